Context: an optimization exercise on an open-source flow, tuned for a short achievable clock period and few clock cycles. The choices shown serve that exercise and are no tape-out recipe.
Function was checked by simulation only, so behaviour that the tests miss may differ from the original.
Runs are listed by start time; runs that overlapped did not see each other's results, and the first one shown may already differ from the original design.
Not every run is shown, and edits may drop behaviour that the tests do not exercise.
Power is estimated from default activity; no workload was simulated.

==> flow/design.v <==
package riscv_isa_pkg;
    typedef logic [6:0] opcode_t;
    typedef logic [2:0] funct3_t;
    localparam opcode_t OPC_OP     = 7'b011_0011;
    localparam opcode_t OPC_OP_IMM = 7'b001_0011;
    localparam opcode_t OPC_LUI    = 7'b011_0111;
    localparam opcode_t OPC_LOAD   = 7'b000_0011;
    localparam opcode_t OPC_STORE  = 7'b010_0011;
    localparam opcode_t OPC_BRANCH = 7'b110_0011;
    localparam opcode_t OPC_JAL    = 7'b110_1111;
    localparam funct3_t F3_ADD_SUB = 3'b000;
    localparam funct3_t F3_SLT     = 3'b010;
    localparam funct3_t F3_XOR     = 3'b100;
    localparam funct3_t F3_OR      = 3'b110;
    localparam funct3_t F3_AND     = 3'b111;
    localparam funct3_t F3_BNE = 3'b001;
    typedef enum logic [2:0] {
        ALU_ADD    = 3'd0,
        ALU_SUB    = 3'd1,
        ALU_AND    = 3'd2,
        ALU_OR     = 3'd3,
        ALU_XOR    = 3'd4,
        ALU_SLT    = 3'd5,
        ALU_PASS_B = 3'd6
    } alu_op_t;
endpackage
package riscv_pipe_pkg;
    typedef logic [32-1:0] word_t;
    typedef logic [$clog2(32)-1:0] reg_idx_t;
    typedef logic [32-1:0] imm_t;
    typedef enum logic [1:0] {
        RES_ALU = 2'd0,
        RES_MEM = 2'd1,
        RES_PC4 = 2'd2
    } result_src_t;
    typedef enum logic [1:0] {
        FWD_NONE = 2'd0,
        FWD_WB   = 2'd1,
        FWD_MEM  = 2'd2
    } fwd_sel_t;
endpackage
`timescale 1ns/1ps
module instr_decode (
    input  logic                        clk,
    input  logic                        rst,
    input  riscv_pipe_pkg::word_t       instr_d,
    input  logic                        reg_write_w,
    input  riscv_pipe_pkg::reg_idx_t    rd_w,
    input  riscv_pipe_pkg::word_t       result_w,
    output riscv_pipe_pkg::word_t       rd1_d,
    output riscv_pipe_pkg::word_t       rd2_d,
    output riscv_pipe_pkg::reg_idx_t    rs1_d,
    output riscv_pipe_pkg::reg_idx_t    rs2_d,
    output riscv_pipe_pkg::reg_idx_t    rd_d,
    output riscv_pipe_pkg::imm_t        imm_d,
    output riscv_isa_pkg::alu_op_t      alu_op_d,
    output logic                        alu_src_d,
    output logic                        reg_write_d,
    output logic                        mem_write_d,
    output logic                        branch_d,
    output logic                        branch_ne_d,
    output logic                        jump_d,
    output riscv_pipe_pkg::result_src_t result_src_d
);
    riscv_isa_pkg::opcode_t opcode;
    riscv_isa_pkg::funct3_t funct3;
    riscv_pipe_pkg::word_t   regs [1:32-1];
    logic    write_en;
    assign opcode = instr_d[6:0];
    assign funct3 = instr_d[14:12];
    assign rs1_d  = instr_d[19:15];
    assign rs2_d  = instr_d[24:20];
    assign rd_d   = instr_d[11:7];
    function automatic riscv_isa_pkg::alu_op_t alu_from_funct3(riscv_isa_pkg::funct3_t f3, logic sub);
        case (f3)
            riscv_isa_pkg::F3_ADD_SUB: alu_from_funct3 = sub ? riscv_isa_pkg::ALU_SUB : riscv_isa_pkg::ALU_ADD;
            riscv_isa_pkg::F3_SLT:     alu_from_funct3 = riscv_isa_pkg::ALU_SLT;
            riscv_isa_pkg::F3_XOR:     alu_from_funct3 = riscv_isa_pkg::ALU_XOR;
            riscv_isa_pkg::F3_OR:      alu_from_funct3 = riscv_isa_pkg::ALU_OR;
            riscv_isa_pkg::F3_AND:     alu_from_funct3 = riscv_isa_pkg::ALU_AND;
            default:    alu_from_funct3 = riscv_isa_pkg::ALU_ADD;
        endcase
    endfunction
    always_comb begin
        alu_op_d     = riscv_isa_pkg::ALU_ADD;
        alu_src_d    = 1'b0;
        reg_write_d  = 1'b0;
        mem_write_d  = 1'b0;
        branch_d     = 1'b0;
        branch_ne_d  = 1'b0;
        jump_d       = 1'b0;
        result_src_d = riscv_pipe_pkg::RES_ALU;
        imm_d        = {{20{instr_d[31]}}, instr_d[31:20]};
        case (opcode)
            riscv_isa_pkg::OPC_OP: begin
                reg_write_d = 1'b1;
                alu_op_d    = alu_from_funct3(funct3, instr_d[30]);
            end
            riscv_isa_pkg::OPC_OP_IMM: begin
                reg_write_d = 1'b1;
                alu_src_d   = 1'b1;
                alu_op_d    = alu_from_funct3(funct3, 1'b0);
            end
            riscv_isa_pkg::OPC_LUI: begin
                reg_write_d = 1'b1;
                alu_src_d   = 1'b1;
                alu_op_d    = riscv_isa_pkg::ALU_PASS_B;
                imm_d       = {instr_d[31:12], 12'b0};
            end
            riscv_isa_pkg::OPC_LOAD: begin
                reg_write_d  = 1'b1;
                alu_src_d    = 1'b1;
                result_src_d = riscv_pipe_pkg::RES_MEM;
            end
            riscv_isa_pkg::OPC_STORE: begin
                mem_write_d = 1'b1;
                alu_src_d   = 1'b1;
                imm_d       = {{20{instr_d[31]}}, instr_d[31:25], instr_d[11:7]};
            end
            riscv_isa_pkg::OPC_BRANCH: begin
                branch_d    = 1'b1;
                branch_ne_d = (funct3 == riscv_isa_pkg::F3_BNE);
                imm_d       = {{19{instr_d[31]}}, instr_d[31], instr_d[7],
                               instr_d[30:25], instr_d[11:8], 1'b0};
            end
            riscv_isa_pkg::OPC_JAL: begin
                jump_d       = 1'b1;
                reg_write_d  = 1'b1;
                result_src_d = riscv_pipe_pkg::RES_PC4;
                imm_d        = {{11{instr_d[31]}}, instr_d[31], instr_d[19:12],
                                instr_d[20], instr_d[30:21], 1'b0};
            end
            default: ;
        endcase
    end
    assign write_en = reg_write_w && !rst && (rd_w != '0);
    always_ff @(posedge clk) begin
        if (write_en) begin
            regs[rd_w] <= result_w;
        end
    end
    assign rd1_d = (rs1_d == '0) ? '0 :
                   (write_en && rd_w == rs1_d) ? result_w : regs[rs1_d];
    assign rd2_d = (rs2_d == '0) ? '0 :
                   (write_en && rd_w == rs2_d) ? result_w : regs[rs2_d];
endmodule
`timescale 1ns/1ps
module exec (
    input  riscv_pipe_pkg::word_t    rd1_e,
    input  riscv_pipe_pkg::word_t    rd2_e,
    input  riscv_pipe_pkg::word_t    pc_e,
    input  riscv_pipe_pkg::imm_t     imm_e,
    input  riscv_isa_pkg::alu_op_t   alu_op_e,
    input  logic                     alu_src_e,
    input  logic                     branch_e,
    input  logic                     branch_ne_e,
    input  logic                     jump_e,
    input  riscv_pipe_pkg::fwd_sel_t forward_a_e,
    input  riscv_pipe_pkg::fwd_sel_t forward_b_e,
    input  riscv_pipe_pkg::word_t    alu_result_m,
    input  riscv_pipe_pkg::word_t    result_w,
    output riscv_pipe_pkg::word_t    alu_result_e,
    output riscv_pipe_pkg::word_t    write_data_e,
    output riscv_pipe_pkg::word_t    pc_target_e,
    output logic                     pc_src_e
);
    riscv_pipe_pkg::word_t src_a;
    riscv_pipe_pkg::word_t src_b;
    logic  equal;
    function automatic riscv_pipe_pkg::word_t fwd_mux(riscv_pipe_pkg::fwd_sel_t sel, riscv_pipe_pkg::word_t reg_val, riscv_pipe_pkg::word_t mem_val,
                                      riscv_pipe_pkg::word_t wb_val);
        case (sel)
            riscv_pipe_pkg::FWD_MEM: fwd_mux = mem_val;
            riscv_pipe_pkg::FWD_WB:  fwd_mux = wb_val;
            default: fwd_mux = reg_val;
        endcase
    endfunction
    assign src_a        = fwd_mux(forward_a_e, rd1_e, alu_result_m, result_w);
    assign write_data_e = fwd_mux(forward_b_e, rd2_e, alu_result_m, result_w);
    assign src_b        = alu_src_e ? imm_e : write_data_e;
    always_comb begin
        case (alu_op_e)
            riscv_isa_pkg::ALU_ADD:    alu_result_e = src_a + src_b;
            riscv_isa_pkg::ALU_SUB:    alu_result_e = src_a - src_b;
            riscv_isa_pkg::ALU_AND:    alu_result_e = src_a & src_b;
            riscv_isa_pkg::ALU_OR:     alu_result_e = src_a | src_b;
            riscv_isa_pkg::ALU_XOR:    alu_result_e = src_a ^ src_b;
            riscv_isa_pkg::ALU_SLT:    alu_result_e = riscv_pipe_pkg::word_t'($signed(src_a) < $signed(src_b));
            riscv_isa_pkg::ALU_PASS_B: alu_result_e = src_b;
            default:    alu_result_e = src_b;
        endcase
    end
    assign equal       = (src_a == write_data_e);
    assign pc_src_e    = jump_e | (branch_e & (equal ^ branch_ne_e));
    assign pc_target_e = pc_e + imm_e;
endmodule
`timescale 1ns/1ps
module hazard_unit (
    input  riscv_pipe_pkg::reg_idx_t    rs1_d,
    input  riscv_pipe_pkg::reg_idx_t    rs2_d,
    input  riscv_pipe_pkg::reg_idx_t    rs1_e,
    input  riscv_pipe_pkg::reg_idx_t    rs2_e,
    input  riscv_pipe_pkg::reg_idx_t    rd_e,
    input  riscv_pipe_pkg::reg_idx_t    rd_m,
    input  riscv_pipe_pkg::reg_idx_t    rd_w,
    input  riscv_pipe_pkg::result_src_t result_src_e,
    input  logic                        reg_write_m,
    input  logic                        reg_write_w,
    input  logic                        pc_src_e,
    output riscv_pipe_pkg::fwd_sel_t    forward_a_e,
    output riscv_pipe_pkg::fwd_sel_t    forward_b_e,
    output logic                        stall_f,
    output logic                        stall_d,
    output logic                        flush_d,
    output logic                        flush_e
);
    logic load_use;
    function automatic riscv_pipe_pkg::fwd_sel_t fwd_select(riscv_pipe_pkg::reg_idx_t rs);
        if (rs == '0) begin
            fwd_select = riscv_pipe_pkg::FWD_NONE;
        end else if (reg_write_m && rd_m == rs) begin
            fwd_select = riscv_pipe_pkg::FWD_MEM;
        end else if (reg_write_w && rd_w == rs) begin
            fwd_select = riscv_pipe_pkg::FWD_WB;
        end else begin
            fwd_select = riscv_pipe_pkg::FWD_NONE;
        end
    endfunction
    assign forward_a_e = fwd_select(rs1_e);
    assign forward_b_e = fwd_select(rs2_e);
    assign load_use = (result_src_e == riscv_pipe_pkg::RES_MEM) && (rd_e != '0) &&
                      (rd_e == rs1_d || rd_e == rs2_d);
    assign stall_f = load_use;
    assign stall_d = load_use;
    assign flush_d = pc_src_e;
    assign flush_e = load_use | pc_src_e;
endmodule
`timescale 1ns/1ps
module io_regs (
    input  logic                  clk,
    input  logic                  rst,
    input  logic                  mem_write_m,
    input  riscv_pipe_pkg::word_t alu_result_m,
    input  riscv_pipe_pkg::word_t write_data_m,
    input  riscv_pipe_pkg::word_t read_data,
    output logic                  data_we,
    output riscv_pipe_pkg::word_t data_addr,
    output riscv_pipe_pkg::word_t din,
    output riscv_pipe_pkg::word_t read_data_m,
    output riscv_pipe_pkg::word_t status,
    output riscv_pipe_pkg::word_t result_bytes
);
    logic is_io;
    logic hit_status;
    logic hit_result;
    assign is_io      = (alu_result_m[31:8] == 32'hFFFF_FF00 >> 8);
    assign hit_status = (alu_result_m == (32'hFFFF_FF00 + 32'h0000_0000));
    assign hit_result = (alu_result_m == (32'hFFFF_FF00 + 32'h0000_0004));
    assign data_we   = mem_write_m & ~is_io;
    assign data_addr = alu_result_m;
    assign din       = write_data_m;
    always_ff @(posedge clk) begin
        if (rst) begin
            status       <= '0;
            result_bytes <= '0;
        end else if (mem_write_m) begin
            if (hit_status) begin
                status <= write_data_m;
            end
            if (hit_result) begin
                result_bytes <= write_data_m;
            end
        end
    end
    always_comb begin
        if (!is_io) begin
            read_data_m = read_data;
        end else if (hit_status) begin
            read_data_m = status;
        end else if (hit_result) begin
            read_data_m = result_bytes;
        end else begin
            read_data_m = '0;
        end
    end
endmodule
`timescale 1ns/1ps
module riscv_pipeline (
    input  logic                  clk,
    input  logic                  rst,
    input  riscv_pipe_pkg::word_t instr,
    output riscv_pipe_pkg::word_t pc,
    input  riscv_pipe_pkg::word_t read_data,
    output logic                  data_we,
    output riscv_pipe_pkg::word_t data_addr,
    output riscv_pipe_pkg::word_t din,
    output riscv_pipe_pkg::word_t status,
    output riscv_pipe_pkg::word_t result_bytes
);
    riscv_pipe_pkg::word_t       pc_plus4_f, pc_next_f;
    riscv_pipe_pkg::word_t       instr_d, pc_d, pc4_d;
    riscv_pipe_pkg::word_t       rd1_d, rd2_d;
    riscv_pipe_pkg::reg_idx_t    rs1_d, rs2_d, rd_d;
    riscv_pipe_pkg::imm_t        imm_d;
    riscv_isa_pkg::alu_op_t     alu_op_d;
    logic        alu_src_d, reg_write_d, mem_write_d, branch_d, branch_ne_d, jump_d;
    riscv_pipe_pkg::result_src_t result_src_d;
    logic        reg_write_e, mem_write_e, branch_e, branch_ne_e, jump_e, alu_src_e;
    riscv_isa_pkg::alu_op_t     alu_op_e;
    riscv_pipe_pkg::result_src_t result_src_e;
    riscv_pipe_pkg::word_t       rd1_e, rd2_e, pc_e, pc4_e;
    riscv_pipe_pkg::reg_idx_t    rs1_e, rs2_e, rd_e;
    riscv_pipe_pkg::imm_t        imm_e;
    riscv_pipe_pkg::word_t       alu_result_e, write_data_e, pc_target_e;
    logic        pc_src_e;
    logic        reg_write_m, mem_write_m;
    riscv_pipe_pkg::result_src_t result_src_m;
    riscv_pipe_pkg::word_t       alu_result_m, write_data_m, pc4_m, read_data_m;
    riscv_pipe_pkg::reg_idx_t    rd_m;
    logic        reg_write_w;
    riscv_pipe_pkg::result_src_t result_src_w;
    riscv_pipe_pkg::word_t       alu_result_w, read_data_w, pc4_w, result_w;
    riscv_pipe_pkg::reg_idx_t    rd_w;
    riscv_pipe_pkg::fwd_sel_t    forward_a_e, forward_b_e;
    logic        stall_f, stall_d, flush_d, flush_e;
    assign pc_plus4_f = pc + 32'd4;
    assign pc_next_f  = pc_src_e ? pc_target_e : pc_plus4_f;
    always_ff @(posedge clk) begin
        if (rst) begin
            pc <= 32'h0000_0000;
        end else if (!stall_f) begin
            pc <= pc_next_f;
        end
    end
    always_ff @(posedge clk) begin
        if (rst || flush_d) begin
            instr_d <= '0;
        end else if (!stall_d) begin
            instr_d <= instr;
        end
    end
    always_ff @(posedge clk) begin
        if (!stall_d) begin
            pc_d  <= pc;
            pc4_d <= pc_plus4_f;
        end
    end
    instr_decode instr_decode_i (
        .clk          (clk),
        .rst          (rst),
        .instr_d      (instr_d),
        .reg_write_w  (reg_write_w),
        .rd_w         (rd_w),
        .result_w     (result_w),
        .rd1_d        (rd1_d),
        .rd2_d        (rd2_d),
        .rs1_d        (rs1_d),
        .rs2_d        (rs2_d),
        .rd_d         (rd_d),
        .imm_d        (imm_d),
        .alu_op_d     (alu_op_d),
        .alu_src_d    (alu_src_d),
        .reg_write_d  (reg_write_d),
        .mem_write_d  (mem_write_d),
        .branch_d     (branch_d),
        .branch_ne_d  (branch_ne_d),
        .jump_d       (jump_d),
        .result_src_d (result_src_d)
    );
    always_ff @(posedge clk) begin
        if (rst || flush_e) begin
            reg_write_e  <= 1'b0;
            mem_write_e  <= 1'b0;
            branch_e     <= 1'b0;
            branch_ne_e  <= 1'b0;
            jump_e       <= 1'b0;
            alu_src_e    <= 1'b0;
            alu_op_e     <= riscv_isa_pkg::ALU_ADD;
            result_src_e <= riscv_pipe_pkg::RES_ALU;
        end else begin
            reg_write_e  <= reg_write_d;
            mem_write_e  <= mem_write_d;
            branch_e     <= branch_d;
            branch_ne_e  <= branch_ne_d;
            jump_e       <= jump_d;
            alu_src_e    <= alu_src_d;
            alu_op_e     <= alu_op_d;
            result_src_e <= result_src_d;
        end
    end
    always_ff @(posedge clk) begin
        rd1_e <= rd1_d;
        rd2_e <= rd2_d;
        pc_e  <= pc_d;
        pc4_e <= pc4_d;
        rs1_e <= rs1_d;
        rs2_e <= rs2_d;
        rd_e  <= rd_d;
        imm_e <= imm_d;
    end
    exec exec_i (
        .rd1_e        (rd1_e),
        .rd2_e        (rd2_e),
        .pc_e         (pc_e),
        .imm_e        (imm_e),
        .alu_op_e     (alu_op_e),
        .alu_src_e    (alu_src_e),
        .branch_e     (branch_e),
        .branch_ne_e  (branch_ne_e),
        .jump_e       (jump_e),
        .forward_a_e  (forward_a_e),
        .forward_b_e  (forward_b_e),
        .alu_result_m (alu_result_m),
        .result_w     (result_w),
        .alu_result_e (alu_result_e),
        .write_data_e (write_data_e),
        .pc_target_e  (pc_target_e),
        .pc_src_e     (pc_src_e)
    );
    always_ff @(posedge clk) begin
        if (rst) begin
            reg_write_m <= 1'b0;
            mem_write_m <= 1'b0;
        end else begin
            reg_write_m <= reg_write_e;
            mem_write_m <= mem_write_e;
        end
    end
    always_ff @(posedge clk) begin
        result_src_m <= result_src_e;
        alu_result_m <= alu_result_e;
        write_data_m <= write_data_e;
        rd_m         <= rd_e;
        pc4_m        <= pc4_e;
    end
    io_regs io_regs_i (
        .clk          (clk),
        .rst          (rst),
        .mem_write_m  (mem_write_m),
        .alu_result_m (alu_result_m),
        .write_data_m (write_data_m),
        .read_data    (read_data),
        .data_we      (data_we),
        .data_addr    (data_addr),
        .din          (din),
        .read_data_m  (read_data_m),
        .status       (status),
        .result_bytes (result_bytes)
    );
    always_ff @(posedge clk) begin
        if (rst) begin
            reg_write_w <= 1'b0;
        end else begin
            reg_write_w <= reg_write_m;
        end
    end
    always_ff @(posedge clk) begin
        result_src_w <= result_src_m;
        alu_result_w <= alu_result_m;
        read_data_w  <= read_data_m;
        rd_w         <= rd_m;
        pc4_w        <= pc4_m;
    end
    always_comb begin
        case (result_src_w)
            riscv_pipe_pkg::RES_MEM: result_w = read_data_w;
            riscv_pipe_pkg::RES_PC4: result_w = pc4_w;
            default: result_w = alu_result_w;
        endcase
    end
    hazard_unit hazard_unit_i (
        .rs1_d        (rs1_d),
        .rs2_d        (rs2_d),
        .rs1_e        (rs1_e),
        .rs2_e        (rs2_e),
        .rd_e         (rd_e),
        .rd_m         (rd_m),
        .rd_w         (rd_w),
        .result_src_e (result_src_e),
        .reg_write_m  (reg_write_m),
        .reg_write_w  (reg_write_w),
        .pc_src_e     (pc_src_e),
        .forward_a_e  (forward_a_e),
        .forward_b_e  (forward_b_e),
        .stall_f      (stall_f),
        .stall_d      (stall_d),
        .flush_d      (flush_d),
        .flush_e      (flush_e)
    );
endmodule
==> flow/run.sh <==
#!/bin/bash
# synth_recipe.tcl (not shown) runs the flow's synth.tcl, then flattens the netlist and writes it again
# the make line also repeats each setting of config.mk as NAME=value (left out here)
make -C /OpenROAD-flow-scripts/flow DESIGN_CONFIG=/design/flow/config.mk WORK_HOME=/design/flow/orfs CLKGATE_MAP_FILE= SYNTH_SCRIPT=/design/flow/synth_recipe.tcl finish
==> flow/config.mk <==
export PLATFORM = sky130hd
export DESIGN_NAME = riscv_pipeline
export DESIGN_NICKNAME = riscv_pipeline
export VERILOG_FILES = /design/flow/design.v
export SDC_FILE = /design/flow/constraint.sdc
export NUM_CORES = 4
export LEC_CHECK = 0
export CAP_MARGIN = 20
export CORE_MARGIN = 2
export CORE_UTILIZATION = 40
export SLEW_MARGIN = 20
==> flow/constraint.sdc <==
create_clock -name core_clock -period 7.0 [get_ports {clk}]
set_input_delay 1.4000 -clock core_clock [delete_from_list [all_inputs] [get_ports {clk}]]
set_output_delay 1.4000 -clock core_clock [all_outputs]
set_load 0.01 [all_outputs]
==> results of run 1 <==
[power groups by stage]
stage | logic [uW] | clock network (uW) | registers (uW)
3_3_place_gp | 3710 | 0 | 11600
5_1_grt | 4050 | 9650 | 11400
2_1_floorplan | 2120 | 0 | 11300
4_1_cts | 3750 | 9290 | 11400
3_5_place_dp | 3740 | 0 | 11600
6_report | 3800 | 9180 | 11400
[critical path, delay by kind of cell (launching register included)]
| family | cells | cell delay (ps) |
|---|---|---|
| xor gates and xnor gates | 1 | 190 |
| DFF | 1 | 630 |
| AOI/OAI and AO/OA | 13 | 3580 |
| and+or+nand+nor | 3 | 800 |
| adders and majority gates | 2 | 770 |
| buffers and inverters | 3 | 510 |
[routing by layer]
layer | GRT usage, % | wire length, um | vias to the layer above
met1 | 36.8 | 105000 | 26155
met3 | 4.47 | 20900 | 494
li1 | - | - | 21646
met2 | 43.1 | 120000 | 2484
met4 | 10.4 | 10400 | 0
met5 | 0 | 0 | -
[area by class of cell]
class	count	area share [%]
Antenna cell	4	0.0118
Clock buffer	229	5.64
Clock inverter	81	1.06
Inverter	129	0.571
Multi-Input combinational cell	3373	35.0
Sequential cell	1575	49.7
Tap cell	2385	3.52
Timing Repair Buffer	407	4.51
[metrics by stage]
step	total power [uW]	hold slack (ps)	area (um2)	util, %	setup WS, ps
2_1_floorplan	13400	310	73300	-	1870
5_1_grt	25100	326	84700	46.4	80.5
4_1_cts	24400	322	84700	46.4	456
6_report	24400	318	84800	46.4	373
3_3_place_gp	15300	310	79000	43.3	527
3_5_place_dp	15300	312	79000	43.3	504
[how the worst max path moves through the flow]
stage                    startpoint                       end  slack (ps)  cells after the start
floorplan           rd_w[2]$_DFF_P_  alu_result_m[23]$_DFF_P_        1870                     24
detailed placement  rd_w[2]$_DFF_P_  alu_result_m[23]$_DFF_P_         500                     19
global route        rd_w[2]$_DFF_P_  alu_result_m[31]$_DFF_P_          80                     22
global placement    rd_w[2]$_DFF_P_  alu_result_m[23]$_DFF_P_         530                     19
CTS                 rd_w[2]$_DFF_P_  alu_result_m[23]$_DFF_P_         460                     19
finish              rd_w[2]$_DFF_P_  alu_result_m[23]$_DFF_P_         370                     22
[cells by family after synthesis]
kind of cell / share of synthesized area (%)
buf+inv: 2.73
fa+ha+maj: 2.47
flops: 57.4
compound gates: 11.0
xor+xnor: 1.22
simple gates: 7.46
mux: 17.7
[registers in the layout, summed over array words and instances (netlist names), 3 cells and up]
| register | cells |
|---|---|
| alu_result_w | 32 |
| imm_e | 32 |
| pc_e | 30 |
| rd_w | 5 |
| rs1_e | 5 |
| read_data_w | 32 |
| pc_d | 32 |
| rd1_e | 32 |
| rs2_e | 5 |
| instr_d | 32 |
| rd_m | 5 |
| pc4_e | 32 |
| io_regs_i.result_bytes | 32 |
| pc | 32 |
| alu_op_e | 3 |
| io_regs_i.status | 32 |
| pc4_d | 30 |
| alu_result_m | 32 |
| rd_e | 5 |
| instr_decode_i.regs | 992 |
| pc4_w | 32 |
| rd2_e | 32 |
| pc4_m | 32 |
| write_data_m | 32 |
[layout by cell type (no fill, tap or decap), drive strengths merged, types with 19 or more instances in the layout]
master / count
and2: 49
o21ai: 180
nand4: 25
o31ai: 85
nor2: 303
a211oi: 58
mux4: 440
o31a: 36
dfxtp: 521
nor3: 124
nand3: 49
mux2i: 229
o21bai: 19
o211ai: 28
ha: 140
buf: 182
xor2: 37
mux2: 71
inv: 136
nand2b: 53
xnor2: 65
clkdlybuf4s50: 225
edfxtp: 1054
o221ai: 48
nor2b: 105
a21oi: 486
clkinv: 56
nand2: 348
clkbuf: 229
nor4b: 19
a221oi: 104
a21o: 48
==> out/summary.md, run 1 <==
Power spread over the standard cell area amounts to 288 mW/mm2. The run finished with no timing, DRC or antenna violations. The most used flip-flop cell after synthesis is sky130_fd_sc_hd__edfxtp_1. The via count of the first global-routing pass is 50.0k. The number of resized instances in the post-cts repair step was 0; the maximum level of the CTS H-tree was 4. Area of combinational cells with multiple inputs: 0.0297 mm2. Via total after detailed routing: 50.8k. Dividing the detail-routed wire length by the instance count gives 31.3 um. After detailed routing, the number of remaining DRC violations is 0. The tools report the type of element launching the critical path as a flip-flop.

The logs give 131 for the largest net degree at the start of global routing and 7280 ps for the arrival time of the worst setup path. The routed design could run at a clock period as short as 6630 ps. The final-layout setup total negative slack came out at 0 ps. The top cell type by area accounts for 43.2% of the synthesized area.

The via density per instance came out at 6.21. Setup repair after global routing left no endpoint under its margin. The worst-path maximum fanout is 13, and the count of nets left with antenna violations after detail routing is 0. The post-synthesis async set-or-reset flop share is 0%, and the clock tree skew after final layout is 61.0 ps. The tools report the effective utilization at floorplan as 40.2%. The tools report the number of hold buffers added after CTS as 0. sky130_fd_sc_hd__edfxtp_1 is the most common cell in the netlist.

In the global route stage, overall resource usage came out at 27.0%. The tools report the initial antenna violation count as 9. In this run the core area contains 157 standard-cell rows. The run gives 0 as the count of final max-slew check failures. Synthesis handed over a netlist of 5464 instances. The floorplan die width is 432 um. The count of cells along the worst register-to-register path was 22. The clock tree root buffer cell is sky130_fd_sc_hd__clkbuf_16. The clock sink count was 1575.

The run gives 370 ps as the reg2reg setup slack. Input and output buffers added on the ports amount to 226. Clock latency on the worst-skew pair, taken at its later pin, is 830 ps. The sequential cells in the finished layout cover a total of 0.0421 mm2. STA puts the critical path data required time at 7650 ps.

Setup violations remaining at the end of the flow were counted as 0. The area growth from synthesis to layout is 15.7%. The HPWL after detailed placement is 166 mm.

The analysis attributes to cell leakage a power of 0.0288 uW. The final critical path takes up 94.7% of the cycle. The number of nets handed over by synthesis was 5673. The critical path in this run is classified as flip-flop to flip-flop.

The first TritonRoute pass finished after 7 iterations. At the end of routability-driven placement, the weighted congestion stood at 0.958. The tools report the startpoint of the worst register-to-register path as rd_w[2]$_DFF_P_. The path class of the tightest hold or removal check is flip-flop to flip-flop.

The combinational cell fraction of total power came out at 15.6%. The die is 432 um tall. The aggregate routed wire length is 256 mm, and the layout cell share with drive strength beyond 1 is 18.5%.

The number of max-capacitance violations reported is 0. Most prevalent standard cell on the critical path: sky130_fd_sc_hd__a21oi_1. Based on the critical path, the design can be clocked at up to 151 MHz.

TritonCTS built the clock tree. Across the VDD grid, the largest voltage drop is 0.199 mV. The average cell area after synthesis came out at 13.4 um2.

The clock network burns 37.7% of the power. Synthesis instantiated 79 different standard cells from the library. The post-synthesis register bit count is 1575. Along the worst hold path, the cell count comes to 0.

Final-layout fill cell count: 16.0k. The worst register-to-register path ends at alu_result_m[23]$_DFF_P_. The worst pin sits at a relative slew slack of 22.9%. In this design, the stage delay of the slowest critical-path cell is 660 ps. Post-CTS timing repair inserted 0 buffers for setup. The first global-routing pass estimated 363 mm of wire.

Cell internal power was estimated by the tool at 17500 uW. Critical path capture point type: a flip-flop. The total placed cells including tap cells was 7868; the worst-margin pin slew was 1150 ps.

The total overflow left after global routing is 0. The net total in the final layout was 5864; the switching share of power was 28.1%. The cell with the largest stage delay on the worst path was sky130_fd_sc_hd__nor4_1. Counting flops with a built-in enable in the synthesized netlist gives 1054. The tools report the synthesis warning total as 5. The run gives 6290 as the number of DRC violations after detailed-routing iteration 0. For hold timing, the worst endpoint is pc4_m[3]$_DFF_P_.

After clock tree synthesis, the clock-pin slew on the worst setup and hold paths is 60 ps. Once layout is complete, the cells apart from fillers number 8183. The largest buffer count on any clock path was 3. The die area is 0.187 mm2. The total area inside the core boundary comes to 0.182 mm2. Ranked by total cell area, the synthesized netlist is headed by sky130_fd_sc_hd__edfxtp_1, sky130_fd_sc_hd__dfxtp_1, sky130_fd_sc_hd__mux4_2.

Per report_power, the sequential group accounts for 46.7% of the total. The analysis attributes to net switching a power of 6850 uW. The post-synthesis sequential area ratio was 57.4%.

Summing every instance area after synthesis gives 0.0733 mm2. For this design the top-level I/O count stands at 227. The run gives 0 as the number of hold violations in the final report. The commonest cells after synthesis are sky130_fd_sc_hd__edfxtp_1, sky130_fd_sc_hd__dfxtp_1, sky130_fd_sc_hd__a21oi_1, sky130_fd_sc_hd__mux4_2, sky130_fd_sc_hd__nand2_1. Number of buffers added by the clock tree synthesis step: 169. The largest total area in the synthesized netlist belongs to sky130_fd_sc_hd__edfxtp_1.

In this run the most critical hold path is launched from pc4_e[3]$_DFF_P_. Walking the worst path, the cells encountered are xnor2_1 -> nand2_1 -> nor4_1 -> inv_1 -> ha_1 -> buf_4 -> a21oi_1 -> o31a_1 -> nor3_1 -> a21oi_1 -> inv_1 -> ha_1 -> o21ai_0 -> o211a_1 -> o21ai_0 -> a211oi_1 -> o31ai_2 -> o31a_1 -> a31o_2 -> a221o_1 -> a222oi_1 -> a21oi_1.
Testbench counts, summed over its fixed seeds: cycles 87,325.
==> run 2: changes to the inputs <==
--- a/flow/config.mk
+++ b/flow/config.mk
@@ -6,6 +6,8 @@
 export NUM_CORES = 4
 export LEC_CHECK = 0
+export ABC_CLOCK_PERIOD_IN_PS = 2500
 export CAP_MARGIN = 20
 export CORE_MARGIN = 2
 export CORE_UTILIZATION = 40
+export SETUP_SLACK_MARGIN = 4
 export SLEW_MARGIN = 20
==> out/summary.md, run 2 <==
The effective utilization at floorplan is 40.2%. Data on the critical path is required at its endpoint by 7710 ps. The layout cell share with drive strength beyond 1 was 29.1%. Before antenna repair, the detailed router went through 7 iterations.

The number of buffers added by the clock tree synthesis step was 165; the leakage dissipation was 0.0313 uW. The via count of the first global-routing pass is 51.0k, and the final hold slack is 278 ps. The placed instances occupy a cell area of 0.0794 mm2. Max-cap violations in this run came to 0.

The post-synthesis to final-layout area growth is 22.7%. In this run the core area contains 157 standard-cell rows. In the global route stage, overall resource usage came out at 28.1%. The logs give 15 for the initial antenna violation count and 1575 for the clock sink count. The number of nets handed over by synthesis was 5673.

The slowest stage of the critical path is the sky130_fd_sc_hd__nor4_4 cell. The flip-flop count of the largest register, all copies and words added is 992, and the instance count along the most critical hold path is 0. Setup repair after global routing could not meet its margin everywhere. The finished cells cover 0.0899 mm2. The Yosys step of the flow raised 5 warnings.

The count of flip-flops with a built-in enable after synthesis works out to 1054. The worst hold path belongs to the class flip-flop to flip-flop. Before CTS, the worst setup slack after placement is 1170 ps.

The signal on the critical path passes through xor2_1 -> nor4_1 -> and3_2 -> nor4_4 -> ha_4 -> clkinvlp_4 -> o31a_1 -> or2_4 -> inv_2 -> ha_4 -> inv_2 -> fa_2 -> nand3b_1 -> a21boi_2 -> o211ai_1 -> nand3b_1 -> a31oi_4 -> o21ai_4 -> nand2_1 -> o311a_1 -> a211o_1 -> a22oi_1. No sink is reached through more buffers than the 3 on the longest clock path. After synthesis, flip-flops and latches occupy 57.4% of the total area. After synthesis, the largest area contributor takes up 43.2% of total cell area. In this run the remaining antenna-violating nets after routing total 0. The floorplan step defined a die boundary enclosing 0.187 mm2. The tools report the net total in the final layout as 6104. After floorplanning, the core was sized to cover 0.182 mm2.

The highest cell delay on the worst timing path is 380 ps. In this run, the number of DRC markers left after iteration 0 of detailed routing was 6332. Measured along the y axis, the die boundary spans 432 um. The gate count of the mapped netlist came out at 5464.

The share of total power dissipated in the clock network is 35.7%. STA classifies the critical path startpoint as a flip-flop. The placer congestion estimate is 0.984.

Detailed placement ended at an HPWL of 166 mm. The clock arrives with 80.1 ps of skew. The number of hold violations in the final report came out at 0. Power density over the cells: 276 mW/mm2. After detailed routing, the number of vias per cell comes to 6.24. In the synthesized netlist, the cells that appear most often are sky130_fd_sc_hd__edfxtp_1, sky130_fd_sc_hd__dfxtp_1, sky130_fd_sc_hd__a21oi_1, sky130_fd_sc_hd__mux4_2, sky130_fd_sc_hd__nand2_1. The run gives 0 ps as the final-layout setup total negative slack. The count of final max-slew check failures was 0; the number of I/O pins was 227.

The largest register by flop count was instr_decode_i.regs. The routed layout has 52.5k vias. The maximum resistive drop on vdd came out at 0.208 mV. Final-layout fill cell count: 15.5k.

The worst setup path is captured at a flip-flop. Along the worst path, the maximum fanout reaches 4. The post-synth design cell area is 0.0733 mm2. The worst register-to-register path begins at rs1_e[4]$_DFF_P_. After detailed routing, the average wire length per cell comes to 32.0 um. The worst hold path terminates at result_src_w[1]$_DFF_P_. Average cell area after synthesis: 13.4 um2. Worst-margin pin slew: 1180 ps. The most area-hungry cell type in the Yosys netlist is sky130_fd_sc_hd__edfxtp_1. The floorplan step set the die width to 432 um. The flow ran to the end and the layout has no timing, DRC or antenna violations. Measured on the finished design, the core utilization comes to 49.3%.

The most critical setup path has its startpoint at rs1_e[4]$_DFF_P_. TritonCTS built the clock tree. Post-synthesis async set-or-reset flop share: 0%.

The tools report the first-pass GRT wire length as 376 mm. Yosys instantiated no cell more often than sky130_fd_sc_hd__edfxtp_1. The internal portion of the total power is 17600 uW. Terminus of the critical flop-to-flop path: alu_result_m[30]$_DFF_P_. The most used flip-flop cell after synthesis is sky130_fd_sc_hd__edfxtp_1. The reg2reg setup slack is 2030 ps, and the clock transition at the registers of the reported paths is 60 ps. The run gives 5680 ps as the arrival time of the worst setup path. Setup violations remaining at the end of the flow were counted as 0.

The run gives 0 as the total DRC errors in the routed layout. The run gives 0 as the global-route congestion overflow total. The fraction of the cycle the final worst path needs is 71.0%, and the combinational cell fraction of total power is 18.4%. By area the synthesized netlist is led by sky130_fd_sc_hd__edfxtp_1, sky130_fd_sc_hd__dfxtp_1, sky130_fd_sc_hd__mux4_2. In this run the tightest slew margin relative to its limit is 20.8%. The largest net degree at the start of global routing is 132, and the aggregate routed wire length is 269 mm. The setup slack of the critical path after layout was 2030 ps. Kind of critical path: flip-flop to flip-flop.

For the worst-skew pair, the clock arrives at the later sink with an insertion delay of 850 ps. After synthesis the netlist holds a flip-flop and latch count of 1575. Leaving out fill and tap cells, the most frequent cells in the layout are sky130_fd_sc_hd__edfxtp_1, sky130_fd_sc_hd__mux4_2, sky130_fd_sc_hd__dfxtp_1, sky130_fd_sc_hd__a21oi_1, sky130_fd_sc_hd__nand2_1. The synthesized netlist contains 79 unique library cells. During placement, the flow inserted port buffers numbering 226. Of the total power, the share spent switching nets is 29.1%. The time the final worst path needs with I/O delays and setup works out to 4970 ps. The clock tree root buffer cell is sky130_fd_sc_hd__clkbuf_16. Power dissipated by switching net loads: 7210 uW. The number of hold buffers added after CTS was 0. The logs give 45.9% for the part of the power in registers and 201 MHz for the highest achievable clock rate. Most common library cell in the layout ignoring fill and taps: sky130_fd_sc_hd__edfxtp_1.

The maximum level of the CTS H-tree is 4, and the count of cells along the worst register-to-register path is 22. In this run the most critical hold path is launched from result_src_m[1]$_DFF_P_.
==> run 2: cell families (layout without fill, tap and decap cells) <==
kind of cell | count (synthesis) | in the layout | synth area share, %
other | 0 | 5 | 0
AND/OR/NAND/NOR | 1152 | 1161 | 7.46
buffers and inverters | 516 | 1069 | 2.73
AO/OA/AOI/OAI | 1236 | 1236 | 11.0
adder cells (fa/ha/maj) | 143 | 143 | 2.47
XOR/XNOR | 102 | 102 | 1.22
flip-flops | 1575 | 1575 | 57.4
multiplexers | 740 | 740 | 17.7
==> run 2: power groups by stage <==
| stage | Combinational, uW | Sequential, uW | Clock [uW] |
|---|---|---|---|
| 3_5_place_dp | 3770 | 11500 | 0 |
| 3_3_place_gp | 3730 | 11500 | 0 |
| 5_1_grt | 4790 | 11400 | 9310 |
| 2_1_floorplan | 2210 | 11300 | 0 |
| 4_1_cts | 4190 | 11400 | 8950 |
| 6_report | 4550 | 11400 | 8850 |
==> run 2: worst max-delay path by stage <==
stage	depth (start not counted)	slack, ps	end
after floorplan	23	2310	alu_result_m[23]$_DFF_P_
after global placement	18	1230	alu_result_m[31]$_DFF_P_
after detailed placement	17	1170	alu_result_m[22]$_DFF_P_
after CTS	23	2150	alu_result_m[14]$_DFF_P_
after global routing	23	1820	alu_result_m[14]$_DFF_P_
final	22	2030	alu_result_m[30]$_DFF_P_
==> run 2: what timing repair did <==
action,4_1_cts,5_1_grt
setup endpoints to repair,915,261
resized for setup,728,159
setup buffers,168,56
pin swaps,127,88
cloned,25,3
endpoints found under the hold margin,0,0
==> run 2: area by class of cell <==
class                           count  area, um2  share of cell area, %
Clock inverter                     86        933                   1.04
Timing Repair Buffer              638       6460                   7.19
Tap cell                         2385       2980                   3.32
Sequential cell                  1575      42400                   47.2
Timing Repair inverter              4       30.0                 0.0334
Multi-Input combinational cell   3382      32100                   35.7
Inverter                          129        495                  0.551
Antenna cell                        5       12.5                 0.0139
Clock buffer                      212       4500                   5.01
==> run 2: critical path: cells and delay by family (launching register included) <==
kind | cells | cell delay, ps
compound gates | 8 | 1750
xor+xnor | 1 | 170
fa+ha+maj | 3 | 790
buf+inv | 3 | 270
flops | 1 | 370
simple gates | 7 | 1470
==> run 2: layer usage <==
metal,vias up,GRT usage [%],routed length (um)
met5,-,0,107
met4,14,12.9,13900
met3,636,5.52,25500
met2,2877,44.0,124000
met1,26851,37.8,106000
li1,22150,-,-
==> run 2: stage by stage <==
step	total power [uW]	instances
floorplan	13500	5464
global placement	15300	7853
detailed placement	15300	7860
CTS	24500	8351
global route	25500	8412
finish	24800	8416
==> run 3: changes to the inputs <==
==> flow/design.v (replaced) <==
package riscv_isa_pkg;
    typedef logic [6:0] opcode_t;
    typedef logic [2:0] funct3_t;
    localparam opcode_t OPC_OP     = 7'b011_0011;
    localparam opcode_t OPC_OP_IMM = 7'b001_0011;
    localparam opcode_t OPC_LUI    = 7'b011_0111;
    localparam opcode_t OPC_LOAD   = 7'b000_0011;
    localparam opcode_t OPC_STORE  = 7'b010_0011;
    localparam opcode_t OPC_BRANCH = 7'b110_0011;
    localparam opcode_t OPC_JAL    = 7'b110_1111;
    localparam funct3_t F3_ADD_SUB = 3'b000;
    localparam funct3_t F3_SLT     = 3'b010;
    localparam funct3_t F3_XOR     = 3'b100;
    localparam funct3_t F3_OR      = 3'b110;
    localparam funct3_t F3_AND     = 3'b111;
    localparam funct3_t F3_BNE = 3'b001;
    typedef enum logic [2:0] {
        ALU_ADD    = 3'd0,
        ALU_SUB    = 3'd1,
        ALU_AND    = 3'd2,
        ALU_OR     = 3'd3,
        ALU_XOR    = 3'd4,
        ALU_SLT    = 3'd5,
        ALU_PASS_B = 3'd6
    } alu_op_t;
endpackage
package riscv_pipe_pkg;
    typedef logic [32-1:0] word_t;
    typedef logic [$clog2(32)-1:0] reg_idx_t;
    typedef logic [32-1:0] imm_t;
    typedef enum logic [1:0] {
        RES_ALU = 2'd0,
        RES_MEM = 2'd1,
        RES_PC4 = 2'd2
    } result_src_t;
    typedef enum logic [1:0] {
        FWD_NONE = 2'd0,
        FWD_WB   = 2'd1,
        FWD_MEM  = 2'd2
    } fwd_sel_t;
endpackage
`timescale 1ns/1ps
module ks_add32 (
    input  logic [31:0] a,
    input  logic [31:0] b,
    input  logic        cin,
    output logic [31:0] sum
);
    logic [31:0] p0, g [0:5], p [0:5];
    assign p0   = a ^ b;
    assign g[0] = (a & b) | {31'b0, p0[0] & cin};
    assign p[0] = {p0[31:1], 1'b0};
    genvar l, i;
    generate
        for (l = 0; l < 5; l++) begin : lvl
            for (i = 0; i < 32; i++) begin : bit_
                if (i >= (1 << l)) begin : comb
                    assign g[l+1][i] = g[l][i] | (p[l][i] & g[l][i-(1<<l)]);
                    assign p[l+1][i] = p[l][i] & p[l][i-(1<<l)];
                end else begin : pass
                    assign g[l+1][i] = g[l][i];
                    assign p[l+1][i] = p[l][i];
                end
            end
        end
    endgenerate
    assign sum = p0 ^ {g[5][30:0], cin};
endmodule
module exec (
    input  logic [31:0] rd1_e,
    input  logic [31:0] rd2_e,
    input  logic [31:0] opb_e,       
    input  logic        fa_e,        
    input  logic        fb_e,        
    input  logic        fbalu_e,     
    input  logic        sub_e,
    input  logic [5:0]  sel_e,       
    input  logic [31:0] alu_result_m,
    output logic [31:0] alu_result_e,
    output logic [31:0] store_e,
    output logic        equal_e,
    output logic        is_io_e      
);
    logic [31:0] a, b, sum, bt;
    logic        slt;
    assign a       = fa_e ? alu_result_m : rd1_e;
    assign store_e = fb_e ? alu_result_m : rd2_e;
    assign b       = fbalu_e ? (alu_result_m ^ {32{sub_e}}) : opb_e;
    ks_add32 add_i (.a(a), .b(b), .cin(sub_e), .sum(sum));
    assign bt  = b ^ {32{sub_e}};
    assign slt = (a[31] ^ bt[31]) ? a[31] : sum[31];
    assign alu_result_e = ({32{sel_e[0]}} & sum)
                        | {31'b0, sel_e[1] & slt}
                        | ({32{sel_e[2]}} & (a & b))
                        | ({32{sel_e[3]}} & (a | b))
                        | ({32{sel_e[4]}} & (a ^ b))
                        | ({32{sel_e[5]}} & b);
    logic eq_rr, eq_mr, eq_rm;
    assign eq_rr   = (rd1_e == rd2_e);
    assign eq_mr   = (alu_result_m == rd2_e);
    assign eq_rm   = (rd1_e == alu_result_m);
    assign equal_e = fa_e ? (fb_e | eq_mr) : (fb_e ? eq_rm : eq_rr);
    logic [31:0] ox, oa;
    logic [8:0]  c;
    assign ox = a ^ opb_e;
    assign oa = a & opb_e;
    always_comb begin
        c[0] = 1'b0;
        for (int k = 0; k < 8; k++) c[k+1] = oa[k] | (ox[k] & c[k]);
    end
    assign is_io_e = (~ox[31:8] == {oa[30:8], c[8]});
endmodule
`timescale 1ns/1ps
module riscv_pipeline (
    input  logic                  clk,
    input  logic                  rst,
    input  riscv_pipe_pkg::word_t instr,
    output riscv_pipe_pkg::word_t pc,
    input  riscv_pipe_pkg::word_t read_data,
    output logic                  data_we,
    output riscv_pipe_pkg::word_t data_addr,
    output riscv_pipe_pkg::word_t din,
    output riscv_pipe_pkg::word_t status,
    output riscv_pipe_pkg::word_t result_bytes
);
    localparam int BN = 8;              
    localparam int TB = 14;             
    logic [BN-1:0] btb_valid, btb_pt, btb_back;
    logic [TB-1:0] btb_tag [BN];
    logic [31:0]   btb_tgt [BN];
    logic [1:0]    btb_ctr [BN];
    logic [3:0]    btb_cnt [BN];
    logic [3:0]    btb_trip [BN];
    logic [31:0] pc_f, pc_next, instr_d, pc_d, btb_tgt_d;
    logic        valid_d_r, valid_d, took_d, hit_d, kill;
    logic        back_e, bne_e, pred_e, tgt_bad_e, trust_e;
    logic        valid_e_r, reg_write_e_r, mem_write_e_r, load_e_r, branch_e_r, jal_e_r;
    logic        valid_e, reg_write_e, mem_write_e, load_e, branch_e, jal_e;
    logic        fa_e, fb_e, fbalu_e, sub_e;
    logic [5:0]  sel_e;
    logic [31:0] rd1_e, rd2_e, opb_e, pc_e, alt_e, target_e, btb_tgt_e;
    logic [4:0]  rd_e;
    logic        reg_write_m, mem_write_m, load_m;
    logic [31:0] alu_result_m, store_m;
    logic [4:0]  rd_m;
    logic        upd_v, upd_taken, upd_inval, upd_jal, upd_back;
    logic [31:0] upd_pc, upd_target;
    logic [31:0] regs [1:31];
    logic [BN-1:0] match_f;
    logic          took_f, hit_f;
    logic [31:0]   tgt_f, pc4_f;
    always_comb begin
        tgt_f = '0;
        for (int k = 0; k < BN; k++) begin
            match_f[k] = btb_valid[k] && btb_tag[k] == pc_f[TB+1:2];
            tgt_f      = tgt_f | ({32{match_f[k]}} & btb_tgt[k]);
        end
    end
    assign hit_f  = |match_f;
    assign took_f = |(match_f & btb_pt);
    assign pc4_f  = {pc_f[31:2] + 30'd1, pc_f[1:0]};
    logic [6:0]  opc;
    logic [4:0]  rs1_d, rs2_d, rd_d;
    logic        is_op, is_opi, is_lui, is_load, is_store, is_branch, is_jal, is_cf;
    logic        use1, use2, stall, d_redir, pred_d, btb_ok;
    logic [31:0] imm_i, imm_s, imm_b, imm_j, imm_u, imm_t, pc4_d, target_d;
    logic [31:0] rd1_d, rd2_d, result_m, read_data_m, opb_d;
    logic        sub_d;
    logic [5:0]  sel_d;
    logic [2:0]  f3;
    logic        mispredict, taken_e, equal_e, is_io_e;
    logic [31:0] alu_result_e, store_e;
    assign opc   = instr_d[6:0];
    assign f3    = instr_d[14:12];
    assign rs1_d = instr_d[19:15];
    assign rs2_d = instr_d[24:20];
    assign rd_d  = instr_d[11:7];
    assign is_op     = (opc == riscv_isa_pkg::OPC_OP);
    assign is_opi    = (opc == riscv_isa_pkg::OPC_OP_IMM);
    assign is_lui    = (opc == riscv_isa_pkg::OPC_LUI);
    assign is_load   = (opc == riscv_isa_pkg::OPC_LOAD);
    assign is_store  = (opc == riscv_isa_pkg::OPC_STORE);
    assign is_branch = (opc == riscv_isa_pkg::OPC_BRANCH);
    assign is_jal    = (opc == riscv_isa_pkg::OPC_JAL);
    assign is_cf     = is_branch | is_jal;
    assign use1 = is_op | is_opi | is_load | is_store | is_branch;
    assign use2 = is_op | is_store | is_branch;
    assign imm_i = {{20{instr_d[31]}}, instr_d[31:20]};
    assign imm_s = {{20{instr_d[31]}}, instr_d[31:25], instr_d[11:7]};
    assign imm_b = {{19{instr_d[31]}}, instr_d[31], instr_d[7], instr_d[30:25], instr_d[11:8], 1'b0};
    assign imm_j = {{11{instr_d[31]}}, instr_d[31], instr_d[19:12], instr_d[20], instr_d[30:21], 1'b0};
    assign imm_u = {instr_d[31:12], 12'b0};
    assign imm_t = instr_d[3] ? imm_j : imm_b;
    assign pc4_d = {pc_d[31:2] + 30'd1, pc_d[1:0]};
    ks_add32 target_add_i (.a(pc_d), .b(imm_t), .cin(1'b0), .sum(target_d));
    assign stall = valid_d & load_e & (rd_e != 5'd0) &
                   ((use1 && rd_e == rs1_d) || (use2 && rd_e == rs2_d));
    assign btb_ok  = hit_d & is_cf;
    assign pred_d  = is_jal | (is_branch & (btb_ok ? took_d : instr_d[31]));
    assign d_redir = valid_d & !stall & ((pred_d != took_d) | (took_d & !btb_ok));
    assign result_m = load_m ? read_data_m : alu_result_m;
    always_ff @(posedge clk) begin
        if (reg_write_m && rd_m != 5'd0) begin
            regs[rd_m] <= result_m;
        end
    end
    assign rd1_d = (rs1_d == 5'd0) ? 32'd0 :
                   (reg_write_m && rd_m == rs1_d) ? result_m : regs[rs1_d];
    assign rd2_d = (rs2_d == 5'd0) ? 32'd0 :
                   (reg_write_m && rd_m == rs2_d) ? result_m : regs[rs2_d];
    always_comb begin
        sel_d = 6'b000001;
        sub_d = 1'b0;
        if (is_op | is_opi) begin
            case (f3)
                riscv_isa_pkg::F3_ADD_SUB: begin sel_d = 6'b000001; sub_d = is_op & instr_d[30]; end
                riscv_isa_pkg::F3_SLT:     begin sel_d = 6'b000010; sub_d = 1'b1; end
                riscv_isa_pkg::F3_XOR:     sel_d = 6'b010000;
                riscv_isa_pkg::F3_OR:      sel_d = 6'b001000;
                riscv_isa_pkg::F3_AND:     sel_d = 6'b000100;
                default:                   sel_d = 6'b000001;
            endcase
        end else if (is_lui | is_jal) begin
            sel_d = 6'b100000;
        end
    end
    always_comb begin
        if (is_op | is_branch)  opb_d = rd2_d;
        else if (is_lui)        opb_d = imm_u;
        else if (is_jal)        opb_d = pc4_d;
        else if (is_store)      opb_d = imm_s;
        else                    opb_d = imm_i;
    end
    exec exec_i (
        .rd1_e        (rd1_e),
        .rd2_e        (rd2_e),
        .opb_e        (opb_e),
        .fa_e         (fa_e),
        .fb_e         (fb_e),
        .fbalu_e      (fbalu_e),
        .sub_e        (sub_e),
        .sel_e        (sel_e),
        .alu_result_m (alu_result_m),
        .alu_result_e (alu_result_e),
        .store_e      (store_e),
        .equal_e      (equal_e),
        .is_io_e      (is_io_e)
    );
    logic [31:0] data_addr_n, din_n;
    always_ff @(posedge clk) begin
        if (rst) begin
            data_we <= 1'b0;
        end else begin
            data_we <= mem_write_e & !is_io_e;
        end
        data_addr_n <= ~alu_result_e;
        din_n       <= ~store_e;
    end
    assign data_addr = ~data_addr_n;
    assign din       = ~din_n;
    assign taken_e    = jal_e | (branch_e & (equal_e ^ bne_e));
    assign tgt_bad_e  = trust_e & (btb_tgt_e != target_e);
    assign mispredict = valid_e & (tgt_bad_e | (branch_e & (taken_e ^ pred_e)));
    logic is_io, hit_status, hit_result;
    assign hit_status = is_io & (alu_result_m[7:0] == 8'h00);
    assign hit_result = is_io & (alu_result_m[7:0] == 8'h04);
    assign read_data_m = !is_io    ? read_data :
                         hit_status ? status :
                         hit_result ? result_bytes : 32'd0;
    always_ff @(posedge clk) begin
        if (rst) begin
            status       <= '0;
            result_bytes <= '0;
        end else if (mem_write_m) begin
            if (hit_status) status <= store_m;
            if (hit_result) result_bytes <= store_m;
        end
    end
    always_comb begin
        if (rst) begin
            pc_next = 32'h0000_0000;
        end else if (mispredict) begin
            pc_next = tgt_bad_e ? pc_e : alt_e;
        end else if (stall) begin
            pc_next = pc_f;
        end else if (d_redir) begin
            pc_next = pred_d ? target_d : pc4_d;
        end else if (took_f) begin
            pc_next = tgt_f;
        end else begin
            pc_next = pc4_f;
        end
    end
    logic [31:0] pc_n;
    always_ff @(posedge clk) begin
        pc_f <= pc_next;
        pc_n <= ~pc_next;
    end
    assign pc = ~pc_n;
    always_ff @(posedge clk) begin
        if (rst) begin
            valid_d_r <= 1'b0;
            kill      <= 1'b0;
        end else begin
            if (!stall) valid_d_r <= !d_redir;
            kill <= mispredict;
        end
    end
    always_ff @(posedge clk) begin
        if (!stall) begin
            instr_d   <= instr;
            pc_d      <= pc_f;
            took_d    <= took_f;
            hit_d     <= hit_f;
            btb_tgt_d <= tgt_f;
        end
    end
    logic go_e;
    assign go_e        = valid_d & !stall;
    assign valid_d     = valid_d_r & !kill;
    assign valid_e     = valid_e_r & !kill;
    assign reg_write_e = reg_write_e_r & !kill;
    assign mem_write_e = mem_write_e_r & !kill;
    assign load_e      = load_e_r & !kill;
    assign branch_e    = branch_e_r & !kill;
    assign jal_e       = jal_e_r & !kill;
    always_ff @(posedge clk) begin
        if (rst) begin
            valid_e_r   <= 1'b0;
            reg_write_e_r <= 1'b0;
            mem_write_e_r <= 1'b0;
            load_e_r    <= 1'b0;
            branch_e_r  <= 1'b0;
            jal_e_r     <= 1'b0;
        end else begin
            valid_e_r   <= go_e;
            reg_write_e_r <= go_e & (is_op | is_opi | is_lui | is_load | is_jal) & (rd_d != 5'd0);
            mem_write_e_r <= go_e & is_store;
            load_e_r    <= go_e & is_load;
            branch_e_r  <= go_e & is_branch;
            jal_e_r     <= go_e & is_jal;
        end
    end
    always_ff @(posedge clk) begin
        bne_e     <= (f3 == riscv_isa_pkg::F3_BNE);
        back_e    <= is_branch & instr_d[31];
        pred_e    <= pred_d;
        trust_e   <= took_d & btb_ok;
        btb_tgt_e <= btb_tgt_d;
        alt_e     <= pred_d ? pc4_d : target_d;
        target_e  <= target_d;
        pc_e      <= pc_d;
        rd_e      <= rd_d;
        rd1_e     <= rd1_d;
        rd2_e     <= rd2_d;
        opb_e     <= opb_d ^ {32{sub_d}};
        sub_e     <= sub_d;
        sel_e     <= sel_d;
        fa_e      <= reg_write_e & (rd_e == rs1_d);
        fb_e      <= reg_write_e & (rd_e == rs2_d);
        fbalu_e   <= reg_write_e & (rd_e == rs2_d) & (is_op | is_branch);
    end
    always_ff @(posedge clk) begin
        if (rst) begin
            reg_write_m <= 1'b0;
            mem_write_m <= 1'b0;
            load_m      <= 1'b0;
            upd_v       <= 1'b0;
        end else begin
            reg_write_m <= reg_write_e;
            mem_write_m <= mem_write_e;
            load_m      <= load_e;
            upd_v       <= branch_e | jal_e;
        end
    end
    always_ff @(posedge clk) begin
        alu_result_m <= alu_result_e;
        is_io        <= is_io_e;
        store_m      <= store_e;
        rd_m         <= rd_e;
        upd_pc       <= pc_e;
        upd_taken    <= taken_e;
        upd_inval    <= tgt_bad_e;
        upd_jal      <= jal_e;
        upd_back     <= back_e;
        upd_target   <= target_e;
    end
    logic [BN-1:0] e_match, upd_match, upd_sel, rr, wr;
    logic          e_hit, upd_hit, upd_write;
    logic [1:0]    e_ctr, upd_ctr, new_ctr;
    logic [3:0]    e_cnt, e_trip, upd_cnt, upd_trip, new_cnt, new_trip;
    always_comb begin
        e_ctr  = '0;
        e_cnt  = '0;
        e_trip = '0;
        for (int k = 0; k < BN; k++) begin
            if (wr[k]) begin
                e_match[k] = upd_pc[TB+1:2] == pc_e[TB+1:2];
                e_ctr  = e_ctr  | ({2{e_match[k]}} & new_ctr);
                e_cnt  = e_cnt  | ({4{e_match[k]}} & new_cnt);
                e_trip = e_trip | ({4{e_match[k]}} & new_trip);
            end else begin
                e_match[k] = btb_valid[k] && btb_tag[k] == pc_e[TB+1:2];
                e_ctr  = e_ctr  | ({2{e_match[k]}} & btb_ctr[k]);
                e_cnt  = e_cnt  | ({4{e_match[k]}} & btb_cnt[k]);
                e_trip = e_trip | ({4{e_match[k]}} & btb_trip[k]);
            end
        end
    end
    assign e_hit = |e_match;
    always_ff @(posedge clk) begin
        upd_hit   <= e_hit;
        upd_match <= e_match;
        upd_ctr   <= e_ctr;
        upd_cnt   <= e_cnt;
        upd_trip  <= e_trip;
    end
    assign upd_write = upd_v && !upd_inval && (upd_hit || upd_taken || upd_back);
    assign upd_sel   = upd_hit ? upd_match : rr;
    assign wr        = upd_write ? upd_sel : '0;
    always_comb begin
        if (upd_hit) begin
            new_ctr  = upd_taken ? ((upd_ctr == 2'b11) ? 2'b11 : upd_ctr + 2'b01)
                                 : ((upd_ctr == 2'b00) ? 2'b00 : upd_ctr - 2'b01);
            new_cnt  = upd_taken ? ((upd_cnt == 4'hF) ? 4'hF : upd_cnt + 4'h1) : 4'h0;
            new_trip = upd_taken ? upd_trip : upd_cnt;
        end else begin
            new_ctr  = upd_taken ? (upd_jal ? 2'b11 : 2'b10) : 2'b01;
            new_cnt  = upd_taken ? 4'h1 : 4'h0;
            new_trip = upd_taken ? 4'hF : 4'h0;
        end
    end
    always_ff @(posedge clk) begin
        if (rst) begin
            btb_valid <= '0;
            rr        <= {{(BN-1){1'b0}}, 1'b1};
        end else begin
            if (upd_v && upd_inval) begin
                btb_valid <= btb_valid & ~upd_match;
            end else begin
                btb_valid <= btb_valid | wr;
            end
            if (upd_write && !upd_hit) begin
                rr <= {rr[BN-2:0], rr[BN-1]};
            end
        end
    end
    always_ff @(posedge clk) begin
        for (int k = 0; k < BN; k++) begin
            if (wr[k]) begin
                btb_tag[k]  <= upd_pc[TB+1:2];
                btb_tgt[k]  <= upd_target;
                btb_back[k] <= upd_back;
                btb_ctr[k]  <= new_ctr;
                btb_cnt[k]  <= new_cnt;
                btb_trip[k] <= new_trip;
                btb_pt[k]   <= new_ctr[1] && !(upd_back && new_trip != 4'hF && new_cnt == new_trip);
            end
        end
    end
endmodule
--- a/flow/config.mk
+++ b/flow/config.mk
@@ -6,8 +6,9 @@
 export NUM_CORES = 4
 export LEC_CHECK = 0
-export ABC_CLOCK_PERIOD_IN_PS = 2500
+export ABC_CLOCK_PERIOD_IN_PS = 2000
 export CAP_MARGIN = 20
 export CORE_MARGIN = 2
 export CORE_UTILIZATION = 40
-export SETUP_SLACK_MARGIN = 4
+export SETUP_SLACK_MARGIN = 4.5
 export SLEW_MARGIN = 20
+export TNS_END_PERCENT = 5
==> out/summary.md, run 3 <==
Clock tree synthesis found a total of 2152 sinks. Measured along the x axis, the die boundary spans 495 um. For this run, the leading register cell type out of synthesis is sky130_fd_sc_hd__edfxtp_1. Across all layers, the routed design uses 65.7k vias.

In the global route stage, overall resource usage came out at 27.6%. Of the cells placed in the final design, the portion with a size suffix greater than 1 is 26.6%. The multiplexer share of the synthesized area was 15.5%. The setup check on the worst reg-to-reg path leaves a slack of 3320 ps. The flow ran to the end and the layout has no timing, DRC or antenna violations.

The tools report the maximum resistive drop on vdd as 0.222 mV. The analysis attributes to net switching a power of 8490 uW. Input and output buffers added on the ports amount to 226. Summed over all nets, the half-perimeter wirelength after detailed placement is 209 mm.

The net total in the final layout is 7512, and the number of max-capacitance violations reported is 0. For this run, the number of Yosys warnings is 10. Worst hold path startpoint: btb_tgt_d[5]$_DFFE_PN_. The average instance in the mapped netlist occupies 14.2 um2. In this run the vertical extent of the chip is 495 um. After synthesis, the most frequently instantiated cells are sky130_fd_sc_hd__edfxtp_1, sky130_fd_sc_hd__dfxtp_1, sky130_fd_sc_hd__mux4_2, sky130_fd_sc_hd__nand2_1, sky130_fd_sc_hd__xnor2_1.

The routed design could run at a clock period as short as 3680 ps. The number of search-and-repair iterations in the first detailed-routing pass was 8; the first-pass GRT wire length was 483 mm. The type of element launching the critical path is a flip-flop.

For the internal cell power, the log shows 23300 uW. Setup repair after global routing could not meet its margin everywhere. In the synthesized netlist, the number of instances is 6818.

Sequential cells burn 48.0% of the power. The clock arrives with 81.2 ps of skew. Summed over all nets, wire length on met2 after detailed routing comes to 157 mm. The data required time of the critical path is 7790 ps. The post-synthesis register bit count is 2152, and the net count after synthesis is 7014. Yosys attributes the largest share of cell area to sky130_fd_sc_hd__edfxtp_1, sky130_fd_sc_hd__dfxtp_1, sky130_fd_sc_hd__mux4_2.

The logs give 63.5k for the via count of the first global-routing pass and 900 ps for the latest clock arrival within the worst-skew pair. The library cell used most frequently in the layout, excluding fill and tap cells, is sky130_fd_sc_hd__edfxtp_1. Of all nets on the critical path, the largest fanout is 6. The worst-case headroom to the max-slew limit is 15.7%, and the worst-margin pin slew is 1250 ps.

The kind of critical path is flip-flop to flip-flop. The number of placement rows is 180. In this run the biggest area consumer among cell types represents 48.1% of the synthesized area. Fraction of the cycle the final worst path needs: 52.6%. The biggest area contributor in the post-synthesis netlist is sky130_fd_sc_hd__edfxtp_1.

Switching share of power: 26.7%. The run gives 227 as the number of I/O pins. The dominant cell by count in the synthesized netlist is sky130_fd_sc_hd__edfxtp_1. The logs give 88 for the number of distinct library cells after synthesis and 0.103 mm2 for the area after detailed placement.

The critical path capture point type is a flip-flop. The via density per instance works out to 6.13. In this run the worst setup path begins at fa_e$_DFF_P_. After Yosys synthesis, XOR and XNOR cells account for 4.83% of the synthesized area.

The congestion estimate from routability-driven global placement came to 0.960. The H-tree generated during clock tree synthesis spans 4 levels. For the initial antenna violation count, the log shows 11.

The share of the Yosys chip area taken by registers is 60.7%. The startpoint of the worst register-to-register path is fa_e$_DFF_P_. After Yosys synthesis, and, or, nand and nor cells account for 6.05% of the synthesized area. After Yosys synthesis, full adders, half adders and majority gates account for 1.73% of the synthesized area.

Summed over all cells, the static leakage comes to 0.0411 uW. The logs give 0.240 mm2 for the core area and 0 for the count of final max-slew check failures. The register with the most flip-flops in the layout has 992 of them. Largest family of logic cells by synthesized area: multiplexers. For the final-layout setup total negative slack, the log shows 0 ps. Entering global routing, the biggest net connects 70 pins. Counting along the longest clock path gives a buffer depth of 3. In the final layout, the registers with the most flip-flops are regs: 992 flops, btb_tgt: 256 flops, btb_tag: 112 flops. The clock network accounts for 38.5% of the total power. At the worst endpoint, the arrival time is 4470 ps.

Met3 wirelength from detailed routing: 34.7 mm. Summing all non-filler instances in the final layout gives an area of 0.119 mm2. The number of hold violations in the final report was 0; the highest achievable clock rate was 272 MHz. Per report_power, the combinational group accounts for 13.5% of the total. The logs give 0.0965 mm2 for the post-synth design cell area and 0 for the number of hold buffers added after CTS.

The tools report the clock tree root buffer cell as sky130_fd_sc_hd__clkbuf_16. The logs give 40.2% for the effective utilization at floorplan and 0 for the count of nets left with antenna violations after detail routing. The run gives 8368 as the number of DRC violations after detailed-routing iteration 0.

The fraction of the mapped netlist area in compound gates works out to 8.29%. TritonCTS built the clock tree. The clock transition at the registers of the reported paths works out to 60 ps. The topmost layer with routed signal wires was met5. The final-report setup violation count was 0.

After global routing the overflow that remains totals 0. After detailed routing, the average wire length per cell comes to 32.5 um. In the synthesized netlist the async set-or-reset flop fraction comes to 0%. The routed design has 348 mm of wire. The largest register by flop count is regs. The worst hold path belongs to the class flip-flop to flip-flop.

Yosys mapped a number of flops with a built-in enable equal to 1546. After detailed routing, the number of remaining DRC violations is 0. The library cells used most frequently in the layout, excluding fill and tap cells, are sky130_fd_sc_hd__edfxtp_1, sky130_fd_sc_hd__dfxtp_1, sky130_fd_sc_hd__mux4_2, sky130_fd_sc_hd__nand2_1, sky130_fd_sc_hd__xnor2_1. The power density over the cells came out at 268 mW/mm2. After detailed routing, the wire length on met1 is 139 mm. The die covers 0.245 mm2. The post-synthesis to final-layout area growth came out at 23.0%. Buffers inserted during clock tree synthesis total 221.
## run 3: worst paths after layout
path | to | depth (start not counted)
min | btb_tgt_e[5]$_DFF_P_ | 0
min reg2reg | btb_tgt_e[5]$_DFF_P_ | 0
max | alu_result_m[0]$_DFF_P_ | 14
max reg2reg | alu_result_m[0]$_DFF_P_ | 14
## run 3: metrics by stage
step / hold slack [ps] / setup WS (ps) / utilization [%] / power, uW / instances
6_report: 286 / 3320 / 49.4 / 31800 / 10708
5_1_grt: 306 / 3250 / 49.4 / 32600 / 10704
4_1_cts: 284 / 3410 / 48.6 / 31600 / 10622
3_5_place_dp: 319 / 2000 / 42.9 / 19000 / 9967
3_3_place_gp: 324 / 2060 / 42.9 / 19000 / 9967
2_1_floorplan: 310 / 3100 / - / 17200 / 6818
## run 3: metal layers
metal | GRT usage, % | vias to the layer above
met1 | 37.9 | 33859
met2 | 42.1 | 3813
li1 | - | 27289
met5 | 0 | -
met4 | 13.1 | 6
met3 | 5.50 | 705
## run 3: logic make-up (layout without fill, tap and decap cells)
logic type,after synthesis,in the layout
AND/OR/NAND/NOR,1241,1242
AO/OA/AOI/OAI,1190,1192
flip-flops,2152,2152
XOR/XNOR,532,532
multiplexers,839,839
other,0,8
buffers and inverters,732,1426
adder cells (fa/ha/maj),132,132
## run 3: critical path, stage by stage, from the launching register on
cell	delay, ps
sky130_fd_sc_hd__dfxtp_4	460
sky130_fd_sc_hd__buf_4	160
sky130_fd_sc_hd__buf_8	140
sky130_fd_sc_hd__buf_16	160
sky130_fd_sc_hd__mux2_4	350
sky130_fd_sc_hd__ha_4	300
sky130_fd_sc_hd__and3_4	210
sky130_fd_sc_hd__and3_4	200
sky130_fd_sc_hd__o311ai_4	110
sky130_fd_sc_hd__a211oi_2	310
sky130_fd_sc_hd__nor4b_2	90
sky130_fd_sc_hd__a311o_1	340
sky130_fd_sc_hd__xnor2_2	160
sky130_fd_sc_hd__maj3_2	320
sky130_fd_sc_hd__a221o_1	290
## run 3: cell type report
class | instances | area (um2)
Antenna cell | 8 | 20.0
Clock buffer | 284 | 5990
Clock inverter | 138 | 1560
Fill cell | 20084 | 122000
Inverter | 299 | 1160
Multi-Input combinational cell | 3937 | 39100
Sequential cell | 2152 | 58700
Tap cell | 3185 | 3990
Timing Repair Buffer | 705 | 8300
## run 3: power by group through the flow
| stage | Sequential, uW | Combinational, uW | Clock (uW) |
|---|---|---|---|
| 3_3_place_gp | 15500 | 3500 | 0 |
| 4_1_cts | 15200 | 4030 | 12300 |
| 3_5_place_dp | 15500 | 3550 | 0 |
| 2_1_floorplan | 15100 | 2130 | 0 |
| 6_report | 15300 | 4280 | 12200 |
| 5_1_grt | 15300 | 4480 | 12800 |
## run 3: timing repair
item | in CTS | in global routing
gates cloned | 43 | 5
setup buffers | 190 | 73
pin swaps | 135 | 98
setup endpoints to repair | 2586 | 2389
resized for setup | 659 | 246
Testbench counts for the RTL of run 3, summed over its fixed seeds: cycles 70,241.
==> run 4: changes to the inputs <==
--- a/flow/design.v
+++ b/flow/design.v
@@ -71,10 +71,6 @@
     input  logic [31:0] rd2_e,
     input  logic [31:0] opb_e,       
-    input  logic        fa_e,        
-    input  logic        fb_e,        
-    input  logic        fbalu_e,     
     input  logic        sub_e,
     input  logic [5:0]  sel_e,       
-    input  logic [31:0] alu_result_m,
     output logic [31:0] alu_result_e,
     output logic [31:0] store_e,
@@ -82,12 +78,11 @@
     output logic        is_io_e      
 );
-    logic [31:0] a, b, sum, bt;
+    logic [31:0] a, b, sum;
     logic        slt;
-    assign a       = fa_e ? alu_result_m : rd1_e;
-    assign store_e = fb_e ? alu_result_m : rd2_e;
-    assign b       = fbalu_e ? (alu_result_m ^ {32{sub_e}}) : opb_e;
-    ks_add32 add_i (.a(a), .b(b), .cin(sub_e), .sum(sum));
-    assign bt  = b ^ {32{sub_e}};
-    assign slt = (a[31] ^ bt[31]) ? a[31] : sum[31];
+    assign a       = rd1_e;
+    assign b       = opb_e;
+    assign store_e = rd2_e;
+    ks_add32 add_i (.a(a), .b(b ^ {32{sub_e}}), .cin(sub_e), .sum(sum));
+    assign slt = (a[31] ^ b[31]) ? a[31] : sum[31];
     assign alu_result_e = ({32{sel_e[0]}} & sum)
                         | {31'b0, sel_e[1] & slt}
@@ -96,13 +91,9 @@
                         | ({32{sel_e[4]}} & (a ^ b))
                         | ({32{sel_e[5]}} & b);
-    logic eq_rr, eq_mr, eq_rm;
-    assign eq_rr   = (rd1_e == rd2_e);
-    assign eq_mr   = (alu_result_m == rd2_e);
-    assign eq_rm   = (rd1_e == alu_result_m);
-    assign equal_e = fa_e ? (fb_e | eq_mr) : (fb_e ? eq_rm : eq_rr);
+    assign equal_e = (rd1_e == rd2_e);
     logic [31:0] ox, oa;
     logic [8:0]  c;
-    assign ox = a ^ opb_e;
-    assign oa = a & opb_e;
+    assign ox = a ^ b;
+    assign oa = a & b;
     always_comb begin
         c[0] = 1'b0;
@@ -133,14 +124,19 @@
     logic [3:0]    btb_trip [BN];
     logic [31:0] pc_f, pc_next, instr_d, pc_d, btb_tgt_d;
-    logic        valid_d_r, valid_d, took_d, hit_d, kill;
+    logic        valid_d_r, valid_d, took_d, kill;
+    logic        is_op, is_opi, is_lui, is_load, is_store, is_branch, is_jal;
+    logic        btb_ok, pred_d, need_d;
+    logic [31:0] raw1_d, raw2_d;
     logic        back_e, bne_e, pred_e, tgt_bad_e, trust_e;
     logic        valid_e_r, reg_write_e_r, mem_write_e_r, load_e_r, branch_e_r, jal_e_r;
     logic        valid_e, reg_write_e, mem_write_e, load_e, branch_e, jal_e;
-    logic        fa_e, fb_e, fbalu_e, sub_e;
+    logic        sub_e;
     logic [5:0]  sel_e;
     logic [31:0] rd1_e, rd2_e, opb_e, pc_e, alt_e, target_e, btb_tgt_e;
     logic [4:0]  rd_e;
     logic        reg_write_m, mem_write_m, load_m;
-    logic [31:0] alu_result_m, store_m;
+    logic [31:0] alu_result_m, store_m, alu_result_m_n, store_m_n;
+    assign alu_result_m = ~alu_result_m_n;
+    assign store_m      = ~store_m_n;
     logic [4:0]  rd_m;
     logic        upd_v, upd_taken, upd_inval, upd_jal, upd_back;
@@ -158,11 +154,55 @@
     end
     assign hit_f  = |match_f;
+    logic [12:0] imm_b;
+    logic [20:0] imm_j;
+    logic [13:0] lo_b;
+    logic [21:0] lo_j;
+    logic [18:0] hi_b;
+    logic [10:0] hi_j;
+    logic [31:0] target_f;
+    assign imm_b = {instr[31], instr[7], instr[30:25], instr[11:8], 1'b0};
+    assign imm_j = {instr[31], instr[19:12], instr[20], instr[30:21], 1'b0};
+    assign lo_b  = {1'b0, pc_f[12:0]} + {1'b0, imm_b};
+    assign lo_j  = {1'b0, pc_f[20:0]} + {1'b0, imm_j};
+    logic [18:0] inc_b, dec_b;
+    logic [10:0] inc_j, dec_j;
+    always_comb begin
+        for (int k = 0; k < 19; k++) begin
+            inc_b[k] = pc_f[13+k] ^ ((pc_f[31:13] | ~(19'h7FFFF >> (19 - k))) == 19'h7FFFF);
+            dec_b[k] = pc_f[13+k] ^ ((pc_f[31:13] & (19'h7FFFF >> (19 - k))) == 19'h0);
+        end
+        for (int k = 0; k < 11; k++) begin
+            inc_j[k] = pc_f[21+k] ^ ((pc_f[31:21] | ~(11'h7FF >> (11 - k))) == 11'h7FF);
+            dec_j[k] = pc_f[21+k] ^ ((pc_f[31:21] & (11'h7FF >> (11 - k))) == 11'h0);
+        end
+    end
+    assign hi_b  = (lo_b[13] == imm_b[12]) ? pc_f[31:13] : lo_b[13] ? inc_b : dec_b;
+    assign hi_j  = (lo_j[21] == imm_j[20]) ? pc_f[31:21] : lo_j[21] ? inc_j : dec_j;
+    assign target_f = instr[3] ? {hi_j, lo_j[20:0]} : {hi_b, lo_b[12:0]};
+    logic [6:0]  opc_f;
+    logic [4:0]  rs1_f, rs2_f;
+    logic        op_f, opi_f, lui_f, load_f, store_f, branch_f, jal_f, ok_f, pred_f;
+    logic [31:0] raw1_f, raw2_f;
+    assign opc_f    = instr[6:0];
+    assign rs1_f    = instr[19:15];
+    assign rs2_f    = instr[24:20];
+    assign op_f     = (opc_f == riscv_isa_pkg::OPC_OP);
+    assign opi_f    = (opc_f == riscv_isa_pkg::OPC_OP_IMM);
+    assign lui_f    = (opc_f == riscv_isa_pkg::OPC_LUI);
+    assign load_f   = (opc_f == riscv_isa_pkg::OPC_LOAD);
+    assign store_f  = (opc_f == riscv_isa_pkg::OPC_STORE);
+    assign branch_f = (opc_f == riscv_isa_pkg::OPC_BRANCH);
+    assign jal_f    = (opc_f == riscv_isa_pkg::OPC_JAL);
+    assign ok_f   = hit_f & (branch_f | jal_f);
+    assign pred_f = jal_f | (branch_f & (ok_f ? took_f : instr[31]));
+    assign raw1_f = (rs1_f == 5'd0) ? 32'd0 :
+                    (reg_write_m && rd_m == rs1_f) ? result_m : regs[rs1_f];
+    assign raw2_f = (rs2_f == 5'd0) ? 32'd0 :
+                    (reg_write_m && rd_m == rs2_f) ? result_m : regs[rs2_f];
     assign took_f = |(match_f & btb_pt);
     assign pc4_f  = {pc_f[31:2] + 30'd1, pc_f[1:0]};
-    logic [6:0]  opc;
     logic [4:0]  rs1_d, rs2_d, rd_d;
-    logic        is_op, is_opi, is_lui, is_load, is_store, is_branch, is_jal, is_cf;
-    logic        use1, use2, stall, d_redir, pred_d, btb_ok;
-    logic [31:0] imm_i, imm_s, imm_b, imm_j, imm_u, imm_t, pc4_d, target_d;
+    logic        use1, use2, stall, d_redir, fa_d, fb_d;
+    logic [31:0] imm_i, imm_s, imm_u, pc4_d, target_d;
     logic [31:0] rd1_d, rd2_d, result_m, read_data_m, opb_d;
     logic        sub_d;
@@ -171,32 +211,18 @@
     logic        mispredict, taken_e, equal_e, is_io_e;
     logic [31:0] alu_result_e, store_e;
-    assign opc   = instr_d[6:0];
     assign f3    = instr_d[14:12];
     assign rs1_d = instr_d[19:15];
     assign rs2_d = instr_d[24:20];
     assign rd_d  = instr_d[11:7];
-    assign is_op     = (opc == riscv_isa_pkg::OPC_OP);
-    assign is_opi    = (opc == riscv_isa_pkg::OPC_OP_IMM);
-    assign is_lui    = (opc == riscv_isa_pkg::OPC_LUI);
-    assign is_load   = (opc == riscv_isa_pkg::OPC_LOAD);
-    assign is_store  = (opc == riscv_isa_pkg::OPC_STORE);
-    assign is_branch = (opc == riscv_isa_pkg::OPC_BRANCH);
-    assign is_jal    = (opc == riscv_isa_pkg::OPC_JAL);
-    assign is_cf     = is_branch | is_jal;
     assign use1 = is_op | is_opi | is_load | is_store | is_branch;
     assign use2 = is_op | is_store | is_branch;
     assign imm_i = {{20{instr_d[31]}}, instr_d[31:20]};
     assign imm_s = {{20{instr_d[31]}}, instr_d[31:25], instr_d[11:7]};
-    assign imm_b = {{19{instr_d[31]}}, instr_d[31], instr_d[7], instr_d[30:25], instr_d[11:8], 1'b0};
-    assign imm_j = {{11{instr_d[31]}}, instr_d[31], instr_d[19:12], instr_d[20], instr_d[30:21], 1'b0};
     assign imm_u = {instr_d[31:12], 12'b0};
-    assign imm_t = instr_d[3] ? imm_j : imm_b;
-    assign pc4_d = {pc_d[31:2] + 30'd1, pc_d[1:0]};
-    ks_add32 target_add_i (.a(pc_d), .b(imm_t), .cin(1'b0), .sum(target_d));
+    assign fa_d = reg_write_e & (rd_e == rs1_d);
+    assign fb_d = reg_write_e & (rd_e == rs2_d);
     assign stall = valid_d & load_e & (rd_e != 5'd0) &
                    ((use1 && rd_e == rs1_d) || (use2 && rd_e == rs2_d));
-    assign btb_ok  = hit_d & is_cf;
-    assign pred_d  = is_jal | (is_branch & (btb_ok ? took_d : instr_d[31]));
-    assign d_redir = valid_d & !stall & ((pred_d != took_d) | (took_d & !btb_ok));
+    assign d_redir = valid_d & !stall & need_d;
     assign result_m = load_m ? read_data_m : alu_result_m;
     always_ff @(posedge clk) begin
@@ -205,8 +231,6 @@
         end
     end
-    assign rd1_d = (rs1_d == 5'd0) ? 32'd0 :
-                   (reg_write_m && rd_m == rs1_d) ? result_m : regs[rs1_d];
-    assign rd2_d = (rs2_d == 5'd0) ? 32'd0 :
-                   (reg_write_m && rd_m == rs2_d) ? result_m : regs[rs2_d];
+    assign rd1_d = (reg_write_m && rd_m == rs1_d) ? result_m : raw1_d;
+    assign rd2_d = (reg_write_m && rd_m == rs2_d) ? result_m : raw2_d;
     always_comb begin
         sel_d = 6'b000001;
@@ -236,10 +260,6 @@
         .rd2_e        (rd2_e),
         .opb_e        (opb_e),
-        .fa_e         (fa_e),
-        .fb_e         (fb_e),
-        .fbalu_e      (fbalu_e),
         .sub_e        (sub_e),
         .sel_e        (sel_e),
-        .alu_result_m (alu_result_m),
         .alu_result_e (alu_result_e),
         .store_e      (store_e),
@@ -247,5 +267,4 @@
         .is_io_e      (is_io_e)
     );
-    logic [31:0] data_addr_n, din_n;
     always_ff @(posedge clk) begin
         if (rst) begin
@@ -254,9 +273,7 @@
             data_we <= mem_write_e & !is_io_e;
         end
-        data_addr_n <= ~alu_result_e;
-        din_n       <= ~store_e;
+        data_addr <= alu_result_e;
+        din       <= store_e;
     end
-    assign data_addr = ~data_addr_n;
-    assign din       = ~din_n;
     assign taken_e    = jal_e | (branch_e & (equal_e ^ bne_e));
     assign tgt_bad_e  = trust_e & (btb_tgt_e != target_e);
@@ -292,10 +309,10 @@
         end
     end
-    logic [31:0] pc_n;
+    logic [31:0] pc_f_n;
     always_ff @(posedge clk) begin
-        pc_f <= pc_next;
-        pc_n <= ~pc_next;
+        pc   <= pc_next;
+        pc_f_n <= ~pc_next;
     end
-    assign pc = ~pc_n;
+    assign pc_f = ~pc_f_n;
     always_ff @(posedge clk) begin
         if (rst) begin
@@ -311,7 +328,23 @@
             instr_d   <= instr;
             pc_d      <= pc_f;
+            pc4_d     <= pc4_f;
+            target_d  <= target_f;
             took_d    <= took_f;
-            hit_d     <= hit_f;
             btb_tgt_d <= tgt_f;
+            is_op     <= op_f;
+            is_opi    <= opi_f;
+            is_lui    <= lui_f;
+            is_load   <= load_f;
+            is_store  <= store_f;
+            is_branch <= branch_f;
+            is_jal    <= jal_f;
+            btb_ok    <= ok_f;
+            pred_d    <= pred_f;
+            need_d    <= (pred_f != took_f) | (took_f & !ok_f);
+            raw1_d    <= raw1_f;
+            raw2_d    <= raw2_f;
+        end else begin
+            raw1_d    <= rd1_d;
+            raw2_d    <= rd2_d;
         end
     end
@@ -352,12 +385,9 @@
         pc_e      <= pc_d;
         rd_e      <= rd_d;
-        rd1_e     <= rd1_d;
-        rd2_e     <= rd2_d;
-        opb_e     <= opb_d ^ {32{sub_d}};
+        rd1_e     <= fa_d ? alu_result_e : rd1_d;
+        rd2_e     <= fb_d ? alu_result_e : rd2_d;
+        opb_e     <= (fb_d & (is_op | is_branch)) ? alu_result_e : opb_d;
         sub_e     <= sub_d;
         sel_e     <= sel_d;
-        fa_e      <= reg_write_e & (rd_e == rs1_d);
-        fb_e      <= reg_write_e & (rd_e == rs2_d);
-        fbalu_e   <= reg_write_e & (rd_e == rs2_d) & (is_op | is_branch);
     end
     always_ff @(posedge clk) begin
@@ -375,7 +405,7 @@
     end
     always_ff @(posedge clk) begin
-        alu_result_m <= alu_result_e;
+        alu_result_m_n <= ~alu_result_e;
         is_io        <= is_io_e;
-        store_m      <= store_e;
+        store_m_n    <= ~store_e;
         rd_m         <= rd_e;
         upd_pc       <= pc_e;
@@ -395,15 +425,8 @@
         e_trip = '0;
         for (int k = 0; k < BN; k++) begin
-            if (wr[k]) begin
-                e_match[k] = upd_pc[TB+1:2] == pc_e[TB+1:2];
-                e_ctr  = e_ctr  | ({2{e_match[k]}} & new_ctr);
-                e_cnt  = e_cnt  | ({4{e_match[k]}} & new_cnt);
-                e_trip = e_trip | ({4{e_match[k]}} & new_trip);
-            end else begin
-                e_match[k] = btb_valid[k] && btb_tag[k] == pc_e[TB+1:2];
-                e_ctr  = e_ctr  | ({2{e_match[k]}} & btb_ctr[k]);
-                e_cnt  = e_cnt  | ({4{e_match[k]}} & btb_cnt[k]);
-                e_trip = e_trip | ({4{e_match[k]}} & btb_trip[k]);
-            end
+            e_match[k] = btb_valid[k] && btb_tag[k] == pc_e[TB+1:2];
+            e_ctr  = e_ctr  | ({2{e_match[k]}} & btb_ctr[k]);
+            e_cnt  = e_cnt  | ({4{e_match[k]}} & btb_cnt[k]);
+            e_trip = e_trip | ({4{e_match[k]}} & btb_trip[k]);
         end
     end
==> out/summary.md, run 4 <==
The flow ran to the end and the layout has no timing, DRC or antenna violations. The kind of critical path is flip-flop to flip-flop. The run gives 491 mm as the first-pass GRT wire length.

The startpoint identified for the worst register-to-register timing path is sub_e$_SDFF_PP0_. The later pin in the worst-skew pair is clocked with a latency of 920 ps. The run gives 42 as the initial antenna violation count. Setup repair after global routing could not meet its margin everywhere. Routability-driven placement finished with a final weighted congestion of 0.942.

The final-layout setup total negative slack came out at 0 ps. Type of element launching the critical path: a flip-flop. The register with the most flip-flops in the layout has 992 of them. The tree built by TritonCTS fans out to 2272 sinks. Cells fill 49.0% of the core in the end.

The register with the most flip-flops in the final layout is regs. In this run the mean area of a mapped cell was 15.1 um2. The number of placement rows was 182. Counting cells, the worst reg-to-reg path comes to 15. STA classifies the critical path endpoint as a flip-flop. Setup violations remaining at the end of the flow were counted as 0. The layer flagged by global routing as most heavily used is met2. The floorplan die width was 501 um; the worst-case headroom to the max-slew limit was 27.4%. Summing the areas of all compound-gate instances in the mapped netlist gives 7.05% of the synthesized area. The most common library cell in the layout ignoring fill and taps is sky130_fd_sc_hd__edfxtp_1. In the layout the commonest cells are sky130_fd_sc_hd__edfxtp_1, sky130_fd_sc_hd__dfxtp_1, sky130_fd_sc_hd__mux4_2, sky130_fd_sc_hd__nor2_1, sky130_fd_sc_hd__buf_4. The tools report the number of max-capacitance violations reported as 0. The count of final max-slew check failures is 0, and the share of Yosys cell area claimed by the top area cell type is 49.0%. Based on the critical path, the design can be clocked at up to 298 MHz. The tools report the terminus of the critical flop-to-flop path as rd1_e[17]$_DFF_P_. From synthesis to final layout, the design area changed by 22.0%. Counting flops with an async set or reset pin after synthesis yields a share of 0%. The clock transition at the registers of the reported paths is 70 ps. In the global route stage, met1 resource usage came out at 37.9%.

Xor and xnor area share after synthesis: 4.19%. In this run the power spent charging and discharging nets is 8720 uW. The die covers 0.251 mm2. After clock tree synthesis, the flow added hold-fix buffers numbering 0.

Dividing the detail-routed wire length by the instance count gives 34.2 um. Across every metal layer, demand over resource in global routing totals 27.7%. For this design the static power due to leakage is 0.0421 uW. The routed layout has 65.6k vias. The time the final worst path needs with I/O delays and setup is 3360 ps. Yosys printed 10 warnings. The biggest area contributor in the post-synthesis netlist is sky130_fd_sc_hd__edfxtp_1.

After synthesis the netlist holds a flip-flop and latch count of 2272. After synthesis, the cell types taking the most area are sky130_fd_sc_hd__edfxtp_1, sky130_fd_sc_hd__dfxtp_1, sky130_fd_sc_hd__mux4_2. After detailed routing, the number of vias per cell comes to 6.24. The netlist uses 88 different library cells.

The total DRC errors in the routed layout came out at 0. Count of nets left with antenna violations after detail routing: 0. The most used flip-flop cell after synthesis was sky130_fd_sc_hd__edfxtp_1. Traced cell by cell, the critical path runs through buf_4 -> xor2_1 -> ha_1 -> a21oi_2 -> nor2b_2 -> or4b_4 -> buf_6 -> a311oi_4 -> buf_4 -> o21ai_1 -> nand2_1 -> xnor2_2 -> a21oi_4 -> buf_6 -> mux2i_1.

The synthesized design contains 1609 enable-type register cells. The via count of the first global-routing pass was 63.2k; the layout cell share with drive strength beyond 1 was 27.7%. In this run, the number of DRC markers left after iteration 0 of detailed routing was 8726. The worst-margin pin slew is 1060 ps, and the largest net degree at the start of global routing is 72.

sky130_fd_sc_hd__edfxtp_1 is the most common cell in the netlist. The internal cell power was 24200 uW. The total half-perimeter wirelength after legalization and detailed placement was 207 mm; the fraction of the cycle the final worst path needs was 47.9%. The tools report the gate count of the mapped netlist as 6514.

Combinational logic is responsible for 14.0% of the overall power. Of all nets on the critical path, the largest fanout is 8. STA puts the critical path data arrival time at 4100 ps.

The cell with the largest stage delay on the worst path is sky130_fd_sc_hd__or4b_4. Broken down by cell family, the worst path's largest delay share belongs to compound AO/OA/AOI/OAI gates. TritonCTS built the clock tree. The logs give 8 for the number of search-and-repair iterations in the first detailed-routing pass and 7740 ps for the data required time of the critical path.

In the final layout, the registers with the most flip-flops are regs: 992 flops, btb_tgt: 256 flops, btb_tag: 112 flops. The global routing usage on met2 came out at 42.3%. The number of I/O pins is 227, and the reg2reg setup slack is 3640 ps. The largest buffer count on any clock path is 3, and the number of input and output port buffers inserted is 226.

For hold timing, the worst endpoint is pc_e[17]$_DFF_P_. Sequential elements use 62.4% of the synthesized area. After Yosys synthesis, and, or, nand and nor cells account for 5.00% of the synthesized area.

The H-tree was split into 4 levels. The logs give 6.19% for the routing usage on met3 and 7255 for the net total in the final layout. The initial utilization of the core area, before any placement, comes to 40.2%.

Summing every instance area after synthesis gives 0.0986 mm2. The aggregate routed wire length is 359 mm. The worst hold path belongs to the class flip-flop to flip-flop. The switching share of power works out to 26.4%. Core area: 0.245 mm2. The tree is rooted in a sky130_fd_sc_hd__clkbuf_16. By count the netlist is led by sky130_fd_sc_hd__edfxtp_1, sky130_fd_sc_hd__dfxtp_1, sky130_fd_sc_hd__mux4_2, sky130_fd_sc_hd__mux2i_1, sky130_fd_sc_hd__nor2_1. Across the VDD grid, the largest voltage drop is 0.245 mV. The die is 501 um tall. The total buffers and inverters traversed by the critical path is 4. The worst hold path passes through 0 cells.

The net count after synthesis is 6705. After Yosys synthesis, full adders, half adders and majority gates account for 1.62% of the synthesized area. The multiplexer share of the synthesized area was 17.3%.

In this run the most critical hold path is launched from pc_d[17]$_DFFE_PN_. The number of hold violations in the final report was 0. By area, the combinational part of the netlist is dominated by multiplexers. The clock arrives with 69.4 ps of skew. The power density over the cells was 274 mW/mm2.

Global routing finished with a remaining overflow of 0. The number of clock buffers added by TritonCTS is 227. The clock network accounts for 37.1% of the total power. The highest cell delay on the worst timing path was 550 ps; the part of the power in registers was 48.9%.
## run 4: cell count changes in the layout (fill, tap and decap cells not counted), sizes merged, moves of 73 or more
cell           before  now
xor2              147  248
clkdlybuf4s50     224  151
mux2i             235  360
inv               306  186
nand2             410  294
xnor2             385  224
o22ai               4  112
a21oi             359  223
## run 4: cell type report
class | count | area, um2
inverters | 183 | 754
diodes | 14 | 35.0
clock buffers | 309 | 6240
repair inverters | 5 | 53.8
flip-flops and latches | 2272 | 61700
multi-input cells | 3649 | 37800
fillers | 20456 | 125000
repair buffers | 726 | 8450
well taps | 3220 | 4030
clock inverters | 121 | 1220
## run 4: how the worst max path moves through the flow
stage	from	endpoint	slack [ps]	cells after the start
4_1_cts	status[27]$_SDFFE_PP0P_	status[27]	3700	1
5_1_grt	sub_e$_SDFF_PP0_	rd1_e[19]$_DFF_P_	3580	11
2_1_floorplan	instr[21]	target_d[23]$_DFFE_PN_	3320	11
3_5_place_dp	instr[24]	target_d[26]$_DFFE_PN_	2300	11
6_report	sub_e$_SDFF_PP0_	rd1_e[17]$_DFF_P_	3640	15
3_3_place_gp	instr[24]	target_d[23]$_DFFE_PN_	2280	11
## run 4: what timing repair did
item | CTS | global route
endpoints found under the setup margin | 2471 | 2028
pin swaps | 206 | 27
gates resized for setup | 772 | 107
cloned | 45 | 21
setup buffers | 235 | 53
## run 4: through the flow
| stage | hold slack [ps] | worst slack (ps) | cells | power (uW) | area, um2 |
|---|---|---|---|---|---|
| 5_1_grt | 303 | 3580 | 10490 | 33800 | 120000 |
| 2_1_floorplan | 310 | 3320 | 6514 | 18100 | 98800 |
| 6_report | 300 | 3640 | 10499 | 33000 | 120000 |
| 4_1_cts | 306 | 3700 | 10410 | 32800 | 119000 |
| 3_3_place_gp | 320 | 2280 | 9699 | 20000 | 105000 |
| 3_5_place_dp | 321 | 2300 | 9700 | 20000 | 105000 |
## run 4: cells by family (layout without fill, tap and decap cells)
kind of cell | after synthesis | in the layout
xor gates and xnor gates | 472 | 472
DFF | 2272 | 2272
adders and majority gates | 126 | 126
other | 0 | 14
AOI/OAI and AO/OA | 1027 | 1028
buffers and inverters | 604 | 1344
muxes | 975 | 980
and+or+nand+nor | 1038 | 1043
## run 4: worst register-to-register path: cells and delay by family (launching register included)
| family | cells | cell delay [ps] |
|---|---|---|
| adder cells (fa/ha/maj) | 1 | 370 |
| XOR/XNOR | 2 | 250 |
| AND/OR/NAND/NOR | 3 | 720 |
| buffers and inverters | 4 | 620 |
| AO/OA/AOI/OAI | 4 | 770 |
| flip-flops | 1 | 400 |
| multiplexers | 1 | 60 |
## run 4: routing by layer
layer  wire length, um  vias up
met3             38900      790
met1            140000    34064
met2            163000     4048
met4             17700       28
met5               200        -
li1                  -    26624
## run 4: power groups by stage
stage / logic (uW) / registers, uW / clock network, uW
after floorplan: 2020 / 16100 / 0
after global placement: 3630 / 16300 / 0
after detailed placement: 3690 / 16300 / 0
after CTS: 4370 / 16100 / 12300
after global routing: 4830 / 16100 / 12900
final: 4620 / 16100 / 12200
Testbench counts for the RTL of run 4, summed over its fixed seeds: cycles 70,241.
==> run 5: changes to the inputs <==
--- a/flow/design.v
+++ b/flow/design.v
@@ -83,6 +83,6 @@
     assign b       = opb_e;
     assign store_e = rd2_e;
-    ks_add32 add_i (.a(a), .b(b ^ {32{sub_e}}), .cin(sub_e), .sum(sum));
-    assign slt = (a[31] ^ b[31]) ? a[31] : sum[31];
+    ks_add32 add_i (.a(a), .b(b), .cin(sub_e), .sum(sum));
+    assign slt = (a[31] ^ b[31] ^ sub_e) ? a[31] : sum[31];
     assign alu_result_e = ({32{sel_e[0]}} & sum)
                         | {31'b0, sel_e[1] & slt}
@@ -222,6 +222,7 @@
     assign fa_d = reg_write_e & (rd_e == rs1_d);
     assign fb_d = reg_write_e & (rd_e == rs2_d);
-    assign stall = valid_d & load_e & (rd_e != 5'd0) &
-                   ((use1 && rd_e == rs1_d) || (use2 && rd_e == rs2_d));
+    assign stall = valid_d & ((load_e & (rd_e != 5'd0) &
+                               ((use1 && rd_e == rs1_d) || (use2 && rd_e == rs2_d))) |
+                              (is_op & sub_d & fb_d));
     assign d_redir = valid_d & !stall & need_d;
     assign result_m = load_m ? read_data_m : alu_result_m;
@@ -387,5 +388,5 @@
         rd1_e     <= fa_d ? alu_result_e : rd1_d;
         rd2_e     <= fb_d ? alu_result_e : rd2_d;
-        opb_e     <= (fb_d & (is_op | is_branch)) ? alu_result_e : opb_d;
+        opb_e     <= (fb_d & (is_op | is_branch)) ? alu_result_e : (opb_d ^ {32{sub_d}});
         sub_e     <= sub_d;
         sel_e     <= sel_d;
==> out/summary.md, run 5 <==
Fraction of the mapped netlist area in compound gates: 7.12%. The gate count of the mapped netlist is 6561, and the post-detailed-route wirelength per cell is 33.5 um. IR analysis of the VDD net gives a maximum drop of 0.272 mV. The first global-routing pass estimated 485 mm of wire. The effective utilization at floorplan was 40.2%; the clock sink count was 2272.

The core area is 0.246 mm2, and the number of placement rows is 182. The total overflow left after global routing is 0. The synthesized design contains 2272 register bits. The count of final max-slew check failures came out at 0. Of the total synthesized cell area, the portion taken by AND, OR, NAND and NOR gates is 5.02%. The highest cell delay on the worst timing path was 470 ps; the fraction of the cycle the final worst path needs was 48.7%. The cell with the largest stage delay on the worst path is sky130_fd_sc_hd__or4b_1. The kind of cell adding the most delay to the critical path is simple AND/OR/NAND/NOR gates. The number of distinct library cells after synthesis was 86. TritonCTS built the clock tree. The register with the most flip-flops in the layout has 992 of them.

The number of search-and-repair iterations in the first detailed-routing pass came out at 8. The placer congestion estimate is 0.928. For the pin with the worst max-slew slack, the measured transition is 1320 ps.

Counting the fill cells in the layout gives 20.5k. The tools report the via count of the first global-routing pass as 62.7k. The post-synthesis sequential area ratio came out at 62.4%.

Setup violations remaining at the end of the flow were counted as 0. At the worst endpoint, the required time is 7790 ps. Of the post-synthesis cell area, the part taken by muxes is 17.6%. The logs give 14 for the initial antenna violation count and 6745 for the net count after synthesis.

After detailed routing, the number of remaining DRC violations is 0. The count of flip-flops with a built-in enable after synthesis was 1609. The run finished with no timing, DRC or antenna violations. Layout cell share with drive strength beyond 1: 27.3%. The clock period could shrink to 3410 ps. Of all flip-flops after synthesis, the portion carrying an async set or reset was 0%.

Setup repair after global routing could not meet its margin everywhere. The number of input and output port buffers inserted was 226. The arithmetic-cell share of the synthesized area counting full adders, half adders and majority gates came out at 1.70%. The critical path goes through xor2_1 -> nor4_2 -> nand4_1 -> nor2_4 -> xnor2_2 -> or4b_1 -> and3_4 -> a21oi_4 -> buf_12 -> buf_12 -> mux2_4 -> or2_1. The H-tree generated during clock tree synthesis spans 4 levels. Sorting the synthesized cells by area gives the leading types as sky130_fd_sc_hd__edfxtp_1, sky130_fd_sc_hd__dfxtp_1, sky130_fd_sc_hd__mux4_2. The post-synth design cell area is 0.0987 mm2. For the number of buffers added by the clock tree synthesis step, the log shows 231.

The type of element launching the critical path was a flip-flop. Entering global routing, the biggest net connects 82 pins. Most used flip-flop cell after synthesis: sky130_fd_sc_hd__edfxtp_1.

The die area is 0.251 mm2. The tool flagged a number of max-cap violations equal to 0. More flip-flops sit in one register than any other, and that register is regs. For the final routed database, the setup TNS stands at 0 ps. The top cell type by area accounts for 48.9% of the synthesized area.

In this run, the number of DRC markers left after iteration 0 of detailed routing was 8792. In this run the horizontal extent of the chip is 501 um. Each instance of the synthesized netlist takes up on average 15.1 um2. The count of nets left with antenna violations after detail routing was 0. Clock tree synthesis selected as its root buffer the cell sky130_fd_sc_hd__clkbuf_16. The clock passes through at most 3 buffers. In this run the critical register-to-register path is launched from rd1_e[26]$_DFF_P_. The total routing usage reported by global routing is 27.3%. The worst-path maximum fanout was 8; the latest clock arrival within the worst-skew pair was 920 ps.

The leakage dissipation came out at 0.0418 uW. By startpoint and endpoint, the worst setup path is classified as flip-flop to flip-flop. Die extent in y: 501 um. The worst hold path class is flip-flop to flip-flop. Summed over all nets, the half-perimeter wirelength after detailed placement is 201 mm.

By instance count, the leading cell after synthesis is sky130_fd_sc_hd__edfxtp_1. The worst pin sits at a relative slew slack of 12.1%. The worst setup path is captured at a flip-flop.

The net count of the finished layout is 7252. The most critical setup path has its startpoint at rd1_e[26]$_DFF_P_. The number of I/O pins is 227, and the highest achievable clock rate is 293 MHz. Cells fill 49.0% of the core in the end. The area growth from synthesis to layout is 21.9%.

The number of buffers and inverters on the critical path is 2. The aggregate routed wire length is 352 mm. By area, the combinational part of the netlist is dominated by multiplexers. For this block, the via count after detailed routing is 65.0k.

In the layout the commonest cells are sky130_fd_sc_hd__edfxtp_1, sky130_fd_sc_hd__mux4_2, sky130_fd_sc_hd__dfxtp_1, sky130_fd_sc_hd__mux2i_1, sky130_fd_sc_hd__nor2_1. The arrival time of the worst setup path was 4200 ps; the clock tree skew after final layout was 92.9 ps. The most common library cell in the layout ignoring fill and taps was sky130_fd_sc_hd__edfxtp_1.

The design draws 33400 uW. Of the total synthesized cell area, the portion taken by XOR and XNOR cells is 3.65%. Counting instances in the post-synthesis netlist gives the leading cell types as sky130_fd_sc_hd__edfxtp_1, sky130_fd_sc_hd__dfxtp_1, sky130_fd_sc_hd__mux4_2, sky130_fd_sc_hd__mux2i_1, sky130_fd_sc_hd__nor2_1.

Yosys printed 10 warnings. The tools report the worst hold path startpoint as pc_d[26]$_DFFE_PN_. The largest total area in the synthesized netlist belongs to sky130_fd_sc_hd__edfxtp_1. The tools report the number of hold violations in the final report as 0.

After detailed routing, the number of vias per cell comes to 6.19. In this design, the critical path's most frequently occurring cell is sky130_fd_sc_hd__buf_12. The power density over the cells is 277 mW/mm2, and the clock transition at the registers of the reported paths is 70 ps. The largest registers in the layout are regs: 992 flops, btb_tgt: 256 flops, btb_tag: 112 flops.
[run 5: cell families after synthesis]
logic type	after synthesis
xor+xnor	412
flops	2272
buf+inv	636
mux	1008
compound gates	1068
fa+ha+maj	119
simple gates	1046
[run 5: final cells by class]
| class | instances | area (um2) | area share (%) |
|---|---|---|---|
| Timing Repair Buffer | 682 | 7950 | 6.61 |
| Tap cell | 3220 | 4030 | 3.35 |
| Inverter | 212 | 855 | 0.710 |
| Multi-Input combinational cell | 3666 | 37400 | 31.1 |
| Clock buffer | 314 | 6580 | 5.47 |
| Sequential cell | 2272 | 61800 | 51.4 |
| Clock inverter | 126 | 1630 | 1.35 |
| Timing Repair inverter | 3 | 37.5 | 0.0312 |
| Antenna cell | 5 | 12.5 | 0.0104 |
[run 5: worst paths after layout]
path                        endpoint  slack (ps)  cells past startpoint
setup reg to reg  pc_f_n[24]$_DFF_P_        3590                     12
hold reg to reg     pc_e[26]$_DFF_P_         270                      0
hold / removal      pc_e[26]$_DFF_P_         270                      0
setup / recovery  pc_f_n[24]$_DFF_P_        3590                     12
[run 5: what timing repair did]
item                                     CTS  global route
hold buffers                               0             0
setup buffers                            199            61
pin swaps                                114            55
cloned                                    59             5
resized for setup                        624           136
endpoints found under the setup margin  2788          2038
[run 5: layer usage]
layer | wire length (um) | global-route usage [%] | share of wire (%)
met1 | 135000 | 36.1 | 38
met2 | 165000 | 43.4 | 47
met3 | 33900 | 5.57 | 9.6
met4 | 18900 | 12.5 | 5.4
met5 | 109 | 0 | 0.031
[run 5: report_power, final]
group / internal [uW] / switching, uW / total, uW / leakage (uW)
logic: 1630 / 2630 / 4260 / 0.0175
clock network: 7660 / 5510 / 13200 / 0.00399
registers: 15500 / 484 / 15900 / 0.0203
[run 5: per-stage QoR]
stage	cells	setup WS, ps	area (um2)	hold slack [ps]
detailed placement	9731	1830	105000	327
global route	10496	3620	120000	298
floorplan	6561	3130	98900	310
finish	10500	3590	120000	268
global placement	9731	1700	105000	323
CTS	10429	3680	119000	261
Testbench counts for the RTL of run 5, summed over its fixed seeds: cycles 70,339.
==> run 6: changes to the inputs <==
--- a/flow/design.v
+++ b/flow/design.v
@@ -128,10 +128,10 @@
     logic        btb_ok, pred_d, need_d;
     logic [31:0] raw1_d, raw2_d;
-    logic        back_e, bne_e, pred_e, tgt_bad_e, trust_e;
+    logic        back_e, bne_e, pred_e, tgt_bad_e;
     logic        valid_e_r, reg_write_e_r, mem_write_e_r, load_e_r, branch_e_r, jal_e_r;
     logic        valid_e, reg_write_e, mem_write_e, load_e, branch_e, jal_e;
     logic        sub_e;
     logic [5:0]  sel_e;
-    logic [31:0] rd1_e, rd2_e, opb_e, pc_e, alt_e, target_e, btb_tgt_e;
+    logic [31:0] rd1_e, rd2_e, opb_e, pc_e, alt_e, target_e;
     logic [4:0]  rd_e;
     logic        reg_write_m, mem_write_m, load_m;
@@ -278,6 +278,9 @@
     end
     assign taken_e    = jal_e | (branch_e & (equal_e ^ bne_e));
-    assign tgt_bad_e  = trust_e & (btb_tgt_e != target_e);
-    assign mispredict = valid_e & (tgt_bad_e | (branch_e & (taken_e ^ pred_e)));
+    logic mis_eq, mis_ne;
+    logic [31:0] pc_next_eq, pc_next_ne;
+    assign mis_eq     = valid_e & (tgt_bad_e | (branch_e & !(bne_e ^ pred_e)));
+    assign mis_ne     = valid_e & (tgt_bad_e | (branch_e & (bne_e ^ pred_e)));
+    assign mispredict = equal_e ? mis_eq : mis_ne;
     logic is_io, hit_status, hit_result;
     assign hit_status = is_io & (alu_result_m[7:0] == 8'h00);
@@ -295,19 +298,22 @@
         end
     end
+    logic [31:0] pc_norm, pc_redir;
     always_comb begin
         if (rst) begin
-            pc_next = 32'h0000_0000;
-        end else if (mispredict) begin
-            pc_next = tgt_bad_e ? pc_e : alt_e;
+            pc_norm = 32'h0000_0000;
         end else if (stall) begin
-            pc_next = pc_f;
+            pc_norm = pc_f;
         end else if (d_redir) begin
-            pc_next = pred_d ? target_d : pc4_d;
+            pc_norm = pred_d ? target_d : pc4_d;
         end else if (took_f) begin
-            pc_next = tgt_f;
+            pc_norm = tgt_f;
         end else begin
-            pc_next = pc4_f;
+            pc_norm = pc4_f;
         end
     end
+    assign pc_redir   = tgt_bad_e ? pc_e : alt_e;
+    assign pc_next_eq = (mis_eq & !rst) ? pc_redir : pc_norm;
+    assign pc_next_ne = (mis_ne & !rst) ? pc_redir : pc_norm;
+    assign pc_next    = equal_e ? pc_next_eq : pc_next_ne;
     logic [31:0] pc_f_n;
     always_ff @(posedge clk) begin
@@ -380,6 +386,5 @@
         back_e    <= is_branch & instr_d[31];
         pred_e    <= pred_d;
-        trust_e   <= took_d & btb_ok;
-        btb_tgt_e <= btb_tgt_d;
+        tgt_bad_e <= took_d & btb_ok & (btb_tgt_d != target_d);
         alt_e     <= pred_d ? pc4_d : target_d;
         target_e  <= target_d;
==> out/summary.md, run 6 <==
By area the synthesized netlist is led by sky130_fd_sc_hd__edfxtp_1, sky130_fd_sc_hd__mux4_2, sky130_fd_sc_hd__dfxtp_1. The flow ran to the end and the layout has no timing, DRC or antenna violations. The clock sink count is 2240, and the worst-margin pin slew is 1150 ps. Most area-hungry cell type in the Yosys netlist: sky130_fd_sc_hd__edfxtp_1. For the footprint of the flip-flops and latches, the log shows 0.0612 mm2.

The initial utilization of the core area, before any placement, comes to 40.1%. The data required time of the critical path was 7790 ps; the number of distinct library cells after synthesis was 93. Static timing analysis puts the maximum clock frequency at 296 MHz. The post-synthesis async set-or-reset flop share works out to 0%. In the final layout, the registers with the most flip-flops are regs: 992 flops, btb_tgt: 256 flops, btb_tag: 112 flops.

In this design, the stage delay of the slowest critical-path cell is 1000 ps. The average cell area after synthesis was 15.0 um2; the number of I/O pins was 227. The analysis attributes to cell leakage a power of 0.0433 uW. For the clock tree skew after final layout, the log shows 84.7 ps. The min-delay analysis places its worst path in the category flip-flop to flip-flop. In the routed layout, each cell is associated on average with a via count of 6.33.

The first global-routing pass estimated 514 mm of wire. The H-tree was split into 4 levels. Summing the areas of all and, or, nand and nor instances in the mapped netlist gives 5.06% of the synthesized area. The post-synthesis sequential area ratio came out at 61.9%. The most prevalent standard cell on the critical path was sky130_fd_sc_hd__buf_4. From left edge to right edge, the die measures 500 um. The worst-path maximum fanout is 27, and the maximum resistive drop on vdd is 0.222 mV.

Setup repair after global routing could not meet its margin everywhere. Cells with a size suffix above 1 make up 32.3% of the layout. The number of input and output port buffers inserted is 226. TritonCTS created 225 clock buffers. The cell area after layout was 0.124 mm2; the largest buffer count on any clock path was 3. The time the final worst path needs with I/O delays and setup works out to 3370 ps. By area, the combinational part of the netlist is dominated by multiplexers. Global routing consumed, over all layers together, 29.3% of the routing resources.

The post-synth design cell area was 0.0985 mm2; the power density over the cells was 264 mW/mm2. The post-synthesis register bit count is 2240, and the met3 wirelength from detailed routing is 42.1 mm. The tools report the final-layout setup total negative slack as 0 ps. The total overflow left after global routing is 0. The register with the most flip-flops in the layout has 992 of them. The logs give 22.7% for the worst-case headroom to the max-slew limit and 0.250 mm2 for the die area.

The congestion estimate from routability-driven global placement came to 0.955. Final-layout fill cell count: 20.1k. Across all register-to-register paths, the minimum setup slack is 3630 ps.

The first routing iteration left 10.1k violations. The setup path with the least slack is of type flip-flop to flip-flop. Of the total synthesized cell area, the portion taken by XOR and XNOR cells is 3.59%.

Walking the worst path, the cells encountered are buf_4 -> nor2_2 -> buf_4 -> nand2_1 -> a221oi_1 -> nor2_1 -> a22o_1 -> a221oi_2. The aggregate routed wire length is 376 mm, and the fraction of the cycle the final worst path needs is 48.2%. The register with the most flip-flops in the final layout is regs. Max-cap violations in this run came to 0. In this design, the largest share of critical-path delay is due to compound AO/OA/AOI/OAI gates. The tools report the number of non-filler instances in the completed layout as 10.7k. On the critical path, the stage with the largest delay is an instance of sky130_fd_sc_hd__a221oi_1.

Count of nets left with antenna violations after detail routing: 0. Count of final max-slew check failures: 0. Setup violations remaining at the end of the flow were counted as 0. Dividing the detail-routed wire length by the instance count gives 35.0 um. The initial antenna violation count is 15.

Of the post-synthesis cell area, the dominant cell type holds 49.1%. Number of placement rows: 182. The type of element launching the critical path was a flip-flop. The latest clock arrival within the worst-skew pair is 920 ps.

The total DRC errors in the routed layout is 0. In the synthesized netlist, the cells that appear most often are sky130_fd_sc_hd__edfxtp_1, sky130_fd_sc_hd__dfxtp_1, sky130_fd_sc_hd__mux4_2, sky130_fd_sc_hd__mux2i_1, sky130_fd_sc_hd__nor2_1. The library cell used most frequently in the layout, excluding fill and tap cells, is sky130_fd_sc_hd__edfxtp_1. The fraction of the mapped netlist area in compound gates is 7.47%. TritonCTS built the clock tree. The tools report the met2 routed wirelength as 170 mm. The detailed router put a total of 138 mm of wire on met1.

The area after detailed placement is 0.105 mm2. Summing all multi-input logic gate instances after layout gives 0.0392 mm2. Entering global routing, the biggest net connects 65 pins.

The run gives 6560 as the gate count of the mapped netlist. For this run, the leading register cell type out of synthesis is sky130_fd_sc_hd__edfxtp_1. The area growth from synthesis to layout is 25.9%. The net count after synthesis is 6744, and the total placed cells including tap cells is 9752. From bottom edge to top edge, the die measures 500 um.

The critical path contains buffers and inverters numbering 2 combined. The multiplexer share of the synthesized area was 17.7%. The dominant cell by count in the synthesized netlist was sky130_fd_sc_hd__edfxtp_1.

The net total in the final layout was 7476. The count of flip-flops with a built-in enable after synthesis is 1609. The Yosys step of the flow raised 10 warnings. Final hold analysis gives a worst-case slack of 303 ps.

Hold repair after CTS inserted 0 buffers. Setup slack closes at 3630 ps. Clock tree root buffer cell: sky130_fd_sc_hd__clkbuf_16.

In the layout the commonest cells are sky130_fd_sc_hd__edfxtp_1, sky130_fd_sc_hd__mux4_2, sky130_fd_sc_hd__dfxtp_1, sky130_fd_sc_hd__buf_4, sky130_fd_sc_hd__nor2_1. The arrival time of the worst setup path came out at 4160 ps. The run gives 0 as the number of hold violations in the final report. After clock tree synthesis, the clock-pin slew on the worst setup and hold paths is 70 ps. The core region is 0.245 mm2.

The via total after detailed routing was 67.9k; the arithmetic-cell share of the synthesized area counting full adders, half adders and majority gates was 1.71%. The total half-perimeter wirelength after legalization and detailed placement was 210 mm. STA classifies the critical path endpoint as a flip-flop.

Via count of the first global-routing pass: 65.4k. The tools report the pre-CTS setup slack as 2180 ps. The first TritonRoute pass finished after 7 iterations. After detailed routing, no signal wire sits above met5.
## run 6: cell types whose count changed after synthesis, sizes merged, moves of 11 or more
cell,delta
nand3,-11
mux2i,-11
a211oi,-23
a22oi,+54
nor3,-24
xor2,-68
clkbuf,+12
dfxtp,-32
nand4,+72
xnor2,+60
nor2,-13
mux2,+17
## run 6: per-stage QoR
| stage | total power [uW] | utilization [%] |
|---|---|---|
| after floorplan | 17700 | - |
| after global placement | 19400 | 43.0 |
| after detailed placement | 19400 | 43.0 |
| after CTS | 32500 | 50.1 |
| after global routing | 33500 | 50.5 |
| final | 32700 | 50.6 |
## run 6: kinds of logic after synthesis
kind of cell	count (synthesis)
compound gates	1106
flops	2240
fa+ha+maj	119
buf+inv	640
xor+xnor	404
mux	1014
simple gates	1037
## run 6: layout make-up
type / count / share of cell area (%)
Sequential cell: 2240 / 49.3
Multi-Input combinational cell: 3697 / 31.6
Timing Repair Buffer: 911 / 8.79
Clock buffer: 312 / 5.15
Tap cell: 3220 / 3.25
Clock inverter: 117 / 1.07
Inverter: 213 / 0.732
Timing Repair inverter: 4 / 0.0272
Antenna cell: 13 / 0.0262
## run 6: per-layer routing
metal / global-route usage (%) / vias up
li1: - / 27289
met1: 37.9 / 35127
met2: 45.2 / 4518
met3: 7.19 / 920
met4: 15.9 / 10
met5: 0 / -
## run 6: final timing paths
| path | end | start | cells past startpoint |
|---|---|---|---|
| max reg2reg | opb_e[13]$_DFF_P_ | is_branch$_DFFE_PN_ | 8 |
| max | opb_e[13]$_DFF_P_ | is_branch$_DFFE_PN_ | 8 |
| min | pc_e[19]$_DFF_P_ | pc_d[19]$_DFFE_PN_ | 0 |
| min reg2reg | pc_e[19]$_DFF_P_ | pc_d[19]$_DFFE_PN_ | 0 |
## run 6: report_power, final
group          switching [uW]  internal (uW)  total (uW)  leakage, uW
clock network            5380           7190       12600      0.00381
logic                    2710           1730        4440       0.0193
registers                 486          15200       15700       0.0202
total                    8570          24200       32700       0.0433
## run 6: timing repair
action | 4_1_cts | 5_1_grt
setup endpoints to repair | 3023 | 1849
gates resized for setup | 1155 | 144
gates cloned | 86 | 8
setup buffers | 379 | 60
pin swaps | 268 | 73
Testbench counts for the RTL of run 6, summed over its fixed seeds: cycles 70,339.
==> run 7: changes to the inputs <==
--- a/flow/design.v
+++ b/flow/design.v
@@ -200,11 +200,35 @@
     assign raw2_f = (rs2_f == 5'd0) ? 32'd0 :
                     (reg_write_m && rd_m == rs2_f) ? result_m : regs[rs2_f];
+    logic [5:0]  sel_f;
+    logic        sub_f;
+    logic [31:0] immx_f;
+    always_comb begin
+        sel_f = 6'b000001;
+        sub_f = 1'b0;
+        if (op_f | opi_f) begin
+            case (instr[14:12])
+                riscv_isa_pkg::F3_ADD_SUB: begin sel_f = 6'b000001; sub_f = op_f & instr[30]; end
+                riscv_isa_pkg::F3_SLT:     begin sel_f = 6'b000010; sub_f = 1'b1; end
+                riscv_isa_pkg::F3_XOR:     sel_f = 6'b010000;
+                riscv_isa_pkg::F3_OR:      sel_f = 6'b001000;
+                riscv_isa_pkg::F3_AND:     sel_f = 6'b000100;
+                default:                   sel_f = 6'b000001;
+            endcase
+        end else if (lui_f | jal_f) begin
+            sel_f = 6'b100000;
+        end
+        if (lui_f)        immx_f = {instr[31:12], 12'b0};
+        else if (jal_f)   immx_f = pc4_f;
+        else if (store_f) immx_f = {{20{instr[31]}}, instr[31:25], instr[11:7]};
+        else              immx_f = {{20{instr[31]}}, instr[31:20]};
+        immx_f = immx_f ^ {32{sub_f}};
+    end
     assign took_f = |(match_f & btb_pt);
     assign pc4_f  = {pc_f[31:2] + 30'd1, pc_f[1:0]};
     logic [4:0]  rs1_d, rs2_d, rd_d;
     logic        use1, use2, stall, d_redir, fa_d, fb_d;
-    logic [31:0] imm_i, imm_s, imm_u, pc4_d, target_d;
-    logic [31:0] rd1_d, rd2_d, result_m, read_data_m, opb_d;
-    logic        sub_d;
+    logic [31:0] pc4_d, target_d, immx_d;
+    logic [31:0] rd1_d, rd2_d, result_m, read_data_m;
+    logic        sub_d, rs2b_d;
     logic [5:0]  sel_d;
     logic [2:0]  f3;
@@ -217,7 +241,4 @@
     assign use1 = is_op | is_opi | is_load | is_store | is_branch;
     assign use2 = is_op | is_store | is_branch;
-    assign imm_i = {{20{instr_d[31]}}, instr_d[31:20]};
-    assign imm_s = {{20{instr_d[31]}}, instr_d[31:25], instr_d[11:7]};
-    assign imm_u = {instr_d[31:12], 12'b0};
     assign fa_d = reg_write_e & (rd_e == rs1_d);
     assign fb_d = reg_write_e & (rd_e == rs2_d);
@@ -234,27 +255,4 @@
     assign rd1_d = (reg_write_m && rd_m == rs1_d) ? result_m : raw1_d;
     assign rd2_d = (reg_write_m && rd_m == rs2_d) ? result_m : raw2_d;
-    always_comb begin
-        sel_d = 6'b000001;
-        sub_d = 1'b0;
-        if (is_op | is_opi) begin
-            case (f3)
-                riscv_isa_pkg::F3_ADD_SUB: begin sel_d = 6'b000001; sub_d = is_op & instr_d[30]; end
-                riscv_isa_pkg::F3_SLT:     begin sel_d = 6'b000010; sub_d = 1'b1; end
-                riscv_isa_pkg::F3_XOR:     sel_d = 6'b010000;
-                riscv_isa_pkg::F3_OR:      sel_d = 6'b001000;
-                riscv_isa_pkg::F3_AND:     sel_d = 6'b000100;
-                default:                   sel_d = 6'b000001;
-            endcase
-        end else if (is_lui | is_jal) begin
-            sel_d = 6'b100000;
-        end
-    end
-    always_comb begin
-        if (is_op | is_branch)  opb_d = rd2_d;
-        else if (is_lui)        opb_d = imm_u;
-        else if (is_jal)        opb_d = pc4_d;
-        else if (is_store)      opb_d = imm_s;
-        else                    opb_d = imm_i;
-    end
     exec exec_i (
         .rd1_e        (rd1_e),
@@ -340,4 +338,8 @@
             btb_tgt_d <= tgt_f;
             is_op     <= op_f;
+            sel_d     <= sel_f;
+            sub_d     <= sub_f;
+            immx_d    <= immx_f;
+            rs2b_d    <= op_f | branch_f;
             is_opi    <= opi_f;
             is_lui    <= lui_f;
@@ -393,5 +395,5 @@
         rd1_e     <= fa_d ? alu_result_e : rd1_d;
         rd2_e     <= fb_d ? alu_result_e : rd2_d;
-        opb_e     <= (fb_d & (is_op | is_branch)) ? alu_result_e : (opb_d ^ {32{sub_d}});
+        opb_e     <= (fb_d & rs2b_d) ? alu_result_e : rs2b_d ? (rd2_d ^ {32{sub_d}}) : immx_d;
         sub_e     <= sub_d;
         sel_e     <= sel_d;
==> out/summary.md, run 7 <==
Setup violations remaining at the end of the flow were counted as 0. For this run the aggregate overflow at the end of global routing stands at 0. The analysis attributes to cell leakage a power of 0.0431 uW. The die is 504 um tall. At the end of routability-driven placement, the weighted congestion stood at 0.938. After routing, the total negative slack on setup checks comes to 0 ps.

For the largest buffer count on any clock path, the log shows 3. The smallest clock period supported by the final layout is computed as 3380 ps. Compared with the post-synthesis result, the final layout area differs by 24.1%.

The net count after synthesis was 6877; the total DRC errors in the routed layout was 0. For this run, the total global-route usage over all layers was measured as 27.7%. Sorting the synthesized cells by how often they occur yields sky130_fd_sc_hd__edfxtp_1, sky130_fd_sc_hd__dfxtp_1, sky130_fd_sc_hd__mux4_2, sky130_fd_sc_hd__nor2_1, sky130_fd_sc_hd__mux2i_1.

For the final database, setup skew stands at 84.0 ps. The post-detailed-route wirelength per cell is 33.9 um, and the number of hold buffers added after CTS is 0. The initial antenna violation count is 35, and the via density per instance is 6.23. For the worst setup path, the data arrival time is 4170 ps. For the latest clock arrival within the worst-skew pair, the log shows 930 ps. sky130_fd_sc_hd__edfxtp_1 is the most common cell in the netlist. The register with the most flip-flops in the layout has 992 of them. For the via count of the first global-routing pass, the log shows 65.4k. The largest registers in the layout are regs: 992 flops, btb_tgt: 256 flops, btb_tag: 112 flops. Counting every sink on the clock net gives 2274. The worst hold path class was flip-flop to flip-flop.

The run gives 211 mm as the total half-perimeter wirelength after legalization and detailed placement. The detailed router placed 67.5k vias in this run. The most common library cell in the layout ignoring fill and taps is sky130_fd_sc_hd__edfxtp_1. For this design the top-level I/O count stands at 227.

Fill cells in the final layout number 20.5k. Entering global routing, the biggest net connects 121 pins. The fraction of the cycle the final worst path needs is 48.3%, and the first-pass GRT wire length is 503 mm. The logs give 3620 ps for the setup slack of the critical path after layout and 0.0397 mm2 for the area of combinational cells with multiple inputs.

The most area-hungry cell type in the Yosys netlist is sky130_fd_sc_hd__edfxtp_1. The floorplan has 183 rows. By startpoint and endpoint, the worst setup path is classified as flip-flop to flip-flop. Based on the critical path, the design can be clocked at up to 296 MHz.

The synthesized netlist occupies a cell area of 0.100 mm2. For the worst setup path, the data required time is 7780 ps. Along the worst path, the maximum fanout reaches 4. Among all flip-flop cells after synthesis, the most frequent one is sky130_fd_sc_hd__edfxtp_1.

Clock tree root buffer cell: sky130_fd_sc_hd__clkbuf_16. The launch point of the critical path was sub_e$_DFF_P_. The detail route stage leaves a number of antenna-violating nets equal to 0.

The post-synthesis register bit count was 2274; the die area was 0.254 mm2. The flow ran to the end and the layout has no timing, DRC or antenna violations. The logs give 0 for the number of hold violations in the final report and 367 mm for the aggregate routed wire length.

For the cell area after layout, the log shows 0.124 mm2. The count of cells in the finished layout, fillers not included, comes to 10.8k. In this run, CTS created clock tree buffers numbering 229.

STA classifies the critical path endpoint as a flip-flop. The post-route netlist has 29.5% of its cells at a drive strength greater than 1. Dividing the synthesized area by the synthesized cell count gives 15.0 um2. Setup repair after global routing could not meet its margin everywhere. After synthesis, the netlist uses 90 different library cells. Registers take 0.0621 mm2.

For the total placed cells including tap cells, the log shows 9973. Counting flops with a built-in enable in the synthesized netlist gives 1643. During placement, the flow inserted port buffers numbering 226.

Post-synthesis async set-or-reset flop share: 0%. The tools report the effective utilization at floorplan as 40.2%. In this run the tightest slew margin relative to its limit is 15.7%. Yosys attributes the largest share of cell area to sky130_fd_sc_hd__edfxtp_1, sky130_fd_sc_hd__mux4_2, sky130_fd_sc_hd__dfxtp_1.

The run gives 0 as the count of final max-slew check failures. The worst register-to-register path begins at sub_e$_DFF_P_. The clock transition at the registers of the reported paths came out at 60 ps. The synthesis warning total was 10. The H-tree was split into 4 levels.

The floorplan die width works out to 504 um. Sequential cells were found to cover 61.9% of the synthesized design area. After synthesis, the largest area contributor takes up 49.3% of total cell area. The maximum resistive drop on vdd was 0.319 mV.

The top cell types in the final layout, fill and taps aside, are sky130_fd_sc_hd__edfxtp_1, sky130_fd_sc_hd__mux4_2, sky130_fd_sc_hd__dfxtp_1, sky130_fd_sc_hd__buf_4, sky130_fd_sc_hd__nor2_1. The run gives 9105 as the number of DRC violations after detailed-routing iteration 0. The tools report the net total in the final layout as 7475. The tools report the area after detailed placement as 0.107 mm2. TritonCTS built the clock tree. The number of search-and-repair iterations in the first detailed-routing pass was 6; the final hold slack was 307 ps. Ranked by flip-flop count, first place goes to regs. The pre-CTS setup slack was 2280 ps; the power density over the cells was 266 mW/mm2.

The worst hold path startpoint is pc_d[10]$_DFFE_PN_. The worst-margin pin slew is 1260 ps. The number of max-capacitance violations reported came out at 0. Synthesis produced 6693 cells.

Type of element launching the critical path: a flip-flop. The core region is 0.249 mm2.
-- run 7: final timing paths --
path / end / slack, ps / depth (start not counted)
max: data_addr[28]$_DFF_P_ / 3620 / 14
min: pc_e[10]$_DFF_P_ / 310 / 0
max reg2reg: data_addr[28]$_DFF_P_ / 3620 / 14
min reg2reg: pc_e[10]$_DFF_P_ / 310 / 0
-- run 7: critical path, stage by stage (launching register included) --
cell                        delay, ps
sky130_fd_sc_hd__dfxtp_4          370
sky130_fd_sc_hd__fa_2             250
sky130_fd_sc_hd__inv_2             50
sky130_fd_sc_hd__fa_2             370
sky130_fd_sc_hd__nor2b_4          160
sky130_fd_sc_hd__o211ai_1         110
sky130_fd_sc_hd__a21o_1           230
sky130_fd_sc_hd__a2111o_1         570
sky130_fd_sc_hd__buf_4            190
sky130_fd_sc_hd__a211oi_2         310
sky130_fd_sc_hd__a2111oi_2        100
sky130_fd_sc_hd__a211oi_2         230
sky130_fd_sc_hd__buf_4            220
sky130_fd_sc_hd__buf_12           120
sky130_fd_sc_hd__inv_1             40
-- run 7: layer usage --
layer	wire length, um	GRT usage (%)	vias to the layer above	part of all wire (%)
met3	34300	5.09	829	9.4
met5	120	0	-	0.033
met1	138000	36.4	35115	38
met4	20000	13.0	18	5.5
li1	-	-	27533	-
met2	174000	44.5	4016	47
-- run 7: area by class of cell --
class                           count  area share (%)
Antenna cell                       10          0.0201
Multi-Input combinational cell   3782            31.9
Clock inverter                    129            1.31
Timing Repair Buffer              793            7.53
Inverter                          211           0.689
Clock buffer                      305            5.17
Tap cell                         3330            3.35
Sequential cell                  2274            50.0
-- run 7: metrics by stage --
stage               power [uW]  util (%)
finish                   33000      49.9
global placement         19500      43.1
global route             33900      49.9
CTS                      32900      49.4
detailed placement       19600      43.1
floorplan                17900         -
-- run 7: kinds of logic (layout without fill, tap and decap cells) --
group	after synthesis	count (layout)	synth area share (%)
buffers and inverters	650	1438	2.48
muxes	983	992	17.1
xor gates and xnor gates	446	446	3.92
DFF	2274	2274	61.9
other	0	10	0
AOI/OAI and AO/OA	1115	1116	7.63
adders and majority gates	120	120	1.69
and+or+nand+nor	1105	1108	5.32
-- run 7: where the power goes --
group	switching, uW	internal [uW]	leakage, uW	total (uW)
clock	5550	7430	0.00389	13000
sequential	470	15400	0.0206	15900
combinational	2530	1590	0.0187	4120
total	8550	24400	0.0431	33000
-- run 7: timing repair --
action	CTS	global route
setup buffers	291	50
pin swaps	225	27
gates resized for setup	855	95
setup endpoints to repair	2491	2209
cloned	52	23
Testbench counts for the RTL of run 7, summed over its fixed seeds: cycles 70,339.
==> run 8: changes to the inputs <==
--- a/flow/config.mk
+++ b/flow/config.mk
@@ -9,5 +9,6 @@
 export CAP_MARGIN = 20
 export CORE_MARGIN = 2
-export CORE_UTILIZATION = 40
+export CORE_UTILIZATION = 50
+export PLACE_DENSITY = 0.7
 export SETUP_SLACK_MARGIN = 4.5
 export SLEW_MARGIN = 20
==> out/summary.md, run 8 <==
Synthesis produced a netlist with a net count of 6877. More flip-flops sit in one register than any other, and that register is regs. In this run the tightest slew margin relative to its limit is 22.3%.

The share of Yosys cell area claimed by the top area cell type was 49.3%; the number of DRC violations after detailed-routing iteration 0 was 9991. The most used flip-flop cell after synthesis is sky130_fd_sc_hd__edfxtp_1. The die is 452 um tall. For the pin with the worst max-slew slack, the measured transition is 1160 ps. The run gives 0.945 as the placer congestion estimate. For the net total in the final layout, the log shows 7570.

The post-synthesis register bit count is 2274, and the number of hold violations in the final report is 0. Summed over all layers, the global routing overflow is 0. The clock transition at the registers of the reported paths works out to 70 ps. TritonCTS built the clock tree. For the effective utilization at floorplan, the log shows 50.2%.

For this design the static power due to leakage is 0.0438 uW. In this run the critical register-to-register path is captured at data_addr[26]$_DFF_P_. The tools report the final-layout setup total negative slack as 0 ps. Timing would allow up to 292 MHz.

For this run, design rule violations remaining after detail routing come to 0. Cell with the largest stage delay on the worst path: sky130_fd_sc_hd__a2111o_1. The tools report the type of element launching the critical path as a flip-flop. At the later pin of the worst-skew pair, clock insertion delay measures 900 ps. The path with the worst hold slack has its endpoint at upd_target[27]$_DFF_P_. The top cell types in the final layout, fill and taps aside, are sky130_fd_sc_hd__edfxtp_1, sky130_fd_sc_hd__mux4_2, sky130_fd_sc_hd__dfxtp_1, sky130_fd_sc_hd__buf_4, sky130_fd_sc_hd__nor2_1. The tools report the number of I/O pins as 227. The worst hold path was traced through 0 stages.

The tools report the gate count of the mapped netlist as 6693. In this run the remaining antenna-violating nets after routing total 0. Clock tree root buffer cell: sky130_fd_sc_hd__clkbuf_16. The library cell used most frequently in the layout, excluding fill and tap cells, is sky130_fd_sc_hd__edfxtp_1. The final hold slack is 326 ps.

Compared with the post-synthesis result, the final layout area differs by 24.8%. Number of distinct library cells after synthesis: 90. Traced cell by cell, the critical path runs through fa_2 -> inv_2 -> fa_2 -> nor2b_4 -> o211ai_1 -> a21o_1 -> a2111o_1 -> a2111oi_4 -> buf_4 -> buf_4 -> nor2_4 -> xnor2_2 -> a21o_1. The number of buffers added by the clock tree synthesis step was 225; the die area was 0.204 mm2. The clock arrives with 65.1 ps of skew. In this run the horizontal extent of the chip is 452 um. For the clock sink count, the log shows 2274.

The dominant cell by count in the synthesized netlist is sky130_fd_sc_hd__edfxtp_1. The worst path in the final design needs a cycle of 3430 ps, including I/O delays and setup. After synthesis, the share of flip-flops with an asynchronous set or reset is 0%.

The startpoint identified for the worst hold timing path is target_e[27]$_DFF_P_. In the final layout, the share of cells above drive strength 1 is 30.8%. The core area is 0.199 mm2, and the via total after detailed routing is 69.6k.

The critical path capture point type is a flip-flop. The count of cells along the worst register-to-register path was 13; the flip-flop count of the largest register, all copies and words added was 992. The run gives 361 mm as the aggregate routed wire length. For this run, the number of Yosys warnings is 10. Setup repair after global routing could not meet its margin everywhere.

The fraction of the cycle the final worst path needs was 49.0%; the number of hold buffers added after CTS was 0. The run finished with no timing, DRC or antenna violations. The reg2reg setup slack is 3570 ps, and the power density over the cells is 262 mW/mm2. The via count of the first global-routing pass is 67.3k. Kind of cell adding the most delay to the critical path: compound AO/OA/AOI/OAI gates. The mapped netlist covers 0.100 mm2. The highest cell delay on the worst timing path was 560 ps.

The count of flip-flops with a built-in enable after synthesis is 1643, and the number of max-capacitance violations reported is 0. The H-tree generated during clock tree synthesis spans 4 levels. In the final layout, the registers with the most flip-flops are regs: 992 flops, btb_tgt: 256 flops, btb_tag: 112 flops.

The number of input and output port buffers inserted works out to 226. The maximum resistive drop on vdd came out at 0.289 mV. The tools report the startpoint of the worst register-to-register path as opb_e[0]$_DFF_P_. The logs give 34.6% for the total routing usage reported by global routing and 0 for the count of final max-slew check failures. By count the netlist is led by sky130_fd_sc_hd__edfxtp_1, sky130_fd_sc_hd__dfxtp_1, sky130_fd_sc_hd__mux4_2, sky130_fd_sc_hd__nor2_1, sky130_fd_sc_hd__mux2i_1. Entering global routing, the biggest net connects 72 pins. The post-detailed-route wirelength per cell was 35.2 um; the total buffers and inverters traversed by the critical path was 3.

Data required time of the critical path: 7750 ps. The longest clock path from root to sink contains 3 buffers. The first global-routing pass estimated 502 mm of wire.

The number of search-and-repair iterations in the first detailed-routing pass came out at 7. Worst hold path class: flip-flop to flip-flop. In the routed layout, each cell is associated on average with a via count of 6.78.

By area the synthesized netlist is led by sky130_fd_sc_hd__edfxtp_1, sky130_fd_sc_hd__mux4_2, sky130_fd_sc_hd__dfxtp_1. The share of the Yosys chip area taken by registers is 61.9%. The kind of critical path was flip-flop to flip-flop.

Of all nets on the critical path, the largest fanout is 4. Data arrives at the worst endpoint at 4180 ps. The initialized floorplan defines 164 standard-cell rows. The initial antenna violation count is 32. The most area-hungry cell type in the Yosys netlist was sky130_fd_sc_hd__edfxtp_1.

Final-report setup violation count: 0. Detailed placement ended at an HPWL of 200 mm. The average cell area after synthesis came out at 15.0 um2.
-- run 8: cell counts after synthesis --
Identical to the previous run, type by type.
-- run 8: cell type report --
| type | count | area [um2] |
|---|---|---|
| antenna | 19 | 47.5 |
| inverter | 211 | 845 |
| multi-input combinational | 3783 | 40100 |
| fill | 13914 | 74500 |
| sequential | 2274 | 62100 |
| clock buffer | 326 | 6460 |
| tap | 2656 | 3320 |
| clock inverter | 99 | 1120 |
| timing repair buffer | 891 | 10900 |
-- run 8: kinds of logic (layout without fill, tap and decap cells) --
| group | count (synthesis) | in the layout | share of synthesized area [%] |
|---|---|---|---|
| xor gates and xnor gates | 446 | 446 | 3.92 |
| buffers and inverters | 650 | 1527 | 2.48 |
| and+or+nand+nor | 1105 | 1111 | 5.32 |
| AOI/OAI and AO/OA | 1115 | 1117 | 7.63 |
| other | 0 | 19 | 0 |
| muxes | 983 | 989 | 17.1 |
| adders and majority gates | 120 | 120 | 1.69 |
| DFF | 2274 | 2274 | 61.9 |
-- run 8: power by group --
part	switching [uW]	internal (uW)	total (uW)
logic	2670	1790	4460
registers	427	15400	15900
clock network	5360	7050	12400
total	8460	24300	32700
-- run 8: worst max-delay path by stage --
stage | from | end | slack (ps) | cells past startpoint
global placement | instr[20] | raw2_d[1]$_DFF_P_ | 2070 | 9
detailed placement | instr[20] | raw2_d[14]$_DFF_P_ | 2090 | 9
global route | opb_e[0]$_DFF_P_ | data_addr[26]$_DFF_P_ | 3540 | 13
floorplan | instr[27] | target_d[29]$_DFFE_PN_ | 3410 | 11
finish | opb_e[0]$_DFF_P_ | data_addr[26]$_DFF_P_ | 3570 | 13
CTS | upd_taken$_DFF_P_ | btb_tgt[5][21]$_DFFE_PP_ | 3640 | 4
-- run 8: what timing repair did --
action                                  4_1_cts  5_1_grt
endpoints found under the setup margin     2677     2343
pin swaps                                   197       57
endpoints found under the hold margin         0        0
setup buffers                               316      104
resized for setup                           914      213
cloned                                       87        5
-- run 8: routing by layer --
| metal | GRT usage [%] | vias to the layer above | share of wire, % | routed length, um |
|---|---|---|---|---|
| met5 | 0 | - | 0.023 | 84 |
| met4 | 22.8 | 12 | 7.9 | 28400 |
| li1 | - | 27762 | - | - |
| met2 | 54.1 | 5316 | 46 | 167000 |
| met3 | 8.97 | 1281 | 12 | 43400 |
| met1 | 42.7 | 35189 | 34 | 122000 |
-- run 8: metrics by stage --
step                      setup WS, ps  instance area (um2)  util (%)  cells  power, uW
after floorplan                   3410               101000         -   6693      17900
after global placement            2070               106000      53.3   9300      19400
after detailed placement          2090               106000      53.4   9303      19500
after CTS                         3640               123000      61.7  10131      32200
after global routing              3540               125000      62.6  10248      33500
final                             3570               125000      62.7  10259      32700
==> run 9: changes to the inputs <==
==> flow/design.v: back to that of run 6 <==
==> out/summary.md, run 9 <==
Each instance of the synthesized netlist takes up on average 15.0 um2. The power density over the cells came out at 264 mW/mm2. Entering global routing, the biggest net connects 134 pins. When the netlist entered floorplanning its net count stood at 6744.

The most used flip-flop cell after synthesis is sky130_fd_sc_hd__edfxtp_1. The post-synthesis to final-layout area growth was 23.6%; the post-synthesis sequential area ratio was 61.9%. In the synthesized netlist, the cells that appear most often are sky130_fd_sc_hd__edfxtp_1, sky130_fd_sc_hd__dfxtp_1, sky130_fd_sc_hd__mux4_2, sky130_fd_sc_hd__mux2i_1, sky130_fd_sc_hd__nor2_1. During I/O placement, the number of pins put on the boundary was 227.

In this run the clock root is driven by a sky130_fd_sc_hd__clkbuf_16. The area after detailed placement is 0.105 mm2. The clock passes through at most 3 buffers.

Leaving out fill and tap cells, the most frequent cells in the layout are sky130_fd_sc_hd__edfxtp_1, sky130_fd_sc_hd__mux4_2, sky130_fd_sc_hd__dfxtp_1, sky130_fd_sc_hd__buf_4, sky130_fd_sc_hd__mux2i_1. For the pre-CTS setup slack, the log shows 2070 ps. Following the worst setup path forward leads to its endpoint at pc[1]$_DFF_P_. The clock tree synthesis step divided the H-tree into 4 levels. Counting every instance in the synthesized netlist gives 6560. Across the run, the number of max-cap violations was 0. On the worst path, the slowest cell contributes a delay of 420 ps. For the combinational cell fraction of total power, the log shows 13.8%. STA classifies the critical path endpoint as a flip-flop. Summed over all instances, the cell type with the most area after synthesis is sky130_fd_sc_hd__edfxtp_1. The register with the most flip-flops in the layout has 992 of them. The clock sink count was 2240.

Derived from the worst setup path, the maximum achievable clock frequency is 303 MHz. The most common library cell in the layout ignoring fill and taps was sky130_fd_sc_hd__edfxtp_1. The logs give 7760 ps for the data required time of the critical path and 10.1k for the number of non-filler instances in the completed layout.

The net total in the final layout came out at 7413. The arrival time of the worst setup path is 4060 ps, and the share of total power in the clock network is 37.4%. The clock tree skew after final layout was 89.9 ps. After clock tree synthesis, the clock-pin slew on the worst setup and hold paths is 60 ps. The type of element launching the critical path is a flip-flop. The final-layout setup total negative slack is 0 ps. The setup slack of the critical path after layout was 3700 ps. The number of buffers added by the clock tree synthesis step is 220, and the floorplan die width is 448 um. By area the synthesized netlist is led by sky130_fd_sc_hd__edfxtp_1, sky130_fd_sc_hd__mux4_2, sky130_fd_sc_hd__dfxtp_1. The logs give 68.7k for the via total after detailed routing and 920 ps for the latest clock arrival within the worst-skew pair.

Internal power comes to 23600 uW. Summed over all nets, the half-perimeter wirelength after detailed placement is 197 mm. The analysis attributes to net switching a power of 8510 uW.

The critical path in this run is classified as flip-flop to flip-flop. The count of nets left with antenna violations after detail routing is 0. Setup repair after global routing could not meet its margin everywhere. At the pin with the least slew margin, the transition time is 1310 ps.

Traced cell by cell, the critical path runs through buf_12 -> buf_6 -> xor2_1 -> nand4_1 -> nor4_2 -> buf_6 -> buf_4 -> buf_6 -> a22oi_2 -> nand2_1 -> nor2_4 -> buf_12 -> buf_12 -> o31ai_1 -> a22oi_1 -> o21a_1. The number of hold violations in the final report was 0; the number of input and output port buffers inserted was 226. Of the post-synthesis cell area, the dominant cell type holds 49.1%. After floorplanning, the core was sized to cover 0.195 mm2. In this run the cell area of the synthesized design comes to 0.0985 mm2. For this run, design rule violations remaining after detail routing come to 0. Once placement completed, the tool counted placed cells totaling 9142. Dividing the detail-routed via count by the number of cells gives 6.84.

Post-detailed-route wirelength per cell: 35.7 um. The flow ran to the end and the layout has no timing, DRC or antenna violations. The number of DRC violations after detailed-routing iteration 0 was 10.5k; the count of final max-slew check failures was 0. The routed design has 359 mm of wire. The worst register-to-register path begins at pc_f_n[3]$_DFF_P_. In the final layout, the share of cells above drive strength 1 is 30.6%. Maximum resistive drop on vdd: 0.299 mV. The floorplan has 162 rows. The launch point of the critical path is pc_f_n[3]$_DFF_P_.

At the end of routability-driven placement, the weighted congestion stood at 1.00. The logs give 0 for the final-report setup violation count and 0.0427 uW for the leakage dissipation. The synthesized design contains 1609 enable-type register cells. The fraction of the cycle the final worst path needs was 47.2%. Worst hold path class: flip-flop to flip-flop. The number of search-and-repair iterations in the first detailed-routing pass came out at 8.

In this run switching power makes up 26.5% of total power. The run gives 93 as the number of distinct library cells after synthesis. The tools report the initial antenna violation count as 13. The total routing usage reported by global routing was 34.9%. regs holds more flip-flops than any other register. In this run the critical register-to-register path is captured at pc[1]$_DFF_P_.

For flop-to-flop paths, the worst setup slack is 3700 ps. The die extent in y is 448 um, and the worst-path maximum fanout is 8. The run gives 11.5% as the worst-case headroom to the max-slew limit. For this configuration, the core starts out at a cell density of 50.4%. After synthesis the netlist holds a flip-flop and latch count of 2240. The logs give 492 mm for the first-pass GRT wire length and 0.122 mm2 for the cell area after layout.

TritonCTS built the clock tree. The cell with the largest stage delay on the worst path was sky130_fd_sc_hd__nand4_1. The part of the power in registers was 48.9%; the synthesis warning total was 10. The total overflow left after global routing is 0. The time the final worst path needs with I/O delays and setup was 3300 ps.

The dominant cell by count in the synthesized netlist is sky130_fd_sc_hd__edfxtp_1. The largest registers in the layout are regs: 992 flops, btb_tgt: 256 flops, btb_tag: 112 flops. In the synthesized netlist the async set-or-reset flop fraction comes to 0%. The floorplan step defined a die boundary enclosing 0.200 mm2.

Via count of the first global-routing pass: 66.2k. The count of cells along the worst register-to-register path was 16.
==> run 9: cell count changes after synthesis, sizes merged, moves of 27 or more <==
cell	before	now
nand2b	38	10
o21ai	148	184
xnor2	286	252
a22o	63	34
edfxtp	1643	1609
nand4	113	140
a22oi	115	196
==> run 9: what timing repair did <==
action / 4_1_cts / 5_1_grt
hold buffers: 0 / 0
setup buffers: 349 / 56
setup endpoints to repair: 2487 / 1665
endpoints found under the hold margin: 0 / 0
resized for setup: 1074 / 129
pin swaps: 245 / 81
cloned: 69 / 14
==> run 9: power groups by stage <==
stage / logic, uW / clock network, uW / registers [uW]
after floorplan: 1900 / 0 / 15800
after global placement: 3340 / 0 / 15900
after detailed placement: 3410 / 0 / 15900
after CTS: 4150 / 12000 / 15700
after global routing: 4570 / 12500 / 15700
final: 4420 / 12000 / 15700
==> run 9: per-layer routing <==
| metal | up-vias | routed length [um] | track usage, % |
|---|---|---|---|
| met5 | - | 63 | 0 |
| met4 | 10 | 28300 | 22.8 |
| met3 | 1243 | 49000 | 10.3 |
| met2 | 5537 | 158000 | 51.4 |
| met1 | 34794 | 124000 | 45.1 |
| li1 | 27165 | - | - |
==> run 9: area by class of cell <==
type / instances / area (um2)
Antenna cell: 7 / 17.5
Clock buffer: 305 / 6160
Clock inverter: 111 / 1150
Fill cell: 13836 / 73700
Inverter: 213 / 881
Multi-Input combinational cell: 3693 / 39100
Sequential cell: 2240 / 61200
Tap cell: 2624 / 3280
Timing Repair Buffer: 854 / 9880
Timing Repair inverter: 7 / 78.8
==> run 9: metrics by stage <==
stage                     hold slack (ps)  total power, uW  utilization (%)
after floorplan                       310            17700                -
after global placement                310            19200             53.5
after detailed placement              312            19300             53.5
after CTS                             315            31800             61.6
after global routing                  317            32800             62.3
final                                 312            32100             62.3
==> run 9: how the worst min path moves through the flow <==
stage,startpoint,end,slack (ps),depth (start not counted)
2_1_floorplan,back_e$_DFF_P_,upd_back$_DFF_P_,310,0
3_3_place_gp,target_e[5]$_DFF_P_,upd_target[5]$_DFF_P_,310,0
3_5_place_dp,target_e[29]$_DFF_P_,upd_target[29]$_DFF_P_,310,0
4_1_cts,target_e[25]$_DFF_P_,upd_target[25]$_DFF_P_,310,0
5_1_grt,target_e[20]$_DFF_P_,upd_target[20]$_DFF_P_,320,0
6_report,target_e[25]$_DFF_P_,upd_target[25]$_DFF_P_,310,0
==> run 9: logic make-up after synthesis <==
kind of cell               count (synthesis)  share of synthesized area [%]
AOI/OAI and AO/OA                       1106                           7.47
xor gates and xnor gates                 404                           3.59
adders and majority gates                119                           1.71
buffers and inverters                    640                           2.55
DFF                                     2240                           61.9
muxes                                   1014                           17.7
and+or+nand+nor                         1037                           5.06
==> run 9: critical path: cells and delay by family (launching register included) <==
family                    cells  cell delay, ps
and+or+nand+nor               4             990
buffers and inverters         7             910
AOI/OAI and AO/OA             4             680
DFF                           1             370
xor gates and xnor gates      1             150
Testbench counts for the RTL of run 9, summed over its fixed seeds: cycles 70,339.
==> run 10: changes to the inputs <==
--- a/flow/config.mk
+++ b/flow/config.mk
@@ -11,5 +11,5 @@
 export CORE_UTILIZATION = 50
 export PLACE_DENSITY = 0.7
-export SETUP_SLACK_MARGIN = 4.5
+export SETUP_SLACK_MARGIN = 4.0
 export SLEW_MARGIN = 20
-export TNS_END_PERCENT = 5
+export TNS_END_PERCENT = 10
==> out/summary.md, run 10 <==
The flow ran to the end and the layout has no timing, DRC or antenna violations. When the netlist entered floorplanning its net count stood at 6744. The tools report the final-report setup violation count as 0. The final-layout fill cell count is 14.2k.

Total routing usage reported by global routing: 33.1%. The share of Yosys cell area claimed by the top area cell type works out to 49.1%. After layout, the worst path uses 46.7% of the clock period. After synthesis, the largest family of logic cells by area is multiplexers. Dividing the detail-routed via count by the number of cells gives 6.79.

The leakage dissipation is 0.0410 uW, and the floorplan die width is 448 um. The number of hold buffers added after CTS is 0. The critical path capture point type is a flip-flop. Setup repair after global routing could not meet its margin everywhere.

The floorplan step defined a die boundary enclosing 0.200 mm2. The via count of the first global-routing pass came out at 64.0k. sky130_fd_sc_hd__edfxtp_1 is the most common cell in the netlist.

Synthesis handed over a netlist of 6560 instances. The clock tree synthesis step divided the H-tree into 4 levels. The worst setup path is of the flip-flop to flip-flop kind. At the end of the flow the core is filled with cells to 60.4%. After the last flow step, the layout net total stands at 7199.

The floorplan has 162 rows. For this run, asynchronously set or reset flops after synthesis account for 0%. The clock transition at the registers of the reported paths works out to 70 ps. The register with the most flip-flops in the final layout is regs. Count of nets left with antenna violations after detail routing: 0. Of the post-synthesis cell area, the part taken by muxes is 17.7%. Of the total synthesized cell area, the portion taken by full adders, half adders and majority gates is 1.71%.

The clock tree skew after final layout was 86.9 ps. Counting instances in the post-synthesis netlist gives the leading cell types as sky130_fd_sc_hd__edfxtp_1, sky130_fd_sc_hd__dfxtp_1, sky130_fd_sc_hd__mux4_2, sky130_fd_sc_hd__mux2i_1, sky130_fd_sc_hd__nor2_1. The synthesized design contains 1609 enable-type register cells. The tree built by TritonCTS fans out to 2240 sinks. After legalization and detailed placement, the total HPWL measured 198 mm. TritonCTS built the clock tree. The root buffer cell chosen for the clock tree is sky130_fd_sc_hd__clkbuf_16.

The xor and xnor area share after synthesis came out at 3.59%. Routability-driven placement finished with a final weighted congestion of 0.966. For the initial antenna violation count, the log shows 13. The first detailed-routing pass ran for 8 iterations.

Synthesis inferred 2240 register bits. Measured along the y axis, the die boundary spans 448 um. The count of final max-slew check failures was 0; the effective utilization at floorplan was 50.4%. For this block, the routed nets add up to 346 mm of wire. Timing would allow up to 306 MHz. Ranked by total cell area, the synthesized netlist is headed by sky130_fd_sc_hd__edfxtp_1, sky130_fd_sc_hd__mux4_2, sky130_fd_sc_hd__dfxtp_1. The worst-path maximum fanout is 19, and the number of I/O pins is 227.

TritonCTS created 222 clock buffers. After detailed routing, the average wire length per cell comes to 35.1 um. The register with the most flip-flops in the layout has 992 of them. The worst-margin pin slew works out to 1180 ps.

Number of DRC violations after detailed-routing iteration 0: 10.2k. The first global-routing pass estimated 470 mm of wire. The biggest area contributor in the post-synthesis netlist is sky130_fd_sc_hd__edfxtp_1. VDD sags by at most 0.288 mV.

Prior to clock tree synthesis, the placed netlist has a worst setup slack of 1890 ps. Post-synth design cell area: 0.0985 mm2. The tools report the total DRC errors in the routed layout as 0.

STA puts the critical path data arrival time at 3760 ps. The tool flagged a number of max-cap violations equal to 0. STA classifies the critical path startpoint as a flip-flop. The number of input and output port buffers inserted is 226.

The largest registers in the layout are regs: 992 flops, btb_tgt: 256 flops, btb_tag: 112 flops. The worst hold path belongs to the class flip-flop to flip-flop. After routing, the total negative slack on setup checks comes to 0 ps. In the post-route analysis, the smallest setup slack over all paths is 3730 ps. Dividing total power by cell area gives a power density of 275 mW/mm2.

The later pin in the worst-skew pair is clocked with a latency of 920 ps. The layout cell share with drive strength beyond 1 works out to 26.8%. Summing the sequential cell areas from Yosys gives 61.9% of the chip area. The worst path needs 3270 ps of the cycle, external delays included. The tools report the largest buffer count on any clock path as 3. The data required time of the critical path was 7490 ps; the post-synthesis to final-layout area growth was 20.0%. The library cells used most frequently in the layout, excluding fill and tap cells, are sky130_fd_sc_hd__edfxtp_1, sky130_fd_sc_hd__mux4_2, sky130_fd_sc_hd__dfxtp_1, sky130_fd_sc_hd__mux2i_1, sky130_fd_sc_hd__nor2_1. The largest net degree at the start of global routing was 127. The fraction of the mapped netlist area in compound gates came out at 7.47%. Most used flip-flop cell after synthesis: sky130_fd_sc_hd__edfxtp_1.

Most common library cell in the layout ignoring fill and taps: sky130_fd_sc_hd__edfxtp_1. Summing the areas of all and, or, nand and nor instances in the mapped netlist gives 5.06% of the synthesized area. The average cell area after synthesis was 15.0 um2; the synthesis warning total was 10. The tools report the number of hold violations in the final report as 0.

The logs give 66.8k for the via total after detailed routing and 93 for the number of distinct library cells after synthesis. The global-route congestion overflow total was 0; the core area was 0.195 mm2. The worst pin sits at a relative slew slack of 21.2%.
[run 10: cell types whose count changed in the layout (fill, tap and decap cells not counted), sizes merged, moves of 4 or more]
| cell | change |
|---|---|
| diode | +5 |
| dlygate4sd2 | -99 |
| bufinv | +15 |
| bufbuf | -8 |
| buf | -217 |
| inv | -4 |
| clkdlybuf4s50 | +70 |
| mux2i | +5 |
| clkinv | -7 |
| dlymetal6s2s | +30 |
[run 10: per-stage QoR]
| stage | std cells | instance area, um2 | power (uW) | hold slack [ps] |
|---|---|---|---|---|
| floorplan | 6560 | 98500 | 17700 | 310 |
| global placement | 9130 | 104000 | 19200 | 310 |
| detailed placement | 9134 | 104000 | 19300 | 312 |
| CTS | 9738 | 116000 | 32200 | 297 |
| global route | 9838 | 118000 | 33200 | 313 |
| finish | 9845 | 118000 | 32500 | 290 |
[run 10: what timing repair did]
item	CTS	global route
endpoints found under the setup margin	1345	887
gates resized for setup	628	142
setup buffers	154	74
pin swaps	81	61
hold endpoints to repair	0	0
gates cloned	32	21
[run 10: path summary, 6_finish.rpt]
| path | slack, ps | cells past startpoint | to | from |
|---|---|---|---|---|
| hold / removal | 290 | 0 | pc_e[18]$_DFF_P_ | pc_d[18]$_DFFE_PN_ |
| hold reg to reg | 290 | 0 | pc_e[18]$_DFF_P_ | pc_d[18]$_DFFE_PN_ |
| setup / recovery | 3730 | 3 | regs[24][21]$_DFFE_PP_ | reg_write_m$_SDFF_PP0_ |
| setup reg to reg | 3730 | 3 | regs[24][21]$_DFFE_PP_ | reg_write_m$_SDFF_PP0_ |
[run 10: cell families (layout without fill, tap and decap cells)]
kind of cell | after synthesis | in the layout
buffers and inverters | 640 | 1273
muxes | 1014 | 1024
DFF | 2240 | 2240
adders and majority gates | 119 | 119
xor gates and xnor gates | 404 | 404
and+or+nand+nor | 1037 | 1041
other | 0 | 12
AOI/OAI and AO/OA | 1106 | 1108
[run 10: report_power, final]
group / internal (uW) / switching (uW) / leakage (uW) / total, uW
clock network: 7210 / 5370 / 0.00371 / 12600
logic: 1550 / 2590 / 0.0172 / 4140
registers: 15200 / 489 / 0.0201 / 15700
total: 24000 / 8450 / 0.0410 / 32500
[run 10: area by class of cell]
cell class,instances,area [um2],area share (%)
sequential,2240,61100,51.8
clock inverter,119,1560,1.32
inverter,213,875,0.740
multi-input combinational,3696,38000,32.2
timing repair buffer,639,7050,5.97
timing repair inverter,3,28.8,0.0244
tap,2624,3280,2.78
antenna,12,30.0,0.0254
clock buffer,299,6170,5.22
[run 10: worst max-delay path: stages, from the launching register on]
cell and delay (ps):
sky130_fd_sc_hd__dfxtp_2 760, sky130_fd_sc_hd__nand3_1 520, sky130_fd_sc_hd__nor2_4 960, sky130_fd_sc_hd__buf_4 580
[run 10: routing by layer]
metal  global-route usage [%]  part of all wire, %
met1                     44.0                   36
met2                     48.5                   44
met3                     10.5                   14
met4                     18.0                  6.3
met5                        0                0.053
==> run 11: changes to the inputs <==
==> flow/config.mk (replaced) <==
export PLATFORM = sky130hd
export DESIGN_NAME = riscv_pipeline
export DESIGN_NICKNAME = riscv_pipeline
export VERILOG_FILES = /design/flow/design.v
export SDC_FILE = /design/flow/constraint.sdc
export NUM_CORES = 4
export LEC_CHECK = 0
export ABC_CLOCK_PERIOD_IN_PS = 1500
export CAP_MARGIN = 20
export CORE_MARGIN = 2
export CORE_UTILIZATION = 45
export PLACE_DENSITY = 0.65
export SETUP_SLACK_MARGIN = 4.5
export SLEW_MARGIN = 20
export TNS_END_PERCENT = 5
==> out/summary.md, run 11 <==
The detail route stage leaves a number of antenna-violating nets equal to 0. The worst-case headroom to the max-slew limit was 17.6%; the global-route congestion overflow total was 0. The worst hold path belongs to the class flip-flop to flip-flop. Along the worst path, the maximum fanout reaches 5. In the post-synthesis netlist, the cell with the most instances is sky130_fd_sc_hd__edfxtp_1. The clock tree skew after final layout was 86.2 ps.

The post-synthesis register bit count is 2240, and the post-synthesis to final-layout area growth is 26.4%. The number of max-capacitance violations reported is 0, and the number of placement rows is 171. The multiplexer share of the synthesized area came out at 17.7%.

For this run, the register share of the synthesized area comes to 61.9%. The mapped netlist covers 0.0985 mm2. The run gives 0 ps as the final-layout setup total negative slack. Measured along the y axis, the die boundary spans 472 um. Subtracting the final worst setup slack from the clock period gives 3150 ps. After detailed routing, the average wire length per cell comes to 35.7 um.

The via total after detailed routing is 69.2k. In this run, CTS created clock tree buffers numbering 225. sky130_fd_sc_hd__edfxtp_1 takes more of the synthesized area than any other cell. The net count after synthesis is 6744, and the first-pass GRT wire length is 508 mm. The post-route total power is 33000 uW.

Number of I/O pins: 227. In this run the power density over the cells is 265 mW/mm2. The aggregate routed wire length was 371 mm.

The run finished with no timing, DRC or antenna violations. Before antenna repair, the detailed router went through 7 iterations. The top cell types in the final layout, fill and taps aside, are sky130_fd_sc_hd__edfxtp_1, sky130_fd_sc_hd__mux4_2, sky130_fd_sc_hd__dfxtp_1, sky130_fd_sc_hd__buf_4, sky130_fd_sc_hd__nor2_1. The floorplan step defined a die boundary enclosing 0.223 mm2.

Setup repair after global routing could not meet its margin everywhere. At the later pin of the worst-skew pair, clock insertion delay measures 910 ps. The worst setup path is launched from a flip-flop. By area the synthesized netlist is led by sky130_fd_sc_hd__edfxtp_1, sky130_fd_sc_hd__mux4_2, sky130_fd_sc_hd__dfxtp_1.

For the arrival time of the worst setup path, the log shows 3890 ps. Dividing the detail-routed via count by the number of cells gives 6.65. For this run, the top clock speed supported by timing is 317 MHz.

For this configuration, the core starts out at a cell density of 45.3%. For this run, the leading register cell type out of synthesis is sky130_fd_sc_hd__edfxtp_1. The final critical path takes up 45.1% of the cycle. CTS placed an instance of sky130_fd_sc_hd__clkbuf_16 at the clock tree root. Number of distinct library cells after synthesis: 93. In the routed design, unresolved DRC markers number 0. The average cell area after synthesis works out to 15.0 um2. Data on the critical path is required at its endpoint by 7730 ps. The share of Yosys cell area claimed by the top area cell type was 49.1%.

The fraction of the mapped netlist area in compound gates was 7.47%. By count the netlist is led by sky130_fd_sc_hd__edfxtp_1, sky130_fd_sc_hd__dfxtp_1, sky130_fd_sc_hd__mux4_2, sky130_fd_sc_hd__mux2i_1, sky130_fd_sc_hd__nor2_1. Yosys mapped a number of flops with a built-in enable equal to 1609. Clock-pin slew was measured on the worst setup and hold paths at 70 ps. Buffers inserted to repair hold after CTS numbered 0. The largest registers in the layout are regs: 992 flops, btb_tgt: 256 flops, btb_tag: 112 flops. The clock passes through at most 3 buffers. The post-synthesis async set-or-reset flop share came out at 0%. regs holds more flip-flops than any other register.

The worst-margin pin slew works out to 1220 ps. Setup violations remaining at the end of the flow were counted as 0. The tools report the largest net degree at the start of global routing as 74. The via count of the first global-routing pass was 66.1k.

The tools report the critical path capture point type as a flip-flop. After floorplanning, the core was sized to cover 0.217 mm2. For the total half-perimeter wirelength after legalization and detailed placement, the log shows 203 mm.

The setup slack of the critical path after layout is 3850 ps, and the number of input and output port buffers inserted is 226. The placer congestion estimate is 0.975. The clock tree synthesis step divided the H-tree into 4 levels.

Initial antenna violation count: 20. In this run the static leakage power is 0.0436 uW. The critical path is of the flip-flop to flip-flop type. The synthesized netlist devotes 1.71% of its cell area to adder and majority cells. The worst-case IR drop observed on VDD is 0.241 mV. The library cell used most frequently in the layout, excluding fill and tap cells, is sky130_fd_sc_hd__edfxtp_1. The net total in the final layout came out at 7522. Largest family of logic cells by synthesized area: multiplexers.

The fraction of the mapped netlist area in simple logic gates was 5.06%; the total routing usage reported by global routing was 32.4%. The number of DRC violations after detailed-routing iteration 0 was 10.4k; the flip-flop count of the largest register, all copies and words added was 992. TritonCTS built the clock tree. Clock tree synthesis found a total of 2240 sinks. For the count of final max-slew check failures, the log shows 0.

The gate count of the mapped netlist came out at 6560. The floorplan die width is 472 um, and the number of hold violations in the final report is 0. The xor and xnor area share after synthesis was 3.59%; the pre-CTS setup slack was 2180 ps. The layout cell share with drive strength beyond 1 was 32.9%; the synthesis warning total was 10.
[run 11: cell types whose count changed in the layout (fill, tap and decap cells not counted), moves of 36 or more]
| cell | change |
|---|---|
| sky130_fd_sc_hd__buf_16 | +67 |
| sky130_fd_sc_hd__buf_6 | +38 |
| sky130_fd_sc_hd__dlygate4sd2_1 | +61 |
| sky130_fd_sc_hd__clkdlybuf4s50_1 | -36 |
| sky130_fd_sc_hd__o21ai_0 | -39 |
| sky130_fd_sc_hd__buf_4 | +144 |
| sky130_fd_sc_hd__buf_12 | +56 |
[run 11: cells by family after synthesis]
logic type / Yosys count
flip-flops: 2240
AND/OR/NAND/NOR: 1037
adder cells (fa/ha/maj): 119
buffers and inverters: 640
XOR/XNOR: 404
AO/OA/AOI/OAI: 1106
multiplexers: 1014
[run 11: worst max-delay path: stages, from the launching register on]
cell                       delay (ps)
sky130_fd_sc_hd__dfxtp_4          390
sky130_fd_sc_hd__buf_8            160
sky130_fd_sc_hd__buf_6            120
sky130_fd_sc_hd__xor2_1           150
sky130_fd_sc_hd__nand4_1          150
sky130_fd_sc_hd__nor4_4            60
sky130_fd_sc_hd__buf_4            160
sky130_fd_sc_hd__buf_4            140
sky130_fd_sc_hd__a22oi_1          220
sky130_fd_sc_hd__nand2_1          130
sky130_fd_sc_hd__nor2_2           180
sky130_fd_sc_hd__buf_8            170
sky130_fd_sc_hd__buf_6            160
sky130_fd_sc_hd__nor2_1            50
sky130_fd_sc_hd__o31a_1           260
sky130_fd_sc_hd__a211oi_1         420
[run 11: per-layer routing]
layer | track usage [%] | wire length [um] | vias to the layer above
met5 | 0 | 142 | -
met4 | 16.8 | 23900 | 22
met3 | 9.35 | 49400 | 1059
met2 | 48.4 | 163000 | 5272
met1 | 43.0 | 135000 | 35411
li1 | - | - | 27386
[run 11: path summary, 6_finish.rpt]
kind,from,endpoint,slack [ps],cells after the start
max,pc_f_n[15]$_DFF_P_,pc[30]$_DFF_P_,3850,15
max reg2reg,pc_f_n[15]$_DFF_P_,pc[30]$_DFF_P_,3850,15
min,pc_d[31]$_DFFE_PN_,pc_e[31]$_DFF_P_,300,0
min reg2reg,pc_d[31]$_DFFE_PN_,pc_e[31]$_DFF_P_,300,0
[run 11: report_power, final]
| group | total, uW | switching, uW | internal (uW) |
|---|---|---|---|
| logic | 4580 | 2780 | 1800 |
| clock network | 12700 | 5370 | 7370 |
| registers | 15700 | 457 | 15200 |
| total | 33000 | 8610 | 24400 |
[run 11: area by class of cell]
type / instances / area, um2
Antenna cell: 5 / 12.5
Clock buffer: 309 / 6390
Clock inverter: 119 / 1470
Fill cell: 16397 / 92900
Inverter: 213 / 902
Multi-Input combinational cell: 3694 / 39300
Sequential cell: 2240 / 61200
Tap cell: 2854 / 3570
Timing Repair Buffer: 961 / 11600
Timing Repair inverter: 3 / 33.8
[run 11: repair_timing]
action	in CTS	in global routing
pin swaps	210	94
cloned	87	14
endpoints found under the setup margin	2727	2265
setup buffers	378	96
gates resized for setup	1105	249
[run 11: through the flow]
stage / cell area, um2 / instances / hold WS, ps / util [%]
final: 124000 / 10398 / 299 / 57.3
after floorplan: 98800 / 6560 / 310 / -
after CTS: 122000 / 10283 / 303 / 56.3
after detailed placement: 105000 / 9390 / 312 / 48.3
after global routing: 124000 / 10395 / 313 / 57.2
after global placement: 105000 / 9390 / 311 / 48.3
==> run 12: changes to the inputs <==
--- a/flow/config.mk
+++ b/flow/config.mk
@@ -6,5 +6,5 @@
 export NUM_CORES = 4
 export LEC_CHECK = 0
-export ABC_CLOCK_PERIOD_IN_PS = 1500
+export ABC_CLOCK_PERIOD_IN_PS = 1200
 export CAP_MARGIN = 20
 export CORE_MARGIN = 2
==> out/summary.md, run 12 <==
The worst register-to-register path begins at pc_f_n[15]$_DFF_P_. The register with the most flip-flops in the layout has 992 of them. The first-pass GRT wire length is 508 mm. Buffers inserted during clock tree synthesis total 225.

The number of different library cells used by synthesis comes to 93. The tools report the clock tree root buffer cell as sky130_fd_sc_hd__clkbuf_16. Via total after detailed routing: 69.2k.

For the maximum level of the CTS H-tree, the log shows 4. The logs give 7522 for the net total in the final layout and 0 for the final-report setup violation count. The dominant cell by count in the synthesized netlist is sky130_fd_sc_hd__edfxtp_1.

The combinational cell fraction of total power was 13.9%; the number of DRC violations after detailed-routing iteration 0 was 10.4k. Walking the worst path, the cells encountered are buf_8 -> buf_6 -> xor2_1 -> nand4_1 -> nor4_4 -> buf_4 -> buf_4 -> a22oi_1 -> nand2_1 -> nor2_2 -> buf_8 -> buf_6 -> nor2_1 -> o31a_1 -> a211oi_1. Leaving out fill and tap cells, the most frequent cell in the layout is sky130_fd_sc_hd__edfxtp_1. Once the floorplan was initialized, standard cells occupied 45.3% of the core.

The logs give 33000 uW for the post-route total power and 317 MHz for the highest achievable clock rate. In the final layout, the registers with the most flip-flops are regs: 992 flops, btb_tgt: 256 flops, btb_tag: 112 flops. The fraction of the cycle the final worst path needs is 45.1%. Power dissipated by switching net loads: 8610 uW. The switching share of power was 26.1%. The worst hold path begins at pc_d[31]$_DFFE_PN_. Entering global routing, the biggest net connects 74 pins. The post-synthesis async set-or-reset flop share works out to 0%. The logs give 0 for the count of nets left with antenna violations after detail routing and 171 for the number of placement rows. The count of final max-slew check failures is 0. Total DRC errors in the routed layout: 0.

The tools report the final hold slack as 299 ps. Cell internal power was estimated by the tool at 24400 uW. After clock tree synthesis, the flow added hold-fix buffers numbering 0.

In the final layout, the share of cells above drive strength 1 is 32.9%. Summed over its instances, the top area cell type makes up 49.1% of the synthesized netlist area. The die extent in y was 472 um; the time the final worst path needs with I/O delays and setup was 3150 ps. Yosys mapped a number of flops with a built-in enable equal to 1609. For the number of non-filler instances in the completed layout, the log shows 10.4k.

The worst-margin pin slew is 1220 ps, and the total routing usage reported by global routing is 32.4%. For this design the static power due to leakage is 0.0436 uW. The worst register-to-register path ends at pc[30]$_DFF_P_. On the final layout, the worst clock skew is 86.2 ps. TritonCTS built the clock tree. For the latest clock arrival within the worst-skew pair, the log shows 910 ps. Clock-pin slew was measured on the worst setup and hold paths at 70 ps. Ranked by total cell area, the synthesized netlist is headed by sky130_fd_sc_hd__edfxtp_1, sky130_fd_sc_hd__mux4_2, sky130_fd_sc_hd__dfxtp_1. Core area: 0.217 mm2.

The worst-case headroom to the max-slew limit is 17.6%. The tools report the total placed cells including tap cells as 9390. Kind of critical path: flip-flop to flip-flop. The net count after synthesis is 6744. Setup slack on the worst reg-to-reg path comes out at 3850 ps. Setup repair after global routing could not meet its margin everywhere. Ranked by flip-flop count, first place goes to regs.

The floorplan die width is 472 um, and the largest buffer count on any clock path is 3. The post-synthesis register bit count came out at 2240. The tools report the post-synthesis sequential area ratio as 61.9%. Average cell area after synthesis: 15.0 um2.

STA classifies the critical path startpoint as a flip-flop. The instance count along the most critical hold path is 0, and the number of search-and-repair iterations in the first detailed-routing pass is 7. In this run the tool buffered the top-level ports with 226 buffer cells. The routed design has 371 mm of wire.

The maximum resistive drop on vdd was 0.241 mV. Data arrives at the worst endpoint at 3890 ps. For the global-route congestion overflow total, the log shows 0. Of all nets on the critical path, the largest fanout is 5. At the end of routability-driven placement, the weighted congestion stood at 0.975. By count the netlist is led by sky130_fd_sc_hd__edfxtp_1, sky130_fd_sc_hd__dfxtp_1, sky130_fd_sc_hd__mux4_2, sky130_fd_sc_hd__mux2i_1, sky130_fd_sc_hd__nor2_1. The initial antenna violation count is 20, and the gate count of the mapped netlist is 6560. STA classifies the critical path endpoint as a flip-flop. The clock sink count was 2240.

Fill cells in the final layout number 16.4k. For hold timing, the worst endpoint is pc_e[31]$_DFF_P_. The post-detailed-route wirelength per cell works out to 35.7 um. At the worst endpoint, the required time is 7730 ps.

The number of hold violations in the final report was 0. The slowest stage of the critical path belongs to the cell sky130_fd_sc_hd__a211oi_1. The tools report the via count of the first global-routing pass as 66.1k.

For this run, the leading register cell type out of synthesis is sky130_fd_sc_hd__edfxtp_1. Synthesis warning total: 10. The total half-perimeter wirelength after legalization and detailed placement came out at 203 mm.

The worst register-to-register path has a depth of 15. Most area-hungry cell type in the Yosys netlist: sky130_fd_sc_hd__edfxtp_1. The synthesized netlist occupies a cell area of 0.0985 mm2.

The final core area utilization came out at 57.3%. The highest cell delay on the worst timing path was 420 ps. The run finished with no timing, DRC or antenna violations. In the layout the commonest cells are sky130_fd_sc_hd__edfxtp_1, sky130_fd_sc_hd__mux4_2, sky130_fd_sc_hd__dfxtp_1, sky130_fd_sc_hd__buf_4, sky130_fd_sc_hd__nor2_1. The final-layout setup total negative slack was 0 ps. Per report_power, the sequential group accounts for 47.5% of the total. In this run the worst hold path is classified as flip-flop to flip-flop. The clock network burns 38.6% of the power. The number of I/O pins was 227; the power density over the cells was 265 mW/mm2. The area growth from synthesis to layout is 26.4%. Max-cap violations in this run came to 0. Dividing the detail-routed via count by the number of cells gives 6.65. Die area: 0.223 mm2.
## run 12: cell counts after synthesis
Identical to the previous run, type by type.
## run 12: timing repair
action,CTS,global route
cloned,87,14
setup buffers,378,96
resized for setup,1105,249
endpoints found under the setup margin,2727,2265
pin swaps,210,94
## run 12: logic make-up after synthesis
| logic type | Yosys count | share of synthesized area, % |
|---|---|---|
| AO/OA/AOI/OAI | 1106 | 7.47 |
| flip-flops | 2240 | 61.9 |
| adder cells (fa/ha/maj) | 119 | 1.71 |
| multiplexers | 1014 | 17.7 |
| XOR/XNOR | 404 | 3.59 |
| buffers and inverters | 640 | 2.55 |
| AND/OR/NAND/NOR | 1037 | 5.06 |
## run 12: area by class of cell
class | instances | area [um2] | share of cell area [%]
diodes | 5 | 12.5 | 0.0101
clock buffers | 309 | 6390 | 5.13
clock inverters | 119 | 1470 | 1.18
inverters | 213 | 902 | 0.725
multi-input cells | 3694 | 39300 | 31.6
flip-flops and latches | 2240 | 61200 | 49.1
well taps | 2854 | 3570 | 2.87
repair buffers | 961 | 11600 | 9.31
repair inverters | 3 | 33.8 | 0.0271
## run 12: worst max-delay path by stage
stage / from / end / depth (start not counted)
after floorplan: instr[28] / target_d[23]$_DFFE_PN_ / 12
after global placement: instr[20] / raw2_d[23]$_DFF_P_ / 8
after detailed placement: instr[20] / raw2_d[23]$_DFF_P_ / 8
after CTS: data_addr[28]$_DFF_P_ / data_addr[28] / 1
after global routing: sub_e$_DFF_P_ / data_addr[28]$_DFF_P_ / 16
final: pc_f_n[15]$_DFF_P_ / pc[30]$_DFF_P_ / 15
## run 12: layer usage
metal / part of all wire, % / up-vias / track usage [%]
li1: - / 27386 / -
met4: 6.4 / 22 / 16.8
met1: 36 / 35411 / 43.0
met3: 13 / 1059 / 9.35
met5: 0.038 / - / 0
met2: 44 / 5272 / 48.4
## run 12: power groups by stage
stage	combinational [uW]	clock (uW)	sequential (uW)
after floorplan	1900	0	15800
after global placement	3390	0	15900
after detailed placement	3450	0	15900
after CTS	4180	12800	15700
after global routing	4740	13300	15700
final	4580	12700	15700
## run 12: through the flow
step	setup WS, ps	instance area, um2
final	3850	124000
after global routing	3790	124000
after CTS	3800	122000
after detailed placement	2180	105000
after global placement	2170	105000
after floorplan	3350	98800
## run 12: worst max-delay path: cells and delay by family (launching register included)
family	cells	cell delay, ps
xor+xnor	1	150
compound gates	3	900
simple gates	5	570
flops	1	390
buf+inv	6	910
==> run 13: changes to the inputs <==
--- a/flow/config.mk
+++ b/flow/config.mk
@@ -6,5 +6,5 @@
 export NUM_CORES = 4
 export LEC_CHECK = 0
-export ABC_CLOCK_PERIOD_IN_PS = 1200
+export ABC_CLOCK_PERIOD_IN_PS = 1500
 export CAP_MARGIN = 20
 export CORE_MARGIN = 2
@@ -13,3 +13,3 @@
 export SETUP_SLACK_MARGIN = 4.5
 export SLEW_MARGIN = 20
-export TNS_END_PERCENT = 5
+export TNS_END_PERCENT = 10
==> out/summary.md, run 13 <==
The total routing usage reported by global routing is 33.1%, and the count of final max-slew check failures is 0. Based on the critical path, the design can be clocked at up to 319 MHz. 227 I/O pins were placed. The worst path in the final design needs a cycle of 3130 ps, including I/O delays and setup. After detailed routing, the average wire length per cell comes to 36.0 um.

Type of element launching the critical path: a flip-flop. The pre-antenna-repair detailed-routing pass consisted of 9 iterations. IR analysis of the VDD net gives a maximum drop of 0.295 mV. The final-layout setup total negative slack was 0 ps; the number of buffers added by the clock tree synthesis step was 225.

In the final layout, the registers with the most flip-flops are regs: 992 flops, btb_tgt: 256 flops, btb_tag: 112 flops. The tools report the post-synthesis sequential area ratio as 61.9%. For this run the aggregate overflow at the end of global routing stands at 0. For the via total after detailed routing, the log shows 69.9k. The startpoint of the worst register-to-register path was pc_f_n[2]$_DFF_P_. After detailed routing, the number of vias per cell comes to 6.66.

The synthesized design spends more area on one cell type than any other, namely sky130_fd_sc_hd__edfxtp_1. The clock tree root buffer cell is sky130_fd_sc_hd__clkbuf_16. Net count after synthesis: 6744. Entering global routing, the biggest net connects 66 pins. By startpoint and endpoint, the worst setup path is classified as flip-flop to flip-flop. Counting flops and latches in the post-synthesis netlist gives 2240. Worst-margin pin slew: 1160 ps. CTS built an H-tree with a depth of 4.

The post-synthesis async set-or-reset flop share came out at 0%. The run gives 0.0444 uW as the leakage dissipation. For this block, the initial DRC count from the detailed router was 10.8k.

Summed over its instances, the top area cell type makes up 49.1% of the synthesized netlist area. The flow ran to the end and the layout has no timing, DRC or antenna violations. During synthesis, Yosys emitted a total of 10 warnings. By count the netlist is led by sky130_fd_sc_hd__edfxtp_1, sky130_fd_sc_hd__dfxtp_1, sky130_fd_sc_hd__mux4_2, sky130_fd_sc_hd__mux2i_1, sky130_fd_sc_hd__nor2_1.

Hold repair after CTS inserted 0 buffers. At the worst endpoint, the required time is 7760 ps. The gate count of the mapped netlist came out at 6560.

By area the synthesized netlist is led by sky130_fd_sc_hd__edfxtp_1, sky130_fd_sc_hd__mux4_2, sky130_fd_sc_hd__dfxtp_1. The total DRC errors in the routed layout was 0. The aggregate routed wire length is 378 mm, and the floorplan die width is 472 um.

The largest buffer count on any clock path came out at 3. The latest clock arrival within the worst-skew pair was 920 ps; the post-synthesis to final-layout area growth was 28.2%. The top cell types in the final layout, fill and taps aside, are sky130_fd_sc_hd__edfxtp_1, sky130_fd_sc_hd__mux4_2, sky130_fd_sc_hd__dfxtp_1, sky130_fd_sc_hd__buf_4, sky130_fd_sc_hd__mux2i_1.

The most critical setup path has its startpoint at pc_f_n[2]$_DFF_P_. The die covers 0.223 mm2. Measured against its own limit, the worst slew margin works out to 21.8%. Counting flops with a built-in enable in the synthesized netlist gives 1609. The run gives 0 as the number of hold violations in the final report.

The min-delay analysis places its worst path in the category flip-flop to flip-flop. The most used flip-flop cell after synthesis is sky130_fd_sc_hd__edfxtp_1. In the post-synthesis netlist, the cell with the most instances is sky130_fd_sc_hd__edfxtp_1. The clock net in this run drives a total of 2240 sinks.

The die is 472 um tall. The cell area that synthesis handed to floorplanning was 0.0985 mm2. The logs give 306 ps for the final hold slack and 200 mm for the total half-perimeter wirelength after legalization and detailed placement.

The initial antenna violation count was 25; the count of nets left with antenna violations after detail routing was 0. The number of distinct library cells after synthesis was 93. The first global-routing pass estimated 518 mm of wire. The register with the most flip-flops in the layout has 992 of them. The floorplan step defined a core boundary enclosing 0.217 mm2. For this configuration, the core starts out at a cell density of 45.3%. The power density over the cells is 264 mW/mm2. The average cell area after synthesis came out at 15.0 um2. The finished cells cover 0.126 mm2. The tools report the placer congestion estimate as 0.934.

The arrival time of the worst setup path is 3890 ps. Counting flops per register, the top entry is regs. The number of placement rows was 171. STA classifies the critical path endpoint as a flip-flop. TritonCTS built the clock tree. At the end of the flow, the number of nets in the layout was 7609.

The area after detailed placement came out at 0.105 mm2. For the number of max-capacitance violations reported, the log shows 0. Clock skew on the completed layout was measured at 60.9 ps.

Setup violations remaining at the end of the flow were counted as 0. The number of input and output port buffers inserted works out to 226. Via count of the first global-routing pass: 66.9k. Setup repair after global routing could not meet its margin everywhere. Layout cell share with drive strength beyond 1: 35.2%.

The worst-path maximum fanout came out at 5. The worst path uses 44.7% of the clock period. Worst hold path startpoint: pc_d[18]$_DFFE_PN_. After clock tree synthesis, the clock-pin slew on the worst setup and hold paths is 60 ps. The design draws 33300 uW.

The library cell used most frequently in the layout, excluding fill and tap cells, is sky130_fd_sc_hd__edfxtp_1.
-- run 13: cell counts after synthesis --
No cell type changed its count.
-- run 13: critical path, stage by stage, from the launching register on --
cell and delay (ps):
sky130_fd_sc_hd__dfxtp_4 370, sky130_fd_sc_hd__buf_12 140, sky130_fd_sc_hd__buf_12 140, sky130_fd_sc_hd__buf_12 120, sky130_fd_sc_hd__xor2_2 120, sky130_fd_sc_hd__nand4_1 170
sky130_fd_sc_hd__nor4_4 320, sky130_fd_sc_hd__buf_6 220, sky130_fd_sc_hd__a22oi_2 120, sky130_fd_sc_hd__nand2_2 130, sky130_fd_sc_hd__nor2_4 50, sky130_fd_sc_hd__buf_12 140
sky130_fd_sc_hd__inv_16 70, sky130_fd_sc_hd__buf_12 130, sky130_fd_sc_hd__buf_6 100, sky130_fd_sc_hd__mux2i_2 250, sky130_fd_sc_hd__o21ai_2 110, sky130_fd_sc_hd__o21a_1 230
-- run 13: worst paths after layout --
check	end	slack [ps]	depth (start not counted)
worst max-delay path	pc[4]$_DFF_P_	3870	17
worst min-delay path	pc_e[18]$_DFF_P_	310	0
worst min register to register	pc_e[18]$_DFF_P_	310	0
worst max register to register	pc[4]$_DFF_P_	3870	17
-- run 13: cells by family (layout without fill, tap and decap cells) --
kind of cell | Yosys count | after routing | share of synthesized area (%)
xor gates and xnor gates | 404 | 404 | 3.59
buffers and inverters | 640 | 1691 | 2.55
DFF | 2240 | 2240 | 61.9
AOI/OAI and AO/OA | 1106 | 1110 | 7.47
and+or+nand+nor | 1037 | 1041 | 5.06
muxes | 1014 | 1023 | 17.7
adders and majority gates | 119 | 119 | 1.71
other | 0 | 9 | 0
-- run 13: repair_timing --
item,CTS,global route
cloned,119,4
setup endpoints to repair,3022,1886
setup buffers,438,122
pin swaps,281,153
resized for setup,1312,436
-- run 13: cell type report --
class	count	area, um2
Fill cell	16096	91200
Sequential cell	2240	61300
Multi-Input combinational cell	3697	39700
Timing Repair Buffer	1045	12900
Clock buffer	313	6530
Tap cell	2854	3570
Clock inverter	117	1330
Inverter	213	917
Timing Repair inverter	3	33.8
Antenna cell	9	22.5
-- run 13: power breakdown --
part           internal [uW]  switching, uW
Combinational           2000           2850
Sequential             15200            506
Clock                   7340           5380
-- run 13: metrics by stage --
stage                     setup slack [ps]  instances  util (%)
after floorplan                       3360       6560         -
after global placement                2110       9368      48.3
after detailed placement              2070       9368      48.3
after CTS                             3900      10355      57.1
after global routing                  3850      10485      58.1
final                                 3870      10491      58.1
-- run 13: per-layer routing --
metal  GRT usage (%)  part of all wire [%]  routed length (um)
met3            10.4                    14               52400
met1            43.3                    36              135000
met4            17.8                   6.7               25300
met2            49.2                    44              165000
met5           0.606                 0.072                 273

[static timing again, ports no longer ideal]
Ports are ideal in the flow. The routed layouts listed here were re-timed in OpenROAD.
Step 1 sets driving cells, clkbuf_16 on the clock port and buf_2 on the other inputs (assumed; they add their load-dependent delay and slew).
Step 2 adds t to the input delays and takes it off the output delays; t is the mean of the earliest and latest rising clock arrival at the registers after step 1. Input paths then give back, and output paths get back, about the clock's delay inside the block.
Slacks: ideal ports / drivers / drivers and shift; pairs: ideal ports / drivers.
| run | t (ns) | slack for setup (ns) | worst hold slack (ns) | worst setup path at the end | slew at the worst register clock pin (ns) |
|---|---|---|---|---|---|
| run 1 | 0.887 | 0.373 / 0.373 / 0.373 | 0.318 / 0.318 / 0.318 | register to register | 0.07 / 0.07 |
| run 2 | 0.896 | 2.033 / 2.033 / 2.033 | 0.278 / 0.278 / 0.278 | register to register | 0.07 / 0.07 |
| run 3 | 0.961 | 3.320 / 3.320 / 2.923 | 0.286 / 0.286 / 0.286 | input to register | 0.07 / 0.07 |
| run 4 | 0.967 | 3.644 / 3.601 / 2.634 | 0.300 / 0.300 / 0.300 | input to register | 0.07 / 0.07 |
| run 5 | 0.966 | 3.589 / 3.589 / 2.678 | 0.268 / 0.268 / 0.268 | input to register | 0.07 / 0.07 |
| run 6 | 0.968 | 3.626 / 3.626 / 2.742 | 0.303 / 0.303 / 0.303 | input to register | 0.07 / 0.07 |
| run 7 | 0.974 | 3.617 / 3.601 / 2.770 | 0.307 / 0.307 / 0.307 | input to register | 0.07 / 0.07 |
| run 8 | 0.978 | 3.572 / 3.572 / 2.819 | 0.326 / 0.326 / 0.326 | input to register | 0.07 / 0.07 |
| run 9 | 0.958 | 3.698 / 3.499 / 2.541 | 0.312 / 0.312 / 0.312 | input to register | 0.07 / 0.07 |
| run 10 | 0.959 | 3.732 / 3.590 / 2.631 | 0.290 / 0.290 / 0.290 | input to register | 0.07 / 0.07 |
| run 11 | 0.956 | 3.845 / 3.639 / 2.683 | 0.299 / 0.299 / 0.299 | input to register | 0.07 / 0.07 |
| run 12 | 0.956 | 3.845 / 3.639 / 2.683 | 0.299 / 0.299 / 0.299 | input to register | 0.07 / 0.07 |
| run 13 | 0.988 | 3.868 / 3.584 / 2.596 | 0.306 / 0.306 / 0.306 | input to register | 0.07 / 0.07 |
After both steps every run listed still meets setup and hold. The setup slack of run 13, which loses most, moves by -0.284 ns with the drivers and by -1.272 ns with both steps.
